Source: an optimization exercise on an open RTL-to-GDS flow (aim: small area). Production flows keep margins and buffers that such runs may drop. The RTL was checked by simulation tests, not by an equivalence proof against the original design. Runs are listed by start time; runs that overlapped did not see each other's results, and the first one shown may already differ from the original design. Not every run is shown, and edits may drop behaviour that the tests do not exercise. No activity file was given, so power comes from the tool's default toggle rates.

$ cat flow/run.sh
#!/bin/bash
# synth_recipe.tcl (not shown) runs the flow's synth.tcl, then flattens the netlist and writes it again
# the make line also repeats each setting of config.mk as NAME=value (left out here)
make -C /OpenROAD-flow-scripts/flow DESIGN_CONFIG=/design/flow/config.mk WORK_HOME=/design/flow/orfs CLKGATE_MAP_FILE= SYNTH_SCRIPT=/design/flow/synth_recipe.tcl finish
$ cat flow/config.mk
export PLATFORM = sky130hd
export DESIGN_NAME = pipe_latches
export DESIGN_NICKNAME = pipe_latches
export VERILOG_FILES = /design/flow/design.v
export SDC_FILE = /design/flow/constraint.sdc
export NUM_CORES = 4
export LEC_CHECK = 0
export CAP_MARGIN = 20
export CORE_AREA = 10 10 470 470
export DIE_AREA = 0 0 480 480
export SLEW_MARGIN = 20
$ cat flow/constraint.sdc
create_clock -name core_clock -period 5.0 [get_ports {clk}]
set_input_delay 1.0000 -clock core_clock [delete_from_list [all_inputs] [get_ports {clk}]]
set_output_delay 1.0000 -clock core_clock [all_outputs]
set_load 0.01 [all_outputs]
$ cat flow/design.v
`default_nettype none
package pipe_pkg;
	typedef logic [31:0] word_t;
	typedef logic [4:0] reg_addr_t;
	localparam word_t nop_inst = 32'h0000_0013;  
	typedef enum logic [3:0] {
		alu_add = 4'd0,
		alu_sub,
		alu_and,
		alu_or,
		alu_xor,
		alu_sll,
		alu_srl,
		alu_sra,
		alu_slt,
		alu_sltu,
		alu_mul
	} alu_op_e;
	typedef enum logic [2:0] {
		branch_none = 3'd0,
		branch_eq,
		branch_ne,
		branch_lt,
		branch_ge
	} branch_e;
	typedef enum logic [31:0] {
		exc_none = 32'd0,
		exc_itlb_miss = 32'd1,
		exc_dtlb_miss = 32'd2,
		exc_illegal = 32'd3,
		exc_ecall = 32'd4
	} exc_e;
	typedef struct packed {
		word_t cause;
		word_t addr;
		word_t epc;
	} exc_rec_t;
	typedef struct packed {
		alu_op_e alu_op;
		reg_addr_t rd;
		logic reg_write;
		logic mem_to_reg;
		logic mem_we;
		branch_e branch;
		logic is_jump;
		logic is_byte;
		logic is_ecall;
	} ctrl_t;
	localparam ctrl_t ctrl_idle = {
		alu_add,  
		5'd0,  
		1'b0,  
		1'b0,  
		1'b0,  
		branch_none,  
		1'b0,  
		1'b0,  
		1'b0  
	};
	typedef struct packed {
		word_t pc;
		word_t inst;
		logic psw;
		logic is_flush;
	} fd_t;
	typedef struct packed {
		word_t pc;
		word_t reg_a;
		word_t reg_b;
		word_t immed;
		ctrl_t ctrl;
		logic psw;
		logic is_flush;
	} dx_t;
	typedef struct packed {
		word_t pc;
		word_t result;
		word_t reg_b;  
		reg_addr_t rd;
		logic reg_write;
		logic mem_to_reg;
		logic mem_we;
		logic is_byte;
		logic is_ecall;
		logic psw;
		logic is_flush;
	} xm_t;
	typedef struct packed {
		reg_addr_t rd;
		word_t result;
		word_t mem_data;
		logic reg_write;
		logic mem_to_reg;
		logic is_flush;
	} mw_t;
	function automatic exc_rec_t forward_exc(exc_rec_t rec_in, exc_e exc);
		exc_rec_t rec;
		if (rec_in.cause != '0) begin
			rec = rec_in;
		end else begin
			rec.cause = exc;
			rec.addr = '0;
			rec.epc = rec_in.epc;
		end
		forward_exc = rec;
	endfunction
endpackage
`default_nettype wire
`default_nettype none
module fetch_latch #(
	parameter pipe_pkg::word_t pc_initial = 32'h0000_1000
) (
	input logic clk,
	input logic reset,
	input logic flush,
	input logic stall,
	input logic icache_stall,
	input pipe_pkg::exc_e exc,
	input pipe_pkg::fd_t slot_in,
	output pipe_pkg::fd_t slot,
	output pipe_pkg::exc_rec_t rec
);
	localparam pipe_pkg::fd_t fd_idle = {
		pc_initial,  
		pipe_pkg::nop_inst,  
		1'b0,  
		1'b0  
	};
	always_ff @(posedge clk) begin
		if (reset) begin
			slot <= fd_idle;
			rec <= '0;
		end else if (flush) begin
			slot <= fd_idle;
			slot.is_flush <= 1'b1;
			rec <= '0;
		end else if (exc != pipe_pkg::exc_none) begin
			slot <= fd_idle;
			slot.psw <= slot_in.psw;  
			rec <= {exc, slot_in.pc, slot_in.pc};
		end else if (!stall) begin
			if (icache_stall) begin
				slot.inst <= pipe_pkg::nop_inst;  
			end else begin
				slot <= slot_in;
				rec <= '0;
			end
		end
	end
endmodule
`default_nettype wire
`default_nettype none
module decode_latch #(
	parameter pipe_pkg::word_t pc_initial = 32'h0000_1000
) (
	input logic clk,
	input logic reset,
	input logic flush,
	input logic stall,
	input logic hazard,
	input pipe_pkg::exc_e exc,
	input pipe_pkg::dx_t slot_in,
	input pipe_pkg::exc_rec_t rec_in,
	output pipe_pkg::dx_t slot,
	output pipe_pkg::exc_rec_t rec
);
	localparam pipe_pkg::dx_t dx_idle = {
		pc_initial,  
		32'd0,  
		32'd0,  
		32'd0,  
		pipe_pkg::ctrl_idle,  
		1'b0,  
		1'b0  
	};
	always_ff @(posedge clk) begin
		if (reset) begin
			slot <= dx_idle;
			rec <= '0;
		end else if (flush) begin
			slot <= dx_idle;
			slot.is_flush <= 1'b1;
			rec <= '0;
		end else if (exc != pipe_pkg::exc_none) begin
			slot <= dx_idle;
			rec <= pipe_pkg::forward_exc(rec_in, exc);
		end else if (!stall) begin
			if (hazard) begin
				slot.ctrl <= pipe_pkg::ctrl_idle;
			end else begin
				slot <= slot_in;
			end
			rec <= rec_in;
		end
	end
endmodule
`default_nettype wire
`default_nettype none
module execute_latch #(
	parameter pipe_pkg::word_t pc_initial = 32'h0000_1000
) (
	input logic clk,
	input logic reset,
	input logic flush,
	input logic stall,
	input pipe_pkg::exc_e exc,
	input pipe_pkg::xm_t slot_in,
	input pipe_pkg::exc_rec_t rec_in,
	output pipe_pkg::xm_t slot,
	output pipe_pkg::exc_rec_t rec
);
	localparam pipe_pkg::xm_t xm_idle = {
		pc_initial,  
		32'd0,  
		32'd0,  
		5'd0,  
		1'b0,  
		1'b0,  
		1'b0,  
		1'b0,  
		1'b0,  
		1'b0,  
		1'b0  
	};
	always_ff @(posedge clk) begin
		if (reset) begin
			slot <= xm_idle;
			rec <= '0;
		end else if (flush) begin
			slot <= xm_idle;
			slot.is_flush <= 1'b1;
			rec <= '0;
		end else if (exc != pipe_pkg::exc_none) begin
			slot <= xm_idle;  
			rec <= pipe_pkg::forward_exc(rec_in, exc);
		end else if (!stall) begin
			slot <= slot_in;
			rec <= rec_in;
		end
	end
endmodule
`default_nettype wire
`default_nettype none
module writeback_latch #(
	parameter pipe_pkg::word_t pc_initial = 32'h0000_1000
) (
	input logic clk,
	input logic reset,
	input logic flush,
	input logic stall,
	input logic is_ecall,
	input pipe_pkg::exc_e exc,
	input pipe_pkg::word_t mem_addr,
	input pipe_pkg::mw_t slot_in,
	input pipe_pkg::exc_rec_t rec_in,
	output pipe_pkg::mw_t slot,
	output pipe_pkg::exc_rec_t rec
);
	localparam pipe_pkg::mw_t mw_idle = {
		5'd0,  
		32'd0,  
		32'd0,  
		1'b0,  
		1'b0,  
		1'b0  
	};
	always_ff @(posedge clk) begin
		if (reset) begin
			slot <= mw_idle;
			rec <= '0;
		end else if (flush) begin
			slot <= mw_idle;
			slot.is_flush <= 1'b1;
			rec <= '0;
		end else if (exc != pipe_pkg::exc_none) begin
			slot <= mw_idle;
			if (rec_in.cause != '0) begin
				if (rec_in.cause == pipe_pkg::exc_itlb_miss) begin
					rec <= rec_in;
				end else begin
					rec <= '0;
				end
			end else if (exc == pipe_pkg::exc_itlb_miss || exc == pipe_pkg::exc_dtlb_miss) begin
				rec <= {exc, mem_addr, rec_in.epc};  
			end else begin
				rec <= '0;
			end
		end else if (!stall) begin
			slot <= slot_in;
			if (is_ecall) begin
				rec <= {slot_in.result, rec_in.addr, rec_in.epc + 32'd4};
			end else begin
				rec <= rec_in;
			end
		end
	end
endmodule
`default_nettype wire
`default_nettype none
module pipe_latches #(
	parameter pipe_pkg::word_t pc_initial = 32'h0000_1000
) (
	input logic clk,
	input logic reset,
	input logic flush,
	input logic stall,
	input logic icache_stall,
	input logic hazard,
	input logic [65:0] fd_in,
	input logic [147:0] dx_in,
	input logic [107:0] xm_in,
	input logic [71:0] mw_in,
	input logic [31:0] fd_exc,
	input logic [31:0] dx_exc,
	input logic [31:0] xm_exc,
	input logic [31:0] mw_exc,
	input logic [31:0] mem_addr,
	output logic [65:0] fd_out,
	output logic [147:0] dx_out,
	output logic [107:0] xm_out,
	output logic [71:0] mw_out,
	output logic [95:0] fd_rec,
	output logic [95:0] dx_rec,
	output logic [95:0] xm_rec,
	output logic [95:0] mw_rec
);
	pipe_pkg::xm_t xm_in_s;
	assign xm_in_s = xm_in;
	fetch_latch #(.pc_initial(pc_initial)) i_fetch_latch (
		.clk(clk),
		.reset(reset),
		.flush(flush),
		.stall(stall),
		.icache_stall(icache_stall),
		.exc(pipe_pkg::exc_e'(fd_exc)),
		.slot_in(fd_in),
		.slot(fd_out),
		.rec(fd_rec)
	);
	decode_latch #(.pc_initial(pc_initial)) i_decode_latch (
		.clk(clk),
		.reset(reset),
		.flush(flush),
		.stall(stall),
		.hazard(hazard),
		.exc(pipe_pkg::exc_e'(dx_exc)),
		.slot_in(dx_in),
		.rec_in(fd_rec),
		.slot(dx_out),
		.rec(dx_rec)
	);
	execute_latch #(.pc_initial(pc_initial)) i_execute_latch (
		.clk(clk),
		.reset(reset),
		.flush(flush),
		.stall(stall),
		.exc(pipe_pkg::exc_e'(xm_exc)),
		.slot_in(xm_in),
		.rec_in(dx_rec),
		.slot(xm_out),
		.rec(xm_rec)
	);
	writeback_latch #(.pc_initial(pc_initial)) i_writeback_latch (
		.clk(clk),
		.reset(reset),
		.flush(flush),
		.stall(stall),
		.is_ecall(xm_in_s.is_ecall),  
		.exc(pipe_pkg::exc_e'(mw_exc)),
		.mem_addr(mem_addr),
		.slot_in(mw_in),
		.rec_in(xm_rec),
		.slot(mw_out),
		.rec(mw_rec)
	);
endmodule
`default_nettype wire
==> summary.txt, run 1 <==
- Status: complete, no violations
- Post-CTS setup buffers: 0
- Most common cell in the synthesized netlist: dfxtp_1
- # hold bufs at CTS: 0
- Crit path time final: 3.77 ns
- Cell Area, Synth: 0.0275 mm²
- Worst vdd ir: 267 µV
- Fillers: 22.8k
- Synth Register Bits: 746
- Critical R2R Launch: i_decode_latch.rec[89]$_SDFFE_PP0P_
- Fin area: 0.0474 mm²
- Die width: 480 µm
- Setup total negative slack: 0 ns
- Crit Path Category: in2reg
- Switching Fraction: 25.9%
- Worst slack, placed: 0.474 ns
- Fin. Hold Viols: 0
- Data required, critical path: 5.64 ns
- CP cell instances: clkdlybuf4s50_1 > nor4_2 > nand4_1 > nor2_2 > nor3_2 > nand2b_2 > buf_4 > a21oi_1
- Synth top area share: 54.2%
- Area leader, netlist: dfxtp_1
- I/O Buffers: 1337
- Starting density of the core: 13.1%
- Area grow syn2layout: 72.2%
- Clock Tree Buf Depth: 3
- Total CTS buffers: 92
- Fmax: 0.266 GHz
- Critical path peak fanout: 32
- Antenna violations before repair: 36
- Clock Latency Late Sink: 0.76 ns
- YS warnings: 4
- Post-DP HPWL: 172000 µm
- Setup ws final: 1.23 ns
- Max stage delay on crit path: 0.79 ns
- Wire length on met3: 20500 µm
- Worst reg-to-reg setup slack: 1.86 ns
- Flop pwr share: 42.6%
- Comb pwr share: 9.2%
- Layout Cells excl Fill: 7346
- Final setup violation count: 0
- Final ANT Viol Nets: 0
- DRT Wirelength: 208000 µm
- Final Max Tran Viols: 0
- CTS Root Cell: clkbuf_16
- First-pass GRT wire length: 270000 µm
- Worst hold start: i_decode_latch.slot[48]$_SDFFE_PP0P_
- GRT Util Overall: 16.9%
- Power Dens Cells: 304 mW/mm²
- Mapped Cells: 3207
- Internal power: 10.7 mW
- Gr ovfl total: 0
- Post-synth top cells: dfxtp_1, nand2_1, a21oi_1, nor2_1, mux2i_1
- Average size of a mapped cell: 8.59 µm²
- TritonCTS clock tree: built
- Sequential area share after synthesis: 54.2%
- Std cell rows: 168
- Area contributors post-synth: dfxtp_1, a21oi_1, nand2_1
- DRT met1 WL: 84900 µm
- MaxCap Viol Count: 0
- Via count: 29.9k
- Power share of the clock group: 48.2%
- P_leak: 16.0 nW
- Iter 0 DRT Violations: 2519
- End of the worst hold path: i_decode_latch.slot[48]$_SDFFE_PP0P_
- Avg WL per Cell: 28.3 µm
- DR DRC count: 0
- CTS sink cnt: 746
- Core area: 0.210 mm²
- RSZ-0062 raised after global routing: false
- Switching pwr: 3.74 mW
- Area of the die: 0.230 mm²
- Clock Skew: 0.0735 ns
- Library cells used by synthesis: 49
- Slew headroom: 27.9%
- Clock transition at the registers of the reported paths: 0.06 ns
- Post-synth EDFFs: 0
- Vias in the first global route: 29.2k
- Die height: 480 µm
- Hold crit path type: reg2reg
- Slowest-stage cell, CP: nor4_2
- Async S/R FF share, synth: 0%
- Pin count of the biggest net entering global routing: 123
- DR top layer: met5
- Drt via density: 4.07
- Ys flop type: dfxtp_1
- Final GP Congestion: 0.935
- Hold-critical path depth: 2
- Layout cell share with drive strength beyond 1: 6.16%
- Final layout net count: 5016
- Nature of the critical path endpoint: flop
- Final Cycle Share: 75.3%
- Hold slack: 0.451 ns
- I/O Pins: 1338
- Post-DP Area: 0.0442 mm²
- Path depth of the worst reg2reg path: 7
- RR Endpoint: i_execute_latch.rec[52]$_SDFFE_PP0P_
- Crit path DAT: 4.41 ns
- Deepest level of the CTS H-tree: 3
- Post-CTS sizing: 0
- Placed insts: 7165
- Worst slew pin tran: 1.08 ns
- Detailed Routing Iterations Pass 1: 6
- Startpoint types: input port
- Met2 WL: 93400 µm
cells in the final DEF, fill, tap and decap left out, drive strengths merged, types with 9 or more instances in the layout:
master         Yosys  routed
nand3             41      41
clkinv             0      24
nor2             419     419
o2bb2ai           10      10
inv                5       9
dfxtp            746     746
a221oi            32      32
nand4             24      24
buf               69      93
mux2i            213     213
nor4              60      60
a21oi            504     504
nand2            583     583
diode              0      13
clkbuf           205     130
a22oi             87      87
clkdlybuf4s50      0    1335
nor3              18      18
o21ai            127     127
critical path: cells and delay by family:
family | cells | cell delay, ns
simple gates | 5 | 2.37
compound gates | 1 | 0.19
buf+inv | 2 | 0.80
final cells by class:
cell class / count / area (µm²) / share of cell area [%]
flip-flops and latches: 746 / 14900 / 31.5
clock buffers: 130 / 2620 / 5.52
multi-input cells: 2182 / 11600 / 24.4
clock inverters: 37 / 509 / 1.07
inverters: 5 / 18.8 / 0.0396
repair buffers: 1428 / 14200 / 30.0
well taps: 2805 / 3510 / 7.40
diodes: 13 / 32.5 / 0.0686
registers in the layout (all words and copies together) (netlist names):
name,count
i_execute_latch.rec,96
i_execute_latch.slot,108
i_decode_latch.rec,96
i_fetch_latch.slot,66
i_writeback_latch.slot,72
i_writeback_latch.rec,96
i_decode_latch.slot,148
i_fetch_latch.rec,64
power by group through the flow:
stage                     combinational, mW  sequential [mW]  clock (mW)
after floorplan                       0.412             6.19           0
after global placement                 1.34             6.26           0
after detailed placement               1.35             6.26           0
after CTS                              1.35             6.13        7.14
after global routing                   1.41             6.13        7.34
final                                  1.33             6.13        6.94
stage by stage:
stage,power [mW],utilization [%]
floorplan,6.61,-
global placement,7.60,21.1
detailed placement,7.61,21.1
CTS,14.6,22.5
global route,14.9,22.6
finish,14.4,22.6
kinds of logic (layout without fill, tap and decap cells):
family | count (synthesis) | after routing | share of synthesized area [%]
and+or+nand+nor | 1169 | 1169 | 17.3
adders and majority gates | 1 | 1 | 0.0454
muxes | 215 | 215 | 7.82
other | 0 | 13 | 0
AOI/OAI and AO/OA | 786 | 786 | 15.9
DFF | 746 | 746 | 54.2
xor gates and xnor gates | 11 | 11 | 0.350
buffers and inverters | 279 | 1600 | 4.32
metal layers:
metal / global-route usage [%] / vias up
met1: 20.6 / 14459
met3: 6.00 / 271
met5: 0 / -
met2: 26.9 / 1648
met4: 6.60 / 12
li1: - / 13524
worst max path at each step:
stage | startpoint | endpoint | cells past startpoint
final | xm_exc[1] | i_execute_latch.rec[52]$_SDFFE_PP0P_ | 8
after global routing | xm_exc[1] | i_execute_latch.rec[54]$_SDFFE_PP0P_ | 8
after CTS | xm_exc[1] | i_execute_latch.rec[52]$_SDFFE_PP0P_ | 8
after detailed placement | xm_exc[1] | i_execute_latch.rec[47]$_SDFFE_PP0P_ | 8
after global placement | xm_exc[1] | i_execute_latch.rec[60]$_SDFFE_PP0P_ | 8
after floorplan | mw_exc[20] | i_writeback_latch.rec[17]$_SDFFE_PP0P_ | 7
==> run 2: changes to the inputs <==
==> flow/design.v (replaced) <==
`default_nettype none
package pipe_pkg;
	typedef logic [31:0] word_t;
	localparam word_t nop_inst = 32'h0000_0013;  
	typedef logic [2:0] cause_t;
endpackage
`default_nettype wire
`default_nettype none
module fetch_latch #(
	parameter pipe_pkg::word_t pc_initial = 32'h0000_1000
) (
	input logic clk,
	input logic reset,
	input logic flush,
	input logic stall,
	input logic icache_stall,
	input pipe_pkg::cause_t exc,
	input logic [65:0] slot_in,
	output logic [65:0] slot,
	output pipe_pkg::cause_t cause,
	output pipe_pkg::word_t addr  
);
	pipe_pkg::word_t pc_or_addr;
	pipe_pkg::word_t inst;
	logic psw;
	logic is_flush;
	pipe_pkg::cause_t c;
	logic has_exc;
	assign has_exc = |exc;
	always_ff @(posedge clk) begin
		if (reset || flush) begin
			pc_or_addr <= pc_initial;
			inst <= pipe_pkg::nop_inst;
			psw <= 1'b0;
			is_flush <= !reset;
			c <= '0;
		end else if (has_exc) begin
			pc_or_addr <= slot_in[65:34];
			inst <= pipe_pkg::nop_inst;
			psw <= slot_in[1];
			is_flush <= 1'b0;
			c <= exc;
		end else if (!stall) begin
			if (icache_stall) begin
				inst <= pipe_pkg::nop_inst;
			end else begin
				pc_or_addr <= slot_in[65:34];
				inst <= slot_in[33:2];
				psw <= slot_in[1];
				is_flush <= slot_in[0];
				c <= '0;
			end
		end
	end
	logic held;
	assign held = |c;
	assign slot = {held ? pc_initial : pc_or_addr, inst, psw, is_flush};
	assign cause = c;
	assign addr = held ? pc_or_addr : '0;
endmodule
`default_nettype wire
`default_nettype none
module decode_latch #(
	parameter pipe_pkg::word_t pc_initial = 32'h0000_1000
) (
	input logic clk,
	input logic reset,
	input logic flush,
	input logic stall,
	input logic hazard,
	input pipe_pkg::cause_t exc,
	input logic [147:0] slot_in,
	input pipe_pkg::cause_t cause_in,
	input pipe_pkg::word_t addr_in,
	output logic [147:0] slot,
	output pipe_pkg::cause_t cause,
	output pipe_pkg::word_t addr
);
	localparam logic [147:0] dx_idle = {pc_initial, 116'd0};
	always_ff @(posedge clk) begin
		if (reset || flush) begin
			slot <= dx_idle;
			slot[0] <= !reset;
			cause <= '0;
			addr <= '0;
		end else if (|exc) begin
			slot <= dx_idle;
			cause <= (|cause_in) ? cause_in : exc;  
			addr <= addr_in;
		end else if (!stall) begin
			if (hazard) begin
				slot[19:2] <= '0;  
			end else begin
				slot <= slot_in;
			end
			cause <= cause_in;
			addr <= addr_in;
		end
	end
endmodule
`default_nettype wire
`default_nettype none
module execute_latch #(
	parameter pipe_pkg::word_t pc_initial = 32'h0000_1000
) (
	input logic clk,
	input logic reset,
	input logic flush,
	input logic stall,
	input pipe_pkg::cause_t exc,
	input logic [107:0] slot_in,
	input pipe_pkg::cause_t cause_in,
	input pipe_pkg::word_t addr_in,
	output logic [107:0] slot,
	output pipe_pkg::cause_t cause,
	output pipe_pkg::word_t addr
);
	localparam logic [107:0] xm_idle = {pc_initial, 76'd0};
	always_ff @(posedge clk) begin
		if (reset || flush) begin
			slot <= xm_idle;
			slot[0] <= !reset;
			cause <= '0;
			addr <= '0;
		end else if (|exc) begin
			slot <= xm_idle;  
			cause <= (|cause_in) ? cause_in : exc;
			addr <= addr_in;
		end else if (!stall) begin
			slot <= slot_in;
			cause <= cause_in;
			addr <= addr_in;
		end
	end
endmodule
`default_nettype wire
`default_nettype none
module writeback_latch (
	input logic clk,
	input logic reset,
	input logic flush,
	input logic stall,
	input logic is_ecall,
	input pipe_pkg::cause_t exc,
	input pipe_pkg::word_t mem_addr,
	input logic [71:0] slot_in,
	input pipe_pkg::cause_t cause_in,
	input pipe_pkg::word_t addr_in,
	output logic [71:0] slot,
	output logic [95:0] rec
);
	pipe_pkg::cause_t c;
	pipe_pkg::word_t a;
	logic ecall;
	logic epc_zero;
	always_ff @(posedge clk) begin
		if (reset || flush) begin
			slot <= '0;
			slot[0] <= !reset;
			c <= '0;
			a <= '0;
			ecall <= 1'b0;
			epc_zero <= 1'b0;
		end else if (|exc) begin
			slot <= '0;
			ecall <= 1'b0;
			epc_zero <= 1'b0;
			c <= '0;
			a <= '0;
			if (cause_in == 3'd1) begin
				c <= cause_in;
				a <= addr_in;
			end else if (cause_in == 3'd0 && (exc == 3'd1 || exc == 3'd2)) begin
				c <= exc;
				a <= mem_addr;  
				epc_zero <= 1'b1;
			end
		end else if (!stall) begin
			slot <= slot_in;
			c <= cause_in;
			a <= addr_in;
			ecall <= is_ecall;  
			epc_zero <= 1'b0;
		end
	end
	pipe_pkg::word_t epc;
	assign epc = epc_zero ? '0 : {a[31:2] + {29'd0, ecall}, a[1:0]};
	assign rec = {ecall ? slot[66:35] : {29'd0, c}, a, epc};
endmodule
`default_nettype wire
`default_nettype none
module pipe_latches #(
	parameter pipe_pkg::word_t pc_initial = 32'h0000_1000
) (
	input logic clk,
	input logic reset,
	input logic flush,
	input logic stall,
	input logic icache_stall,
	input logic hazard,
	input logic [65:0] fd_in,
	input logic [147:0] dx_in,
	input logic [107:0] xm_in,
	input logic [71:0] mw_in,
	input logic [31:0] fd_exc,
	input logic [31:0] dx_exc,
	input logic [31:0] xm_exc,
	input logic [31:0] mw_exc,
	input logic [31:0] mem_addr,
	output logic [65:0] fd_out,
	output logic [147:0] dx_out,
	output logic [107:0] xm_out,
	output logic [71:0] mw_out,
	output logic [95:0] fd_rec,
	output logic [95:0] dx_rec,
	output logic [95:0] xm_rec,
	output logic [95:0] mw_rec
);
	pipe_pkg::cause_t fd_cause, dx_cause, xm_cause;
	pipe_pkg::word_t fd_addr, dx_addr, xm_addr;
	fetch_latch #(.pc_initial(pc_initial)) i_fetch_latch (
		.clk(clk),
		.reset(reset),
		.flush(flush),
		.stall(stall),
		.icache_stall(icache_stall),
		.exc(fd_exc[2:0]),
		.slot_in(fd_in),
		.slot(fd_out),
		.cause(fd_cause),
		.addr(fd_addr)
	);
	decode_latch #(.pc_initial(pc_initial)) i_decode_latch (
		.clk(clk),
		.reset(reset),
		.flush(flush),
		.stall(stall),
		.hazard(hazard),
		.exc(dx_exc[2:0]),
		.slot_in(dx_in),
		.cause_in(fd_cause),
		.addr_in(fd_addr),
		.slot(dx_out),
		.cause(dx_cause),
		.addr(dx_addr)
	);
	execute_latch #(.pc_initial(pc_initial)) i_execute_latch (
		.clk(clk),
		.reset(reset),
		.flush(flush),
		.stall(stall),
		.exc(xm_exc[2:0]),
		.slot_in(xm_in),
		.cause_in(dx_cause),
		.addr_in(dx_addr),
		.slot(xm_out),
		.cause(xm_cause),
		.addr(xm_addr)
	);
	writeback_latch i_writeback_latch (
		.clk(clk),
		.reset(reset),
		.flush(flush),
		.stall(stall),
		.is_ecall(xm_in[2]),  
		.exc(mw_exc[2:0]),
		.mem_addr(mem_addr),
		.slot_in(mw_in),
		.cause_in(xm_cause),
		.addr_in(xm_addr),
		.slot(mw_out),
		.rec(mw_rec)
	);
	assign fd_rec = {29'd0, fd_cause, fd_addr, fd_addr};
	assign dx_rec = {29'd0, dx_cause, dx_addr, dx_addr};
	assign xm_rec = {29'd0, xm_cause, xm_addr, xm_addr};
endmodule
`default_nettype wire
==> run 2 against run 1 <==
  * Still clean
  * Global-route usage decreased by 4.4 points
  * Final area decreased by 23%
  * Register-to-register slack improved by 1.1 ns
  * Core utilization decreased by 5.2 points
  * Maximum frequency decreased by 15%
  * Critical path type is now reg2out
  * Critical endpoint is now mw_rec[30]
  * Highest routed layer unchanged
==> summary.txt, run 2 <==
- Wire length on met3: 18600 µm (-9.4%)
- Critical path peak fanout: 11 (-66%)
- Clock Tree Buf Depth: 3 (unchanged)
- DRT met1 WL: 58000 µm (-32%)
- Hold crit path type: reg2reg
- Comb pwr share: 10.0% (+0.8 points)
- Gr ovfl total: 0 (unchanged)
- Library cells used by synthesis: 42 (-14%)
- Post-CTS sizing: 0 (unchanged)
- Core area: 0.210 mm² (unchanged)
- Post-synth EDFFs: 4 (+4)
- DR top layer: met5
- CP Launch Point: i_writeback_latch.a[2]$_SDFFE_PP0P_
- Worst slack, placed: 1.21 ns (+0.738 ns)
- Sequential area share after synthesis: 49.6% (-4.6 points)
- Final GP Congestion: 0.821 (-12%)
- Area grow syn2layout: 78.5%
- Vias in the first global route: 20.6k (-29%)
- DRT Wirelength: 153000 µm (-26%)
- Met2 WL: 71300 µm (-24%)
- Deepest level of the CTS H-tree: 3 (unchanged)
- TritonCTS clock tree: built
- Drt via density: 3.34 (-18%)
- Area of the die: 0.230 mm² (unchanged)
- Switching Fraction: 26.3% (+0.39 points)
- Clock Latency Late Sink: 0.70 ns (-0.06 ns)
- Final Cycle Share: 89.0% (+14 points)
- Die height: 480 µm (unchanged)
- Worst vdd ir: 237 µV (-11%)
- YS warnings: 4 (unchanged)
- PnR Total Power: 10.4 mW (-28%)
- Top Registers: i_decode_latch.slot (148), i_execute_latch.slot (108), i_writeback_latch.slot (72)
- Worst reg-to-reg setup slack: 2.91 ns (+1.05 ns)
- Pin count of the biggest net entering global routing: 102 (-17%)
- Area leader, netlist: dfxtp_1
- Fin area: 0.0364 mm² (-23%)
- Via count: 20.9k (-30%)
- Placed insts: 6091 (-15%)
- Setup ws final: 0.549 ns (-0.686 ns)
- Path depth of the worst reg2reg path: 5 (-2)
- Most common cell in the synthesized netlist: dfxtp_1
- Total CTS buffers: 71 (-23%)
- Top register by number of flip-flops: i_decode_latch.slot
- Fillers: 23.4k (+2.6%)
- Power Dens Cells: 286 mW/mm² (-5.8%)
- Flop pwr share: 39.4% (-3.2 points)
- CTS sink cnt: 504 (-32%)
- P_leak: 12.4 nW (-22%)
- Cell Area, Synth: 0.0204 mm² (-26%)
- Starting density of the core: 9.72% (-3.4 points)
- Post-CTS setup buffers: 0 (unchanged)
- Fin. Hold Viols: 0 (unchanged)
- MaxCap Viol Count: 0 (unchanged)
- Post-DP HPWL: 129000 µm (-25%)
- Commonest non-fill, non-tap cells in the layout: clkdlybuf4s50_1, dfxtp_1, nand2_1
- Sequential Area: 0.0101 mm² (-32%)
- Std cell rows: 168 (unchanged)
- Detailed Routing Iterations Pass 1: 5 (-1)
- Slew headroom: 27.2% (-0.76 points)
- Async S/R FF share, synth: 0% (unchanged)
- Hold-critical path depth: 2 (unchanged)
- Antenna violations before repair: 136 (+280%)
- Avg WL per Cell: 24.4 µm (-14%)
- DR DRC count: 0 (unchanged)
- Final layout net count: 3921 (-22%)
- Mapped Cells: 2386 (-26%)
- Setup total negative slack: 0 ns (unchanged)
- Final setup violation count: 0 (unchanged)
- Synth Register Bits: 504 (-32%)
- GRT Util Overall: 12.4% (-4.4 points)
- Startpoint types: flop
- Crit path DAT: 3.45 ns (-0.96 ns)
- Final ANT Viol Nets: 0 (unchanged)
- Layout cell share with drive strength beyond 1: 5.09% (-1.1 points)
- Post-synth top cells: dfxtp_1, nand2_1, nor2_1, a21oi_1, buf_4
- Commonest non-fill, non-tap cell in the layout: clkdlybuf4s50_1
- RR Endpoint: i_decode_latch.addr[0]$_SDFFE_PP0P_
- Iter 0 DRT Violations: 1022 (-59%)
- # hold bufs at CTS: 0 (unchanged)
- Post-DP Area: 0.0340 mm² (-23%)
- Layout Cells excl Fill: 6251 (-15%)
- Synth top area share: 49.0% (-5.2 points)
- Ys flop type: dfxtp_1
- Nature of the critical path endpoint: output pin
- I/O Buffers: 1134 (-15%)
- Worst hold start: i_fetch_latch.pc_or_addr[19]$_SDFFE_PP0P_
- Final Max Tran Viols: 0 (unchanged)
- Clock transition at the registers of the reported paths: 0.06 ns (about the same)
- CP endpoint: mw_rec[30]
- Switching pwr: 2.75 mW (-27%)
- Die width: 480 µm (unchanged)
- Power share of the clock group: 50.6% (+2.4 points)
- Clock Skew: 0.0297 ns (-0.0438 ns)
- Worst slew pin tran: 1.09 ns (+0.00916 ns)
- Crit path time final: 4.45 ns (+0.686 ns)
- Data required, critical path: 4.00 ns (-1.64 ns)
- Area contributors post-synth: dfxtp_1, mux2i_1, nand2_1
- I/O Pins: 1338 (unchanged)
- Crit Path Category: reg2out
- CTS Root Cell: clkbuf_16
- Average size of a mapped cell: 8.56 µm² (-0.32%)
- Status: complete, no violations
- Fmax: 0.225 GHz (-15%)
- Multi-input logic area: 0.00861 mm² (-26%)
- Critical R2R Launch: i_fetch_latch.c[2]$_SDFFE_PP0P_
- Internal power: 7.68 mW (-28%)
- Max reg flops: 148 (unchanged)
- RSZ-0062 raised after global routing: false
- First-pass GRT wire length: 195000 µm (-28%)
run 2: cell count changes in the layout (fill, tap and decap cells not counted), sizes merged, moves of 87 or more:
| cell | change |
|---|---|
| clkdlybuf4s50 | -202 |
| a21oi | -250 |
| dfxtp | -246 |
| conb | +87 |
| nor2 | -140 |
| nand2 | -107 |
run 2: through the flow:
step | utilization [%] | hold slack (ns)
5_1_grt | 17.3 | 0.470
4_1_cts | 17.3 | 0.456
3_5_place_dp | 16.2 | 0.447
2_1_floorplan | - | 0.432
6_report | 17.4 | 0.455
3_3_place_gp | 16.2 | 0.443
run 2: layer usage:
| layer | vias to the layer above | track usage, % |
|---|---|---|
| met5 | - | 0 |
| met4 | 92 | 3.31 |
| met3 | 306 | 6.51 |
| met2 | 1155 | 21.1 |
| met1 | 9667 | 13.5 |
| li1 | 9661 | - |
run 2: worst min-delay path by stage:
stage	endpoint	slack [ns]
3_3_place_gp	i_decode_latch.slot[134]$_SDFFE_PP0P_	0.44
4_1_cts	i_decode_latch.slot[40]$_SDFFE_PP0P_	0.46
5_1_grt	i_decode_latch.slot[88]$_SDFFE_PP0P_	0.47
6_report	i_fetch_latch.pc_or_addr[19]$_SDFFE_PP0P_	0.46
2_1_floorplan	i_fetch_latch.psw$_SDFFE_PP0P_	0.43
3_5_place_dp	i_decode_latch.slot[94]$_SDFFE_PP0P_	0.45
run 2: area by class of cell:
type / count / share of cell area (%)
Antenna cell: 30 / 0.206
Sequential cell: 504 / 27.8
Inverter: 5 / 0.0515
Clock buffer: 97 / 5.48
Tap cell: 2805 / 9.63
Timing Repair Buffer: 1166 / 32.1
Clock inverter: 33 / 1.16
Multi-Input combinational cell: 1611 / 23.6
run 2: worst max-delay path, cell delays in order, from the launching register on:
cell             delay [ns]
dfxtp_1                0.43
ha_1                   0.46
and2_1                 0.31
nand4_1                0.19
or4_1                  0.53
a21oi_1                0.16
clkdlybuf4s50_1        0.68
run 2: logic make-up (layout without fill, tap and decap cells):
group                    count (synthesis)  after routing  share of synthesized area (%)
other                                    1            117                         0.0184
multiplexers                           185            185                           9.10
AND/OR/NAND/NOR                        925            925                           19.2
flip-flops                             504            504                           49.6
buffers and inverters                  357           1301                           10.2
adder cells (fa/ha/maj)                  2              2                          0.123
AO/OA/AOI/OAI                          400            400                           11.3
XOR/XNOR                                12             12                          0.515
run 2: power groups by stage:
stage	Sequential, mW	Clock, mW	Combinational (mW)
floorplan	4.19	0	0.439
global placement	4.20	0	1.04
detailed placement	4.20	0	1.05
CTS	4.11	5.54	1.06
global route	4.12	5.65	1.12
finish	4.11	5.27	1.04
==> run 3: changes to the inputs <==
--- a/flow/design.v
+++ b/flow/design.v
@@ -6,6 +6,28 @@
 endpackage
 `default_nettype wire
 `default_nettype none
+module fetch_ctl (
+	input logic reset,
+	input logic flush,
+	input logic stall,
+	input logic icache_stall,
+	input pipe_pkg::cause_t exc,
+	output logic clear,       
+	output logic take_pc,     
+	output logic keep_pc,     
+	output logic take_inst,   
+	output logic keep_inst,   
+	output logic set_flush    
+);
+	logic has_exc;
+	assign has_exc = |exc;
+	assign clear = reset || flush;
+	assign take_pc = !clear && (has_exc || (!stall && !icache_stall));
+	assign keep_pc = !clear && !has_exc && (stall || icache_stall);
+	assign take_inst = !clear && !has_exc && !stall && !icache_stall;
+	assign keep_inst = !clear && !has_exc && stall;
+	assign set_flush = flush && !reset;
+endmodule
 module fetch_latch #(
 	parameter pipe_pkg::word_t pc_initial = 32'h0000_1000
 ) (
@@ -20,37 +42,25 @@
 	output pipe_pkg::cause_t cause,
 	output pipe_pkg::word_t addr  
 );
+	logic clear, take_pc, keep_pc, take_inst, keep_inst, set_flush;
+	fetch_ctl i_ctl (
+		.reset(reset), .flush(flush), .stall(stall), .icache_stall(icache_stall), .exc(exc),
+		.clear(clear), .take_pc(take_pc), .keep_pc(keep_pc), .take_inst(take_inst),
+		.keep_inst(keep_inst), .set_flush(set_flush)
+	);
 	pipe_pkg::word_t pc_or_addr;
 	pipe_pkg::word_t inst;
 	logic psw;
 	logic is_flush;
 	pipe_pkg::cause_t c;
-	logic has_exc;
-	assign has_exc = |exc;
 	always_ff @(posedge clk) begin
-		if (reset || flush) begin
-			pc_or_addr <= pc_initial;
-			inst <= pipe_pkg::nop_inst;
-			psw <= 1'b0;
-			is_flush <= !reset;
-			c <= '0;
-		end else if (has_exc) begin
-			pc_or_addr <= slot_in[65:34];
-			inst <= pipe_pkg::nop_inst;
-			psw <= slot_in[1];
-			is_flush <= 1'b0;
-			c <= exc;
-		end else if (!stall) begin
-			if (icache_stall) begin
-				inst <= pipe_pkg::nop_inst;
-			end else begin
-				pc_or_addr <= slot_in[65:34];
-				inst <= slot_in[33:2];
-				psw <= slot_in[1];
-				is_flush <= slot_in[0];
-				c <= '0;
-			end
-		end
+		pc_or_addr <= (slot_in[65:34] & {32{take_pc}}) | (pc_or_addr & {32{keep_pc}})
+			| (pc_initial & {32{clear}});
+		inst <= (slot_in[33:2] & {32{take_inst}}) | (inst & {32{keep_inst}})
+			| (pipe_pkg::nop_inst & {32{!take_inst && !keep_inst}});
+		psw <= (slot_in[1] & take_pc) | (psw & keep_pc);
+		is_flush <= (slot_in[0] & take_inst) | (is_flush & keep_pc) | set_flush;
+		c <= (exc & {3{!clear}}) | (c & {3{keep_pc}});
 	end
 	logic held;
 	assign held = |c;
@@ -60,6 +70,31 @@
 endmodule
 `default_nettype wire
 `default_nettype none
+module decode_ctl (
+	input logic reset,
+	input logic flush,
+	input logic stall,
+	input logic hazard,
+	input pipe_pkg::cause_t exc,
+	output logic idle,        
+	output logic take,        
+	output logic keep,        
+	output logic keep_ctrl,   
+	output logic set_flush,   
+	output logic take_rec,    
+	output logic keep_rec     
+);
+	logic clear, has_exc;
+	assign clear = reset || flush;
+	assign has_exc = |exc;
+	assign idle = clear || has_exc;
+	assign take = !idle && !stall && !hazard;
+	assign keep = !idle && (stall || hazard);
+	assign keep_ctrl = !idle && stall;
+	assign set_flush = flush && !reset;
+	assign take_rec = !clear && (has_exc || !stall);
+	assign keep_rec = !clear && !has_exc && stall;
+endmodule
 module decode_latch #(
 	parameter pipe_pkg::word_t pc_initial = 32'h0000_1000
 ) (
@@ -77,29 +112,48 @@
 	output pipe_pkg::word_t addr
 );
 	localparam logic [147:0] dx_idle = {pc_initial, 116'd0};
+	logic idle, take, keep, keep_ctrl, set_flush, take_rec, keep_rec;
+	decode_ctl i_ctl (
+		.reset(reset), .flush(flush), .stall(stall), .hazard(hazard), .exc(exc),
+		.idle(idle), .take(take), .keep(keep), .keep_ctrl(keep_ctrl), .set_flush(set_flush),
+		.take_rec(take_rec), .keep_rec(keep_rec)
+	);
+	logic [147:0] keep_v;
+	assign keep_v = {{128{keep}}, {18{keep_ctrl}}, keep, keep};
+	pipe_pkg::cause_t cause_new;
+	assign cause_new = cause_in | (exc & {3{!(|cause_in)}});
 	always_ff @(posedge clk) begin
-		if (reset || flush) begin
-			slot <= dx_idle;
-			slot[0] <= !reset;
-			cause <= '0;
-			addr <= '0;
-		end else if (|exc) begin
-			slot <= dx_idle;
-			cause <= (|cause_in) ? cause_in : exc;  
-			addr <= addr_in;
-		end else if (!stall) begin
-			if (hazard) begin
-				slot[19:2] <= '0;  
-			end else begin
-				slot <= slot_in;
-			end
-			cause <= cause_in;
-			addr <= addr_in;
-		end
+		slot[147:1] <= (slot_in[147:1] & {147{take}}) | (slot[147:1] & keep_v[147:1])
+			| (dx_idle[147:1] & {147{idle}});
+		slot[0] <= (slot_in[0] & take) | (slot[0] & keep) | set_flush;
+		cause <= (cause_new & {3{take_rec}}) | (cause & {3{keep_rec}});
+		addr <= (addr_in & {32{take_rec}}) | (addr & {32{keep_rec}});
 	end
 endmodule
 `default_nettype wire
 `default_nettype none
+module execute_ctl (
+	input logic reset,
+	input logic flush,
+	input logic stall,
+	input pipe_pkg::cause_t exc,
+	output logic idle,        
+	output logic take,        
+	output logic keep,        
+	output logic set_flush,   
+	output logic take_rec,    
+	output logic keep_rec     
+);
+	logic clear, has_exc;
+	assign clear = reset || flush;
+	assign has_exc = |exc;
+	assign idle = clear || has_exc;
+	assign take = !idle && !stall;
+	assign keep = !idle && stall;
+	assign set_flush = flush && !reset;
+	assign take_rec = !clear && (has_exc || !stall);
+	assign keep_rec = !clear && !has_exc && stall;
+endmodule
 module execute_latch #(
 	parameter pipe_pkg::word_t pc_initial = 32'h0000_1000
 ) (
@@ -116,25 +170,46 @@
 	output pipe_pkg::word_t addr
 );
 	localparam logic [107:0] xm_idle = {pc_initial, 76'd0};
+	logic idle, take, keep, set_flush, take_rec, keep_rec;
+	execute_ctl i_ctl (
+		.reset(reset), .flush(flush), .stall(stall), .exc(exc),
+		.idle(idle), .take(take), .keep(keep), .set_flush(set_flush),
+		.take_rec(take_rec), .keep_rec(keep_rec)
+	);
+	pipe_pkg::cause_t cause_new;
+	assign cause_new = cause_in | (exc & {3{!(|cause_in)}});
 	always_ff @(posedge clk) begin
-		if (reset || flush) begin
-			slot <= xm_idle;
-			slot[0] <= !reset;
-			cause <= '0;
-			addr <= '0;
-		end else if (|exc) begin
-			slot <= xm_idle;  
-			cause <= (|cause_in) ? cause_in : exc;
-			addr <= addr_in;
-		end else if (!stall) begin
-			slot <= slot_in;
-			cause <= cause_in;
-			addr <= addr_in;
-		end
+		slot[107:1] <= (slot_in[107:1] & {107{take}}) | (slot[107:1] & {107{keep}})
+			| (xm_idle[107:1] & {107{idle}});
+		slot[0] <= (slot_in[0] & take) | (slot[0] & keep) | set_flush;
+		cause <= (cause_new & {3{take_rec}}) | (cause & {3{keep_rec}});
+		addr <= (addr_in & {32{take_rec}}) | (addr & {32{keep_rec}});
 	end
 endmodule
 `default_nettype wire
 `default_nettype none
+module writeback_ctl (
+	input logic reset,
+	input logic flush,
+	input logic stall,
+	input pipe_pkg::cause_t exc,
+	input pipe_pkg::cause_t cause_in,
+	output logic take,        
+	output logic keep,        
+	output logic set_flush,   
+	output logic pass_rec,    
+	output logic new_rec      
+);
+	logic clear, has_exc, exc_here;
+	assign clear = reset || flush;
+	assign has_exc = |exc;
+	assign exc_here = !clear && has_exc;
+	assign take = !clear && !has_exc && !stall;
+	assign keep = !clear && !has_exc && stall;
+	assign set_flush = flush && !reset;
+	assign pass_rec = exc_here && cause_in == 3'd1;
+	assign new_rec = exc_here && cause_in == 3'd0 && (exc == 3'd1 || exc == 3'd2);
+endmodule
 module writeback_latch (
 	input logic clk,
 	input logic reset,
@@ -149,39 +224,22 @@
 	output logic [71:0] slot,
 	output logic [95:0] rec
 );
+	logic take, keep, set_flush, pass_rec, new_rec;
+	writeback_ctl i_ctl (
+		.reset(reset), .flush(flush), .stall(stall), .exc(exc), .cause_in(cause_in),
+		.take(take), .keep(keep), .set_flush(set_flush), .pass_rec(pass_rec), .new_rec(new_rec)
+	);
 	pipe_pkg::cause_t c;
 	pipe_pkg::word_t a;
 	logic ecall;
 	logic epc_zero;
 	always_ff @(posedge clk) begin
-		if (reset || flush) begin
-			slot <= '0;
-			slot[0] <= !reset;
-			c <= '0;
-			a <= '0;
-			ecall <= 1'b0;
-			epc_zero <= 1'b0;
-		end else if (|exc) begin
-			slot <= '0;
-			ecall <= 1'b0;
-			epc_zero <= 1'b0;
-			c <= '0;
-			a <= '0;
-			if (cause_in == 3'd1) begin
-				c <= cause_in;
-				a <= addr_in;
-			end else if (cause_in == 3'd0 && (exc == 3'd1 || exc == 3'd2)) begin
-				c <= exc;
-				a <= mem_addr;  
-				epc_zero <= 1'b1;
-			end
-		end else if (!stall) begin
-			slot <= slot_in;
-			c <= cause_in;
-			a <= addr_in;
-			ecall <= is_ecall;  
-			epc_zero <= 1'b0;
-		end
+		slot[71:1] <= (slot_in[71:1] & {71{take}}) | (slot[71:1] & {71{keep}});
+		slot[0] <= (slot_in[0] & take) | (slot[0] & keep) | set_flush;
+		c <= (cause_in & {3{take || pass_rec}}) | (exc & {3{new_rec}}) | (c & {3{keep}});
+		a <= (addr_in & {32{take || pass_rec}}) | (mem_addr & {32{new_rec}}) | (a & {32{keep}});
+		ecall <= (is_ecall & take) | (ecall & keep);
+		epc_zero <= new_rec | (epc_zero & keep);
 	end
 	pipe_pkg::word_t epc;
 	assign epc = epc_zero ? '0 : {a[31:2] + {29'd0, ecall}, a[1:0]};
==> flow/flow/run.sh (new file) <==
#!/bin/bash
# The standard layout, with every port buffered by the smallest buffer (buf_1) instead of the
# cell buffer_ports picks by default, and I/O pins one routing track apart instead of two so
# that the ports fit around a smaller die. Everything else is standard.sh unchanged.
set -euo pipefail
bash standard.sh "BUFFER_PORTS_ARGS=-buffer_cell sky130_fd_sc_hd__buf_1" \
	"PLACE_PINS_ARGS=-min_distance 1 -min_distance_in_tracks" finish > make_finish.log 2>&1
==> flow/standard.sh (new file) <==
#!/bin/bash
# synth_recipe.tcl (not shown) runs the flow's synth.tcl, then flattens the netlist and writes it again
# the make line also repeats each setting of config.mk as NAME=value (left out here)
make -C /OpenROAD-flow-scripts/flow DESIGN_CONFIG=/design/flow/config.mk WORK_HOME=/design/flow/orfs CLKGATE_MAP_FILE= SYNTH_SCRIPT=/design/flow/synth_recipe.tcl "${@:-finish}"
--- a/flow/config.mk
+++ b/flow/config.mk
@@ -6,6 +6,7 @@
 export NUM_CORES = 4
 export LEC_CHECK = 0
 export CAP_MARGIN = 20
-export CORE_AREA = 10 10 470 470
-export DIE_AREA = 0 0 480 480
+export CORE_AREA = 5 5 205 205
+export CTS_BUF_LIST = sky130_fd_sc_hd__clkbuf_4
+export DIE_AREA = 0 0 210 210
 export SLEW_MARGIN = 20
removed: flow/run.sh
==> run 3 against run 2 <==
  * Area after synthesis fell by 6.8%
  * Die area fell by 81%
  * Largest cell class is now registers
  * Sequential power is essentially flat
==> summary.txt, run 3 <==
- Status: complete, no violations
- Final GP Congestion: 1.08 (+31%)
- DRT Wirelength: 87100 µm (-43%)
- Post-CTS sizing: 0 (unchanged)
- Layout Cells excl Fill: 3698 (-41%)
- # hold bufs at CTS: 0 (unchanged)
- Hold crit path type: in2reg
- Top register by number of flip-flops: i_decode_latch.slot
- Slew headroom: 24.5% (-2.7 points)
- Crit path time final: 4.39 ns (-0.0653 ns)
- Area leader, netlist: dfxtp_1
- Slowest-stage cell, CP: or4_4
- Fin area: 0.0244 mm² (-33%)
- Std cell rows: 73 (-57%)
- Cell Area, Synth: 0.0190 mm² (-6.8%)
- I/O Pins: 1338 (unchanged)
- Synth Register Bits: 504 (unchanged)
- Placed insts: 3412 (-44%)
- Total CTS buffers: 133 (+87%)
- Ys flop type: dfxtp_1
- Crit path max-delay family: simple AND/OR/NAND/NOR gates
- RSZ-0062 raised after global routing: false
- Worst vdd ir: 196 µV (-17%)
- CP cell instances: ha_1 > ha_1 > nand3_1 > or4_4 > or4_1 > a21oi_1 > buf_1
- Fmax: 0.228 GHz (+1.5%)
- Antenna violations before repair: 73 (-46%)
- Post-synth EDFFs: 0 (-4)
- Critical path peak fanout: 14 (+3)
- Setup total negative slack: 0 ns (unchanged)
- Gr ovfl total: 0 (unchanged)
- Post-DP HPWL: 67600 µm (-48%)
- Iter 0 DRT Violations: 1617 (+58%)
- P_leak: 9.24 nW (-26%)
- Starting density of the core: 48.0% (+38 points)
- Final ANT Viol Nets: 0 (unchanged)
- Die height: 210 µm (-56%)
- Clock Latency Late Sink: 0.82 ns (+0.12 ns)
- Commonest non-fill, non-tap cell in the layout: buf_1
- Worst slew pin tran: 1.13 ns (+0.0427 ns)
- Vias in the first global route: 18.6k (-9.7%)
- Nature of the critical path endpoint: output pin
- PnR Total Power: 8.13 mW (-22%)
- Data required, critical path: 4.00 ns (about the same)
- Hold slack: 0.354 ns (-0.102 ns)
- Die width: 210 µm (-56%)
- Clock Tree Buf Depth: 3 (unchanged)
- Fin. Hold Viols: 0 (unchanged)
- Fillers: 3807 (-84%)
- Mapped Cells: 1979 (-17%)
- Worst slack, placed: 1.41 ns (+0.198 ns)
- CTS Root Cell: clkbuf_4
- Max stage delay on crit path: 0.58 ns (-0.10 ns)
- Via count: 19.9k (-4.8%)
- Post-DP Area: 0.0225 mm² (-34%)
- TritonCTS clock tree: built
- Drt via density: 5.38 (+61%)
- Post-CTS setup buffers: 0 (unchanged)
- CP most frequent cell: ha_1
- Final Max Tran Viols: 0 (unchanged)
- MaxCap Viol Count: 0 (unchanged)
- Top Registers: i_decode_latch.slot (148), i_execute_latch.slot (108), i_writeback_latch.slot (72)
- End-of-flow core utilization: 61.4% (+44 points)
- Crit path DAT: 3.39 ns (-0.06 ns)
- Area grow syn2layout: 28.0%
- Clock transition at the registers of the reported paths: 0.07 ns (about the same)
- Deepest level of the CTS H-tree: 4 (+1)
- DR DRC count: 0 (unchanged)
- YS warnings: 4 (unchanged)
- Detailed Routing Iterations Pass 1: 6 (+1)
- Sequential Area: 0.0101 mm² (-0.42%)
- Core area: 0.0396 mm² (-81%)
- Layout cell share with drive strength beyond 1: 8.30% (+3.2 points)
- Final layout net count: 3584 (-8.6%)
- Async S/R FF share, synth: 0% (unchanged)
- Setup ws final: 0.614 ns (+0.0653 ns)
- Max reg flops: 148 (unchanged)
- Final setup violation count: 0 (unchanged)
- Area of the die: 0.0441 mm² (-81%)
- Average size of a mapped cell: 9.61 µm² (+12%)
- I/O Buffers: 1134 (unchanged)
- Commonest non-fill, non-tap cells in the layout: buf_1, dfxtp_1, nand2_1
- Final Cycle Share: 87.7% (-1.3 points)
- Bufs and invs on worst path: 1 (unchanged)
- Library cells used by synthesis: 47 (+12%)
- CTS sink cnt: 504 (unchanged)
- First-pass GRT wire length: 121000 µm (-38%)
- Synth top area share: 53.0% (+4.0 points)
- Pin count of the biggest net entering global routing: 130 (+27%)
- Post-synth top cells: dfxtp_1, nand2_1, a22o_1, a21oi_1, buf_4
- Crit Path Category: reg2out
- Avg WL per Cell: 23.6 µm (-3.6%)
- Clock Skew: 0.0319 ns (+0.00222 ns)
- Area contributors post-synth: dfxtp_1, a22o_1, buf_4
- Sequential area share after synthesis: 53.0% (+3.4 points)
- Startpoint types: flop
- Power Dens Cells: 334 mW/mm² (+17%)
- Multi-input logic area: 0.00733 mm² (-15%)
- Most common cell in the synthesized netlist: dfxtp_1
- GRT Util Overall: 36.4% (+24 points)
[run 3: cell count changes after synthesis, moves of 28 or more]
cell,delta
a22o_1,+320
a221oi_1,-31
nor2_1,-249
a21oi_1,-67
a21o_1,+32
a22oi_1,-44
mux2i_1,-178
nand2_1,-134
o21ai_0,-28
[run 3: cells by family (layout without fill, tap and decap cells)]
| logic type | Yosys count | count (layout) | synth area share (%) |
|---|---|---|---|
| AO/OA/AOI/OAI | 578 | 578 | 22.3 |
| multiplexers | 9 | 9 | 0.526 |
| adder cells (fa/ha/maj) | 2 | 2 | 0.132 |
| buffers and inverters | 338 | 1382 | 10.6 |
| XOR/XNOR | 11 | 11 | 0.506 |
| AND/OR/NAND/NOR | 536 | 536 | 12.9 |
| other | 1 | 151 | 0.0197 |
| flip-flops | 504 | 504 | 53.0 |
[run 3: power by group]
group | switching, mW | total [mW] | internal (mW)
Sequential | 0.0439 | 4.10 | 4.05
Combinational | 0.304 | 0.468 | 0.164
Clock | 1.68 | 3.56 | 1.88
[run 3: final cells by class]
type	instances	share of cell area [%]
clock inverter	34	0.966
inverter	6	0.0925
tap	525	2.70
multi-input combinational	1223	30.1
timing repair buffer	1154	18.3
sequential	504	41.4
clock buffer	188	5.80
antenna	64	0.658
[run 3: path summary, 6_finish.rpt]
| kind | slack (ns) | cells past startpoint | start | end |
|---|---|---|---|---|
| min reg2reg | 0.45 | 1 | i_writeback_latch.epc_zero$_DFF_P_ | i_writeback_latch.epc_zero$_DFF_P_ |
| max reg2reg | 3.17 | 5 | i_execute_latch.cause[0]$_DFF_P_ | i_writeback_latch.a[16]$_DFF_P_ |
| min | 0.35 | 2 | dx_in[7] | i_decode_latch.slot[7]$_DFF_P_ |
| max | 0.61 | 7 | i_writeback_latch.ecall$_DFF_P_ | mw_rec[24] |
[run 3: layer usage]
layer	share of wire (%)	track usage, %
met1	35	39.4
met2	42	50.8
met3	13	19.7
met4	9.2	32.7
met5	0.29	1.94
==> run 4: changes to the inputs <==
--- a/flow/config.mk
+++ b/flow/config.mk
@@ -7,6 +7,10 @@
 export LEC_CHECK = 0
 export CAP_MARGIN = 20
 export CORE_AREA = 5 5 205 205
-export CTS_BUF_LIST = sky130_fd_sc_hd__clkbuf_4
+export CTS_BUF_LIST = sky130_fd_sc_hd__clkbuf_8
+export CTS_CLUSTER_DIAMETER = 50
+export CTS_CLUSTER_SIZE = 16
 export DIE_AREA = 0 0 210 210
 export SLEW_MARGIN = 20
+export SYNTH_HIERARCHICAL = 1
+export SYNTH_MINIMUM_KEEP_SIZE = 0
==> run 4 against run 3 <==
  * Still clean
  * Area after synthesis is 1.8% lower
  * Register-to-register slack got worse by 0.12 ns
  * Critical path type unchanged
  * Critical path depth down 2
  * Combinational power shrank 11%
  * First-iteration DRC count decreased by 6.1%
  * Total power decreased by 11%
  * Clock skew rose by 0.0085 ns
  * Sequential cell count stayed put
  * Cell count is 13% lower
==> summary.txt, run 4 <==
- CTS Root Cell: clkbuf_8
- Antenna violations before repair: 47 (-36%)
- Post-DP HPWL: 64400 µm (-4.9%)
- Power share of the clock group: 37.9% (-5.9 points)
- I/O Buffers: 1134 (unchanged)
- Fmax: 0.248 GHz (+8.9%)
- Flop pwr share: 56.4% (+6.0 points)
- Top Registers: i_decode_latch.slot (148), i_execute_latch.slot (108), i_writeback_latch.slot (72)
- P_leak: 8.84 nW (-4.3%)
- Mapped Cells: 1647 (-17%)
- CP Launch Point: i_writeback_latch.a[10]$_DFF_P_
- Layout cell share with drive strength beyond 1: 4.55% (-3.7 points)
- Data required, critical path: 4.00 ns (about the same)
- Most common cell in the synthesized netlist: dfxtp_1
- Synth Register Bits: 504 (unchanged)
- Vias in the first global route: 16.8k (-9.8%)
- Die height: 210 µm (unchanged)
- Worst hold start: i_decode_latch.slot[143]$_DFF_P_
- Drt via density: 5.52 (+2.6%)
- # hold bufs at CTS: 0 (unchanged)
- Final layout net count: 3170 (-12%)
- Post-CTS setup buffers: 0 (unchanged)
- Post-synth top cells: dfxtp_1, a22o_1, buf_4, and2_1, buf_2
- Fin. Hold Viols: 0 (unchanged)
- Library cells used by synthesis: 52 (+11%)
- Detailed Routing Iterations Pass 1: 8 (+2)
- Status: complete, no violations
- Power Dens Cells: 313 mW/mm² (-6.2%)
- Comb pwr share: 5.7% (about the same)
- Area contributors post-synth: dfxtp_1, a22o_1, buf_4
- Area leader, netlist: dfxtp_1
- Worst slack, placed: 1.73 ns (+0.317 ns)
- Final Cycle Share: 80.6% (-7.1 points)
- Nature of the critical path endpoint: output pin
- Average size of a mapped cell: 11.3 µm² (+18%)
- Post-synth EDFFs: 0 (unchanged)
- Die width: 210 µm (unchanged)
- YS warnings: 10 (+6)
- Total CTS buffers: 44 (-67%)
- Clock Tree Buf Depth: 3 (unchanged)
- Crit path time final: 4.03 ns (-0.357 ns)
- Final ANT Viol Nets: 0 (unchanged)
- Crit Path Category: reg2out
- Setup ws final: 0.971 ns (+0.357 ns)
- Top register by number of flip-flops: i_decode_latch.slot
- DR DRC count: 0 (unchanged)
- Area of the die: 0.0441 mm² (unchanged)
- Hold crit path type: reg2reg
- Deepest level of the CTS H-tree: 2 (-2)
- Critical R2R Launch: i_execute_latch.cause[1]$_DFF_P_
- Slew headroom: 33.6% (+9.2 points)
- Pin count of the biggest net entering global routing: 110 (-15%)
- PnR Total Power: 7.25 mW (-11%)
- Setup total negative slack: 0 ns (unchanged)
- Synth top area share: 54.0% (+0.99 points)
- I/O Pins: 1338 (unchanged)
- TritonCTS clock tree: built
- Area grow syn2layout: 24.0%
- Internal power: 5.50 mW (-9.8%)
- Final setup violation count: 0 (unchanged)
- Final GP Congestion: 1.02 (-5.9%)
- CTS sink cnt: 504 (unchanged)
- MaxCap Viol Count: 0 (unchanged)
- Cell Area, Synth: 0.0187 mm² (-1.8%)
- Via count: 17.7k (-11%)
- RSZ-0062 raised after global routing: false
- Async S/R FF share, synth: 0% (unchanged)
- GRT Util Overall: 34.1% (-2.3 points)
- Ys flop type: dfxtp_1
- Commonest non-fill, non-tap cells in the layout: buf_1, dfxtp_1, a22o_1
- Core area: 0.0396 mm² (unchanged)
- Clock transition at the registers of the reported paths: 0.09 ns (+0.02 ns)
- Final Max Tran Viols: 0 (unchanged)
- Critical path peak fanout: 20 (+6)
- Commonest non-fill, non-tap cell in the layout: buf_1
- Max reg flops: 148 (unchanged)
- Std cell rows: 73 (unchanged)
- Switching Fraction: 24.2% (-0.78 points)
- DRT Wirelength: 82600 µm (-5.1%)
- Crit path DAT: 3.03 ns (-0.36 ns)
- Iter 0 DRT Violations: 1518 (-6.1%)
- Post-CTS sizing: 0 (unchanged)
- First-pass GRT wire length: 113000 µm (-6.2%)
- Switching pwr: 1.75 mW (-14%)
- Gr ovfl total: 0 (unchanged)
- Worst vdd ir: 173 µV (-12%)
- Worst slew pin tran: 0.993 ns (-0.140 ns)
- Clock Latency Late Sink: 0.64 ns (-0.18 ns)
- Sequential area share after synthesis: 54.0% (+0.99 points)
- Avg WL per Cell: 25.8 µm (+9.3%)
- Starting density of the core: 47.1% (-0.88 points)
- Clock Skew: 0.0404 ns (+0.00847 ns)
- Startpoint types: flop
## run 4: layout make-up
class                   instances  area (µm²)
clock inverters                25         335
multi-input cells             864        6670
fillers                      3743       16500
repair buffers               1151        4450
inverters                      43         161
clock buffers                  49         674
well taps                     525         657
flip-flops and latches        504       10100
diodes                         48         120
## run 4: modules after synthesis, one instance, submodules excluded, excerpt
module | times used | flops+latches
pipe_latches | 1 | 0
execute_ctl | 1 | 0
fetch_ctl | 1 | 0
writeback_ctl | 1 | 0
writeback_latch | 1 | 109
decode_ctl | 1 | 0
## run 4: power by group through the flow
| stage | Combinational (mW) | Clock (mW) | Sequential, mW |
|---|---|---|---|
| finish | 0.415 | 2.75 | 4.09 |
| global route | 0.447 | 2.95 | 4.10 |
| CTS | 0.407 | 2.78 | 4.09 |
| detailed placement | 0.405 | 0 | 4.18 |
| global placement | 0.401 | 0 | 4.18 |
| floorplan | 0.234 | 0 | 4.18 |
## run 4: final timing paths
| path | cells after the start | to | slack (ns) |
|---|---|---|---|
| worst max-delay path | 5 | mw_rec[27] | 0.97 |
| worst min register to register | 1 | i_decode_latch.slot[143]$_DFF_P_ | 0.47 |
| worst min-delay path | 1 | i_decode_latch.slot[143]$_DFF_P_ | 0.47 |
| worst max register to register | 5 | i_writeback_latch.a[18]$_DFF_P_ | 3.05 |
## run 4: stage by stage
step	instance area [µm²]	hold WS, ns	utilization, %	cells
final	23200	0.471	58.4	3209
after global routing	23100	0.488	58.4	3205
after CTS	23000	0.477	58.0	3160
after detailed placement	22000	0.450	55.5	3086
after global placement	22000	0.450	55.5	3085
after floorplan	19000	0.440	-	1733
## run 4: kinds of logic after synthesis
family / count (synthesis) / synth area share, %
AO/OA/AOI/OAI: 539 / 25.0
XOR/XNOR: 12 / 0.563
adder cells (fa/ha/maj): 2 / 0.134
buffers and inverters: 365 / 12.4
flip-flops: 504 / 54.0
multiplexers: 6 / 0.362
other: 1 / 0.0201
AND/OR/NAND/NOR: 218 / 7.54
## run 4: worst max-delay path: stages (launching register included)
cell and delay, ns:
dfxtp_1 0.52, and4_4 0.31, nand3_1 0.44, or4_1 0.66, a21oi_1 0.15, buf_1 0.30
## run 4: layer usage
metal / up-vias / GRT usage, % / wire, µm
met5: - / 0 / 27
met1: 8298 / 36.9 / 29000
met4: 4 / 35.8 / 9960
met3: 418 / 13.8 / 9010
met2: 1187 / 48.6 / 34600
li1: 7799 / - / -
==> run 5: changes to the inputs <==
==> flow/flow/run.sh (replaced) <==
#!/bin/bash
# The standard layout, with every port buffered by the smallest buffer (buf_1) instead of the
# cell buffer_ports picks by default, I/O pins one routing track apart instead of two so that
# the ports fit around a smaller die, and clock tree synthesis without dummy loads.
# Everything else is standard.sh unchanged; ORFS's logs stay under orfs/logs.
set -euo pipefail
bash standard.sh "BUFFER_PORTS_ARGS=-buffer_cell sky130_fd_sc_hd__buf_1" \
	"PLACE_PINS_ARGS=-min_distance 1 -min_distance_in_tracks" \
	"CTS_ARGS=-sink_clustering_enable -repair_clock_nets -buf_list sky130_fd_sc_hd__clkbuf_4 -sink_clustering_size 10 -sink_clustering_max_diameter 40 -dont_use_dummy_load" \
	finish > make_finish.log 2>&1
--- a/flow/config.mk
+++ b/flow/config.mk
@@ -7,10 +7,8 @@
 export LEC_CHECK = 0
 export CAP_MARGIN = 20
 export CORE_AREA = 5 5 205 205
-export CTS_BUF_LIST = sky130_fd_sc_hd__clkbuf_8
-export CTS_CLUSTER_DIAMETER = 50
-export CTS_CLUSTER_SIZE = 16
 export DIE_AREA = 0 0 210 210
+export PLACE_DENSITY = 0.8
 export SLEW_MARGIN = 20
 export SYNTH_HIERARCHICAL = 1
 export SYNTH_MINIMUM_KEEP_SIZE = 0
==> run 5 against run 4 <==
  * Still clean on timing, DRC and antenna
  * Critical path type unchanged
  * Critical path depth up 1
  * Clock skew up 0.023 ns
  * Sequential power about the same
==> summary.txt, run 5 <==
- RSZ-0062 raised after global routing: false
- Starting density of the core: 47.1% (unchanged)
- Critical path peak fanout: 15 (-25%)
- Switching pwr: 1.62 mW (-7.5%)
- Internal power: 4.89 mW (-11%)
- Total CTS buffers: 74 (+68%)
- Layout cell share with drive strength beyond 1: 4.63% (+0.074 points)
- Via count: 18.4k (+4.0%)
- Avg WL per Cell: 26.3 µm (+2.2%)
- Final layout net count: 3201 (+0.98%)
- DR DRC count: 0 (unchanged)
- Area of the die: 0.0441 mm² (unchanged)
- Pin count of the biggest net entering global routing: 88 (-20%)
- Die width: 210 µm (unchanged)
- Placed insts: 3086 (unchanged)
- Fmax: 0.236 GHz (-4.9%)
- Final Cycle Share: 84.8% (+4.2 points)
- I/O Pins: 1338 (unchanged)
- Final setup violation count: 0 (unchanged)
- Switching Fraction: 24.9% (+0.74 points)
- Deepest level of the CTS H-tree: 3 (+1)
- Final GP Congestion: 1.02 (+0.44%)
- Post-DP HPWL: 65400 µm (+1.6%)
- Die height: 210 µm (unchanged)
- Cell Area, Synth: 0.0187 mm² (unchanged)
- Drt via density: 5.73 (+3.8%)
- CTS sink cnt: 504 (unchanged)
- Status: complete, no violations
- GRT Util Overall: 35.3% (+1.2 points)
- Library cells used by synthesis: 52 (unchanged)
- TritonCTS clock tree: built
- Gr ovfl total: 0 (unchanged)
- Average size of a mapped cell: 11.3 µm² (unchanged)
- P_leak: 8.66 nW (-2.1%)
- Final Max Tran Viols: 0 (unchanged)
- PnR Total Power: 6.51 mW (-10%)
- Post-CTS setup buffers: 0 (unchanged)
- Max reg flops: 148 (unchanged)
- Clock Skew: 0.0636 ns (+0.0232 ns)
- Commonest non-fill, non-tap cells in the layout: buf_1, dfxtp_1, a22o_1
- Final ANT Viol Nets: 0 (unchanged)
- Power Dens Cells: 287 mW/mm² (-8.3%)
- Synth top area share: 54.0% (unchanged)
- CTS Root Cell: clkbuf_4
- Layout Cells excl Fill: 3213 (+0.12%)
- Post-CTS sizing: 0 (unchanged)
- YS warnings: 10 (unchanged)
- Clock Tree Buf Depth: 3 (unchanged)
- CP Launch Point: i_writeback_latch.ecall$_DFF_P_
- Slew headroom: 30.0% (-3.7 points)
- Area leader, netlist: dfxtp_1
- Crit Path Category: reg2out
- Hold crit path type: in2reg
- Antenna violations before repair: 48 (+2.1%)
- Mapped Cells: 1647 (unchanged)
- Vias in the first global route: 17.3k (+3.1%)
- DRT Wirelength: 84600 µm (+2.4%)
- Std cell rows: 73 (unchanged)
- Comb pwr share: 6.5% (+0.8 points)
- First-pass GRT wire length: 117000 µm (+3.1%)
- Crit path time final: 4.24 ns (+0.209 ns)
- Detailed Routing Iterations Pass 1: 12 (+4)
- Path depth of the worst reg2reg path: 5 (unchanged)
- Commonest non-fill, non-tap cell in the layout: buf_1
- Core area: 0.0396 mm² (unchanged)
- Synth Register Bits: 504 (unchanged)
- Worst vdd ir: 199 µV (+15%)
- Top Registers: i_decode_latch.slot (148), i_execute_latch.slot (108), i_writeback_latch.slot (72)
- Sequential area share after synthesis: 54.0% (unchanged)
- Power share of the clock group: 30.7% (-7.2 points)
- Clock transition at the registers of the reported paths: 0.11 ns (+0.02 ns)
- Critical R2R Launch: i_execute_latch.cause[1]$_DFF_P_
- Post-synth EDFFs: 0 (unchanged)
- # hold bufs at CTS: 0 (unchanged)
- Fin. Hold Viols: 0 (unchanged)
- Crit path DAT: 3.24 ns (+0.21 ns)
- RR Endpoint: i_writeback_latch.a[15]$_DFF_P_
- Worst slew pin tran: 1.05 ns (+0.0574 ns)
- Data required, critical path: 4.00 ns (about the same)
- Flop pwr share: 62.8% (+6.4 points)
- Clock Latency Late Sink: 0.77 ns (+0.13 ns)
- CP endpoint: mw_rec[25]
- Worst reg-to-reg setup slack: 3.01 ns (-0.04 ns)
- Most common cell in the synthesized netlist: dfxtp_1
- Ys flop type: dfxtp_1
- Post-synth top cells: dfxtp_1, a22o_1, buf_4, and2_1, buf_2
- Iter 0 DRT Violations: 2098 (+38%)
- Setup total negative slack: 0 ns (unchanged)
- Startpoint types: flop
- I/O Buffers: 1134 (unchanged)
- Area grow syn2layout: 21.5%
- Area contributors post-synth: dfxtp_1, a22o_1, buf_4
- Async S/R FF share, synth: 0% (unchanged)
- MaxCap Viol Count: 0 (unchanged)
- Top register by number of flip-flops: i_decode_latch.slot
- Nature of the critical path endpoint: output pin
-- run 5: cell count changes in the layout (fill, tap and decap cells not counted), moves of 7 or more --
cell | previous run | this run
clkbuf_4 | 0 | 74
clkbuf_8 | 49 | 0
clkinv_2 | 9 | 0
bufinv_16 | 7 | 0
-- run 5: worst min path at each step --
stage                                                  from                            endpoint  slack (ns)  cells past startpoint
final                                             dx_in[45]     i_decode_latch.slot[45]$_DFF_P_        0.43                      2
after global routing                              mw_in[26]  i_writeback_latch.slot[26]$_DFF_P_        0.38                      2
after CTS                                         mw_in[57]  i_writeback_latch.slot[57]$_DFF_P_        0.35                      2
after detailed placement  i_execute_latch.slot[104]$_DFF_P_   i_execute_latch.slot[104]$_DFF_P_        0.45                      1
after global placement     i_execute_latch.slot[10]$_DFF_P_    i_execute_latch.slot[10]$_DFF_P_        0.45                      1
after floorplan                   i_fetch_latch.psw$_DFF_P_           i_fetch_latch.psw$_DFF_P_        0.44                      1
-- run 5: worst max-delay path, cell delays in order, from the launching register on --
cell and delay [ns]:
dfxtp_1 0.75, ha_1 0.30, and2_1 0.43, nand4_4 0.15, or4_1 0.50, a21oi_1 0.16, buf_1 0.25
-- run 5: area by class of cell --
type / instances / area (µm²)
diodes: 51 / 128
clock buffers: 74 / 556
well taps: 525 / 657
flip-flops and latches: 504 / 10100
inverters: 43 / 161
fillers: 3704 / 17000
multi-input cells: 864 / 6670
repair buffers: 1152 / 4420
-- run 5: cells by family after synthesis --
kind of cell | share of synthesized area (%)
compound gates | 25.0
xor+xnor | 0.563
fa+ha+maj | 0.134
buf+inv | 12.4
flops | 54.0
mux | 0.362
other cells | 0.0201
simple gates | 7.54
-- run 5: modules after synthesis, one instance, submodules excluded, a selection --
module           flip-flops and latches  cells inside
decode_ctl                            0            10
execute_ctl                           0             8
fetch_ctl                             0            11
pipe_latches                          0           184
writeback_ctl                         0             8
writeback_latch                     109           459
-- run 5: metrics by stage --
stage / instance area [µm²] / hold slack (ns) / setup WS [ns] / util, %
finish: 22700 / 0.429 / 0.762 / 57.2
global route: 22700 / 0.381 / 0.547 / 57.2
CTS: 22500 / 0.351 / 0.675 / 56.8
detailed placement: 22000 / 0.451 / 1.47 / 55.4
global placement: 22000 / 0.450 / 1.51 / 55.4
floorplan: 19000 / 0.440 / 2.22 / -
-- run 5: metal layers --
layer  GRT usage, %  vias to the layer above  wire (µm)  part of all wire, %
met4           33.6                        6       9240                   11
li1               -                     7857          -                    -
met1           39.5                     8614      29400                   35
met3           16.0                      482      10300                   12
met2           49.3                     1448      35700                   42
met5          0.108                        -         34                0.040
-- run 5: power by group through the flow --
stage | Clock, mW | Sequential, mW | Combinational [mW]
after global placement | 0 | 4.18 | 0.401
after floorplan | 0 | 4.18 | 0.234
after detailed placement | 0 | 4.18 | 0.408
final | 2.00 | 4.09 | 0.422
after CTS | 2.05 | 4.09 | 0.410
after global routing | 2.21 | 4.10 | 0.451
==> run 6: changes to the inputs <==
--- a/flow/config.mk
+++ b/flow/config.mk
@@ -8,7 +8,6 @@
 export CAP_MARGIN = 20
 export CORE_AREA = 5 5 205 205
 export DIE_AREA = 0 0 210 210
-export PLACE_DENSITY = 0.8
 export SLEW_MARGIN = 20
 export SYNTH_HIERARCHICAL = 1
 export SYNTH_MINIMUM_KEEP_SIZE = 0
==> run 6 against run 5 <==
  * Die area stayed put
  * Critical path depth shrank 1
  * Sequential power barely moved
  * Critical path type unchanged
  * Largest cell class unchanged
  * Highest routed layer unchanged
==> summary.txt, run 6 <==
- Total CTS buffers: 71 (-4.1%)
- CTS sink cnt: 504 (unchanged)
- TritonCTS clock tree: built
- Layout cell share with drive strength beyond 1: 4.48% (-0.14 points)
- Commonest non-fill, non-tap cells in the layout: buf_1, dfxtp_1, a22o_1
- Mux cell area share after synthesis: 0.362% (unchanged)
- Post-synth top cells: dfxtp_1, a22o_1, buf_4, and2_1, buf_2
- YS warnings: 10 (unchanged)
- DR DRC count: 0 (unchanged)
- Synth top area share: 54.0% (unchanged)
- Area grow syn2layout: 21.5% (about the same)
- Clock transition at the registers of the reported paths: 0.10 ns (about the same)
- Final layout net count: 3197 (-0.12%)
- Vias in the first global route: 16.9k (-2.5%)
- Area contributors post-synth: dfxtp_1, a22o_1, buf_4
- Final Max Tran Viols: 0 (unchanged)
- # hold bufs at CTS: 0 (unchanged)
- Fin. Hold Viols: 0 (unchanged)
- Average size of a mapped cell: 11.3 µm² (unchanged)
- Starting density of the core: 47.1% (unchanged)
- Area leader, netlist: dfxtp_1
- Clock Tree Buf Depth: 3 (unchanged)
- Placed insts: 3086 (unchanged)
- Nature of the critical path endpoint: output pin
- Cell Area, Synth: 0.0187 mm² (unchanged)
- Die width: 210 µm (unchanged)
- Setup total negative slack: 0 ns (unchanged)
- Post-synthesis xor/xnor area fraction: 0.563% (unchanged)
- Antenna violations before repair: 52 (+8.3%)
- Drt via density: 5.55 (-3.2%)
- Critical path peak fanout: 20 (+5)
- Crit path time final: 4.10 ns (-0.139 ns)
- RSZ-0062 raised after global routing: false
- Via count: 17.8k (-3.2%)
- Critical R2R Launch: i_execute_latch.cause[2]$_DFF_P_
- CTS Root Cell: clkbuf_4
- Post-DP HPWL: 64400 µm (-1.6%)
- Post-synthesis adder-cell area fraction: 0.134% (unchanged)
- Clock Latency Late Sink: 0.76 ns (about the same)
- Detailed Routing Iterations Pass 1: 6 (-6)
- Die height: 210 µm (unchanged)
- Post-DP Area: 0.0220 mm² (+0.15%)
- Worst vdd ir: 148 µV (-25%)
- Area of the die: 0.0441 mm² (unchanged)
- Final setup violation count: 0 (unchanged)
- Combinational family with the most area after synthesis: compound AO/OA/AOI/OAI gates
- CP endpoint: mw_rec[27]
- RR Endpoint: i_writeback_latch.a[15]$_DFF_P_
- Final Cycle Share: 82.0% (-2.8 points)
- Path depth of the worst reg2reg path: 5 (unchanged)
- Worst slack, placed: 1.73 ns (+0.254 ns)
- PnR Total Power: 6.48 mW (-0.52%)
- Post-CTS setup buffers: 0 (unchanged)
- Final GP Congestion: 1.02 (-0.44%)
- Hold-critical path depth: 2 (unchanged)
- Final ANT Viol Nets: 0 (unchanged)
- Data required, critical path: 4.00 ns (about the same)
- Async S/R FF share, synth: 0% (unchanged)
- Sequential area share after synthesis: 54.0% (unchanged)
- GRT Util Overall: 34.3% (-1.0 points)
- Library cells used by synthesis: 52 (unchanged)
- Setup ws final: 0.901 ns (+0.139 ns)
- Worst slew pin tran: 0.990 ns (-0.0598 ns)
- Crit Path Category: reg2out
- I/O Pins: 1338 (unchanged)
- Clock Skew: 0.0676 ns (+0.00405 ns)
- DRT Wirelength: 82800 µm (-2.1%)
- Startpoint types: flop
- Top Registers: i_decode_latch.slot (148), i_execute_latch.slot (108), i_writeback_latch.slot (72)
- Avg WL per Cell: 25.8 µm (-2.1%)
- Worst reg-to-reg setup slack: 3.05 ns (+0.04 ns)
- Hold slack: 0.416 ns (-0.0132 ns)
- Commonest non-fill, non-tap cell in the layout: buf_1
- Std cell rows: 73 (unchanged)
- First-pass GRT wire length: 114000 µm (-2.6%)
- Top register by number of flip-flops: i_decode_latch.slot
- Compound-Gate Fraction of Synth Area: 25.0% (unchanged)
- Hold crit path type: in2reg
- Max reg flops: 148 (unchanged)
- Simple-Gate Fraction of Synth Area: 7.54% (unchanged)
- Fin area: 0.0227 mm² (about the same)
- Layout Cells excl Fill: 3213 (unchanged)
- P_leak: 8.65 nW (-0.11%)
- Post-synth EDFFs: 0 (unchanged)
- Crit path DAT: 3.10 ns (-0.14 ns)
- Iter 0 DRT Violations: 1312 (-37%)
- MaxCap Viol Count: 0 (unchanged)
- Ys flop type: dfxtp_1
- Fmax: 0.244 GHz (+3.4%)
- Gr ovfl total: 0 (unchanged)
- Status: complete, no violations
- I/O Buffers: 1134 (unchanged)
- Core area: 0.0396 mm² (unchanged)
- Deepest level of the CTS H-tree: 3 (unchanged)
- Slew headroom: 34.0% (+4.0 points)
- Pin count of the biggest net entering global routing: 110 (+25%)
- CP Launch Point: i_writeback_latch.a[10]$_DFF_P_
- Mapped Cells: 1647 (unchanged)
- Most common cell in the synthesized netlist: dfxtp_1
- Power Dens Cells: 285 mW/mm² (-0.60%)
- End-of-flow core utilization: 57.3% (about the same)
- Post-CTS sizing: 0 (unchanged)
- Synth Register Bits: 504 (unchanged)
[run 6: power breakdown]
part | internal (mW) | leakage (nW) | switching, mW
Clock | 0.655 | 0.327 | 1.32
Combinational | 0.157 | 4.26 | 0.258
Sequential | 4.05 | 4.07 | 0.0382
[run 6: metal layers]
metal  vias to the layer above  global-route usage, %  wire [µm]
li1                       7873                      -          -
met1                      8327                   36.5      28800
met2                      1196                   48.2      34900
met3                       415                   15.5       9190
met4                         6                   36.6       9820
met5                         -                      0         42
[run 6: final cells by class]
type,instances,area (µm²)
fillers,3820,16900
flip-flops and latches,504,10100
diodes,55,138
multi-input cells,864,6670
clock buffers,71,533
well taps,525,657
repair buffers,1151,4450
inverters,43,161
[run 6: per-module statistics from Yosys, one instance, submodules excluded, excerpt]
module | flip-flops and latches | times used | area [µm²] | cells inside
writeback_latch | 109 | 1 | 4540 | 459
pipe_latches | 0 | 1 | 1380 | 184
writeback_ctl | 0 | 1 | 70.1 | 8
decode_ctl | 0 | 1 | 70.1 | 10
fetch_ctl | 0 | 1 | 81.3 | 11
execute_ctl | 0 | 1 | 53.8 | 8
[run 6: worst min-delay path by stage]
stage | startpoint | slack (ns) | to
final | mw_in[52] | 0.42 | i_writeback_latch.slot[52]$_DFF_P_
after global routing | mw_in[41] | 0.37 | i_writeback_latch.slot[41]$_DFF_P_
after CTS | mw_in[52] | 0.34 | i_writeback_latch.slot[52]$_DFF_P_
after detailed placement | i_execute_latch.slot[12]$_DFF_P_ | 0.45 | i_execute_latch.slot[12]$_DFF_P_
after global placement | i_fetch_latch.inst[18]$_DFF_P_ | 0.45 | i_fetch_latch.inst[18]$_DFF_P_
after floorplan | i_fetch_latch.psw$_DFF_P_ | 0.44 | i_fetch_latch.psw$_DFF_P_
[run 6: worst max-delay path, stage by stage (launching register included)]
cell and delay, ns:
dfxtp_1 0.51, and4_4 0.31, nand3_1 0.45, or4_1 0.66
a21oi_1 0.15, buf_1 0.30
[run 6: cells by family after synthesis]
family,Yosys count
fa+ha+maj,2
buf+inv,365
mux,6
xor+xnor,12
simple gates,218
compound gates,539
other cells,1
flops,504
==> run 7: changes to the inputs <==
--- a/flow/config.mk
+++ b/flow/config.mk
@@ -6,8 +6,8 @@
 export NUM_CORES = 4
 export LEC_CHECK = 0
 export CAP_MARGIN = 20
-export CORE_AREA = 5 5 205 205
-export DIE_AREA = 0 0 210 210
+export CORE_AREA = 5 5 245 145
+export DIE_AREA = 0 0 250 150
 export SLEW_MARGIN = 20
 export SYNTH_HIERARCHICAL = 1
 export SYNTH_MINIMUM_KEEP_SIZE = 0
==> run 7 against run 6 <==
  * Area after synthesis unchanged
  * Core utilization up 10 points
  * Non-clock buffer count up 2
  * Worst setup slack worse by 0.11 ns
  * Still clean on timing, DRC and antenna
  * Combinational power down 1%
  * Final area down 1.3%
  * Hold slack worse by 0.0091 ns
  * Register-to-register slack worse by 0.26 ns
  * Sequential share of layout area up 0.57 points
  * Clock-buffer cell count down 13
  * Critical path type unchanged
  * Highest routed layer unchanged
==> summary.txt, run 7 <==
- Max reg flops: 148 (unchanged)
- Switching Fraction: 24.7% (-0.22 points)
- Detailed Routing Iterations Pass 1: 8 (+2)
- Setup total negative slack: 0 ns (unchanged)
- Path depth of the worst reg2reg path: 4 (-1)
- P_leak: 8.60 nW (-0.65%)
- Max stage delay on crit path: 0.56 ns (-0.10 ns)
- Final ANT Viol Nets: 0 (unchanged)
- Antenna violations before repair: 30 (-42%)
- I/O Buffers: 1134 (unchanged)
- Layout cell share with drive strength beyond 1: 4.08% (-0.40 points)
- Clock Tree Buf Depth: 3 (unchanged)
- Simple-Gate Fraction of Synth Area: 7.54% (unchanged)
- Nature of the critical path endpoint: output pin
- Critical path peak fanout: 10 (-50%)
- Crit path DAT: 3.21 ns (+0.11 ns)
- Area leader, netlist: dfxtp_1
- RR Endpoint: i_decode_latch.addr[11]$_DFF_P_
- Cell Area, Synth: 0.0187 mm² (unchanged)
- Starting density of the core: 56.2% (+9.1 points)
- Post-synthesis adder-cell area fraction: 0.134% (unchanged)
- Final Max Tran Viols: 0 (unchanged)
- CTS sink cnt: 504 (unchanged)
- Top register by number of flip-flops: i_decode_latch.slot
- Pin count of the biggest net entering global routing: 84 (-24%)
- MaxCap Viol Count: 0 (unchanged)
- First-pass GRT wire length: 108000 µm (-5.4%)
- Critical R2R Launch: i_fetch_latch.c[2]$_DFF_P_
- Clock Skew: 0.0547 ns (-0.0129 ns)
- Core area: 0.0332 mm² (-16%)
- I/O Pins: 1338 (unchanged)
- Gr ovfl total: 0 (unchanged)
- Std cell rows: 51 (-30%)
- Most common cell in the synthesized netlist: dfxtp_1
- Hold-critical path depth: 2 (unchanged)
- Final setup violation count: 0 (unchanged)
- Post-CTS setup buffers: 0 (unchanged)
- Average size of a mapped cell: 11.3 µm² (unchanged)
- Post-synth top cells: dfxtp_1, a22o_1, buf_4, and2_1, buf_2
- Die height: 150 µm (-29%)
- Worst reg-to-reg setup slack: 2.79 ns (-0.26 ns)
- Combinational family with the most area after synthesis: compound AO/OA/AOI/OAI gates
- Crit path time final: 4.21 ns (+0.112 ns)
- Commonest non-fill, non-tap cells in the layout: buf_1, dfxtp_1, a22o_1
- CTS Root Cell: clkbuf_4
- Post-CTS sizing: 0 (unchanged)
- Bufs and invs on worst path: 1 (unchanged)
- Library cells used by synthesis: 52 (unchanged)
- Crit Path Category: reg2out
- Status: complete, no violations
- Final Cycle Share: 84.2% (+2.2 points)
- Total CTS buffers: 58 (-18%)
- Worst hold start: mw_in[37]
- TritonCTS clock tree: built
- Post-synth EDFFs: 0 (unchanged)
- Fmax: 0.237 GHz (-2.7%)
- Fin. Hold Viols: 0 (unchanged)
- GRT Util Overall: 37.3% (+3.0 points)
- Post-synthesis xor/xnor area fraction: 0.563% (unchanged)
- # hold bufs at CTS: 0 (unchanged)
- End of the worst hold path: i_writeback_latch.slot[37]$_DFF_P_
- RSZ-0062 raised after global routing: false
- Via count: 17.9k (+0.71%)
- Synth Register Bits: 504 (unchanged)
- Post-DP HPWL: 59000 µm (-8.3%)
- CP cell instances: ha_1 > and2_1 > nand4_4 > or4_1 > a21oi_1 > buf_1
- Crit path max-delay family: simple AND/OR/NAND/NOR gates
- Mux cell area share after synthesis: 0.362% (unchanged)
- Internal power: 4.74 mW (-2.6%)
- Sequential area share after synthesis: 54.0% (unchanged)
- Slowest-stage cell, CP: dfxtp_1
- Worst slew pin tran: 1.04 ns (+0.0475 ns)
- PnR Total Power: 6.29 mW (-2.8%)
- Ys flop type: dfxtp_1
- Die width: 250 µm (+19%)
- DRT Wirelength: 77700 µm (-6.1%)
- DR DRC count: 0 (unchanged)
- Clock transition at the registers of the reported paths: 0.11 ns (about the same)
- Startpoint types: flop
- Area of the die: 0.0375 mm² (-15%)
- Multi-input logic area: 0.00667 mm² (unchanged)
- Worst vdd ir: 171 µV (+16%)
- Async S/R FF share, synth: 0% (unchanged)
- Compound-Gate Fraction of Synth Area: 25.0% (unchanged)
- Area contributors post-synth: dfxtp_1, a22o_1, buf_4
- Comb pwr share: 6.5% (about the same)
- Slew headroom: 30.6% (-3.3 points)
- YS warnings: 10 (unchanged)
- Top Registers: i_decode_latch.slot (148), i_execute_latch.slot (108), i_writeback_latch.slot (72)
- Final GP Congestion: 1.02 (+0.47%)
- Deepest level of the CTS H-tree: 2 (-1)
- Mapped Cells: 1647 (unchanged)
- Synth top area share: 54.0% (unchanged)
- Vias in the first global route: 17.0k (+0.65%)
- Power share of the clock group: 28.4% (-2.0 points)
- Flop pwr share: 65.0% (+1.9 points)
- Commonest non-fill, non-tap cell in the layout: buf_1
- Data required, critical path: 4.00 ns (about the same)
- Switching pwr: 1.55 mW (-3.7%)
- Sequential Area: 0.0101 mm² (unchanged)
- Area grow syn2layout: 20.0%
- Clock Latency Late Sink: 0.77 ns (about the same)
- Drt via density: 5.80 (+4.7%)
- Final layout net count: 3186 (-0.34%)
- Avg WL per Cell: 25.1 µm (-2.5%)
- Iter 0 DRT Violations: 1542 (+18%)
- Hold crit path type: in2reg
- Fillers: 2926 (-23%)
- Power Dens Cells: 281 mW/mm² (-1.6%)
## run 7: how the worst max path moves through the flow
| stage | start | endpoint | depth (start not counted) |
|---|---|---|---|
| 2_1_floorplan | i_writeback_latch.ecall$_DFF_P_ | mw_rec[25] | 6 |
| 3_3_place_gp | i_writeback_latch.ecall$_DFF_P_ | mw_rec[22] | 6 |
| 3_5_place_dp | i_writeback_latch.ecall$_DFF_P_ | mw_rec[22] | 6 |
| 4_1_cts | i_writeback_latch.ecall$_DFF_P_ | mw_rec[22] | 6 |
| 5_1_grt | i_writeback_latch.a[12]$_DFF_P_ | mw_rec[27] | 5 |
| 6_report | i_writeback_latch.ecall$_DFF_P_ | mw_rec[22] | 6 |
## run 7: cells by family after synthesis
group                    after synthesis
multiplexers                           6
AND/OR/NAND/NOR                      218
AO/OA/AOI/OAI                        539
adder cells (fa/ha/maj)                2
buffers and inverters                365
other                                  1
XOR/XNOR                              12
flip-flops                           504
## run 7: through the flow
stage	hold WS, ns	setup WS [ns]	instances	util (%)	area (µm²)
6_report	0.407	0.789	3092	67.4	22400
5_1_grt	0.359	0.616	3087	67.4	22400
2_1_floorplan	0.440	2.22	1733	-	19000
3_3_place_gp	0.450	1.69	3012	65.9	21900
3_5_place_dp	0.451	1.63	3012	65.9	21900
4_1_cts	0.359	0.779	3070	67.2	22300
## run 7: layout make-up
type / instances / area share, %
multi-input combinational: 864 / 29.8
inverter: 43 / 0.720
antenna: 20 / 0.223
clock buffer: 58 / 1.94
tap: 450 / 2.51
timing repair buffer: 1153 / 19.8
sequential: 504 / 45.0
## run 7: Yosys stat by module (local to each module, per instance), excerpt
module	cell area, µm²	flops+latches	cells
writeback_latch	4540	109	459
writeback_ctl	70.1	0	8
decode_ctl	70.1	0	10
execute_ctl	53.8	0	8
pipe_latches	1380	0	184
fetch_ctl	81.3	0	11
## run 7: metal layers
| metal | GRT usage, % | up-vias | wire length (µm) |
|---|---|---|---|
| met5 | 1.04 | - | 204 |
| met4 | 32.5 | 26 | 7640 |
| met1 | 41.3 | 8348 | 27400 |
| li1 | - | 7785 | - |
| met3 | 17.9 | 490 | 9280 |
| met2 | 53.6 | 1295 | 33200 |
## run 7: power groups by stage
stage               clock network (mW)  logic (mW)  registers [mW]
finish                            1.79       0.411            4.09
global route                      1.99       0.442            4.10
CTS                               1.82       0.399            4.09
detailed placement                   0       0.397            4.18
global placement                     0       0.391            4.18
floorplan                            0       0.234            4.18
==> run 8: changes to the inputs <==
--- a/flow/flow/run.sh
+++ b/flow/flow/run.sh
@@ -6,5 +6,5 @@
 set -euo pipefail
 bash standard.sh "BUFFER_PORTS_ARGS=-buffer_cell sky130_fd_sc_hd__buf_1" \
 	"PLACE_PINS_ARGS=-min_distance 1 -min_distance_in_tracks" \
-	"CTS_ARGS=-sink_clustering_enable -repair_clock_nets -buf_list sky130_fd_sc_hd__clkbuf_4 -sink_clustering_size 10 -sink_clustering_max_diameter 40 -dont_use_dummy_load" \
+	"CTS_ARGS=-sink_clustering_enable -repair_clock_nets -buf_list sky130_fd_sc_hd__clkbuf_16 -sink_clustering_size 32 -sink_clustering_max_diameter 60 -dont_use_dummy_load" \
 	finish > make_finish.log 2>&1
--- a/flow/config.mk
+++ b/flow/config.mk
@@ -6,8 +6,8 @@
 export NUM_CORES = 4
 export LEC_CHECK = 0
 export CAP_MARGIN = 20
-export CORE_AREA = 5 5 245 145
-export DIE_AREA = 0 0 250 150
+export CORE_AREA = 5 5 205 205
+export DIE_AREA = 0 0 210 210
 export SLEW_MARGIN = 20
 export SYNTH_HIERARCHICAL = 1
 export SYNTH_MINIMUM_KEEP_SIZE = 0
==> run 8 against run 7 <==
  * Still clean on timing, DRC and antenna
  * Final area increased by 2.9%
  * Hold slack improved by 0.063 ns
  * Sequential power about the same
  * Total power increased by 14%
  * Clock power increased by 49%
  * Worst setup slack improved by 0.27 ns
  * Sequential share of layout area decreased by 1.3 points
  * Critical endpoint is now mw_rec[27]
  * Largest power group unchanged
==> summary.txt, run 8 <==
- Layout Cells excl Fill: 3174 (+2.7%)
- Slew headroom: 33.5% (+2.9 points)
- First-pass GRT wire length: 113000 µm (+5.1%)
- Post-synth top cells: dfxtp_1, a22o_1, buf_4, and2_1, buf_2
- Post-DP HPWL: 64400 µm (+9.1%)
- Startpoint types: flop
- Placed insts: 3086 (+2.5%)
- Crit path DAT: 2.94 ns (-0.27 ns)
- Deepest level of the CTS H-tree: 2 (unchanged)
- Commonest non-fill, non-tap cell in the layout: buf_1
- Fin. Hold Viols: 0 (unchanged)
- Pin count of the biggest net entering global routing: 110 (+31%)
- YS warnings: 10 (unchanged)
- Power share of the clock group: 37.1% (+8.7 points)
- MaxCap Viol Count: 0 (unchanged)
- Switching pwr: 1.64 mW (+5.4%)
- Crit Path Category: reg2out
- Setup total negative slack: 0 ns (unchanged)
- Mapped Cells: 1647 (unchanged)
- Worst slew pin tran: 0.994 ns (-0.0435 ns)
- Fin area: 0.0231 mm² (+2.9%)
- Final layout net count: 3163 (-0.72%)
- Clock Tree Buf Depth: 3 (unchanged)
- Layout cell share with drive strength beyond 1: 3.23% (-0.85 points)
- Top Registers: i_decode_latch.slot (148), i_execute_latch.slot (108), i_writeback_latch.slot (72)
- Final GP Congestion: 1.02 (-0.47%)
- RSZ-0062 raised after global routing: false
- CTS sink cnt: 504 (unchanged)
- Commonest non-fill, non-tap cells in the layout: buf_1, dfxtp_1, a22o_1
- Comb pwr share: 5.8% (-0.7 points)
- Power Dens Cells: 310 mW/mm² (+11%)
- Switching Fraction: 22.9% (-1.8 points)
- Crit path time final: 3.94 ns (-0.270 ns)
- Status: complete, no violations
- Die width: 210 µm (-16%)
- Fmax: 0.254 GHz (+6.8%)
- Clock Latency Late Sink: 0.56 ns (-0.21 ns)
- Ys flop type: dfxtp_1
- Setup ws final: 1.06 ns (+0.270 ns)
- Hold slack: 0.470 ns (+0.0633 ns)
- Cell Area, Synth: 0.0187 mm² (unchanged)
- I/O Buffers: 1134 (unchanged)
- Area leader, netlist: dfxtp_1
- Iter 0 DRT Violations: 1414 (-8.3%)
- Internal power: 5.52 mW (+16%)
- GRT Util Overall: 34.0% (-3.3 points)
- Area contributors post-synth: dfxtp_1, a22o_1, buf_4
- Post-DP Area: 0.0220 mm² (+0.49%)
- End-of-flow core utilization: 58.2% (-9.2 points)
- Starting density of the core: 47.1% (-9.1 points)
- Final Cycle Share: 78.8% (-5.4 points)
- Area of the die: 0.0441 mm² (+18%)
- Top register by number of flip-flops: i_decode_latch.slot
- Std cell rows: 73 (+43%)
- Synth top area share: 54.0% (unchanged)
- PnR Total Power: 7.16 mW (+14%)
- TritonCTS clock tree: built
- Final setup violation count: 0 (unchanged)
- Sequential area share after synthesis: 54.0% (unchanged)
- Post-CTS sizing: 0 (unchanged)
- Nature of the critical path endpoint: output pin
- Area grow syn2layout: 23.5%
- Data required, critical path: 4.00 ns (about the same)
- Final ANT Viol Nets: 0 (unchanged)
- Synth Register Bits: 504 (unchanged)
- I/O Pins: 1338 (unchanged)
- Core area: 0.0396 mm² (+19%)
- Max reg flops: 148 (unchanged)
- Avg WL per Cell: 25.9 µm (+3.1%)
- CP endpoint: mw_rec[27]
- CP Launch Point: i_writeback_latch.a[10]$_DFF_P_
- Via count: 17.6k (-1.9%)
- # hold bufs at CTS: 0 (unchanged)
- Clock transition at the registers of the reported paths: 0.07 ns (-0.04 ns)
- Post-CTS setup buffers: 0 (unchanged)
- Antenna violations before repair: 47 (+57%)
- Post-synth EDFFs: 0 (unchanged)
- P_leak: 8.78 nW (+2.1%)
- CTS Root Cell: clkbuf_16
- Clock Skew: 0.0495 ns (-0.00520 ns)
- Vias in the first global route: 16.7k (-1.8%)
- Die height: 210 µm (+40%)
- Flop pwr share: 57.1% (-7.9 points)
- RR Endpoint: i_writeback_latch.a[17]$_DFF_P_
- Total CTS buffers: 37 (-36%)
- Gr ovfl total: 0 (unchanged)
- Most common cell in the synthesized netlist: dfxtp_1
- Async S/R FF share, synth: 0% (unchanged)
- Worst vdd ir: 182 µV (+6.0%)
- Critical path peak fanout: 20 (+10)
- Worst slack, placed: 1.73 ns (+0.0930 ns)
- DR DRC count: 0 (unchanged)
- Detailed Routing Iterations Pass 1: 7 (-1)
- Hold crit path type: reg2reg
- Critical R2R Launch: i_execute_latch.cause[2]$_DFF_P_
- Average size of a mapped cell: 11.3 µm² (unchanged)
- Library cells used by synthesis: 52 (unchanged)
- Drt via density: 5.55 (-4.4%)
- Worst reg-to-reg setup slack: 3.02 ns (+0.23 ns)
- DRT Wirelength: 82200 µm (+5.8%)
- Path depth of the worst reg2reg path: 5 (+1)
- Final Max Tran Viols: 0 (unchanged)
## run 8: changes by cell type in the layout (fill, tap and decap cells not counted)
| cell | delta |
|---|---|
| buf_12 | +1 |
| buf_4 | -3 |
| clkbuf_16 | +37 |
| clkbuf_4 | -58 |
| diode_2 | +30 |
## run 8: how the worst min path moves through the flow
stage	from	end	cells past startpoint
detailed placement	i_execute_latch.slot[12]$_DFF_P_	i_execute_latch.slot[12]$_DFF_P_	1
global placement	i_fetch_latch.inst[18]$_DFF_P_	i_fetch_latch.inst[18]$_DFF_P_	1
finish	i_execute_latch.slot[4]$_DFF_P_	i_execute_latch.slot[4]$_DFF_P_	1
floorplan	i_fetch_latch.psw$_DFF_P_	i_fetch_latch.psw$_DFF_P_	1
global route	i_decode_latch.slot[69]$_DFF_P_	i_decode_latch.slot[69]$_DFF_P_	1
CTS	i_execute_latch.slot[24]$_DFF_P_	i_execute_latch.slot[24]$_DFF_P_	1
## run 8: logic make-up after synthesis
group	share of synthesized area, %
flip-flops	54.0
buffers and inverters	12.4
other	0.0201
adder cells (fa/ha/maj)	0.134
AND/OR/NAND/NOR	7.54
AO/OA/AOI/OAI	25.0
XOR/XNOR	0.563
multiplexers	0.362
## run 8: power groups by stage
stage / sequential [mW] / combinational [mW] / clock, mW
floorplan: 4.18 / 0.234 / 0
global placement: 4.18 / 0.401 / 0
finish: 4.09 / 0.414 / 2.66
global route: 4.10 / 0.447 / 2.86
CTS: 4.09 / 0.406 / 2.71
detailed placement: 4.18 / 0.405 / 0
## run 8: routing by layer
metal  vias to the layer above  GRT usage, %  part of all wire (%)
met5                         -             0                 0.016
met4                         2          36.3                    12
met3                       414          14.5                    11
met2                      1161          48.0                    42
met1                      8270          36.6                    35
li1                       7759             -                     -
## run 8: Yosys stat by module, one instance, submodules excluded, excerpt
module / flops+latches / copies in the design
fetch_ctl: 0 / 1
writeback_ctl: 0 / 1
pipe_latches: 0 / 1
execute_ctl: 0 / 1
decode_ctl: 0 / 1
writeback_latch: 109 / 1
## run 8: cell type report
cell class / count / area (µm²)
antenna: 50 / 125
sequential: 504 / 10100
clock buffer: 37 / 926
multi-input combinational: 864 / 6670
tap: 525 / 657
inverter: 43 / 161
fill: 3736 / 16600
timing repair buffer: 1151 / 4440
## run 8: critical path, cell delays in order, from the launching register on
cell and delay (ns):
dfxtp_1 0.50, and4_4 0.31, nand3_1 0.46, or4_1 0.66
a21oi_1 0.15, buf_1 0.29
==> run 9: changes to the inputs <==
--- a/flow/design.v
+++ b/flow/design.v
@@ -229,18 +229,22 @@
 		.reset(reset), .flush(flush), .stall(stall), .exc(exc), .cause_in(cause_in),
 		.take(take), .keep(keep), .set_flush(set_flush), .pass_rec(pass_rec), .new_rec(new_rec)
 	);
-	pipe_pkg::cause_t c;
+	logic [2:0] m;
 	pipe_pkg::word_t a;
-	logic ecall;
-	logic epc_zero;
+	logic [2:0] m_take;
+	assign m_take = is_ecall ? 3'd7 : cause_in;
 	always_ff @(posedge clk) begin
 		slot[71:1] <= (slot_in[71:1] & {71{take}}) | (slot[71:1] & {71{keep}});
 		slot[0] <= (slot_in[0] & take) | (slot[0] & keep) | set_flush;
-		c <= (cause_in & {3{take || pass_rec}}) | (exc & {3{new_rec}}) | (c & {3{keep}});
+		m <= (m_take & {3{take}}) | ({2'b00, pass_rec}) | ({1'b1, exc[1:0]} & {3{new_rec}})
+			| (m & {3{keep}});
 		a <= (addr_in & {32{take || pass_rec}}) | (mem_addr & {32{new_rec}}) | (a & {32{keep}});
-		ecall <= (is_ecall & take) | (ecall & keep);
-		epc_zero <= new_rec | (epc_zero & keep);
 	end
+	logic ecall, epc_zero;
+	pipe_pkg::cause_t c;
+	assign ecall = m == 3'd7;
+	assign epc_zero = m == 3'd5 || m == 3'd6;
+	assign c = {m[2] && !epc_zero, m[1:0]};
 	pipe_pkg::word_t epc;
 	assign epc = epc_zero ? '0 : {a[31:2] + {29'd0, ecall}, a[1:0]};
 	assign rec = {ecall ? slot[66:35] : {29'd0, c}, a, epc};
--- a/flow/flow/run.sh
+++ b/flow/flow/run.sh
@@ -6,5 +6,5 @@
 set -euo pipefail
 bash standard.sh "BUFFER_PORTS_ARGS=-buffer_cell sky130_fd_sc_hd__buf_1" \
 	"PLACE_PINS_ARGS=-min_distance 1 -min_distance_in_tracks" \
-	"CTS_ARGS=-sink_clustering_enable -repair_clock_nets -buf_list sky130_fd_sc_hd__clkbuf_16 -sink_clustering_size 32 -sink_clustering_max_diameter 60 -dont_use_dummy_load" \
+	"CTS_ARGS=-sink_clustering_enable -repair_clock_nets -buf_list sky130_fd_sc_hd__clkbuf_4 -sink_clustering_size 10 -sink_clustering_max_diameter 40 -dont_use_dummy_load" \
 	finish > make_finish.log 2>&1
--- a/flow/config.mk
+++ b/flow/config.mk
@@ -6,8 +6,8 @@
 export NUM_CORES = 4
 export LEC_CHECK = 0
 export CAP_MARGIN = 20
-export CORE_AREA = 5 5 205 205
-export DIE_AREA = 0 0 210 210
+export CORE_AREA = 5 5 245 145
+export DIE_AREA = 0 0 250 150
 export SLEW_MARGIN = 20
 export SYNTH_HIERARCHICAL = 1
 export SYNTH_MINIMUM_KEEP_SIZE = 0
==> run 9 against run 8 <==
  * Sequential share of layout area is 1.2 points higher
  * Maximum frequency is 6.9% lower
  * Clock skew increased by 0.0071 ns
  * Sequential cell count shrank 2
  * Worst setup slack lost 0.29 ns
  * Core utilization is 9.0 points higher
  * Critical path depth increased by 2
  * Critical path type unchanged
  * Clock-buffer cell count increased by 20
==> summary.txt, run 9 <==
- Top Registers: i_decode_latch.slot (148), i_execute_latch.slot (108), i_writeback_latch.slot (72)
- Area contributors post-synth: dfxtp_1, a22o_1, buf_4
- Crit path time final: 4.23 ns (+0.292 ns)
- TritonCTS clock tree: built
- CTS sink cnt: 502 (-0.40%)
- Fmax: 0.236 GHz (-6.9%)
- Pin count of the biggest net entering global routing: 149 (+35%)
- Area of the die: 0.0375 mm² (-15%)
- Nature of the critical path endpoint: output pin
- Max reg flops: 148 (unchanged)
- Final ANT Viol Nets: 0 (unchanged)
- Final layout net count: 3179 (+0.51%)
- Status: complete, no violations
- CP Launch Point: i_writeback_latch.m[1]$_DFF_P_
- # hold bufs at CTS: 0 (unchanged)
- Clock Tree Buf Depth: 3 (unchanged)
- Worst slew pin tran: 1.06 ns (+0.0700 ns)
- CTS Root Cell: clkbuf_4
- Std cell rows: 51 (-30%)
- I/O Pins: 1338 (unchanged)
- Placed insts: 3006 (-2.6%)
- Fin area: 0.0223 mm² (-3.2%)
- Area grow syn2layout: 20.3%
- Gr ovfl total: 0 (unchanged)
- Detailed Routing Iterations Pass 1: 11 (+4)
- End-of-flow core utilization: 67.2% (+9.0 points)
- Commonest non-fill, non-tap cells in the layout: buf_1, dfxtp_1, a22o_1
- Starting density of the core: 55.8% (+8.7 points)
- Worst hold start: mw_in[42]
- Commonest non-fill, non-tap cell in the layout: buf_1
- Library cells used by synthesis: 52 (unchanged)
- Layout Cells excl Fill: 3092 (-2.6%)
- Final GP Congestion: 1.01 (-0.40%)
- Deepest level of the CTS H-tree: 2 (unchanged)
- Layout cell share with drive strength beyond 1: 3.82% (+0.59 points)
- GRT busiest layer: met2
- Cell Area, Synth: 0.0186 mm² (-0.60%)
- Die height: 150 µm (-29%)
- Total CTS buffers: 57 (+54%)
- Critical path peak fanout: 30 (+50%)
- Most common cell in the synthesized netlist: dfxtp_1
- P_leak: 8.53 nW (-2.8%)
- Post-CTS setup buffers: 0 (unchanged)
- MaxCap Viol Count: 0 (unchanged)
- YS warnings: 10 (unchanged)
- Startpoint types: flop
- Sequential area share after synthesis: 54.1% (+0.11 points)
- Worst slack, placed: 1.65 ns (-0.0727 ns)
- Post-CTS sizing: 0 (unchanged)
- Setup total negative slack: 0 ns (unchanged)
- Power Dens Cells: 280 mW/mm² (-9.7%)
- I/O Buffers: 1134 (unchanged)
- Iter 0 DRT Violations: 1531 (+8.3%)
- Post-DP Area: 0.0218 mm² (-0.90%)
- Fin. Hold Viols: 0 (unchanged)
- Clock Latency Late Sink: 0.78 ns (+0.22 ns)
- DRT Wirelength: 77300 µm (-6.0%)
- Area leader, netlist: dfxtp_1
- DR DRC count: 0 (unchanged)
- Vias in the first global route: 17.0k (+1.8%)
- Ys flop type: dfxtp_1
- Clock Skew: 0.0566 ns (+0.00710 ns)
- Crit Path Category: reg2out
- PnR Total Power: 6.26 mW (-13%)
- Antenna violations before repair: 30 (-36%)
- Slew headroom: 28.9% (-4.7 points)
- Met3 Use GR: 16.8% (+2.3 points)
- Final Max Tran Viols: 0 (unchanged)
- Avg WL per Cell: 25.0 µm (-3.6%)
- Async S/R FF share, synth: 0% (unchanged)
- Top register by number of flip-flops: i_decode_latch.slot
- Final setup violation count: 0 (unchanged)
- GRT Util Overall: 37.0% (+3.0 points)
- Average size of a mapped cell: 11.3 µm² (about the same)
- Post-synth top cells: dfxtp_1, a22o_1, buf_4, buf_2, and2_1
- Drt via density: 5.80 (+4.6%)
- Synth Register Bits: 502 (-0.40%)
- GRT met2 Usage: 55.3% (+7.3 points)
- Setup ws final: 0.767 ns (-0.292 ns)
- Worst vdd ir: 157 µV (-14%)
- First-pass GRT wire length: 107000 µm (-5.6%)
- Clock transition at the registers of the reported paths: 0.10 ns (+0.03 ns)
- Post-DP HPWL: 59000 µm (-8.3%)
- Via count: 17.9k (+1.9%)
- Data required, critical path: 4.00 ns (about the same)
- Core area: 0.0332 mm² (-16%)
- Crit path DAT: 3.23 ns (+0.29 ns)
- Met1 Usage GRT: 40.6% (+4.0 points)
- Critical R2R Launch: i_execute_latch.cause[1]$_DFF_P_
- RSZ-0062 raised after global routing: false
- Hold crit path type: in2reg
- Synth top area share: 54.1% (+0.11 points)
- Post-synth EDFFs: 0 (unchanged)
- Die width: 250 µm (+19%)
- Final Cycle Share: 84.7% (+5.8 points)
- Hold slack: 0.412 ns (-0.0584 ns)
- Mapped Cells: 1638 (-0.55%)
-- run 9: changes by cell type in the layout (fill, tap and decap cells not counted), sizes merged, moves of 4 or more --
cell    before  now
inv         43   39
mux2         6    0
nand2       16   21
and4         3    7
o21ai       11   17
clkbuf      37   57
diode       50   27
-- run 9: worst max-delay path, stage by stage, from the launching register on --
cell and delay [ns]:
dfxtp_1 0.46, and3_1 0.23, buf_4 0.33, ha_1 0.32
nand4_1 0.24, or4_1 0.47, a21oi_1 0.19, buf_1 0.22
-- run 9: final cells by class --
cell class                 count  area (µm²)
multi-input combinational    863        6620
tap                          450         563
timing repair buffer        1154        4460
clock buffer                  57         428
sequential                   502       10000
inverter                      39         146
fill                        2898       10900
antenna                       27        67.6
-- run 9: cells by family after synthesis --
logic type	Yosys count	share of synthesized area, %
simple gates	212	7.37
compound gates	549	25.4
fa+ha+maj	2	0.135
buf+inv	359	12.4
flops	502	54.1
other cells	1	0.0202
xor+xnor	13	0.613
-- run 9: path summary, 6_finish.rpt --
| kind | to | slack [ns] | cells past startpoint |
|---|---|---|---|
| max | mw_rec[23] | 0.77 | 7 |
| min | i_writeback_latch.slot[42]$_DFF_P_ | 0.41 | 2 |
| max reg2reg | i_writeback_latch.a[16]$_DFF_P_ | 3.01 | 5 |
| min reg2reg | i_decode_latch.slot[36]$_DFF_P_ | 0.47 | 1 |
-- run 9: per-layer routing --
metal	up-vias	routed length, µm
li1	7777	-
met5	-	119
met4	18	6940
met2	1258	34300
met1	8443	27100
met3	439	8830
-- run 9: per-module statistics from Yosys, one instance, submodules excluded, excerpt --
module | cell area, µm² | copies in the design | cells inside | flops+latches
writeback_ctl | 70.1 | 1 | 8 | 0
writeback_latch | 4430 | 1 | 450 | 107
execute_ctl | 53.8 | 1 | 8 | 0
decode_ctl | 70.1 | 1 | 10 | 0
pipe_latches | 1380 | 1 | 184 | 0
fetch_ctl | 81.3 | 1 | 11 | 0
-- run 9: power breakdown --
group          switching (mW)  internal, mW  total (mW)
combinational           0.253         0.157       0.410
clock                    1.26         0.521        1.78
sequential             0.0387          4.04        4.08
==> run 10: changes to the inputs <==
--- a/flow/config.mk
+++ b/flow/config.mk
@@ -6,8 +6,8 @@
 export NUM_CORES = 4
 export LEC_CHECK = 0
 export CAP_MARGIN = 20
-export CORE_AREA = 5 5 245 145
-export DIE_AREA = 0 0 250 150
+export CORE_AREA = 5 5 255 125
+export DIE_AREA = 0 0 260 130
 export SLEW_MARGIN = 20
 export SYNTH_HIERARCHICAL = 1
 export SYNTH_MINIMUM_KEEP_SIZE = 0
==> run 10 against run 9 <==
  * Combinational power fell by 2%
  * Worst setup slack got worse by 0.095 ns
  * Sequential cell count did not move
  * Non-clock buffer count fell by 5
  * Core utilization rose by 8.9 points
  * Critical path depth rose by 1
  * Largest power group unchanged
==> summary.txt, run 10 <==
- Status: complete, no violations
- Die width: 260 µm (+4.0%)
- I/O Buffers: 1134 (unchanged)
- DRT Wirelength: 71600 µm (-7.3%)
- I/O Pins: 1338 (unchanged)
- Fmax: 0.231 GHz (-2.2%)
- Mapped Cells: 1638 (unchanged)
- Commonest non-fill, non-tap cells in the layout: buf_1, dfxtp_1, a22o_1
- MaxCap Viol Count: 0 (unchanged)
- Via count: 17.8k (-0.96%)
- Std cell rows: 43 (-16%)
- First-pass GRT wire length: 98900 µm (-7.5%)
- Layout cell share with drive strength beyond 1: 3.60% (-0.22 points)
- Post-CTS sizing: 0 (unchanged)
- Slew headroom: 25.5% (-3.3 points)
- Area of the die: 0.0338 mm² (-9.9%)
- Area leader, netlist: dfxtp_1
- Commonest non-fill, non-tap cell in the layout: buf_1
- Synth Register Bits: 502 (unchanged)
- Fin. Hold Viols: 0 (unchanged)
- Post-DP HPWL: 56100 µm (-4.8%)
- Starting density of the core: 63.5% (+7.7 points)
- Ys flop type: dfxtp_1
- Sequential area share after synthesis: 54.1% (unchanged)
- Fin area: 0.0222 mm² (-0.53%)
- GRT Util Overall: 37.7% (+0.66 points)
- Most common cell in the synthesized netlist: dfxtp_1
- Setup total negative slack: 0 ns (unchanged)
- Final ANT Viol Nets: 0 (unchanged)
- Final setup violation count: 0 (unchanged)
- Power Dens Cells: 281 mW/mm² (+0.28%)
- Final GP Congestion: 1.12 (+11%)
- Library cells used by synthesis: 52 (unchanged)
- TritonCTS clock tree: built
- Worst slack, placed: 1.42 ns (-0.234 ns)
- Top register by number of flip-flops: i_decode_latch.slot
- Pin count of the biggest net entering global routing: 131 (-12%)
- Fillers: 2330 (-20%)
- Worst slew pin tran: 1.12 ns (+0.0526 ns)
- CTS sink cnt: 502 (unchanged)
- Antenna violations before repair: 23 (-23%)
- Vias in the first global route: 15.9k (-6.1%)
- Avg WL per Cell: 23.6 µm (-5.6%)
- Cell Area, Synth: 0.0186 mm² (unchanged)
- Final layout net count: 3173 (-0.19%)
- Die height: 130 µm (-13%)
- Nature of the critical path endpoint: output pin
- RSZ-0062 raised after global routing: false
- P_leak: 8.50 nW (-0.39%)
- DR DRC count: 0 (unchanged)
- Max reg flops: 148 (unchanged)
- Clock Tree Buf Depth: 3 (unchanged)
- Worst vdd ir: 148 µV (-5.7%)
- Detailed Routing Iterations Pass 1: 8 (-3)
- Area grow syn2layout: 19.7%
- YS warnings: 10 (unchanged)
- Area contributors post-synth: dfxtp_1, a22o_1, buf_4
- Post-synth EDFFs: 0 (unchanged)
- Critical path peak fanout: 31 (+3.3%)
- Crit path DAT: 3.33 ns (+0.10 ns)
- # hold bufs at CTS: 0 (unchanged)
- Clock Skew: 0.0734 ns (+0.0167 ns)
- Crit Path Category: reg2out
- End-of-flow core utilization: 76.1% (+8.9 points)
- Average size of a mapped cell: 11.3 µm² (unchanged)
- Drt via density: 5.85 (+0.83%)
- Startpoint types: flop
- Clock transition at the registers of the reported paths: 0.11 ns (about the same)
- Hold crit path type: in2reg
- Gr ovfl total: 0 (unchanged)
- Post-DP Area: 0.0217 mm² (-0.34%)
- Final Max Tran Viols: 0 (unchanged)
- Synth top area share: 54.1% (unchanged)
- Crit path time final: 4.33 ns (+0.0945 ns)
- Data required, critical path: 4.00 ns (about the same)
- Core area: 0.0292 mm² (-12%)
- Iter 0 DRT Violations: 1705 (+11%)
- Top Registers: i_decode_latch.slot (148), i_execute_latch.slot (108), i_writeback_latch.slot (72)
- Total CTS buffers: 56 (-1.8%)
- Setup ws final: 0.672 ns (-0.0945 ns)
- Post-synth top cells: dfxtp_1, a22o_1, buf_4, buf_2, and2_1
- Async S/R FF share, synth: 0% (unchanged)
- Final Cycle Share: 86.6% (+1.9 points)
- Clock Latency Late Sink: 0.75 ns (-0.03 ns)
- PnR Total Power: 6.25 mW (-0.26%)
- CTS Root Cell: clkbuf_4
- Deepest level of the CTS H-tree: 2 (unchanged)
- Post-CTS setup buffers: 0 (unchanged)
-- run 10: Yosys stat by module (local to each module, per instance), a selection --
module | cells inside | flops+latches | times used
fetch_ctl | 11 | 0 | 1
decode_ctl | 10 | 0 | 1
execute_ctl | 8 | 0 | 1
writeback_ctl | 8 | 0 | 1
writeback_latch | 450 | 107 | 1
pipe_latches | 184 | 0 | 1
-- run 10: cell type report --
type                       count  area [µm²]  area share [%]
sequential                   502       10000            45.2
multi-input combinational    863        6630            29.8
timing repair buffer        1149        4410            19.9
tap                          405         507            2.28
clock buffer                  56         420            1.89
inverter                      39         146           0.659
antenna                       23        57.6           0.259
-- run 10: critical path: stages (launching register included) --
cell	delay [ns]
dfxtp_1	0.48
and3_1	0.19
buf_4	0.25
ha_1	0.40
and4_1	0.34
nand4_1	0.23
or3_1	0.37
a21oi_1	0.15
buf_1	0.21
-- run 10: path summary, 6_finish.rpt --
path,startpoint,to,slack [ns],cells past startpoint
setup / recovery,i_writeback_latch.m[1]$_DFF_P_,mw_rec[25],0.67,8
setup reg to reg,i_execute_latch.cause[2]$_DFF_P_,i_writeback_latch.a[9]$_DFF_P_,3.07,5
hold reg to reg,i_decode_latch.slot[46]$_DFF_P_,i_decode_latch.slot[46]$_DFF_P_,0.48,1
hold / removal,dx_in[76],i_decode_latch.slot[76]$_DFF_P_,0.43,2
-- run 10: metal layers --
layer / up-vias / GRT usage, % / share of wire, %
met3: 469 / 17.6 / 12
met1: 8344 / 39.6 / 34
li1: 7764 / - / -
met5: - / 0.556 / 0.19
met4: 20 / 30.3 / 9.0
met2: 1165 / 59.0 / 45
-- run 10: where the power goes --
| group | internal, mW | total, mW | switching (mW) |
|---|---|---|---|
| combinational | 0.156 | 0.403 | 0.247 |
| sequential | 4.04 | 4.07 | 0.0358 |
| clock | 0.513 | 1.77 | 1.26 |
| total | 4.71 | 6.25 | 1.54 |
-- run 10: kinds of logic after synthesis --
kind of cell | count (synthesis) | share of synthesized area, %
AND/OR/NAND/NOR | 212 | 7.37
flip-flops | 502 | 54.1
other | 1 | 0.0202
adder cells (fa/ha/maj) | 2 | 0.135
buffers and inverters | 359 | 12.4
AO/OA/AOI/OAI | 549 | 25.4
XOR/XNOR | 13 | 0.613
-- run 10: metrics by stage --
step | instances | hold slack, ns
final | 3037 | 0.432
after detailed placement | 2957 | 0.451
after global routing | 3023 | 0.361
after CTS | 3013 | 0.383
after global placement | 2957 | 0.451
after floorplan | 1724 | 0.440
==> run 11: changes to the inputs <==
--- a/flow/config.mk
+++ b/flow/config.mk
@@ -5,9 +5,9 @@
 export SDC_FILE = /design/flow/constraint.sdc
 export NUM_CORES = 4
 export LEC_CHECK = 0
-export CAP_MARGIN = 20
+export CAP_MARGIN = 5
 export CORE_AREA = 5 5 255 125
 export DIE_AREA = 0 0 260 130
-export SLEW_MARGIN = 20
+export SLEW_MARGIN = 5
 export SYNTH_HIERARCHICAL = 1
 export SYNTH_MINIMUM_KEEP_SIZE = 0
==> run 11 against run 10 <==
  * Cell count about the same
  * Worst setup slack better by 0.0052 ns
  * Register-to-register slack about the same
  * Non-clock buffer count down 1
  * Clock power about the same
  * Area after synthesis unchanged
  * Highest routed layer unchanged
==> summary.txt, run 11 <==
- Switching pwr: 1.54 mW (about the same)
- Most common cell in the synthesized netlist: dfxtp_1
- Core area: 0.0292 mm² (unchanged)
- Std cell rows: 43 (unchanged)
- Final Max Tran Viols: 0 (unchanged)
- Internal power: 4.71 mW (about the same)
- Comb pwr share: 6.5% (about the same)
- Synth top area share: 54.1% (unchanged)
- # hold bufs at CTS: 0 (unchanged)
- GRT busiest layer: met2
- MaxCap Viol Count: 0 (unchanged)
- Clock Skew: 0.0802 ns (+0.00686 ns)
- Clock Latency Late Sink: 0.75 ns (about the same)
- Clock transition at the registers of the reported paths: 0.11 ns (about the same)
- Post-DP Area: 0.0217 mm² (unchanged)
- TritonCTS clock tree: built
- Slowest-stage cell, CP: dfxtp_1
- Antenna violations before repair: 23 (unchanged)
- Final layout net count: 3172 (-0.032%)
- Clock Tree Buf Depth: 3 (unchanged)
- Mapped Cells: 1638 (unchanged)
- Max reg flops: 148 (unchanged)
- Critical R2R Launch: i_execute_latch.cause[2]$_DFF_P_
- CP cell instances: and3_1 > buf_4 > ha_1 > and4_1 > nand4_1 > or3_1 > a21oi_1 > buf_1
- Post-CTS setup buffers: 0 (unchanged)
- Crit path time final: 4.32 ns (-0.00522 ns)
- Top Registers: i_decode_latch.slot (148), i_execute_latch.slot (108), i_writeback_latch.slot (72)
- Post-synth top cells: dfxtp_1, a22o_1, buf_4, buf_2, and2_1
- Area of the die: 0.0338 mm² (unchanged)
- End of the worst hold path: i_decode_latch.slot[76]$_DFF_P_
- Data required, critical path: 4.00 ns (about the same)
- First-pass GRT wire length: 98900 µm (unchanged)
- Layout cell share with drive strength beyond 1: 3.57% (-0.037 points)
- DR DRC count: 0 (unchanged)
- Die width: 260 µm (unchanged)
- Power share of the clock group: 28.4% (about the same)
- Worst slew pin tran: 1.22 ns (+0.103 ns)
- Critical path peak fanout: 31 (unchanged)
- Nature of the critical path endpoint: output pin
- Flop pwr share: 65.2% (about the same)
- GRT met2 Usage: 59.0% (unchanged)
- Worst hold start: dx_in[76]
- Hold-critical path depth: 2 (unchanged)
- Vias in the first global route: 15.9k (unchanged)
- Area grow syn2layout: 19.6% (about the same)
- Deepest level of the CTS H-tree: 2 (unchanged)
- Top register by number of flip-flops: i_decode_latch.slot
- Final GP Congestion: 1.12 (unchanged)
- Async S/R FF share, synth: 0% (unchanged)
- Final ANT Viol Nets: 0 (unchanged)
- Hold crit path type: in2reg
- RSZ-0062 raised after global routing: false
- Drt via density: 5.83 (-0.28%)
- Bufs and invs on worst path: 2 (unchanged)
- Area contributors post-synth: dfxtp_1, a22o_1, buf_4
- Crit path DAT: 3.32 ns (about the same)
- Total CTS buffers: 56 (unchanged)
- Sequential area share after synthesis: 54.1% (unchanged)
- Pin count of the biggest net entering global routing: 131 (unchanged)
- Fin area: 0.0222 mm² (about the same)
- Final Cycle Share: 86.5% (-0.10 points)
- CTS sink cnt: 502 (unchanged)
- Crit Path Category: reg2out
- CTS Root Cell: clkbuf_4
- Post-synth EDFFs: 0 (unchanged)
- Path depth of the worst reg2reg path: 5 (unchanged)
- RR Endpoint: i_writeback_latch.a[12]$_DFF_P_
- Power Dens Cells: 281 mW/mm² (about the same)
- DRT Wirelength: 71700 µm (+0.11%)
- Die height: 130 µm (unchanged)
- Commonest non-fill, non-tap cells in the layout: buf_1, dfxtp_1, a22o_1
- Cell Area, Synth: 0.0186 mm² (unchanged)
- Commonest non-fill, non-tap cell in the layout: buf_1
- YS warnings: 10 (unchanged)
- Average size of a mapped cell: 11.3 µm² (unchanged)
- Fin. Hold Viols: 0 (unchanged)
- I/O Buffers: 1134 (unchanged)
- Iter 0 DRT Violations: 1662 (-2.5%)
- Final setup violation count: 0 (unchanged)
- Worst reg-to-reg setup slack: 3.08 ns (about the same)
- Detailed Routing Iterations Pass 1: 7 (-1)
- Met3 Use GR: 17.6% (unchanged)
- Startpoint types: flop
- Max stage delay on crit path: 0.47 ns (about the same)
- Ys flop type: dfxtp_1
- Starting density of the core: 63.5% (unchanged)
- Fmax: 0.231 GHz (+0.12%)
- GRT Util Overall: 37.7% (unchanged)
- Avg WL per Cell: 23.6 µm (+0.18%)
- I/O Pins: 1338 (unchanged)
- End-of-flow core utilization: 76.0% (about the same)
- P_leak: 8.49 nW (about the same)
- Post-CTS sizing: 0 (unchanged)
- Setup total negative slack: 0 ns (unchanged)
- Slew headroom: 18.4% (-7.2 points)
- Status: complete, no violations
- Met1 Usage GRT: 39.6% (unchanged)
- Switching Fraction: 24.7% (about the same)
- Crit path max-delay family: simple AND/OR/NAND/NOR gates
- Area leader, netlist: dfxtp_1
- Library cells used by synthesis: 52 (unchanged)
- Worst vdd ir: 144 µV (-2.5%)
- Post-DP HPWL: 56100 µm (unchanged)
- Synth Register Bits: 502 (unchanged)
- Gr ovfl total: 0 (unchanged)
- Via count: 17.7k (-0.34%)
-- run 11: cell counts after synthesis --
Identical to the previous run, type by type.
-- run 11: cell families (layout without fill, tap and decap cells) --
kind of cell | after synthesis | count (layout) | synth area share, %
AOI/OAI and AO/OA | 549 | 549 | 25.4
xor gates and xnor gates | 13 | 13 | 0.613
adders and majority gates | 2 | 2 | 0.135
buffers and inverters | 359 | 1243 | 12.4
DFF | 502 | 502 | 54.1
other | 1 | 109 | 0.0202
and+or+nand+nor | 212 | 212 | 7.37
-- run 11: per-module statistics from Yosys, one instance, submodules excluded, excerpt --
module | cells inside | copies in the design
pipe_latches | 184 | 1
execute_ctl | 8 | 1
fetch_ctl | 11 | 1
decode_ctl | 10 | 1
writeback_ctl | 8 | 1
writeback_latch | 450 | 1
-- run 11: per-layer routing --
layer	wire length, µm	vias to the layer above
li1	-	7764
met1	24300	8311
met2	32200	1138
met3	8430	466
met4	6630	22
met5	149	-
-- run 11: how the worst max path moves through the flow --
stage	from	endpoint	slack [ns]	depth (start not counted)
final	i_writeback_latch.m[1]$_DFF_P_	mw_rec[25]	0.68	8
after CTS	i_writeback_latch.m[1]$_DFF_P_	mw_rec[25]	0.62	8
after floorplan	i_writeback_latch.m[1]$_DFF_P_	mw_rec[14]	1.75	8
after detailed placement	i_writeback_latch.m[0]$_DFF_P_	mw_rec[25]	1.42	8
after global routing	i_writeback_latch.m[1]$_DFF_P_	mw_rec[25]	0.41	8
after global placement	i_writeback_latch.m[0]$_DFF_P_	mw_rec[25]	1.48	8
-- run 11: layout make-up --
cell class	count	area (µm²)
Antenna cell	22	55.1
Clock buffer	56	420
Fill cell	2330	7010
Inverter	39	146
Multi-Input combinational cell	863	6630
Sequential cell	502	10000
Tap cell	405	507
Timing Repair Buffer	1148	4400
-- run 11: metrics by stage --
stage | worst slack, ns | hold WS, ns | instances | power, mW
2_1_floorplan | 1.75 | 0.440 | 1724 | 4.40
3_3_place_gp | 1.48 | 0.451 | 2957 | 4.55
3_5_place_dp | 1.42 | 0.451 | 2957 | 4.56
4_1_cts | 0.617 | 0.383 | 3013 | 6.24
5_1_grt | 0.411 | 0.361 | 3022 | 6.48
6_report | 0.677 | 0.429 | 3035 | 6.25
-- run 11: worst reg2reg max path, stage by stage, from the launching register on --
cell	delay, ns
dfxtp_1	0.40
nor4_1	0.07
and3_2	0.25
or2_2	0.55
a222oi_1	0.41
inv_1	0.08
-- run 11: power groups by stage --
stage / clock network [mW] / logic [mW] / registers [mW]
final: 1.77 / 0.403 / 4.07
after global routing: 1.96 / 0.437 / 4.08
after global placement: 0 / 0.385 / 4.16
after CTS: 1.78 / 0.394 / 4.07
after detailed placement: 0 / 0.392 / 4.16
after floorplan: 0 / 0.232 / 4.17
==> run 12: changes to the inputs <==
--- a/flow/flow/run.sh
+++ b/flow/flow/run.sh
@@ -5,6 +5,6 @@
 # Everything else is standard.sh unchanged; ORFS's logs stay under orfs/logs.
 set -euo pipefail
 bash standard.sh "BUFFER_PORTS_ARGS=-buffer_cell sky130_fd_sc_hd__buf_1" \
-	"PLACE_PINS_ARGS=-min_distance 1 -min_distance_in_tracks" \
+	"PLACE_PINS_ARGS=-min_distance 1 -min_distance_in_tracks" SKIP_REPAIR_TIE_FANOUT=1 \
 	"CTS_ARGS=-sink_clustering_enable -repair_clock_nets -buf_list sky130_fd_sc_hd__clkbuf_4 -sink_clustering_size 10 -sink_clustering_max_diameter 40 -dont_use_dummy_load" \
 	finish > make_finish.log 2>&1
--- a/flow/config.mk
+++ b/flow/config.mk
@@ -5,9 +5,9 @@
 export SDC_FILE = /design/flow/constraint.sdc
 export NUM_CORES = 4
 export LEC_CHECK = 0
-export CAP_MARGIN = 5
+export CAP_MARGIN = 20
 export CORE_AREA = 5 5 255 125
 export DIE_AREA = 0 0 260 130
-export SLEW_MARGIN = 5
+export SLEW_MARGIN = 20
 export SYNTH_HIERARCHICAL = 1
 export SYNTH_MINIMUM_KEEP_SIZE = 0
==> run 12 against run 11 <==
  * Sequential cell count unchanged
  * Worst setup slack worse by 0.042 ns
  * Global-route usage down 0.55 points
  * Core utilization down 0.95 points
  * Non-clock buffer count up 4
  * Maximum frequency down 0.97%
  * Via count down 1.5%
  * Routed wire length down 3.0%
  * Synthesized cell count unchanged
  * Die area unchanged
  * Largest power group unchanged
==> summary.txt, run 12 <==
- Clock transition at the registers of the reported paths: 0.11 ns (about the same)
- Status: complete, no violations
- Fin area: 0.0219 mm² (-1.2%)
- Final GP Congestion: 1.11 (-0.67%)
- Final Max Tran Viols: 0 (unchanged)
- Clock Tree Buf Depth: 3 (unchanged)
- Gr ovfl total: 0 (unchanged)
- I/O Buffers: 1134 (unchanged)
- Top register by number of flip-flops: i_decode_latch.slot
- GRT Util Overall: 37.1% (-0.55 points)
- Starting density of the core: 63.5% (unchanged)
- Area leader, netlist: dfxtp_1
- Deepest level of the CTS H-tree: 2 (unchanged)
- Final ANT Viol Nets: 0 (unchanged)
- Post-DP HPWL: 53900 µm (-4.1%)
- DR DRC count: 0 (unchanged)
- Top Registers: i_decode_latch.slot (148), i_execute_latch.slot (108), i_writeback_latch.slot (72)
- First-pass GRT wire length: 97400 µm (-1.5%)
- Power share of the clock group: 28.1% (-0.3 points)
- P_leak: 8.24 nW (-3.0%)
- Post-CTS setup buffers: 0 (unchanged)
- Switching Fraction: 24.3% (-0.34 points)
- Commonest non-fill, non-tap cells in the layout: buf_1, dfxtp_1, a22o_1
- Clock Latency Late Sink: 0.74 ns (about the same)
- Post-synth EDFFs: 0 (unchanged)
- Setup total negative slack: 0 ns (unchanged)
- Area of the die: 0.0338 mm² (unchanged)
- Startpoint types: flop
- Final setup violation count: 0 (unchanged)
- Async S/R FF share, synth: 0% (unchanged)
- Final layout net count: 3090 (-2.6%)
- Std cell rows: 43 (unchanged)
- Post-DP Area: 0.0214 mm² (-1.4%)
- Core area: 0.0292 mm² (unchanged)
- Antenna violations before repair: 29 (+26%)
- Critical path peak fanout: 31 (unchanged)
- Commonest non-fill, non-tap cell in the layout: buf_1
- Hold-critical path depth: 2 (unchanged)
- Power Dens Cells: 284 mW/mm² (+0.84%)
- Worst vdd ir: 157 µV (+9.3%)
- Switching pwr: 1.51 mW (-1.8%)
- Worst hold start: mw_in[35]
- Crit path DAT: 3.37 ns (+0.05 ns)
- Layout cell share with drive strength beyond 1: 3.84% (+0.27 points)
- CTS Root Cell: clkbuf_4
- Avg WL per Cell: 23.5 µm (-0.55%)
- Die height: 130 µm (unchanged)
- Crit path time final: 4.37 ns (+0.0423 ns)
- Worst reg-to-reg setup slack: 3.03 ns (-0.05 ns)
- Post-synth top cells: dfxtp_1, a22o_1, buf_4, buf_2, and2_1
- Area contributors post-synth: dfxtp_1, a22o_1, buf_4
- Multi-input logic area: 0.00630 mm² (-4.9%)
- Comb pwr share: 6.4% (about the same)
- Max reg flops: 148 (unchanged)
- TritonCTS clock tree: built
- Flop pwr share: 65.4% (+0.2 points)
- Total CTS buffers: 56 (unchanged)
- RSZ-0062 raised after global routing: false
- Data required, critical path: 4.00 ns (about the same)
- Pin count of the biggest net entering global routing: 88 (-33%)
- Fillers: 2305 (-1.1%)
- Sequential area share after synthesis: 54.1% (unchanged)
- Crit Path Category: reg2out
- Worst slew pin tran: 1.07 ns (-0.146 ns)
- Post-CTS sizing: 0 (unchanged)
- Slew headroom: 28.4% (+10 points)
- Nature of the critical path endpoint: output pin
- End of the worst hold path: i_writeback_latch.slot[35]$_DFF_P_
- Fmax: 0.229 GHz (-0.97%)
- Area grow syn2layout: 18.1%
- Ys flop type: dfxtp_1
- Library cells used by synthesis: 52 (unchanged)
- Sequential Area: 0.0100 mm² (unchanged)
- DRT Wirelength: 69500 µm (-3.0%)
- # hold bufs at CTS: 0 (unchanged)
- MaxCap Viol Count: 0 (unchanged)
- Cell Area, Synth: 0.0186 mm² (unchanged)
- Via count: 17.4k (-1.5%)
- Synth Register Bits: 502 (unchanged)
- Iter 0 DRT Violations: 1563 (-6.0%)
- Die width: 260 µm (unchanged)
- Drt via density: 5.89 (+0.98%)
- Final Cycle Share: 87.3% (+0.85 points)
- Fin. Hold Viols: 0 (unchanged)
- Critical R2R Launch: i_fetch_latch.c[2]$_DFF_P_
- RR Endpoint: i_decode_latch.addr[7]$_DFF_P_
- Average size of a mapped cell: 11.3 µm² (unchanged)
- I/O Pins: 1338 (unchanged)
- Internal power: 4.71 mW (about the same)
- Path depth of the worst reg2reg path: 5 (unchanged)
- YS warnings: 10 (unchanged)
- Mapped Cells: 1638 (unchanged)
- Most common cell in the synthesized netlist: dfxtp_1
- Hold crit path type: in2reg
- CTS sink cnt: 502 (unchanged)
- Detailed Routing Iterations Pass 1: 8 (+1)
- Vias in the first global route: 16.3k (+2.5%)
- Synth top area share: 54.1% (unchanged)
- Clock Skew: 0.0669 ns (-0.0133 ns)
run 12: cell counts after synthesis:
No cell type changed its count.
run 12: per-stage QoR:
| stage | cells | power (mW) | worst slack (ns) | hold WS, ns | utilization [%] |
|---|---|---|---|---|---|
| global route | 2952 | 6.46 | 0.431 | 0.383 | 75.0 |
| finish | 2960 | 6.22 | 0.635 | 0.403 | 75.1 |
| floorplan | 1638 | 4.40 | 1.75 | 0.440 | - |
| global placement | 2873 | 4.55 | 1.46 | 0.450 | 73.3 |
| CTS | 2930 | 6.23 | 0.611 | 0.368 | 74.8 |
| detailed placement | 2874 | 4.56 | 1.42 | 0.451 | 73.3 |
run 12: cell type report:
type,count,area share (%)
sequential,502,45.8
multi-input combinational,777,28.8
timing repair buffer,1152,20.2
tap,405,2.31
clock buffer,56,1.92
inverter,39,0.668
antenna,29,0.331
run 12: modules after synthesis, one instance, submodules excluded, a selection:
module / cell area [µm²] / flops+latches / cells / times used
decode_ctl: 70.1 / 0 / 10 / 1
execute_ctl: 53.8 / 0 / 8 / 1
fetch_ctl: 81.3 / 0 / 11 / 1
pipe_latches: 1380 / 0 / 184 / 1
writeback_ctl: 70.1 / 0 / 8 / 1
writeback_latch: 4430 / 107 / 450 / 1
run 12: per-layer routing:
| metal | global-route usage, % | vias to the layer above | share of wire, % |
|---|---|---|---|
| met3 | 14.3 | 460 | 10 |
| met1 | 38.2 | 8183 | 33 |
| met4 | 35.1 | 12 | 10 |
| met5 | 1.39 | - | 0.20 |
| met2 | 58.9 | 1087 | 46 |
| li1 | - | 7691 | - |
run 12: worst max-delay path, cell delays in order, from the launching register on:
cell     delay, ns
dfxtp_1       0.46
and3_1        0.19
buf_4         0.25
ha_1          0.40
and4_1        0.36
nand4_1       0.22
or3_1         0.36
a21oi_1       0.15
buf_1         0.22
run 12: worst max path at each step:
| stage | startpoint | end | depth (start not counted) |
|---|---|---|---|
| 6_report | i_writeback_latch.m[0]$_DFF_P_ | mw_rec[25] | 8 |
| 4_1_cts | i_writeback_latch.m[0]$_DFF_P_ | mw_rec[25] | 8 |
| 3_3_place_gp | i_writeback_latch.m[0]$_DFF_P_ | mw_rec[14] | 8 |
| 5_1_grt | i_writeback_latch.m[0]$_DFF_P_ | mw_rec[25] | 8 |
| 3_5_place_dp | i_writeback_latch.m[0]$_DFF_P_ | mw_rec[25] | 8 |
| 2_1_floorplan | i_writeback_latch.m[1]$_DFF_P_ | mw_rec[14] | 8 |
run 12: power groups by stage:
stage	registers, mW	logic (mW)	clock network [mW]
2_1_floorplan	4.17	0.232	0
3_3_place_gp	4.16	0.385	0
3_5_place_dp	4.16	0.393	0
4_1_cts	4.07	0.394	1.77
5_1_grt	4.08	0.435	1.95
6_report	4.07	0.401	1.75
run 12: logic make-up (layout without fill, tap and decap cells):
kind of cell / count (synthesis) / after routing / share of synthesized area [%]
buffers and inverters: 359 / 1247 / 12.4
XOR/XNOR: 13 / 13 / 0.613
AO/OA/AOI/OAI: 549 / 549 / 25.4
flip-flops: 502 / 502 / 54.1
adder cells (fa/ha/maj): 2 / 2 / 0.135
other: 1 / 30 / 0.0202
AND/OR/NAND/NOR: 212 / 212 / 7.37
==> run 13: changes to the inputs <==
--- a/flow/flow/run.sh
+++ b/flow/flow/run.sh
@@ -1,7 +1,8 @@
 #!/bin/bash
 # The standard layout, with every port buffered by the smallest buffer (buf_1) instead of the
 # cell buffer_ports picks by default, I/O pins one routing track apart instead of two so that
-# the ports fit around a smaller die, and clock tree synthesis without dummy loads.
+# the ports fit around a smaller die, clock tree synthesis without dummy loads, and the
+# synthesized tie cell left to drive all constant outputs (no per-load tie duplication).
 # Everything else is standard.sh unchanged; ORFS's logs stay under orfs/logs.
 set -euo pipefail
 bash standard.sh "BUFFER_PORTS_ARGS=-buffer_cell sky130_fd_sc_hd__buf_1" \
==> run 13 against run 12 <==
  * Routed wire length is the same
  * Sequential power is essentially flat
  * Final area is the same
  * Core utilization is the same
  * Area after synthesis is the same
  * Cell count is the same
  * Register-to-register slack is essentially flat
==> summary.txt, run 13 <==
- Hold-critical path depth: 2 (unchanged)
- Pin count of the biggest net entering global routing: 88 (unchanged)
- Crit path DAT: 3.37 ns (about the same)
- Post-CTS setup buffers: 0 (unchanged)
- Final layout net count: 3090 (unchanged)
- Power Dens Cells: 284 mW/mm² (unchanged)
- Synth top area share: 54.1% (unchanged)
- Detailed Routing Iterations Pass 1: 8 (unchanged)
- Area grow syn2layout: 18.1% (unchanged)
- Area of the die: 0.0338 mm² (unchanged)
- Critical path peak fanout: 31 (unchanged)
- Bufs and invs on worst path: 2 (unchanged)
- Commonest non-fill, non-tap cells in the layout: buf_1, dfxtp_1, a22o_1
- Fin. Hold Viols: 0 (unchanged)
- I/O Pins: 1338 (unchanged)
- Die height: 130 µm (unchanged)
- TritonCTS clock tree: built
- Average size of a mapped cell: 11.3 µm² (unchanged)
- Crit Path Category: reg2out
- Critical R2R Launch: i_fetch_latch.c[2]$_DFF_P_
- Crit path time final: 4.37 ns (unchanged)
- Commonest non-fill, non-tap cell in the layout: buf_1
- Async S/R FF share, synth: 0% (unchanged)
- Slowest-stage cell, CP: dfxtp_1
- GRT Util Overall: 37.1% (unchanged)
- Area leader, netlist: dfxtp_1
- Avg WL per Cell: 23.5 µm (unchanged)
- Hold slack: 0.403 ns (unchanged)
- End of the worst hold path: i_writeback_latch.slot[35]$_DFF_P_
- Final Cycle Share: 87.3% (unchanged)
- Nature of the critical path endpoint: output pin
- Ys flop type: dfxtp_1
- Startpoint types: flop
- Worst slew pin tran: 1.07 ns (unchanged)
- Worst reg-to-reg setup slack: 3.03 ns (about the same)
- # hold bufs at CTS: 0 (unchanged)
- Sequential area share after synthesis: 54.1% (unchanged)
- Area contributors post-synth: dfxtp_1, a22o_1, buf_4
- Clock transition at the registers of the reported paths: 0.11 ns (about the same)
- DR DRC count: 0 (unchanged)
- Post-synth top cells: dfxtp_1, a22o_1, buf_4, buf_2, and2_1
- P_leak: 8.24 nW (unchanged)
- Setup total negative slack: 0 ns (unchanged)
- Final setup violation count: 0 (unchanged)
- Via count: 17.4k (unchanged)
- Max stage delay on crit path: 0.46 ns (about the same)
- I/O Buffers: 1134 (unchanged)
- CTS sink cnt: 502 (unchanged)
- First-pass GRT wire length: 97400 µm (unchanged)
- Library cells used by synthesis: 52 (unchanged)
- DRT Wirelength: 69500 µm (unchanged)
- MaxCap Viol Count: 0 (unchanged)
- Top register by number of flip-flops: i_decode_latch.slot
- Status: complete, no violations
- Drt via density: 5.89 (unchanged)
- Path depth of the worst reg2reg path: 5 (unchanged)
- Std cell rows: 43 (unchanged)
- Post-DP HPWL: 53900 µm (unchanged)
- Gr ovfl total: 0 (unchanged)
- CP cell instances: and3_1 > buf_4 > ha_1 > and4_1 > nand4_1 > or3_1 > a21oi_1 > buf_1
- Data required, critical path: 4.00 ns (about the same)
- Max reg flops: 148 (unchanged)
- Clock Skew: 0.0669 ns (unchanged)
- Slew headroom: 28.4% (unchanged)
- Worst vdd ir: 157 µV (unchanged)
- Synth Register Bits: 502 (unchanged)
- Top Registers: i_decode_latch.slot (148), i_execute_latch.slot (108), i_writeback_latch.slot (72)
- Fmax: 0.229 GHz (unchanged)
- Cell Area, Synth: 0.0186 mm² (unchanged)
- Worst hold start: mw_in[35]
- Final ANT Viol Nets: 0 (unchanged)
- Vias in the first global route: 16.3k (unchanged)
- Die width: 260 µm (unchanged)
- Layout cell share with drive strength beyond 1: 3.84% (unchanged)
- Antenna violations before repair: 29 (unchanged)
- Core area: 0.0292 mm² (unchanged)
- Starting density of the core: 63.5% (unchanged)
- Clock Latency Late Sink: 0.74 ns (about the same)
- CTS Root Cell: clkbuf_4
- Clock Tree Buf Depth: 3 (unchanged)
- Final Max Tran Viols: 0 (unchanged)
- Final GP Congestion: 1.11 (unchanged)
- Post-synth EDFFs: 0 (unchanged)
- RR Endpoint: i_decode_latch.addr[7]$_DFF_P_
- RSZ-0062 raised after global routing: false
- Mapped Cells: 1638 (unchanged)
- Deepest level of the CTS H-tree: 2 (unchanged)
- YS warnings: 10 (unchanged)
- Crit path max-delay family: simple AND/OR/NAND/NOR gates
- Hold crit path type: in2reg
- Most common cell in the synthesized netlist: dfxtp_1
- Iter 0 DRT Violations: 1563 (unchanged)
- Post-CTS sizing: 0 (unchanged)
- Total CTS buffers: 56 (unchanged)
-- run 13: cell counts after synthesis --
No cell type changed its count.
-- run 13: final cells by class --
type / instances / area [µm²]
timing repair buffer: 1152 / 4430
antenna: 29 / 72.6
tap: 405 / 507
multi-input combinational: 777 / 6300
inverter: 39 / 146
fill: 2305 / 7290
clock buffer: 56 / 420
sequential: 502 / 10000
-- run 13: per-stage QoR --
step                      setup WS (ns)  power [mW]  instances  instance area (µm²)  utilization (%)
final                             0.635        6.22       2960                21900             75.1
after global routing              0.431        6.46       2952                21900             75.0
after CTS                         0.611        6.23       2930                21800             74.8
after detailed placement           1.42        4.56       2874                21400             73.3
after global placement             1.46        4.55       2873                21400             73.3
after floorplan                    1.75        4.40       1638                18600                -
-- run 13: worst max-delay path by stage --
stage	from	end	slack, ns	cells after the start
after floorplan	i_writeback_latch.m[1]$_DFF_P_	mw_rec[14]	1.75	8
after global placement	i_writeback_latch.m[0]$_DFF_P_	mw_rec[14]	1.46	8
after detailed placement	i_writeback_latch.m[0]$_DFF_P_	mw_rec[25]	1.42	8
after CTS	i_writeback_latch.m[0]$_DFF_P_	mw_rec[25]	0.61	8
after global routing	i_writeback_latch.m[0]$_DFF_P_	mw_rec[25]	0.43	8
final	i_writeback_latch.m[0]$_DFF_P_	mw_rec[25]	0.63	8
-- run 13: where the power goes --
group,total [mW],internal [mW],switching [mW]
sequential,4.07,4.04,0.0354
clock,1.75,0.513,1.24
combinational,0.401,0.158,0.243
total,6.22,4.71,1.51
-- run 13: metal layers --
layer	up-vias	global-route usage (%)	wire length (µm)
met3	460	14.3	7080
li1	7691	-	-
met1	8183	38.2	23000
met4	12	35.1	7220
met5	-	1.39	138
met2	1087	58.9	32100
-- run 13: modules after synthesis, one instance, submodules excluded, a selection --
module / copies in the design / flops+latches / cells
writeback_latch: 1 / 107 / 450
execute_ctl: 1 / 0 / 8
writeback_ctl: 1 / 0 / 8
fetch_ctl: 1 / 0 / 11
pipe_latches: 1 / 0 / 184
decode_ctl: 1 / 0 / 10
-- run 13: cells by family (layout without fill, tap and decap cells) --
logic type	count (synthesis)	in the layout	synth area share, %
compound gates	549	549	25.4
buf+inv	359	1247	12.4
other cells	1	30	0.0202
fa+ha+maj	2	2	0.135
simple gates	212	212	7.37
flops	502	502	54.1
xor+xnor	13	13	0.613
==> run 14: changes to the inputs <==
--- a/flow/design.v
+++ b/flow/design.v
@@ -48,14 +48,16 @@
 		.clear(clear), .take_pc(take_pc), .keep_pc(keep_pc), .take_inst(take_inst),
 		.keep_inst(keep_inst), .set_flush(set_flush)
 	);
+	pipe_pkg::word_t pc_or_addr_n;  
 	pipe_pkg::word_t pc_or_addr;
+	assign pc_or_addr = ~pc_or_addr_n;
 	pipe_pkg::word_t inst;
 	logic psw;
 	logic is_flush;
 	pipe_pkg::cause_t c;
 	always_ff @(posedge clk) begin
-		pc_or_addr <= (slot_in[65:34] & {32{take_pc}}) | (pc_or_addr & {32{keep_pc}})
-			| (pc_initial & {32{clear}});
+		pc_or_addr_n <= (~slot_in[65:34] & {32{take_pc}}) | (pc_or_addr_n & {32{keep_pc}})
+			| (~pc_initial & {32{clear}});
 		inst <= (slot_in[33:2] & {32{take_inst}}) | (inst & {32{keep_inst}})
 			| (pipe_pkg::nop_inst & {32{!take_inst && !keep_inst}});
 		psw <= (slot_in[1] & take_pc) | (psw & keep_pc);
--- a/flow/config.mk
+++ b/flow/config.mk
@@ -6,8 +6,8 @@
 export NUM_CORES = 4
 export LEC_CHECK = 0
 export CAP_MARGIN = 20
-export CORE_AREA = 5 5 255 125
-export DIE_AREA = 0 0 260 130
+export CORE_AREA = 5 5 245 145
+export DIE_AREA = 0 0 250 150
 export SLEW_MARGIN = 20
 export SYNTH_HIERARCHICAL = 1
 export SYNTH_MINIMUM_KEEP_SIZE = 0
==> run 14 against run 13 <==
  * Still clean
  * Critical endpoint unchanged
  * Cell count rose by 2.2%
  * Area after synthesis fell by 0.38%
  * Combinational power rose by 13%
==> summary.txt, run 14 <==
- Final GP Congestion: 1.00 (-9.9%)
- Final Max Tran Viols: 0 (unchanged)
- Slew headroom: 29.8% (+1.4 points)
- Data required, critical path: 4.00 ns (about the same)
- Post-CTS sizing: 0 (unchanged)
- Crit Path Category: reg2out
- CTS Root Cell: clkbuf_4
- Startpoint types: flop
- Path depth of the worst reg2reg path: 5 (unchanged)
- Mapped Cells: 1676 (+2.3%)
- Hold slack: 0.379 ns (-0.0239 ns)
- Setup total negative slack: 0 ns (unchanged)
- Switching pwr: 1.60 mW (+5.6%)
- # hold bufs at CTS: 0 (unchanged)
- Comb pwr share: 7.2% (+0.8 points)
- Fin. Hold Viols: 0 (unchanged)
- Commonest non-fill, non-tap cell in the layout: buf_1
- Final setup violation count: 0 (unchanged)
- GRT Util Overall: 36.1% (-1.1 points)
- Avg WL per Cell: 24.8 µm (+5.5%)
- Clock Latency Late Sink: 0.77 ns (+0.03 ns)
- RSZ-0062 raised after global routing: false
- DR top layer: met5
- CTS sink cnt: 502 (unchanged)
- Critical path peak fanout: 7 (-77%)
- I/O Pins: 1338 (unchanged)
- DRT met1 WL: 26600 µm (+16%)
- Library cells used by synthesis: 51 (-1.9%)
- Hold crit path type: in2reg
- Worst slew pin tran: 1.05 ns (-0.0239 ns)
- Core area: 0.0332 mm² (+14%)
- Power share of the clock group: 28.1% (about the same)
- Nature of the critical path endpoint: output pin
- Critical R2R Launch: i_execute_latch.cause[2]$_DFF_P_
- Post-DP HPWL: 58000 µm (+7.8%)
- Die width: 250 µm (-3.8%)
- Clock transition at the registers of the reported paths: 0.11 ns (about the same)
- Area contributors post-synth: dfxtp_1, a22o_1, buf_4
- Worst reg-to-reg setup slack: 2.98 ns (-0.05 ns)
- Worst vdd ir: 200 µV (+27%)
- CP Launch Point: i_writeback_latch.m[1]$_DFF_P_
- Clock Skew: 0.0440 ns (-0.0228 ns)
- Final Cycle Share: 85.1% (-2.2 points)
- Post-synth top cells: dfxtp_1, a22o_1, buf_4, nor2_1, buf_2
- Post-synth EDFFs: 0 (unchanged)
- Worst hold start: fd_in[51]
- Pin count of the biggest net entering global routing: 108 (+23%)
- Hold-critical path depth: 2 (unchanged)
- Detailed Routing Iterations Pass 1: 31 (+23)
- MaxCap Viol Count: 0 (unchanged)
- Gr ovfl total: 0 (unchanged)
- Sequential area share after synthesis: 54.3% (+0.21 points)
- Die height: 150 µm (+15%)
- Starting density of the core: 55.6% (-7.9 points)
- RR Endpoint: i_writeback_latch.a[26]$_DFF_P_
- Area of the die: 0.0375 mm² (+11%)
- Power Dens Cells: 289 mW/mm² (+1.9%)
- Fmax: 0.235 GHz (+2.6%)
- P_leak: 8.17 nW (-0.82%)
- Status: complete, no violations
- Flop pwr share: 64.8% (-0.6 points)
- Top Registers: i_decode_latch.slot (148), i_execute_latch.slot (108), i_writeback_latch.slot (72)
- Area grow syn2layout: 18.1% (about the same)
- Final ANT Viol Nets: 0 (unchanged)
- Antenna violations before repair: 20 (-31%)
- Most common cell in the synthesized netlist: dfxtp_1
- Cell Area, Synth: 0.0185 mm² (-0.38%)
- Crit path time final: 4.25 ns (-0.111 ns)
- Internal power: 4.72 mW (+0.20%)
- Area leader, netlist: dfxtp_1
- Top register by number of flip-flops: i_decode_latch.slot
- YS warnings: 10 (unchanged)
- Iter 0 DRT Violations: 1477 (-5.5%)
- First-pass GRT wire length: 105000 µm (+8.1%)
- Deepest level of the CTS H-tree: 2 (unchanged)
- Switching Fraction: 25.3% (+0.98 points)
- Layout cell share with drive strength beyond 1: 4.10% (+0.26 points)
- DRT Wirelength: 75000 µm (+7.8%)
- Final layout net count: 3122 (+1.0%)
- Async S/R FF share, synth: 0% (unchanged)
- Vias in the first global route: 16.8k (+3.0%)
- Max reg flops: 148 (unchanged)
- Via count: 17.9k (+2.9%)
- Commonest non-fill, non-tap cells in the layout: buf_1, dfxtp_1, a22o_1
- Fillers: 2956 (+28%)
- Average size of a mapped cell: 11.0 µm² (-2.6%)
- Met2 WL: 33600 µm (+4.6%)
- Std cell rows: 51 (+19%)
- Ys flop type: dfxtp_1
- Clock Tree Buf Depth: 3 (unchanged)
- DR DRC count: 0 (unchanged)
- Crit path DAT: 3.25 ns (-0.12 ns)
- TritonCTS clock tree: built
- Synth top area share: 54.3% (+0.21 points)
- Post-CTS setup buffers: 0 (unchanged)
- Synth Register Bits: 502 (unchanged)
- Wire length on met3: 8230 µm (+16%)
- End of the worst hold path: i_fetch_latch.pc_or_addr_n[17]$_DFF_P_
- Total CTS buffers: 56 (unchanged)
- Drt via density: 5.93 (+0.67%)
- I/O Buffers: 1134 (unchanged)
-- run 14: cell types whose count changed after synthesis, moves of 7 or more --
cell | previous run | this run
a21oi_1 | 19 | 50
a22o_1 | 448 | 417
and2_1 | 62 | 31
clkbuf_1 | 36 | 43
nor2_1 | 14 | 67
nor2_2 | 0 | 10
nor2b_1 | 39 | 7
o21ai_0 | 17 | 49
-- run 14: through the flow --
step / instances / total power, mW / utilization [%] / worst slack (ns) / cell area [µm²]
after global routing: 3021 / 6.56 / 65.7 / 0.516 / 21800
after global placement: 2952 / 4.62 / 64.3 / 1.57 / 21400
final: 3025 / 6.32 / 65.7 / 0.746 / 21800
after detailed placement: 2952 / 4.62 / 64.3 / 1.50 / 21400
after CTS: 3008 / 6.35 / 65.6 / 0.721 / 21800
after floorplan: 1676 / 4.44 / - / 1.75 / 18500
-- run 14: modules after synthesis, one instance, submodules excluded, excerpt --
module           cells  times used  flip-flops and latches  area (µm²)
execute_ctl          8           1                       0        53.8
writeback_latch    450           1                     107        4430
writeback_ctl        8           1                       0        70.1
pipe_latches       184           1                       0        1380
fetch_ctl           11           1                       0        81.3
decode_ctl          10           1                       0        70.1
-- run 14: worst max path at each step --
stage	endpoint	cells after the start	slack (ns)
6_report	mw_rec[25]	7	0.75
5_1_grt	mw_rec[25]	7	0.52
4_1_cts	mw_rec[25]	7	0.72
3_5_place_dp	i_fetch_latch.pc_or_addr_n[21]$_DFF_P_	5	1.50
3_3_place_gp	i_fetch_latch.pc_or_addr_n[9]$_DFF_P_	5	1.57
2_1_floorplan	mw_rec[14]	8	1.75
-- run 14: area by class of cell --
cell class | instances | area [µm²] | area share [%]
antenna | 17 | 42.5 | 0.195
multi-input combinational | 810 | 6210 | 28.4
clock buffer | 56 | 420 | 1.92
sequential | 502 | 10000 | 46.0
inverter | 40 | 150 | 0.687
timing repair buffer | 1150 | 4410 | 20.2
tap | 450 | 563 | 2.58
-- run 14: layer usage --
layer,up-vias,GRT usage (%)
li1,7775,-
met1,8433,41.2
met2,1297,54.7
met3,418,13.8
met4,12,28.4
met5,-,0
-- run 14: critical path, cell delays in order (launching register included) --
cell and delay, ns:
dfxtp_1 0.51, and3_1 0.25, ha_1 0.38, and4_1 0.35, nand4_1 0.26, or3_1 0.38
a21oi_1 0.16, buf_1 0.22
-- run 14: cells by family (layout without fill, tap and decap cells) --
group	count (synthesis)	after routing	synth area share [%]
AO/OA/AOI/OAI	580	580	25.6
flip-flops	502	502	54.3
buffers and inverters	364	1246	12.6
AND/OR/NAND/NOR	214	214	6.69
XOR/XNOR	13	13	0.616
adder cells (fa/ha/maj)	2	2	0.135
other	1	18	0.0203
-- run 14: power groups by stage --
stage                     Clock, mW  Sequential (mW)  Combinational, mW
after floorplan                   0             4.18              0.260
after global placement            0             4.18              0.437
after CTS                      1.81             4.09              0.446
final                          1.77             4.09              0.453
after global routing           1.97             4.10              0.489
after detailed placement          0             4.18              0.443

afterwards: timing with drivers on the ports:
The flow's constraints put no driver on any port. The routed layouts listed below were extracted and timed again, unchanged, in two steps. Step 1: set_driving_cell puts a clkbuf_16 on clk and a buf_2 on each other input, an assumption about the parent block. Step 2 also shifts input and output timing later by t, the mid clock arrival at the registers, as if the neighbouring blocks saw the same clock. a / b / c = ideal ports / drivers / drivers and shift; a / b = the first two.
| run | t, ns | setup slack, ns | slew at the worst register clock pin (ns) |
|---|---|---|---|
| run 1 | 0.797 | 1.235 / 1.267 / 0.470 | 0.07 / 0.07 |
| run 2 | 0.748 | 0.549 / 0.481 / 1.229 | 0.06 / 0.06 |
| run 3 | 0.873 | 0.614 / 0.560 / 1.364 | 0.07 / 0.07 |
| run 4 | 0.681 | 0.971 / 0.919 / 1.601 | 0.10 / 0.10 |
| run 5 | 0.792 | 0.762 / 0.710 / 1.503 | 0.11 / 0.11 |
| run 6 | 0.786 | 0.901 / 0.849 / 1.635 | 0.12 / 0.12 |
| run 7 | 0.804 | 0.789 / 0.740 / 1.544 | 0.12 / 0.12 |
| run 8 | 0.591 | 1.059 / 1.003 / 1.594 | 0.09 / 0.09 |
| run 9 | 0.804 | 0.767 / 0.713 / 1.517 | 0.11 / 0.11 |
| run 10 | 0.776 | 0.672 / 0.622 / 1.398 | 0.12 / 0.12 |
| run 11 | 0.773 | 0.677 / 0.627 / 1.401 | 0.12 / 0.12 |
| run 12 | 0.785 | 0.635 / 0.584 / 1.369 | 0.11 / 0.11 |
| run 13 | 0.785 | 0.635 / 0.584 / 1.369 | 0.11 / 0.11 |
| run 14 | 0.806 | 0.746 / 0.694 / 1.407 | 0.12 / 0.12 |
After both steps setup and hold are still met in every run listed. For run 1, which loses most, drivers alone change the setup slack by +0.032 ns; drivers and shift together by -0.765 ns.
